Context: an optimization exercise on an open-source flow, tuned for small area and a short achievable clock period. The choices shown serve that exercise and are no tape-out recipe. Function was checked by simulation only, so behaviour that the tests miss may differ from the original. The runs stand in the order in which they began. Some may have run side by side, so a run need not build on the results above it, and the first need not be the original design. Not every run is shown, and edits may drop behaviour that the tests do not exercise. No activity file was given, so power comes from the tool's default toggle rates.

**flow/design.v**
```verilog
`timescale 1ns/1ns
module instrDecoder (
	input logic [31:0] instr,
	output logic link,	 
	output logic regDst,	 
	output logic aluSrc,	 
	output logic signExt,
	output logic memRead,
	output logic memWrite,
	output logic memToReg,
	output logic regWrite,
	output logic sysCall,
	output logic illegal,
	output logic [2:0] branch,
	output logic [1:0] jump,
	output logic [5:0] aluOp
);
	localparam logic [5:0] aluNop = 6'd0;
	localparam logic [5:0] aluAdd = 6'd1;
	localparam logic [5:0] aluAddu = 6'd2;
	localparam logic [5:0] aluSub = 6'd3;
	localparam logic [5:0] aluSubu = 6'd4;
	localparam logic [5:0] aluAnd = 6'd5;
	localparam logic [5:0] aluOr = 6'd6;
	localparam logic [5:0] aluXor = 6'd7;
	localparam logic [5:0] aluNor = 6'd8;
	localparam logic [5:0] aluSlt = 6'd9;
	localparam logic [5:0] aluSltu = 6'd10;
	localparam logic [5:0] aluSll = 6'd11;
	localparam logic [5:0] aluSrl = 6'd12;
	localparam logic [5:0] aluSra = 6'd13;
	localparam logic [5:0] aluSllv = 6'd14;
	localparam logic [5:0] aluSrlv = 6'd15;
	localparam logic [5:0] aluSrav = 6'd16;
	localparam logic [5:0] aluLui = 6'd17;
	localparam logic [2:0] brNone = 3'd0;
	localparam logic [2:0] brEq = 3'd1;
	localparam logic [2:0] brNe = 3'd2;
	localparam logic [2:0] brLez = 3'd3;
	localparam logic [2:0] brGtz = 3'd4;
	localparam logic [2:0] brLtz = 3'd5;
	localparam logic [2:0] brGez = 3'd6;
	localparam logic [1:0] jmpNone = 2'd0;
	localparam logic [1:0] jmpImm = 2'd1;	 
	localparam logic [1:0] jmpReg = 2'd2;	 
	localparam logic [5:0] opSpecial = 6'b000000;
	localparam logic [5:0] opRegimm = 6'b000001;
	localparam logic [5:0] opJ = 6'b000010;
	localparam logic [5:0] opJal = 6'b000011;
	localparam logic [5:0] opBeq = 6'b000100;
	localparam logic [5:0] opBne = 6'b000101;
	localparam logic [5:0] opBlez = 6'b000110;
	localparam logic [5:0] opBgtz = 6'b000111;
	localparam logic [5:0] opAddi = 6'b001000;
	localparam logic [5:0] opAddiu = 6'b001001;
	localparam logic [5:0] opSlti = 6'b001010;
	localparam logic [5:0] opSltiu = 6'b001011;
	localparam logic [5:0] opAndi = 6'b001100;
	localparam logic [5:0] opOri = 6'b001101;
	localparam logic [5:0] opXori = 6'b001110;
	localparam logic [5:0] opLui = 6'b001111;
	localparam logic [5:0] opLb = 6'b100000;
	localparam logic [5:0] opLh = 6'b100001;
	localparam logic [5:0] opLw = 6'b100011;
	localparam logic [5:0] opLbu = 6'b100100;
	localparam logic [5:0] opLhu = 6'b100101;
	localparam logic [5:0] opSb = 6'b101000;
	localparam logic [5:0] opSh = 6'b101001;
	localparam logic [5:0] opSw = 6'b101011;
	localparam logic [5:0] fnSll = 6'b000000;
	localparam logic [5:0] fnSrl = 6'b000010;
	localparam logic [5:0] fnSra = 6'b000011;
	localparam logic [5:0] fnSllv = 6'b000100;
	localparam logic [5:0] fnSrlv = 6'b000110;
	localparam logic [5:0] fnSrav = 6'b000111;
	localparam logic [5:0] fnJr = 6'b001000;
	localparam logic [5:0] fnJalr = 6'b001001;
	localparam logic [5:0] fnSyscall = 6'b001100;
	localparam logic [5:0] fnAdd = 6'b100000;
	localparam logic [5:0] fnAddu = 6'b100001;
	localparam logic [5:0] fnSub = 6'b100010;
	localparam logic [5:0] fnSubu = 6'b100011;
	localparam logic [5:0] fnAnd = 6'b100100;
	localparam logic [5:0] fnOr = 6'b100101;
	localparam logic [5:0] fnXor = 6'b100110;
	localparam logic [5:0] fnNor = 6'b100111;
	localparam logic [5:0] fnSlt = 6'b101010;
	localparam logic [5:0] fnSltu = 6'b101011;
	localparam logic [4:0] rtBltz = 5'b00000;
	localparam logic [4:0] rtBgez = 5'b00001;
	logic [5:0] opcode;
	logic [5:0] fn;
	logic [4:0] rtField;
	assign opcode = instr[31:26];
	assign fn = instr[5:0];
	assign rtField = instr[20:16];
	always_comb begin
		link = 1'b0;
		regDst = 1'b0;
		aluSrc = 1'b0;
		signExt = 1'b0;
		memRead = 1'b0;
		memWrite = 1'b0;
		memToReg = 1'b0;
		regWrite = 1'b0;
		sysCall = 1'b0;
		illegal = 1'b0;
		branch = brNone;
		jump = jmpNone;
		aluOp = aluNop;
		case (opcode)
			opSpecial: begin
				case (fn)
					fnSll: begin regDst = 1'b1; regWrite = 1'b1; aluOp = aluSll; end
					fnSrl: begin regDst = 1'b1; regWrite = 1'b1; aluOp = aluSrl; end
					fnSra: begin regDst = 1'b1; regWrite = 1'b1; aluOp = aluSra; end
					fnSllv: begin regDst = 1'b1; regWrite = 1'b1; aluOp = aluSllv; end
					fnSrlv: begin regDst = 1'b1; regWrite = 1'b1; aluOp = aluSrlv; end
					fnSrav: begin regDst = 1'b1; regWrite = 1'b1; aluOp = aluSrav; end
					fnAdd: begin regDst = 1'b1; regWrite = 1'b1; aluOp = aluAdd; end
					fnAddu: begin regDst = 1'b1; regWrite = 1'b1; aluOp = aluAddu; end
					fnSub: begin regDst = 1'b1; regWrite = 1'b1; aluOp = aluSub; end
					fnSubu: begin regDst = 1'b1; regWrite = 1'b1; aluOp = aluSubu; end
					fnAnd: begin regDst = 1'b1; regWrite = 1'b1; aluOp = aluAnd; end
					fnOr: begin regDst = 1'b1; regWrite = 1'b1; aluOp = aluOr; end
					fnXor: begin regDst = 1'b1; regWrite = 1'b1; aluOp = aluXor; end
					fnNor: begin regDst = 1'b1; regWrite = 1'b1; aluOp = aluNor; end
					fnSlt: begin regDst = 1'b1; regWrite = 1'b1; aluOp = aluSlt; end
					fnSltu: begin regDst = 1'b1; regWrite = 1'b1; aluOp = aluSltu; end
					fnJr: begin jump = jmpReg; end
					fnJalr: begin jump = jmpReg; link = 1'b1; regWrite = 1'b1; aluOp = aluAdd; end
					fnSyscall: begin
						sysCall = 1'b1;
						aluOp = aluAdd;	 
					end
					default: illegal = 1'b1;
				endcase
			end
			opRegimm: begin
				case (rtField)
					rtBltz: branch = brLtz;
					rtBgez: branch = brGez;
					default: illegal = 1'b1;
				endcase
			end
			opJ: begin jump = jmpImm; end
			opJal: begin jump = jmpImm; link = 1'b1; regWrite = 1'b1; aluOp = aluAdd; end
			opBeq: branch = brEq;
			opBne: branch = brNe;
			opBlez: branch = brLez;
			opBgtz: branch = brGtz;
			opAddi: begin aluSrc = 1'b1; regWrite = 1'b1; signExt = 1'b1; aluOp = aluAdd; end
			opAddiu: begin aluSrc = 1'b1; regWrite = 1'b1; signExt = 1'b1; aluOp = aluAddu; end
			opSlti: begin aluSrc = 1'b1; regWrite = 1'b1; signExt = 1'b1; aluOp = aluSlt; end
			opSltiu: begin aluSrc = 1'b1; regWrite = 1'b1; signExt = 1'b1; aluOp = aluSltu; end
			opAndi: begin aluSrc = 1'b1; regWrite = 1'b1; aluOp = aluAnd; end
			opOri: begin aluSrc = 1'b1; regWrite = 1'b1; aluOp = aluOr; end
			opXori: begin aluSrc = 1'b1; regWrite = 1'b1; aluOp = aluXor; end
			opLui: begin aluSrc = 1'b1; regWrite = 1'b1; aluOp = aluLui; end
			opLb, opLh, opLw, opLbu, opLhu: begin
				aluSrc = 1'b1; signExt = 1'b1; aluOp = aluAdd;
				memRead = 1'b1; memToReg = 1'b1; regWrite = 1'b1;
			end
			opSb, opSh, opSw: begin
				aluSrc = 1'b1; signExt = 1'b1; aluOp = aluAdd;
				memWrite = 1'b1;
			end
			default: illegal = 1'b1;
		endcase
	end
endmodule
`timescale 1ns/1ns
module registerFile (
	input logic CLK,
	input logic [4:0] rsAddr,
	input logic [4:0] rtAddr,
	output logic [31:0] rsData,
	output logic [31:0] rtData,
	output logic [31:0] r2Value,	 
	input logic wbEnable,
	input logic [4:0] wbAddr,
	input logic [31:0] wbData
);
	logic [31:0] regs [0:31];
	always_ff @(posedge CLK) begin
		if (wbEnable && (wbAddr != 5'd0)) begin
			regs[wbAddr] <= wbData;
		end
	end
	assign rsData = (rsAddr == 5'd0) ? 32'd0 : regs[rsAddr];
	assign rtData = (rtAddr == 5'd0) ? 32'd0 : regs[rtAddr];
	assign r2Value = regs[2];	 
endmodule
`timescale 1ns/1ns
module branchResolver (
	input logic [2:0] branch,
	input logic [1:0] jump,
	input logic [31:0] instr,
	input logic [31:0] pc,	 
	input logic [31:0] rsData,
	input logic [31:0] rtData,
	output logic takenBranch,
	output logic [31:0] nextPc
);
	localparam logic [2:0] brEq = 3'd1;
	localparam logic [2:0] brNe = 3'd2;
	localparam logic [2:0] brLez = 3'd3;
	localparam logic [2:0] brGtz = 3'd4;
	localparam logic [2:0] brLtz = 3'd5;
	localparam logic [2:0] brGez = 3'd6;
	localparam logic [1:0] jmpNone = 2'd0;
	localparam logic [1:0] jmpImm = 2'd1;
	localparam logic [1:0] jmpReg = 2'd2;
	logic signed [31:0] rsSigned;
	logic condMet;
	logic [31:0] branchOffset;
	logic [31:0] branchTarget;
	logic [31:0] jumpTarget;
	assign rsSigned = rsData;
	assign branchOffset = {{14{instr[15]}}, instr[15:0], 2'b00};	 
	assign branchTarget = pc + branchOffset;
	assign jumpTarget = {pc[31:28], instr[25:0], 2'b00};	 
	always_comb begin
		case (branch)
			brEq: condMet = (rsData == rtData);
			brNe: condMet = (rsData != rtData);
			brLez: condMet = (rsSigned <= 0);
			brGtz: condMet = (rsSigned > 0);
			brLtz: condMet = (rsSigned < 0);
			brGez: condMet = (rsSigned >= 0);
			default: condMet = 1'b0;
		endcase
	end
	assign takenBranch = condMet || (jump != jmpNone);
	always_comb begin
		case (jump)
			jmpImm: nextPc = jumpTarget;
			jmpReg: nextPc = rsData;
			default: nextPc = condMet ? branchTarget : pc;	 
		endcase
	end
endmodule
`timescale 1ns/1ns
module decodeStage (
	input logic CLK,
	input logic RESET,
	input logic FREEZE,
	input logic BUBBLE,
	input logic [31:0] instr,
	input logic [31:0] pc,
	input logic [31:0] r2Input,
	input logic wbEnable,
	input logic [4:0] wbAddr,
	input logic [31:0] wbData,
	output logic [31:0] exOpA,
	output logic [31:0] exOpB,
	output logic [31:0] exRtData,
	output logic [4:0] exWriteReg,
	output logic [4:0] exRsAddr,
	output logic [4:0] exRtAddr,
	output logic [4:0] exShamt,
	output logic [31:0] exImm,
	output logic [5:0] exAluOp,
	output logic exAluSrc,
	output logic exMemRead,
	output logic exMemWrite,
	output logic exMemToReg,
	output logic exDoWriteback,
	output logic exTakenBranch,
	output logic sysCall,
	output logic illegalInstr,
	output logic [31:0] nextPc,
	output logic takenBranch,
	output logic [31:0] r2Value
);
	localparam logic [2:0] brLez = 3'd3;
	localparam logic [2:0] brGtz = 3'd4;
	localparam logic [2:0] brLtz = 3'd5;
	localparam logic [2:0] brGez = 3'd6;
	localparam logic [1:0] jmpNone = 2'd0;
	localparam logic [1:0] jmpImm = 2'd1;
	localparam logic [4:0] linkReg = 5'd31;	 
	localparam logic [31:0] linkOffset = 32'd4;
	logic cLink;
	logic cRegDst;
	logic cAluSrc;
	logic cSignExt;
	logic cMemRead;
	logic cMemWrite;
	logic cMemToReg;
	logic cRegWrite;
	logic cSysCall;
	logic cIllegal;
	logic [2:0] cBranch;
	logic [1:0] cJump;
	logic [5:0] cAluOp;
	logic [31:0] nOpA;
	logic [31:0] nOpB;
	logic [4:0] nWriteReg;
	logic [4:0] nRsAddr;
	logic [4:0] nRtAddr;
	logic [31:0] nImm;
	logic [4:0] rsField;
	logic [4:0] rtField;
	logic [4:0] rdField;
	logic [31:0] rsData;
	logic [31:0] rtData;
	logic rsUnused;
	logic rtUnused;
	assign rsField = instr[25:21];
	assign rtField = instr[20:16];
	assign rdField = instr[15:11];
	instrDecoder u0 (
		.instr(instr),
		.link(cLink),
		.regDst(cRegDst),
		.aluSrc(cAluSrc),
		.signExt(cSignExt),
		.memRead(cMemRead),
		.memWrite(cMemWrite),
		.memToReg(cMemToReg),
		.regWrite(cRegWrite),
		.sysCall(cSysCall),
		.illegal(cIllegal),
		.branch(cBranch),
		.jump(cJump),
		.aluOp(cAluOp)
	);
	registerFile u1 (
		.CLK(CLK),
		.rsAddr(rsField),
		.rtAddr(rtField),
		.rsData(rsData),
		.rtData(rtData),
		.r2Value(r2Value),
		.wbEnable(wbEnable),
		.wbAddr(wbAddr),
		.wbData(wbData)
	);
	branchResolver u2 (
		.branch(cBranch),
		.jump(cJump),
		.instr(instr),
		.pc(pc),
		.rsData(rsData),
		.rtData(rtData),
		.takenBranch(takenBranch),
		.nextPc(nextPc)
	);
	assign rsUnused = cLink || cSysCall || cIllegal || (cJump == jmpImm);
	assign rtUnused = cAluSrc || cLink || cSysCall || cIllegal
		|| (cJump != jmpNone) || (cBranch == brLez) || (cBranch == brGtz)
		|| (cBranch == brLtz) || (cBranch == brGez);
	always_comb begin
		nOpA = cLink ? pc : (cSysCall ? r2Input : rsData);
		nOpB = cLink ? linkOffset : (cSysCall ? 32'd0 : rtData);
		if (cRegDst)
			nWriteReg = rdField;
		else if (cLink)
			nWriteReg = linkReg;
		else if (cSysCall || cIllegal)
			nWriteReg = 5'd0;
		else
			nWriteReg = rtField;
		nRsAddr = rsUnused ? 5'd0 : rsField;
		nRtAddr = rtUnused ? 5'd0 : rtField;
		nImm = cSignExt ? {{16{instr[15]}}, instr[15:0]} : {16'd0, instr[15:0]};
	end
	always_ff @(posedge CLK or negedge RESET) begin
		if (!RESET) begin
			exOpA <= 32'd0;
			exOpB <= 32'd0;
			exRtData <= 32'd0;
			exWriteReg <= 5'd0;
			exRsAddr <= 5'd0;
			exRtAddr <= 5'd0;
			exShamt <= 5'd0;
			exImm <= 32'd0;
			exAluOp <= 6'd0;
			exAluSrc <= 1'b0;
			exMemRead <= 1'b0;
			exMemWrite <= 1'b0;
			exMemToReg <= 1'b0;
			exDoWriteback <= 1'b0;
			exTakenBranch <= 1'b0;
			sysCall <= 1'b0;
			illegalInstr <= 1'b0;
		end else if (BUBBLE) begin
			exOpA <= 32'd0;
			exOpB <= 32'd0;
			exRtData <= 32'd0;
			exWriteReg <= 5'd0;
			exRsAddr <= 5'd0;
			exRtAddr <= 5'd0;
			exShamt <= 5'd0;
			exImm <= 32'd0;
			exAluOp <= 6'd0;
			exAluSrc <= 1'b0;
			exMemRead <= 1'b0;
			exMemWrite <= 1'b0;
			exMemToReg <= 1'b0;
			exDoWriteback <= 1'b0;
			exTakenBranch <= 1'b0;
			sysCall <= 1'b0;
			illegalInstr <= 1'b0;
		end else if (!FREEZE) begin
			exOpA <= nOpA;
			exOpB <= nOpB;
			exRtData <= rtData;	 
			exWriteReg <= nWriteReg;
			exRsAddr <= nRsAddr;
			exRtAddr <= nRtAddr;
			exShamt <= instr[10:6];
			exImm <= nImm;
			exAluOp <= cAluOp;
			exAluSrc <= cAluSrc;
			exMemRead <= cMemRead;
			exMemWrite <= cMemWrite;
			exMemToReg <= cMemToReg;
			exDoWriteback <= cRegWrite || cMemToReg;
			exTakenBranch <= takenBranch;
			sysCall <= cSysCall;
			illegalInstr <= cIllegal;
		end
	end
endmodule
```
**flow/run.sh**
```bash
#!/bin/bash
# synth_recipe.tcl (not shown) runs the flow's synth.tcl, then flattens the netlist and writes it again
# the make line also repeats each setting of config.mk as NAME=value (left out here)
make -C /OpenROAD-flow-scripts/flow DESIGN_CONFIG=/design/flow/config.mk WORK_HOME=/design/flow/orfs CLKGATE_MAP_FILE= SYNTH_SCRIPT=/design/flow/synth_recipe.tcl finish
```
**flow/config.mk**
```make
export PLATFORM = sky130hd
export DESIGN_NAME = decodeStage
export DESIGN_NICKNAME = decodeStage
export VERILOG_FILES = /design/flow/design.v
export SDC_FILE = /design/flow/constraint.sdc
export NUM_CORES = 4
export LEC_CHECK = 0
export CAP_MARGIN = 20
export CORE_MARGIN = 2
export CORE_UTILIZATION = 45
export SETUP_SLACK_MARGIN = 0.3
export SLEW_MARGIN = 20
```
**flow/constraint.sdc**
```tcl
create_clock -name core_clock -period 8.0 [get_ports {CLK}]
set_input_delay 1.6000 -clock core_clock [delete_from_list [all_inputs] [get_ports {CLK}]]
set_output_delay 1.6000 -clock core_clock [all_outputs]
set_load 0.01 [all_outputs]
```
==> results of run 1 <==
-- placed cells by master, fill, tap and decap left out, drive strengths merged, types with 8 or more instances in the layout --
master	n
nand2b	15
o22ai	37
clkdlybuf4s50	308
bufinv	9
o221ai	23
a22oi	29
o211ai	11
nand4	25
buf	345
mux2	10
a221oi	13
dlymetal6s2s	26
edfxtp	1024
clkbuf	165
o21ai	68
nor2b	12
a22o	34
a21oi	173
a211o	10
dfrtp	140
a2111oi	11
xor2	19
inv	28
nor2	262
clkinv	53
ha	38
a21o	15
nand3	26
mux2i	258
a2bb2oi	8
mux4	501
xnor2	42
nor3	12
a211oi	52
o22a	13
nand2	96
conb	33
-- critical path, stage by stage --
cell	delay, ps
buf_12	200
buf_6	210
buf_12	190
mux4_2	320
a22oi_1	280
nand4_1	350
nand3_2	260
buf_4	210
nand4b_1	150
nor4_2	320
a41o_1	220
nand2_1	70
nand3_1	160
a31oi_4	130
buf_12	200
clkbuf_16	170
o311ai_1	340
buf_4	170
clkdlybuf4s50_1	520
-- layer usage --
metal | global-route usage (%) | wire length, um | vias to the layer above
met5 | 0 | 0 | -
met4 | 11.2 | 7480 | 0
met3 | 5.45 | 17400 | 348
met2 | 47.3 | 92400 | 2078
met1 | 40.3 | 76700 | 19530
li1 | - | - | 15053
-- registers in the layout, indices dropped and copies added (netlist names), 4 cells and up --
signal	flops
u1.regs	1024
exWriteReg	5
exRtData	32
exImm	13
exOpA	32
exRsAddr	5
exShamt	4
exRtAddr	5
exOpB	32
exAluOp	5
-- path summary, 6_finish.rpt --
kind,startpoint,to,slack [ps],cells past startpoint
worst min-delay path,exOpB[0]$_DFFE_PN0P_,exOpB[0]$_DFFE_PN0P_,480,2
max in group asynchronous,RESET,exOpA[29]$_DFFE_PN0P_,5790,2
worst max-delay path,instr[22],nextPc[6],300,19
worst min register to register,exOpB[0]$_DFFE_PN0P_,exOpB[0]$_DFFE_PN0P_,480,2
worst max register to register,u1.regs[11][10]$_DFFE_PP_,exTakenBranch$_DFFE_PN0P_,3860,14
min in group asynchronous,RESET,exRtData[19]$_DFFE_PN0P_,900,1
-- metrics by stage --
stage               hold slack, ps  setup WS (ps)
detailed placement             471          -25.9
floorplan                      516           1340
global placement               462           2.54
finish                         479            299
CTS                            482            293
global route                   499            136
-- where the power goes --
| part | internal, mW | switching (mW) | leakage [nW] |
|---|---|---|---|
| Sequential | 6.74 | 0.0635 | 11.1 |
| Combinational | 0.862 | 1.07 | 11.2 |
| Clock | 3.41 | 2.46 | 2.02 |
-- cells by family after synthesis --
| family | Yosys count |
|---|---|
| adder cells (fa/ha/maj) | 39 |
| AO/OA/AOI/OAI | 543 |
| other | 1 |
| AND/OR/NAND/NOR | 488 |
| flip-flops | 1164 |
| multiplexers | 769 |
| buffers and inverters | 300 |
| XOR/XNOR | 61 |
-- cells in the mapped netlist (7+ instances only) --
cell type | instances | area (um2)
inv_1 | 21 | 78.8
ha_1 | 38 | 475
buf_4 | 57 | 428
dfrtp_1 | 140 | 3500
o221ai_1 | 23 | 201
mux4_1 | 18 | 473
o22ai_1 | 37 | 231
a21oi_1 | 173 | 866
nand2b_1 | 15 | 93.8
xnor2_1 | 42 | 368
clkbuf_4 | 7 | 52.6
o21ai_0 | 62 | 310
clkbuf_1 | 81 | 304
buf_1 | 25 | 93.8
nor3_1 | 11 | 55.1
nor2_1 | 262 | 983
o211ai_1 | 10 | 75.1
buf_6 | 25 | 282
a22o_1 | 34 | 298
edfxtp_1 | 1024 | 30700
a211o_1 | 8 | 70.1
a221oi_1 | 11 | 96.3
a311oi_1 | 7 | 61.3
mux2_2 | 10 | 113
nand2_1 | 96 | 360
a2bb2oi_1 | 8 | 70.1
a22oi_1 | 29 | 218
mux2i_1 | 258 | 2580
nand3_1 | 26 | 130
nand4_1 | 25 | 156
nor2b_1 | 12 | 75.1
a211oi_1 | 50 | 375
mux4_2 | 476 | 10700
xor2_1 | 19 | 166
mux4_4 | 7 | 175
buf_2 | 64 | 320
a21o_1 | 15 | 113
o22a_1 | 13 | 114
buf_12 | 7 | 140
-- final cells by class --
type | count | area [um2] | area share, %
inverters | 22 | 82.6 | 0.119
flip-flops and latches | 1164 | 34300 | 49.4
multi-input cells | 1933 | 21700 | 31.2
clock inverters | 71 | 637 | 0.918
repair buffers | 692 | 7180 | 10.3
clock buffers | 159 | 3500 | 5.04
diodes | 1 | 2.50 | 0.00361
well taps | 1650 | 2060 | 2.98
-- repair_timing --
item | 4_1_cts | 5_1_grt
cloned | 9 | 5
gates resized for setup | 50 | 80
setup endpoints to repair | 31 | 30
setup buffers | 3 | 46
hold buffers | 0 | 0
pin swaps | 3 | 6
==> summary.md, run 1 <==
| Metric | Value |
|---|---|
| Slew @ Worst Pin | `1110 ps` |
| Synth warnings | `4` |
| Share of flip-flops with an asynchronous set or reset after synthesis | `12.0%` |
| Flip-flop cell with the highest count after synthesis | `edfxtp_1` |
| Area fraction in compound gates after synthesis | `6.43%` |
| Clk buf depth | `3` |
| EDFF count, synth | `1024` |
| Number of DRC markers after the initial detailed-route iteration | `4918` |
| Clock Skews | `27.2 ps` |
| Num CTS Buffers | `131` |
| Number of failing hold endpoints at the final stage | `0` |
| Critical path class | `in -> out` |
| FMAX | `130 MHz` |
| Height of the die | `360 um` |
| H-Tree Depth | `4` |
| Final #Nets | `4121` |
| Post-DP HPWL | `125 mm` |
| Ratio of final minimum period to clock period | `96.3%` |
| Effective utilization at floorplan | `45.4%` |
| TritonCTS clock tree | `built` |
| DIE AREA | `0.130 mm2` |
| Post-detailed-route count of antenna-violating nets | `0` |
| Largest family of logic cells by synthesized area | `multiplexers` |
| Routed via count | `37009` |
| Post-synthesis xor/xnor area fraction | `0.937%` |
| Power per cell area | `211 mW/mm2` |
| Number of standard cells after synthesis | `3365` |
| Status | `no timing/DRC/antenna violations` |
| Min Clock Period, post-route | `7700 ps` |
| Startpoint type of the worst setup path | `input pin` |
| Clock latency on the worst-skew pair | `760 ps` |
| Worst rel slew slack | `26.2%` |
| Gr usage total | `29.5%` |
| Clock net sink count | `1164` |
| Worst Hold Class | `reg -> reg` |
| Global placer's final weighted congestion | `0.903` |
| Overall routed net length | `194 mm` |
| Peak VDD IR | `0.254 mV` |
| Area of all placed cells without fillers | `0.0694 mm2` |
| Clock transition at path regs | `50 ps` |
| Placed inst area | `0.0639 mm2` |
| Top fanout value on the critical path | `21` |
| Row count | `130` |
| Grt ovf | `0` |
| Setup violations, final | `0` |
| Synthesized area | `0.0570 mm2` |
| Leakage power figure | `24.3 nW` |
| Adder-cell area share of the yosys netlist | `0.869%` |
| Register area share after synthesis | `60.0%` |
| Type of element capturing the critical path | `output port` |
| Area of the core region | `0.126 mm2` |
| Core Util, Final | `55.2%` |
| Pin count of the biggest net entering global routing | `92` |
| Placed Cells | `5397` |
| Post-route non-filler standard cell count | `5692` |
| Detailed-route DRC error count | `0` |
| Count of filler cells inserted in the layout | `9825` |
| Average cell area after synthesis | `17.0 um2` |
| Antenna violations before repair | `4` |
| Simple logic cell fraction of the synthesized area | `3.83%` |
| Routed length per instance | `34.1 um` |
| Summed negative setup slack over all endpoints | `0 ps` |
| Number of iterations in the first detailed-routing pass | `6` |
| # Max-Cap Violations | `0` |
| Die X-Extent | `360 um` |
| Count of input and output buffers | `363` |
| Data required time of the worst path | `6400 ps` |
| Clock root cell | `clkbuf_16` |
| Overall Power | `14.6 mW` |
| RSZ-0062 raised after global routing | `true` |
| Seq cells post-synth | `1164` |
| Netlist cell types | `92` |
| Multiplexer fraction of the synthesized cell area | `24.7%` |
| Wire length of the first global-routing pass | `272 mm` |
| Share of post-route cells with drive strength above 1 | `28.3%` |
| Top-level port count | `365` |
| Max Slew Vio Count | `0` |
| Vias in the first global route | `36367` |
| WP data arrival | `6100 ps` |
| Via density per instance | `6.50` |
| Growth of design area from synthesis to finish | `21.6%` |
==> inputs of run 2 (changes only) <==
--- a/flow/design.v
+++ b/flow/design.v
@@ -182,12 +182,27 @@
 	input logic [31:0] wbData
 );
-	logic [31:0] regs [0:31];
-	always_ff @(posedge CLK) begin
-		if (wbEnable && (wbAddr != 5'd0)) begin
-			regs[wbAddr] <= wbData;
+	logic [31:0] regs [1:31];
+	logic [31:1] rsSel;
+	logic [31:1] rtSel;
+	genvar i;
+	generate
+		for (i = 1; i < 32; i = i + 1) begin : g_reg
+			always_ff @(posedge CLK) begin
+				if (wbEnable && (wbAddr == i)) begin
+					regs[i] <= wbData;
+				end
+			end
+			assign rsSel[i] = (rsAddr == i);
+			assign rtSel[i] = (rtAddr == i);
+		end
+	endgenerate
+	always_comb begin
+		rsData = 32'd0;
+		rtData = 32'd0;
+		for (int k = 1; k < 32; k = k + 1) begin
+			rsData = rsData | (regs[k] & {32{rsSel[k]}});
+			rtData = rtData | (regs[k] & {32{rtSel[k]}});
 		end
 	end
-	assign rsData = (rsAddr == 5'd0) ? 32'd0 : regs[rsAddr];
-	assign rtData = (rtAddr == 5'd0) ? 32'd0 : regs[rtAddr];
 	assign r2Value = regs[2];	 
 endmodule
==> summary.md, run 2 <==
| Metric | Value |
|---|---|
| Peak VDD IR | `0.253 mV (-0.30%)` |
| Biggest area consumer among synthesized cells | `edfxtp_1` |
| HP Start | `exAluOp[3]$_DFFE_PN0P_` |
| Gr usage total | `51.1% (+22 points)` |
| Placed Cells | `6456 (+20%)` |
| TritonCTS clock tree | `built` |
| Reg2Reg Depth | `14 (unchanged)` |
| Routed via count | `52249 (+41%)` |
| Synthesized area | `0.0529 mm2 (-7.3%)` |
| Leakage power figure | `27.6 nW (+13%)` |
| Row count | `125 (-3.8%)` |
| Flip-flop count of the largest register, all copies and words added | `992 (-3.1%)` |
| Number of standard cells after synthesis | `4205 (+25%)` |
| Most used standard cell by instance count after synthesis | `edfxtp_1` |
| Antenna violations before repair | `33 (+29)` |
| Min Clock Period, post-route | `7860 ps (+155 ps)` |
| Clock root cell | `clkbuf_16` |
| Area of the core region | `0.116 mm2 (-7.5%)` |
| Number of DRC markers after the initial detailed-route iteration | `11353 (+130%)` |
| Vias in the first global route | `48186 (+32%)` |
| Setup violations, final | `0 (unchanged)` |
| Routed length per instance | `46.5 um (+36%)` |
| Register-to-Register Setup Slack | `3830 ps (-30 ps)` |
| Most area-consuming cells after synthesis | `edfxtp_1, a22oi_1, dfrtp_1` |
| Area fraction of the dominant cell type after synthesis | `56.3% (+2.4 points)` |
| Startpoint type of the worst setup path | `input pin` |
| Worst Hold Class | `reg -> reg` |
| Share of post-route cells with drive strength above 1 | `27.5% (-0.87 points)` |
| Pin count of the biggest net entering global routing | `87 (-5.4%)` |
| Register area share after synthesis | `63.0% (+2.9 points)` |
| Power per cell area | `201 mW/mm2 (-4.5%)` |
| FMAX | `127 MHz (-2.0%)` |
| Largest Register | `u1.regs` |
| Number of failing hold endpoints at the final stage | `0 (unchanged)` |
| Most numerous cell types in the synthesized netlist | `edfxtp_1, a22oi_1, and3_1` |
| DIE AREA | `0.120 mm2 (-7.2%)` |
| Detailed-route DRC error count | `0 (unchanged)` |
| Grt ovf | `0 (unchanged)` |
| Area of all placed cells without fillers | `0.0724 mm2 (+4.4%)` |
| Netlist cell types | `82 (-11%)` |
| H-Tree Depth | `3 (-1)` |
| Overall routed net length | `319 mm (+64%)` |
| Flip-flop cell with the highest count after synthesis | `edfxtp_1` |
| Final #Nets | `5383 (+31%)` |
| Growth of design area from synthesis to finish | `36.9%` |
| Clock latency on the worst-skew pair | `760 ps (about the same)` |
| Wire length of the first global-routing pass | `416 mm (+53%)` |
| Die X-Extent | `347 um (-3.7%)` |
| Via density per instance | `7.62 (+17%)` |
| Post-route non-filler standard cell count | `6856 (+20%)` |
| RSZ-0062 raised after global routing | `true` |
| Max Slew Vio Count | `0 (unchanged)` |
| Slew @ Worst Pin | `1250 ps (+138 ps)` |
| Post-detailed-route count of antenna-violating nets | `0 (unchanged)` |
| Share of flip-flops with an asynchronous set or reset after synthesis | `12.4% (+0.34 points)` |
| Worst rel slew slack | `17.0% (-9.2 points)` |
| Effective utilization at floorplan | `45.4% (+0.066 points)` |
| Seq cells post-synth | `1132 (-2.7%)` |
| Data required time of the worst path | `6400 ps (about the same)` |
| Launch point of the worst reg-to-reg path | `u1.regs[10][14]$_DFFE_PP_` |
| Clk buf depth | `3 (unchanged)` |
| Top-level port count | `365 (unchanged)` |
| # Max-Cap Violations | `0 (unchanged)` |
| Count of input and output buffers | `363 (unchanged)` |
| Worst-case hold path end point | `exAluOp[3]$_DFFE_PN0P_` |
| Average cell area after synthesis | `12.6 um2 (-26%)` |
| Num CTS Buffers | `116 (-11%)` |
| Synth warnings | `5 (+1)` |
| Clock Skews | `29.5 ps (+2.28 ps)` |
| Critical path class | `in -> out` |
| EDFF count, synth | `992 (-3.1%)` |
| Top fanout value on the critical path | `7 (-67%)` |
| Worst reg2reg path endpoint | `exTakenBranch$_DFFE_PN0P_` |
| Type of element capturing the critical path | `output port` |
| Height of the die | `347 um (-3.7%)` |
| Overall Power | `14.6 mW (-0.30%)` |
| Number of iterations in the first detailed-routing pass | `15 (+9)` |
| Clock net sink count | `1132 (-2.7%)` |
| Clock transition at path regs | `60 ps (about the same)` |
| Post-DP HPWL | `209 mm (+67%)` |
| Hold Path Cell Cnt | `2 (unchanged)` |
| Most common cell after layout, fill and taps aside | `edfxtp_1` |
| Global placer's final weighted congestion | `1.05 (+16%)` |
| Placed inst area | `0.0649 mm2 (+1.4%)` |
| Status | `no timing/DRC/antenna violations` |
| Top library cells by usage in the layout, fill and taps aside | `edfxtp_1, a22oi_1, buf_4` |
| WP data arrival | `6260 ps (+160 ps)` |
| Ratio of final minimum period to clock period | `98.2% (+1.9 points)` |
==> run 2: logic make-up (layout without fill, tap and decap cells) <==
group           Yosys count  count (layout)  share of synthesized area, %
flops                  1132            1132                          63.0
other cells               1              25                       0.00709
buf+inv                 371            1471                          3.14
simple gates           1374            1377                          14.1
xor+xnor                 58              58                         0.961
fa+ha+maj                39              39                         0.937
compound gates         1139            1139                          16.2
mux                      91              91                          1.76
==> run 2: how the worst max path moves through the flow <==
stage	slack (ps)	start	end
after floorplan	1310	instr[24]	nextPc[31]
after global placement	-1180	instr[24]	nextPc[17]
after detailed placement	-1200	instr[24]	nextPc[17]
after CTS	270	instr[21]	nextPc[17]
after global routing	90	instr[25]	nextPc[31]
final	140	instr[22]	nextPc[23]
==> run 2: per-stage QoR <==
| stage | util, % | TNS [ps] | hold slack [ps] | worst slack, ps |
|---|---|---|---|---|
| floorplan | - | 0 | 516 | 1310 |
| global placement | 55.5 | -30590 | 469 | -1180 |
| detailed placement | 55.7 | -30930 | 481 | -1200 |
| CTS | 61.1 | 0 | 495 | 274 |
| global route | 62.2 | 0 | 508 | 87.8 |
| finish | 62.2 | 0 | 491 | 143 |
==> run 2: metal layers <==
layer  global-route usage [%]  share of wire (%)  vias to the layer above  wire length [um]
li1                         -                  -                    19048                 -
met4                     40.4                 11                       24             33500
met5                     1.16               0.14                        -               448
met3                     22.1                 17                     1925             53200
met1                     61.7                 33                    25204            105000
met2                     71.1                 40                     6048            126000
==> run 2: cell type report <==
type                            count  area [um2]
Antenna cell                       24        60.1
Clock buffer                      133        2970
Clock inverter                     87         977
Fill cell                        9072       44000
Inverter                           26        97.6
Multi-Input combinational cell   2705       20300
Sequential cell                  1132       33300
Tap cell                         1524        1910
Timing Repair Buffer             1225       12800
==> run 2: critical path, cell delays in order <==
cell and delay [ps]:
buf_12 120, buf_12 150, buf_4 140, or3b_4 420, buf_4 170, nor2_4 500
buf_12 250, a22oi_1 90, nand4_1 110, or4_4 250, buf_12 140, xor2_4 70
nor4_4 380, nand4_1 200, or4_4 530, o311ai_4 160, buf_12 180, buf_16 120
buf_4 120, mux2i_1 60, a21oi_1 240, clkbuf_2 190
==> run 2: power by group <==
part / switching, mW / internal, mW
clock network: 2.53 / 3.20
registers: 0.0778 / 6.54
logic: 1.33 / 0.882
==> run 2: repair_timing <==
action	4_1_cts	5_1_grt
resized for setup	386	207
setup buffers	91	49
pin swaps	81	80
gates cloned	8	7
endpoints found under the setup margin	31	31
hold buffers	0	0
==> inputs of run 3 (changes only) <==
--- a/flow/design.v
+++ b/flow/design.v
@@ -182,27 +182,12 @@
 	input logic [31:0] wbData
 );
-	logic [31:0] regs [1:31];
-	logic [31:1] rsSel;
-	logic [31:1] rtSel;
-	genvar i;
-	generate
-		for (i = 1; i < 32; i = i + 1) begin : g_reg
-			always_ff @(posedge CLK) begin
-				if (wbEnable && (wbAddr == i)) begin
-					regs[i] <= wbData;
-				end
-			end
-			assign rsSel[i] = (rsAddr == i);
-			assign rtSel[i] = (rtAddr == i);
-		end
-	endgenerate
-	always_comb begin
-		rsData = 32'd0;
-		rtData = 32'd0;
-		for (int k = 1; k < 32; k = k + 1) begin
-			rsData = rsData | (regs[k] & {32{rsSel[k]}});
-			rtData = rtData | (regs[k] & {32{rtSel[k]}});
+	logic [31:0] regs [1:31];	 
+	always_ff @(posedge CLK) begin
+		if (wbEnable && (wbAddr != 5'd0)) begin
+			regs[wbAddr] <= wbData;
 		end
 	end
+	assign rsData = (rsAddr == 5'd0) ? 32'd0 : regs[rsAddr];
+	assign rtData = (rtAddr == 5'd0) ? 32'd0 : regs[rtAddr];
 	assign r2Value = regs[2];	 
 endmodule
@@ -310,6 +295,6 @@
 	logic [1:0] cJump;
 	logic [5:0] cAluOp;
+	logic exLink;
 	logic [31:0] nOpA;
-	logic [31:0] nOpB;
 	logic [4:0] nWriteReg;
 	logic [4:0] nRsAddr;
@@ -369,5 +354,4 @@
 	always_comb begin
 		nOpA = cLink ? pc : (cSysCall ? r2Input : rsData);
-		nOpB = cLink ? linkOffset : (cSysCall ? 32'd0 : rtData);
 		if (cRegDst)
 			nWriteReg = rdField;
@@ -382,8 +366,9 @@
 		nImm = cSignExt ? {{16{instr[15]}}, instr[15:0]} : {16'd0, instr[15:0]};
 	end
+	assign exOpB = exLink ? linkOffset : (sysCall ? 32'd0 : exRtData);
 	always_ff @(posedge CLK or negedge RESET) begin
 		if (!RESET) begin
 			exOpA <= 32'd0;
-			exOpB <= 32'd0;
+			exLink <= 1'b0;
 			exRtData <= 32'd0;
 			exWriteReg <= 5'd0;
@@ -403,5 +388,5 @@
 		end else if (BUBBLE) begin
 			exOpA <= 32'd0;
-			exOpB <= 32'd0;
+			exLink <= 1'b0;
 			exRtData <= 32'd0;
 			exWriteReg <= 5'd0;
@@ -421,5 +406,5 @@
 		end else if (!FREEZE) begin
 			exOpA <= nOpA;
-			exOpB <= nOpB;
+			exLink <= cLink;
 			exRtData <= rtData;	 
 			exWriteReg <= nWriteReg;
==> flow/flow/run.sh (new file) <==
#!/bin/bash
# Standard layout with two changes to how it is built:
#  - ports are buffered with buf_1 cells (repair upsizes them where timing needs it)
#    instead of the delay-cell buffer buffer_ports picks by default
#  - clock tree without dummy loads, built from mid-size clock buffers
set -euo pipefail
CTS="-sink_clustering_enable -repair_clock_nets -dont_use_dummy_load"
CTS="$CTS -buf_list {sky130_fd_sc_hd__clkbuf_8 sky130_fd_sc_hd__clkbuf_16}"
bash standard.sh \
	"BUFFER_PORTS_ARGS=-buffer_cell sky130_fd_sc_hd__buf_1" \
	"CTS_ARGS=$CTS" \
	finish > standard.log 2>&1
==> flow/standard.sh (new file) <==
#!/bin/bash
# synth_recipe.tcl (not shown) runs the flow's synth.tcl, then flattens the netlist and writes it again
# the make line also repeats each setting of config.mk as NAME=value (left out here)
make -C /OpenROAD-flow-scripts/flow DESIGN_CONFIG=/design/flow/config.mk WORK_HOME=/design/flow/orfs CLKGATE_MAP_FILE= SYNTH_SCRIPT=/design/flow/synth_recipe.tcl "${@:-finish}"
removed: flow/run.sh
==> summary.md, run 3 <==
| Metric | Value |
|---|---|
| Status | `no timing/DRC/antenna violations` |
| Peak VDD IR | `0.162 mV (-36%)` |
| Top Registers | `u1.regs x992, exOpA x32, exRtData x32` |
| Highest signal layer in the routed design | `met4` |
| Post-detailed-route count of antenna-violating nets | `0 (unchanged)` |
| Slew @ Worst Pin | `1010 ps (-231 ps)` |
| Area occupied by multi-input gates | `0.0211 mm2 (+3.6%)` |
| Antenna violations before repair | `4 (-88%)` |
| Setup violations, final | `0 (unchanged)` |
| Clock Skews | `36.7 ps (+7.18 ps)` |
| Sequential cell area | `0.0325 mm2 (-2.3%)` |
| Summed negative setup slack over all endpoints | `0 ps (unchanged)` |
| Most common cell after layout, fill and taps aside | `edfxtp_1` |
| Seq cells post-synth | `1101 (-2.7%)` |
| Gr usage total | `31.3% (-20 points)` |
| Clk pwr share | `35.8% (-3.6 points)` |
| Hold Path Cell Cnt | `1 (-1)` |
| Number of failing hold endpoints at the final stage | `0 (unchanged)` |
| Count of input and output buffers | `363 (unchanged)` |
| Effective utilization at floorplan | `45.5% (about the same)` |
| Top-level port count | `365 (unchanged)` |
| Leakage power figure | `21.3 nW (-23%)` |
| Launch point of the worst reg-to-reg path | `u1.regs[15][23]$_DFFE_PP_` |
| Data required time of the worst path | `6400 ps (about the same)` |
| Area fraction of the dominant cell type after synthesis | `54.5% (-1.9 points)` |
| Count of filler cells inserted in the layout | `9976 (+10%)` |
| Via density per instance | `6.74 (-12%)` |
| Vias in the first global route | `36631 (-24%)` |
| Portion of total power attributed to combinational logic | `13.6% (-1.6 points)` |
| Critical path class | `in -> out` |
| RSZ-0062 raised after global routing | `false` |
| Startpoint type of the worst setup path | `input pin` |
| Growth of design area from synthesis to finish | `14.9%` |
| Clock root cell | `clkbuf_16` |
| Share of flip-flops with an asynchronous set or reset after synthesis | `9.90% (-2.5 points)` |
| Psw | `3.16 mW (-20%)` |
| Overall routed net length | `198 mm (-38%)` |
| Top fanout value on the critical path | `11 (+4)` |
| TritonCTS clock tree | `built` |
| Met3 Routed Length | `21.7 mm (-59%)` |
| Final #Nets | `4197 (-22%)` |
| Routed via count | `37959 (-27%)` |
| DIE AREA | `0.124 mm2 (+3.4%)` |
| Largest Register | `u1.regs` |
| Placed Cells | `5503 (-15%)` |
| Num CTS Buffers | `116 (unchanged)` |
| WL met2 | `90.0 mm (-29%)` |
| Number of iterations in the first detailed-routing pass | `7 (-8)` |
| Int Pwr | `9.55 mW (-10%)` |
| Overall Power | `12.7 mW (-13%)` |
| # Max-Cap Violations | `0 (unchanged)` |
| Synth warnings | `4 (-1)` |
| Flip-flop count of the largest register, all copies and words added | `992 (unchanged)` |
| Synthesized area | `0.0547 mm2 (+3.4%)` |
| FMAX | `130 MHz (+2.3%)` |
| Wire length of the first global-routing pass | `277 mm (-33%)` |
| Worst Hold Class | `reg -> reg` |
| Min Clock Period, post-route | `7680 ps (-180 ps)` |
| Post-route non-filler standard cell count | `5633 (-18%)` |
| EDFF count, synth | `992 (unchanged)` |
| Sequential share of power | `50.6% (+5.1 points)` |
| WP data arrival | `6080 ps (-180 ps)` |
| Number of standard cells after synthesis | `3559 (-15%)` |
| Share of post-route cells with drive strength above 1 | `23.6% (-3.8 points)` |
| Worst reg2reg path endpoint | `exTakenBranch$_DFFE_PN0P_` |
| Ratio of final minimum period to clock period | `96.0% (-2.3 points)` |
| Worst rel slew slack | `31.9% (+15 points)` |
| Post-Route Hold Slack | `479 ps (-11.9 ps)` |
| Most area-consuming cells after synthesis | `edfxtp_1, mux4_2, dfrtp_1` |
| Area of the core region | `0.120 mm2 (+3.4%)` |
| Clk buf depth | `3 (unchanged)` |
| Register-to-Register Setup Slack | `3920 ps (+90 ps)` |
| HP Start | `exAluOp[0]$_DFFE_PN0P_` |
| Netlist cell types | `74 (-9.8%)` |
| Worst-case hold path end point | `exAluOp[0]$_DFFE_PN0P_` |
| Pin count of the biggest net entering global routing | `87 (unchanged)` |
| Register area share after synthesis | `59.5% (-3.5 points)` |
| Row count | `127 (+1.6%)` |
| Most numerous cell types in the synthesized netlist | `edfxtp_1, mux4_2, nor2_1` |
| Type of element capturing the critical path | `output port` |
| Routed length per instance | `35.2 um (-24%)` |
| Detailed-route DRC error count | `0 (unchanged)` |
| H-Tree Depth | `3 (unchanged)` |
| Number of DRC markers after the initial detailed-route iteration | `4986 (-56%)` |
| Clock latency on the worst-skew pair | `700 ps (-60 ps)` |
| Switching fraction of total power | `24.8% (-2.2 points)` |
| Biggest area consumer among synthesized cells | `edfxtp_1` |
| Die X-Extent | `353 um (+1.7%)` |
| Average cell area after synthesis | `15.4 um2 (+22%)` |
| Grt ovf | `0 (unchanged)` |
| Height of the die | `353 um (+1.7%)` |
| Clock transition at path regs | `50 ps (about the same)` |
| Power per cell area | `202 mW/mm2 (+0.55%)` |
| Max Slew Vio Count | `0 (unchanged)` |
| Post-DP HPWL | `127 mm (-39%)` |
| Clock net sink count | `1101 (-2.7%)` |
| Reg2Reg Depth | `12 (-2)` |
| Top library cells by usage in the layout, fill and taps aside | `edfxtp_1, mux4_2, buf_1` |
| Most used standard cell by instance count after synthesis | `edfxtp_1` |
| Flip-flop cell with the highest count after synthesis | `edfxtp_1` |
| Post-Route M1 WL | `76.1 mm (-28%)` |
| Global placer's final weighted congestion | `0.961 (-8.3%)` |
[run 3: worst max-delay path by stage]
| stage | startpoint | end | slack (ps) |
|---|---|---|---|
| floorplan | instr[16] | nextPc[12] | 920 |
| global placement | instr[16] | nextPc[31] | -150 |
| detailed placement | instr[16] | nextPc[31] | -220 |
| CTS | instr[21] | nextPc[24] | 310 |
| global route | instr[22] | nextPc[26] | 300 |
| finish | instr[17] | nextPc[23] | 320 |
[run 3: power by group through the flow]
stage	Combinational (mW)	Sequential, mW	Clock, mW
after floorplan	0.906	6.54	0
after global placement	1.66	6.54	0
after detailed placement	1.66	6.55	0
after CTS	1.69	6.43	4.61
after global routing	1.81	6.44	4.82
final	1.73	6.43	4.55
[run 3: critical path: stages]
cell	delay [ps]
clkbuf_4	250
nor4_1	700
nor3_2	280
buf_4	260
a221o_1	370
o21ai_0	520
xor2_1	250
buf_4	190
nand4_1	100
o31a_1	330
o21ai_2	180
buf_4	200
nand2_1	150
a311oi_2	320
buf_4	190
buf_1	150
[run 3: layout make-up]
class                   instances  area share (%)
flip-flops and latches       1101            51.8
clock buffers                 116            4.62
diodes                          3          0.0120
repair buffers                642            6.67
inverters                      31           0.191
multi-input cells            2128            33.5
well taps                    1612            3.21
[run 3: cell families after synthesis]
| kind of cell | synth area share, % |
|---|---|
| flops | 59.5 |
| simple gates | 5.69 |
| compound gates | 8.44 |
| mux | 21.7 |
| buf+inv | 2.85 |
| xor+xnor | 0.929 |
| fa+ha+maj | 0.906 |
| other cells | 0.00686 |
[run 3: layer usage]
| layer | vias to the layer above | track usage [%] |
|---|---|---|
| li1 | 15336 | - |
| met1 | 19607 | 42.9 |
| met2 | 2571 | 48.2 |
| met3 | 445 | 6.78 |
| met4 | 0 | 14.4 |
| met5 | - | 0 |
[run 3: timing repair]
| action | CTS | global route |
|---|---|---|
| gates resized for setup | 23 | 33 |
| hold buffers | 0 | 0 |
| pin swaps | 2 | 10 |
| setup buffers | 2 | 4 |
| endpoints found under the setup margin | 31 | 28 |
| gates cloned | 3 | 2 |
[run 3: per-stage QoR]
step	instance area, um2	util (%)	setup WS (ps)
2_1_floorplan	54700	-	919
3_3_place_gp	59400	49.4	-152
3_5_place_dp	59400	49.4	-215
4_1_cts	62600	52.0	309
5_1_grt	62800	52.2	301
6_report	62800	52.2	323
==> inputs of run 4 (changes only) <==
--- a/flow/design.v
+++ b/flow/design.v
@@ -182,13 +182,30 @@
 	input logic [31:0] wbData
 );
-	logic [31:0] regs [1:31];	 
-	always_ff @(posedge CLK) begin
-		if (wbEnable && (wbAddr != 5'd0)) begin
-			regs[wbAddr] <= wbData;
+	logic [32*32-1:0] rf;
+	assign rf[31:0] = 32'd0;
+	genvar i;
+	generate
+		for (i = 1; i < 32; i = i + 1) begin : g_reg
+			always_ff @(posedge CLK) begin
+				if (wbEnable && (wbAddr == i)) begin
+					rf[i*32 +: 32] <= wbData;
+				end
+			end
 		end
-	end
-	assign rsData = (rsAddr == 5'd0) ? 32'd0 : regs[rsAddr];
-	assign rtData = (rtAddr == 5'd0) ? 32'd0 : regs[rtAddr];
-	assign r2Value = regs[2];	 
+	endgenerate
+	function automatic logic [31:0] rd(input logic [32*32-1:0] v, input logic [4:0] a);
+		logic [16*32-1:0] l1;
+		logic [8*32-1:0] l2;
+		logic [4*32-1:0] l3;
+		logic [2*32-1:0] l4;
+		for (int k = 0; k < 16; k++) l1[k*32 +: 32] = a[0] ? v[(2*k+1)*32 +: 32] : v[(2*k)*32 +: 32];
+		for (int k = 0; k < 8; k++) l2[k*32 +: 32] = a[1] ? l1[(2*k+1)*32 +: 32] : l1[(2*k)*32 +: 32];
+		for (int k = 0; k < 4; k++) l3[k*32 +: 32] = a[2] ? l2[(2*k+1)*32 +: 32] : l2[(2*k)*32 +: 32];
+		for (int k = 0; k < 2; k++) l4[k*32 +: 32] = a[3] ? l3[(2*k+1)*32 +: 32] : l3[(2*k)*32 +: 32];
+		rd = a[4] ? l4[63:32] : l4[31:0];
+	endfunction
+	assign rsData = rd(rf, rsAddr);
+	assign rtData = rd(rf, rtAddr);
+	assign r2Value = rf[95:64];	 
 endmodule
 `timescale 1ns/1ns
==> summary.md, run 4 <==
| Metric | Value |
|---|---|
| Final #Nets | `4179 (-0.43%)` |
| Number of iterations in the first detailed-routing pass | `6 (-1)` |
| Most area-consuming cells after synthesis | `edfxtp_1, mux4_2, dfrtp_1` |
| Flip-flop count of the largest register, all copies and words added | `992 (unchanged)` |
| Netlist cell types | `68 (-8.1%)` |
| Post-DP HPWL | `118 mm (-7.0%)` |
| Largest Register | `u1.rf` |
| EDFF count, synth | `992 (unchanged)` |
| Setup violations, final | `0 (unchanged)` |
| Top library cells by usage in the layout, fill and taps aside | `edfxtp_1, mux4_2, buf_1` |
| Most common cell after layout, fill and taps aside | `edfxtp_1` |
| Antenna cell count | `0 (-3)` |
| Top fanout value on the critical path | `11 (unchanged)` |
| Met1 Use GR | `39.4% (-3.5 points)` |
| Pin count of the biggest net entering global routing | `91 (+4.6%)` |
| Number of failing hold endpoints at the final stage | `0 (unchanged)` |
| Portion of total power attributed to combinational logic | `13.5% (about the same)` |
| Most used standard cell by instance count after synthesis | `edfxtp_1` |
| WP data arrival | `6060 ps (-20 ps)` |
| Switching fraction of total power | `24.7% (-0.17 points)` |
| Average cell area after synthesis | `15.5 um2 (+0.86%)` |
| Peak VDD IR | `0.154 mV (-5.0%)` |
| Max Slew Vio Count | `0 (unchanged)` |
| Height of the die | `354 um (+0.48%)` |
| Row count | `128 (+0.79%)` |
| Power per cell area | `200 mW/mm2 (-1.2%)` |
| DIE AREA | `0.126 mm2 (+0.96%)` |
| Detailed-route DRC error count | `0 (unchanged)` |
| Critical-path cell list | `buf_12, buf_12, buf_16, buf_6, mux4_2, mux2i_1, o22ai_1, a221oi_1, buf_4, xor2_1, nand4_1, nor4_4, buf_4, and4_1, mux2_4, or2_4, buf_4, mux2i_1, o21ai_1, buf_1` |
| TritonCTS clock tree | `built` |
| Crit path top cell by count | `buf_4` |
| Clock latency on the worst-skew pair | `710 ps (about the same)` |
| Met2 Resource Use GR | `48.5% (+0.29 points)` |
| Top-level port count | `365 (unchanged)` |
| Post-detailed-route count of antenna-violating nets | `0 (unchanged)` |
| Overall routed net length | `190 mm (-4.2%)` |
| Worst reg2reg path endpoint | `exTakenBranch$_DFFE_PN0P_` |
| Max incr delay on CP | `520 ps (-180 ps)` |
| Biggest area consumer among synthesized cells | `edfxtp_1` |
| Worst Hold Class | `reg -> reg` |
| Routed via count | `37155 (-2.1%)` |
| Hold Path Cell Cnt | `1 (unchanged)` |
| Clk buf depth | `3 (unchanged)` |
| Grt ovf | `0 (unchanged)` |
| Count of input and output buffers | `363 (unchanged)` |
| Type of element capturing the critical path | `output port` |
| Leakage power figure | `21.3 nW (+0.11%)` |
| Status | `no timing/DRC/antenna violations` |
| Via density per instance | `6.61 (-2.0%)` |
| Clock net sink count | `1101 (unchanged)` |
| H-Tree Depth | `3 (unchanged)` |
| Global placer's final weighted congestion | `0.951 (-1.1%)` |
| Launch point of the worst reg-to-reg path | `u1.rf[882]$_DFFE_PP_` |
| Startpoint type of the worst setup path | `input pin` |
| Overall Power | `12.6 mW (-0.94%)` |
| Gr usage total | `29.6% (-1.8 points)` |
| Flip-flop cell with the highest count after synthesis | `edfxtp_1` |
| Data required time of the worst path | `6400 ps (about the same)` |
| Ratio of final minimum period to clock period | `95.7% (-0.25 points)` |
| Worst-case hold path end point | `exAluOp[0]$_DFFE_PN0P_` |
| HP Start | `exAluOp[0]$_DFFE_PN0P_` |
| Vias in the first global route | `36260 (-1.0%)` |
| GR Util met3 | `5.48% (-1.3 points)` |
| Antenna violations before repair | `3 (-1)` |
| Psw | `3.11 mW (-1.6%)` |
| Busiest layer in global routing | `met2` |
| Register-to-Register Setup Slack | `3610 ps (-310 ps)` |
| Number of DRC markers after the initial detailed-route iteration | `4873 (-2.3%)` |
| Clock transition at path regs | `60 ps (about the same)` |
| Die X-Extent | `354 um (+0.48%)` |
| Clock Skews | `53.5 ps (+16.9 ps)` |
| Placed inst area | `0.0595 mm2 (+0.17%)` |
| Share of post-route cells with drive strength above 1 | `24.5% (+0.88 points)` |
| Area fraction of the dominant cell type after synthesis | `53.9% (-0.53 points)` |
| Synthesized area | `0.0552 mm2 (+0.97%)` |
| Num CTS Buffers | `112 (-3.4%)` |
| Worst rel slew slack | `26.8% (-5.1 points)` |
| Post-Route Hold Slack | `495 ps (+15.8 ps)` |
| Area of all placed cells without fillers | `0.0630 mm2 (+0.23%)` |
| Int Pwr | `9.48 mW (-0.72%)` |
| RSZ-0062 raised after global routing | `false` |
| Clock root cell | `clkbuf_16` |
| Min Clock Period, post-route | `7660 ps (-20.3 ps)` |
| Share of flip-flops with an asynchronous set or reset after synthesis | `9.90% (unchanged)` |
| Slew @ Worst Pin | `1100 ps (+82.7 ps)` |
| Sequential share of power | `51.0% (+0.4 points)` |
| Area of the core region | `0.122 mm2 (+1.2%)` |
| FMAX | `131 MHz (+0.27%)` |
| Effective utilization at floorplan | `45.4% (-0.095 points)` |
| # Max-Cap Violations | `0 (unchanged)` |
| Growth of design area from synthesis to finish | `14.0%` |
| Most numerous cell types in the synthesized netlist | `edfxtp_1, mux4_2, nor2_1` |
| Wire length of the first global-routing pass | `266 mm (-3.9%)` |
| Top Registers | `u1.rf x992, exOpA x32, exRtData x32` |
| Routed length per instance | `33.7 um (-4.1%)` |
| Register area share after synthesis | `58.9% (-0.57 points)` |
| Synth warnings | `4 (unchanged)` |
| Reg2Reg Depth | `13 (+1)` |
| Clk pwr share | `35.4% (-0.4 points)` |
| Number of standard cells after synthesis | `3563 (+0.11%)` |
| Seq cells post-synth | `1101 (unchanged)` |
| Critical path class | `in -> out` |
| Crit path max-delay cell type | `mux4_2` |
==> run 4: cell families (layout without fill, tap and decap cells) <==
group / Yosys count / in the layout / share of synthesized area, %
flops: 1101 / 1101 / 58.9
mux: 683 / 683 / 21.9
compound gates: 660 / 660 / 8.17
simple gates: 644 / 644 / 5.25
buf+inv: 376 / 813 / 3.90
xor+xnor: 59 / 59 / 0.936
fa+ha+maj: 39 / 39 / 0.897
other cells: 1 / 1 / 0.00679
==> run 4: worst max-delay path, delay by kind of cell <==
family                 cells  cell delay, ps
AO/OA/AOI/OAI              3             500
buffers and inverters      8            1360
AND/OR/NAND/NOR            4            1230
XOR/XNOR                   1             150
multiplexers               4            1180
==> run 4: layout make-up <==
| class | count | area (um2) |
|---|---|---|
| Tap cell | 1625 | 2030 |
| Fill cell | 10049 | 58800 |
| Clock buffer | 112 | 2800 |
| Multi-Input combinational cell | 2086 | 21000 |
| Timing Repair Buffer | 652 | 4460 |
| Inverter | 49 | 184 |
| Sequential cell | 1101 | 32500 |
==> run 4: per-layer routing <==
layer / wire, um / up-vias
met3: 18700 / 388
met4: 7700 / 6
met1: 72200 / 19351
met5: 35 / -
li1: - / 15139
met2: 91100 / 2271
==> run 4: power groups by stage <==
stage,clock network (mW),registers [mW],logic [mW]
floorplan,0,6.54,0.937
global route,4.72,6.43,1.79
finish,4.46,6.42,1.70
global placement,0,6.54,1.63
CTS,4.51,6.42,1.65
detailed placement,0,6.54,1.63
==> run 4: repair_timing <==
item / in CTS / in global routing
pin swaps: 2 / 2
cloned: 2 / 6
endpoints found under the setup margin: 31 / 30
hold endpoints to repair: 0 / 0
setup buffers: 0 / 16
hold buffers: 0 / 0
resized for setup: 17 / 33
==> run 4: worst max path at each step <==
stage | start | endpoint | cells past startpoint
detailed placement | instr[19] | nextPc[29] | 16
floorplan | instr[17] | nextPc[31] | 16
finish | instr[16] | nextPc[29] | 20
global placement | instr[19] | nextPc[29] | 16
CTS | instr[16] | nextPc[29] | 20
global route | instr[16] | nextPc[29] | 20
==> run 4: through the flow <==
step           util [%]  worst slack [ps]  cells  setup TNS [ps]
5_1_grt            51.7               292   5625               0
4_1_cts            51.3               300   5603               0
3_3_place_gp       48.9              -186   5487           -3950
2_1_floorplan         -              1290   3563               0
6_report           51.7               344   5625               0
3_5_place_dp       48.9              -223   5489           -4780
==> inputs of run 5 (changes only) <==
--- a/flow/design.v
+++ b/flow/design.v
@@ -182,6 +182,8 @@
 	input logic [31:0] wbData
 );
-	logic [32*32-1:0] rf;
-	assign rf[31:0] = 32'd0;
+	logic [31:0] regs [1:31];
+	logic [31:1] rsSel;
+	logic [31:1] rtSel;
+	logic [32*31-1:0] regsFlat;
 	genvar i;
 	generate
@@ -189,23 +191,26 @@
 			always_ff @(posedge CLK) begin
 				if (wbEnable && (wbAddr == i)) begin
-					rf[i*32 +: 32] <= wbData;
+					regs[i] <= wbData;
 				end
 			end
+			assign rsSel[i] = (rsAddr == i);
+			assign rtSel[i] = (rtAddr == i);
+			assign regsFlat[(i-1)*32 +: 32] = regs[i];
 		end
 	endgenerate
-	function automatic logic [31:0] rd(input logic [32*32-1:0] v, input logic [4:0] a);
-		logic [16*32-1:0] l1;
-		logic [8*32-1:0] l2;
-		logic [4*32-1:0] l3;
-		logic [2*32-1:0] l4;
-		for (int k = 0; k < 16; k++) l1[k*32 +: 32] = a[0] ? v[(2*k+1)*32 +: 32] : v[(2*k)*32 +: 32];
-		for (int k = 0; k < 8; k++) l2[k*32 +: 32] = a[1] ? l1[(2*k+1)*32 +: 32] : l1[(2*k)*32 +: 32];
-		for (int k = 0; k < 4; k++) l3[k*32 +: 32] = a[2] ? l2[(2*k+1)*32 +: 32] : l2[(2*k)*32 +: 32];
-		for (int k = 0; k < 2; k++) l4[k*32 +: 32] = a[3] ? l3[(2*k+1)*32 +: 32] : l3[(2*k)*32 +: 32];
-		rd = a[4] ? l4[63:32] : l4[31:0];
-	endfunction
-	assign rsData = rd(rf, rsAddr);
-	assign rtData = rd(rf, rtAddr);
-	assign r2Value = rf[95:64];	 
+	readPort u_rs (.sel(rsSel), .regsFlat(regsFlat), .data(rsData));
+	readPort u_rt (.sel(rtSel), .regsFlat(regsFlat), .data(rtData));
+	assign r2Value = regs[2];	 
+endmodule
+module readPort (
+	input logic [31:1] sel,
+	input logic [32*31-1:0] regsFlat,
+	output logic [31:0] data
+);
+	always_comb begin
+		data = 32'd0;
+		for (int k = 1; k < 32; k = k + 1)
+			data = data | (regsFlat[(k-1)*32 +: 32] & {32{sel[k]}});
+	end
 endmodule
 `timescale 1ns/1ns
@@ -313,4 +318,5 @@
 	logic [5:0] cAluOp;
 	logic exLink;
+	logic exImmHi;
 	logic [31:0] nOpA;
 	logic [4:0] nWriteReg;
@@ -383,4 +389,8 @@
 		nImm = cSignExt ? {{16{instr[15]}}, instr[15:0]} : {16'd0, instr[15:0]};
 	end
+	assign exAluOp[5] = 1'b0;
+	assign exMemToReg = exMemRead;
+	assign exShamt = exImm[10:6];
+	assign exImm[31:16] = {16{exImmHi}};
 	assign exOpB = exLink ? linkOffset : (sysCall ? 32'd0 : exRtData);
 	always_ff @(posedge CLK or negedge RESET) begin
@@ -392,11 +402,10 @@
 			exRsAddr <= 5'd0;
 			exRtAddr <= 5'd0;
-			exShamt <= 5'd0;
-			exImm <= 32'd0;
-			exAluOp <= 6'd0;
+			exImm[15:0] <= 16'd0;
+			exImmHi <= 1'b0;
+			exAluOp[4:0] <= 5'd0;
 			exAluSrc <= 1'b0;
 			exMemRead <= 1'b0;
 			exMemWrite <= 1'b0;
-			exMemToReg <= 1'b0;
 			exDoWriteback <= 1'b0;
 			exTakenBranch <= 1'b0;
@@ -410,11 +419,10 @@
 			exRsAddr <= 5'd0;
 			exRtAddr <= 5'd0;
-			exShamt <= 5'd0;
-			exImm <= 32'd0;
-			exAluOp <= 6'd0;
+			exImm[15:0] <= 16'd0;
+			exImmHi <= 1'b0;
+			exAluOp[4:0] <= 5'd0;
 			exAluSrc <= 1'b0;
 			exMemRead <= 1'b0;
 			exMemWrite <= 1'b0;
-			exMemToReg <= 1'b0;
 			exDoWriteback <= 1'b0;
 			exTakenBranch <= 1'b0;
@@ -428,11 +436,10 @@
 			exRsAddr <= nRsAddr;
 			exRtAddr <= nRtAddr;
-			exShamt <= instr[10:6];
-			exImm <= nImm;
-			exAluOp <= cAluOp;
+			exImm[15:0] <= nImm[15:0];
+			exImmHi <= nImm[31];
+			exAluOp[4:0] <= cAluOp[4:0];
 			exAluSrc <= cAluSrc;
 			exMemRead <= cMemRead;
 			exMemWrite <= cMemWrite;
-			exMemToReg <= cMemToReg;
 			exDoWriteback <= cRegWrite || cMemToReg;
 			exTakenBranch <= takenBranch;
--- a/flow/config.mk
+++ b/flow/config.mk
@@ -11,2 +11,3 @@
 export SETUP_SLACK_MARGIN = 0.3
 export SLEW_MARGIN = 20
+export SYNTH_HIERARCHICAL = 1
==> summary.md, run 5 <==
| Metric | Value |
|---|---|
| Status | `no timing/DRC/antenna violations` |
| Leakage power figure | `19.9 nW (-6.7%)` |
| Post-detailed-route count of antenna-violating nets | `0 (unchanged)` |
| Synthesized area | `0.0507 mm2 (-8.3%)` |
| Synth warnings | `12 (+8)` |
| Number of DRC markers after the initial detailed-route iteration | `7621 (+56%)` |
| # Max-Cap Violations | `0 (unchanged)` |
| Count of input and output buffers | `363 (unchanged)` |
| Number of failing hold endpoints at the final stage | `0 (unchanged)` |
| Wire length of the first global-routing pass | `288 mm (+8.1%)` |
| Met3 Routed Length | `26.9 mm (+44%)` |
| Routed via count | `40733 (+9.6%)` |
| Setup violations, final | `0 (unchanged)` |
| Height of the die | `340 um (-4.2%)` |
| Clk buf depth | `3 (unchanged)` |
| Type of element capturing the critical path | `output port` |
| Clock net sink count | `1101 (unchanged)` |
| FMAX | `129 MHz (-1.3%)` |
| Clock latency on the worst-skew pair | `740 ps (+30 ps)` |
| Post-DP HPWL | `142 mm (+20%)` |
| DIE AREA | `0.115 mm2 (-8.2%)` |
| Vias in the first global route | `38174 (+5.3%)` |
| Register-to-Register Setup Slack | `3450 ps (-160 ps)` |
| Peak VDD IR | `0.208 mV (+35%)` |
| Pin count of the biggest net entering global routing | `59 (-35%)` |
| Highest signal layer in the routed design | `met5` |
| Most common cell after layout, fill and taps aside | `edfxtp_1` |
| Final setup slack of the worst path | `241 ps (-102 ps)` |
| Critical path class | `in -> out` |
| Number of iterations in the first detailed-routing pass | `14 (+8)` |
| RSZ-0062 raised after global routing | `true` |
| Detailed-route DRC error count | `0 (unchanged)` |
| Min Clock Period, post-route | `7760 ps (+102 ps)` |
| Global placer's final weighted congestion | `0.979 (+2.9%)` |
| Effective utilization at floorplan | `45.2% (-0.16 points)` |
| Clk pwr share | `36.1% (+0.7 points)` |
| Clock transition at path regs | `40 ps (-20 ps)` |
| Overall routed net length | `209 mm (+10%)` |
| Number of buffers inserted for hold repair after clock tree synthesis | `0 (unchanged)` |
| Power per cell area | `208 mW/mm2 (+4.0%)` |
| Max Slew Vio Count | `0 (unchanged)` |
| Top fanout value on the critical path | `18 (+7)` |
| Share of post-route cells with drive strength above 1 | `19.1% (-5.4 points)` |
| Final #Nets | `4422 (+5.8%)` |
| Via density per instance | `7.09 (+7.3%)` |
| Clock Skews | `83.5 ps (+30.0 ps)` |
| Row count | `123 (-3.9%)` |
| Sequential share of power | `51.9% (+0.9 points)` |
| Top library cells by usage in the layout, fill and taps aside | `edfxtp_1, a22oi_1, buf_1` |
| Routed length per instance | `36.4 um (+7.8%)` |
| Worst rel slew slack | `31.8% (+5.0 points)` |
| Worst Hold Class | `reg -> reg` |
| Gr usage total | `35.1% (+5.5 points)` |
| Antenna violations before repair | `5 (+2)` |
| Core Util, Final | `53.3% (+1.6 points)` |
| Slew @ Worst Pin | `1020 ps (-74.9 ps)` |
| Die X-Extent | `340 um (-4.2%)` |
| Startpoint type of the worst setup path | `input pin` |
| Number of standard cells after synthesis | `3702 (+3.9%)` |
| Ratio of final minimum period to clock period | `97.0% (+1.3 points)` |
| TritonCTS clock tree | `built` |
| Post-Route M1 WL | `74.5 mm (+3.2%)` |
| Worst slack at placement | `-439 ps (-216 ps)` |
| Data required time of the worst path | `6400 ps (about the same)` |
| Flip-flop count of the largest register, all copies and words added | `992 (unchanged)` |
| Psw | `3.09 mW (-0.55%)` |
| Average cell area after synthesis | `13.7 um2 (-12%)` |
| Grt ovf | `0 (unchanged)` |
| Top-level port count | `365 (unchanged)` |
| Portion of total power attributed to combinational logic | `12.0% (-1.5 points)` |
| Top Registers | `u1.regs x992, exOpA x32, exRtData x32` |
| H-Tree Depth | `3 (unchanged)` |
| Largest Register | `u1.regs` |
| Switching fraction of total power | `24.9% (+0.20 points)` |
| Clock root cell | `clkbuf_16` |
| Area of the core region | `0.112 mm2 (-8.0%)` |
| Growth of design area from synthesis to finish | `17.9%` |
| Int Pwr | `9.33 mW (-1.6%)` |
| WP data arrival | `6160 ps (+100 ps)` |
| WL met2 | `92.9 mm (+1.9%)` |
| Num CTS Buffers | `112 (unchanged)` |
[run 5: power groups by stage]
stage | logic [mW] | registers, mW | clock network, mW
finish | 1.49 | 6.44 | 4.49
global route | 1.53 | 6.45 | 4.71
CTS | 1.39 | 6.44 | 4.50
detailed placement | 1.34 | 6.56 | 0
global placement | 1.33 | 6.55 | 0
floorplan | 0.581 | 6.55 | 0
[run 5: area by class of cell]
class | instances | area [um2]
Multi-Input combinational cell | 2245 | 17600
Tap cell | 1500 | 1880
Clock buffer | 112 | 2800
Fill cell | 9411 | 52300
Inverter | 32 | 120
Antenna cell | 6 | 15.0
Sequential cell | 1101 | 32500
Timing Repair Buffer | 753 | 4800
[run 5: path summary, 6_finish.rpt]
| kind | from | endpoint | depth (start not counted) |
|---|---|---|---|
| worst min-delay path | exOpA[19]$_DFFE_PN0P_ | exOpA[19]$_DFFE_PN0P_ | 2 |
| worst max register to register | u1.regs[2][6]$_DFFE_PP_ | exTakenBranch$_DFFE_PN0P_ | 17 |
| worst max-delay path | instr[22] | nextPc[12] | 21 |
| worst min register to register | exOpA[19]$_DFFE_PN0P_ | exOpA[19]$_DFFE_PN0P_ | 2 |
| max in group asynchronous | RESET | exOpA[30]$_DFFE_PN0P_ | 2 |
| min in group asynchronous | RESET | exImm[5]$_DFFE_PN0P_ | 1 |
[run 5: what timing repair did]
item                                    in CTS  in global routing
pin swaps                                   12                 36
gates resized for setup                     53                 61
endpoints found under the setup margin      31                 31
setup buffers                                6                 12
[run 5: worst max-delay path, cell delays in order]
cell and delay, ps:
buf_2 160, buf_4 160, nand3b_1 150, buf_4 190, nor2_4 120, buf_4 230
a22oi_1 260, nand4_1 320, or4_4 630, xnor2_1 170, nand4_1 310, nor4_4 330
buf_4 180, a21boi_1 60, a311o_1 320, nand3_2 100, buf_12 160, buf_16 180
a21oi_1 90, a22oi_1 230, clkbuf_2 170
[run 5: routing by layer]
| metal | vias to the layer above | GRT usage (%) |
|---|---|---|
| met5 | - | 0 |
| met4 | 2 | 20.0 |
| met3 | 729 | 8.36 |
| met2 | 3541 | 54.0 |
| met1 | 20103 | 45.6 |
| li1 | 16358 | - |
[run 5: stage by stage]
step	cell area (um2)	power (mW)	std cells	hold WS [ps]	setup TNS (ps)
2_1_floorplan	50700	7.14	3702	514	0
3_3_place_gp	56200	7.89	5613	463	-8870
3_5_place_dp	56200	7.89	5613	471	-10160
4_1_cts	59300	12.3	5731	480	0
5_1_grt	59700	12.7	5746	503	0
6_report	59700	12.4	5749	480	0
==> inputs of run 6 (changes only) <==
==> flow/flow/run.sh (replaced) <==
#!/bin/bash
# Standard layout with two changes to how it is built:
#  - ports are buffered with buf_1 cells (repair upsizes them where timing needs it)
#    instead of the delay-cell buffer buffer_ports picks by default
#  - clock tree from clkbuf_8 cells, without dummy loads
set -euo pipefail
CTS="-sink_clustering_enable -repair_clock_nets -dont_use_dummy_load"
CTS="$CTS -buf_list {sky130_fd_sc_hd__clkbuf_8}"
bash standard.sh \
	"BUFFER_PORTS_ARGS=-buffer_cell sky130_fd_sc_hd__buf_1" \
	"CTS_ARGS=$CTS" \
	finish > standard.log 2>&1
--- a/flow/config.mk
+++ b/flow/config.mk
@@ -6,8 +6,8 @@
 export NUM_CORES = 4
 export LEC_CHECK = 0
-export CAP_MARGIN = 20
+export CAP_MARGIN = 5
 export CORE_MARGIN = 2
 export CORE_UTILIZATION = 45
 export SETUP_SLACK_MARGIN = 0.3
-export SLEW_MARGIN = 20
+export SLEW_MARGIN = 5
 export SYNTH_HIERARCHICAL = 1
==> summary.md, run 6 <==
| Metric | Value |
|---|---|
| Status | `no timing/DRC/antenna violations` |
| Area of the core region | `0.112 mm2 (unchanged)` |
| Top fanout value on the critical path | `13 (-5)` |
| Flip-flop count of the largest register, all copies and words added | `992 (unchanged)` |
| Register-to-Register Setup Slack | `3520 ps (+70 ps)` |
| Average cell area after synthesis | `13.7 um2 (unchanged)` |
| Growth of design area from synthesis to finish | `17.9% (about the same)` |
| Grt ovf | `0 (unchanged)` |
| Power per cell area | `200 mW/mm2 (-3.9%)` |
| Post-route non-filler standard cell count | `5837 (+1.5%)` |
| Synthesized area | `0.0507 mm2 (unchanged)` |
| RSZ-0062 raised after global routing | `false` |
| Height of the die | `340 um (unchanged)` |
| Post-DP HPWL | `142 mm (about the same)` |
| Overall routed net length | `209 mm (+0.19%)` |
| Leakage power figure | `20.0 nW (+0.40%)` |
| Most common cell after layout, fill and taps aside | `edfxtp_1` |
| Detailed-route DRC error count | `0 (unchanged)` |
| Worst Hold Class | `reg -> reg` |
| Clock net sink count | `1101 (unchanged)` |
| Number of iterations in the first detailed-routing pass | `14 (unchanged)` |
| Clk buf depth | `3 (unchanged)` |
| Top Registers | `u1.regs x992, exOpA x32, exRtData x32` |
| Count of filler cells inserted in the layout | `9383 (-0.30%)` |
| Area occupied by multi-input gates | `0.0177 mm2 (+0.56%)` |
| Post-detailed-route count of antenna-violating nets | `0 (unchanged)` |
| Number of failing hold endpoints at the final stage | `0 (unchanged)` |
| Vias in the first global route | `38605 (+1.1%)` |
| HP Start | `exOpA[19]$_DFFE_PN0P_` |
| Number of standard cells after synthesis | `3702 (unchanged)` |
| # Max-Cap Violations | `0 (unchanged)` |
| Synth warnings | `12 (unchanged)` |
| Antenna violations before repair | `6 (+1)` |
| Via density per instance | `7.06 (-0.31%)` |
| Max Slew Vio Count | `0 (unchanged)` |
| Peak VDD IR | `0.153 mV (-26%)` |
| Largest Register | `u1.regs` |
| Busiest layer in global routing | `met2` |
| Clock latency on the worst-skew pair | `860 ps (+120 ps)` |
| Routed via count | `41227 (+1.2%)` |
| Slew @ Worst Pin | `1260 ps (+239 ps)` |
| Worst-case hold path end point | `exOpA[19]$_DFFE_PN0P_` |
| Worst rel slew slack | `15.9% (-16 points)` |
| Pin count of the biggest net entering global routing | `59 (unchanged)` |
| Sequential cell area | `0.0325 mm2 (unchanged)` |
| Final #Nets | `4511 (+2.0%)` |
| Hold Path Cell Cnt | `2 (unchanged)` |
| Summed negative setup slack over all endpoints | `0 ps (unchanged)` |
| Count of input and output buffers | `363 (unchanged)` |
| WP data arrival | `6170 ps (about the same)` |
| Launch point of the worst reg-to-reg path | `u1.regs[2][6]$_DFFE_PP_` |
| Min Clock Period, post-route | `7770 ps (+14.8 ps)` |
| Met2 Resource Use GR | `54.1% (+0.055 points)` |
| Critical path class | `in -> out` |
| GR Util met3 | `9.38% (+1.0 points)` |
| Effective utilization at floorplan | `45.2% (unchanged)` |
| Reg2Reg Depth | `17 (unchanged)` |
| FMAX | `129 MHz (-0.19%)` |
| Startpoint type of the worst setup path | `input pin` |
| Overall Power | `11.9 mW (-3.8%)` |
| Global placer's final weighted congestion | `0.979 (unchanged)` |
| TritonCTS clock tree | `built` |
| Gr usage total | `35.1% (+0.094 points)` |
| Worst reg2reg path endpoint | `exTakenBranch$_DFFE_PN0P_` |
| Number of DRC markers after the initial detailed-route iteration | `6962 (-8.6%)` |
| Routed length per instance | `35.9 um (-1.3%)` |
| Top-level port count | `365 (unchanged)` |
| Clock Skews | `85.2 ps (+1.73 ps)` |
| Ratio of final minimum period to clock period | `97.2% (+0.19 points)` |
| Type of element capturing the critical path | `output port` |
| Num CTS Buffers | `179 (+60%)` |
| Placed Cells | `5613 (unchanged)` |
| DIE AREA | `0.115 mm2 (unchanged)` |
| Row count | `123 (unchanged)` |
| Data required time of the worst path | `6400 ps (about the same)` |
| Die X-Extent | `340 um (unchanged)` |
| Clock root cell | `clkbuf_8` |
| Met1 Use GR | `44.7% (-0.87 points)` |
| H-Tree Depth | `4 (+1)` |
| Clock transition at path regs | `50 ps (about the same)` |
| Share of post-route cells with drive strength above 1 | `20.8% (+1.7 points)` |
| Top library cells by usage in the layout, fill and taps aside | `edfxtp_1, a22oi_1, buf_4` |
| Wire length of the first global-routing pass | `288 mm (about the same)` |
| Setup violations, final | `0 (unchanged)` |
[run 6: what timing repair did]
action                     in CTS  in global routing
hold buffers                    0                  0
resized for setup              59                100
setup endpoints to repair      31                 31
gates cloned                    0                  3
setup buffers                   5                 32
pin swaps                      14                 52
[run 6: metal layers]
metal	up-vias	routed length (um)
met4	0	14800
met2	3460	93200
met5	-	0
met3	780	26200
li1	16513	-
met1	20474	75200
[run 6: worst max-delay path by stage]
stage	slack, ps	startpoint	end	depth (start not counted)
global placement	-370	instr[16]	nextPc[31]	18
CTS	300	instr[17]	nextPc[31]	19
detailed placement	-460	instr[16]	nextPc[31]	18
finish	230	instr[20]	nextPc[31]	19
global route	260	instr[21]	nextPc[31]	19
floorplan	1400	instr[24]	nextPc[12]	18
[run 6: layout make-up]
type,count,area share (%)
multi-input combinational,2247,29.6
tap,1500,3.14
sequential,1101,54.4
inverter,32,0.201
antenna,5,0.0209
clock buffer,179,4.12
timing repair buffer,773,8.50
[run 6: report_power, final]
group          internal, mW  total (mW)  switching (mW)
sequential             6.38        6.45          0.0673
combinational         0.540        1.52           0.979
clock                  1.96        3.98            2.02
[run 6: per-stage QoR]
| stage | util [%] | worst slack [ps] | hold slack [ps] | area, um2 |
|---|---|---|---|---|
| floorplan | - | 1400 | 514 | 50700 |
| global route | 53.3 | 265 | 504 | 59700 |
| global placement | 50.2 | -374 | 463 | 56200 |
| CTS | 52.7 | 303 | 480 | 59000 |
| finish | 53.3 | 227 | 473 | 59700 |
| detailed placement | 50.2 | -463 | 468 | 56200 |
[run 6: worst max-delay path, stage by stage]
cell and delay [ps]:
clkbuf_2 110, buf_6 130, or2_4 250, buf_12 150, nor2_4 650, buf_4 350
a22oi_1 140, nand3_1 120, or4_1 360, xnor2_1 170, nand4_1 260, nor4_4 330
buf_4 170, a311o_1 190, nand3_4 140, buf_12 190, or4_1 470, a31oi_1 220
buf_2 170
==> inputs of run 7 (changes only) <==
--- a/flow/design.v
+++ b/flow/design.v
@@ -175,6 +175,6 @@
 	input logic [4:0] rsAddr,
 	input logic [4:0] rtAddr,
-	output logic [31:0] rsData,
-	output logic [31:0] rtData,
+	output logic [31:0] rsDataN,	 
+	output logic [31:0] rtDataN,
 	output logic [31:0] r2Value,	 
 	input logic wbEnable,
@@ -191,5 +191,5 @@
 			always_ff @(posedge CLK) begin
 				if (wbEnable && (wbAddr == i)) begin
-					regs[i] <= wbData;
+					regs[i] <= ~wbData;
 				end
 			end
@@ -199,18 +199,20 @@
 		end
 	endgenerate
-	readPort u_rs (.sel(rsSel), .regsFlat(regsFlat), .data(rsData));
-	readPort u_rt (.sel(rtSel), .regsFlat(regsFlat), .data(rtData));
-	assign r2Value = regs[2];	 
+	readPort u_rs (.selN(~rsSel), .regsFlatN(regsFlat), .dataN(rsDataN));
+	readPort u_rt (.selN(~rtSel), .regsFlatN(regsFlat), .dataN(rtDataN));
+	assign r2Value = ~regs[2];	 
 endmodule
 module readPort (
-	input logic [31:1] sel,
-	input logic [32*31-1:0] regsFlat,
-	output logic [31:0] data
+	input logic [31:1] selN,
+	input logic [32*31-1:0] regsFlatN,
+	output logic [31:0] dataN
 );
+	logic [31:0] data;
 	always_comb begin
 		data = 32'd0;
 		for (int k = 1; k < 32; k = k + 1)
-			data = data | (regsFlat[(k-1)*32 +: 32] & {32{sel[k]}});
+			data = data | (~regsFlatN[(k-1)*32 +: 32] & {32{~selN[k]}});
 	end
+	assign dataN = ~data;
 endmodule
 `timescale 1ns/1ns
@@ -220,6 +222,6 @@
 	input logic [31:0] instr,
 	input logic [31:0] pc,	 
-	input logic [31:0] rsData,
-	input logic [31:0] rtData,
+	input logic [31:0] rsDataN,	 
+	input logic [31:0] rtDataN,
 	output logic takenBranch,
 	output logic [31:0] nextPc
@@ -234,32 +236,60 @@
 	localparam logic [1:0] jmpImm = 2'd1;
 	localparam logic [1:0] jmpReg = 2'd2;
-	logic signed [31:0] rsSigned;
 	logic condMet;
 	logic [31:0] branchOffset;
 	logic [31:0] branchTarget;
 	logic [31:0] jumpTarget;
-	assign rsSigned = rsData;
+	logic [31:0] basePc;
+	logic rsEqRt;
+	logic rsZero;
+	logic rsNeg;
+	logic condOther;
+	logic condIfEq;
+	logic condIfNe;
 	assign branchOffset = {{14{instr[15]}}, instr[15:0], 2'b00};	 
 	assign branchTarget = pc + branchOffset;
 	assign jumpTarget = {pc[31:28], instr[25:0], 2'b00};	 
-	always_comb begin
-		case (branch)
-			brEq: condMet = (rsData == rtData);
-			brNe: condMet = (rsData != rtData);
-			brLez: condMet = (rsSigned <= 0);
-			brGtz: condMet = (rsSigned > 0);
-			brLtz: condMet = (rsSigned < 0);
-			brGez: condMet = (rsSigned >= 0);
-			default: condMet = 1'b0;
-		endcase
-	end
+	wordEqual u_eq (.aN(rsDataN), .bN(rtDataN), .eq(rsEqRt));
+	assign rsZero = &rsDataN;
+	assign rsNeg = ~rsDataN[31];
+	assign condOther = ((branch == brLez) && (rsNeg || rsZero))
+		|| ((branch == brGtz) && !rsNeg && !rsZero)
+		|| ((branch == brLtz) && rsNeg)
+		|| ((branch == brGez) && !rsNeg);
+	assign condIfEq = (branch == brEq) || condOther;
+	assign condIfNe = (branch == brNe) || condOther;
+	bitSelect u_cond (.sel(rsEqRt), .a(condIfEq), .b(condIfNe), .y(condMet));
 	assign takenBranch = condMet || (jump != jmpNone);
 	always_comb begin
 		case (jump)
-			jmpImm: nextPc = jumpTarget;
-			jmpReg: nextPc = rsData;
-			default: nextPc = condMet ? branchTarget : pc;	 
+			jmpImm: basePc = jumpTarget;
+			jmpReg: basePc = ~rsDataN;
+			default: basePc = pc;	 
 		endcase
 	end
+	wordSelect u_pc (.sel(condMet), .a(branchTarget), .b(basePc), .y(nextPc));
+endmodule
+module wordEqual (
+	input logic [31:0] aN,
+	input logic [31:0] bN,
+	output logic eq
+);
+	assign eq = (aN == bN);
+endmodule
+module bitSelect (
+	input logic sel,
+	input logic a,
+	input logic b,
+	output logic y
+);
+	assign y = sel ? a : b;
+endmodule
+module wordSelect (
+	input logic sel,
+	input logic [31:0] a,
+	input logic [31:0] b,
+	output logic [31:0] y
+);
+	assign y = sel ? a : b;
 endmodule
 `timescale 1ns/1ns
@@ -329,4 +359,6 @@
 	logic [31:0] rsData;
 	logic [31:0] rtData;
+	logic [31:0] rsDataN;
+	logic [31:0] rtDataN;
 	logic rsUnused;
 	logic rtUnused;
@@ -354,6 +386,6 @@
 		.rsAddr(rsField),
 		.rtAddr(rtField),
-		.rsData(rsData),
-		.rtData(rtData),
+		.rsDataN(rsDataN),
+		.rtDataN(rtDataN),
 		.r2Value(r2Value),
 		.wbEnable(wbEnable),
@@ -366,9 +398,11 @@
 		.instr(instr),
 		.pc(pc),
-		.rsData(rsData),
-		.rtData(rtData),
+		.rsDataN(rsDataN),
+		.rtDataN(rtDataN),
 		.takenBranch(takenBranch),
 		.nextPc(nextPc)
 	);
+	assign rsData = ~rsDataN;
+	assign rtData = ~rtDataN;
 	assign rsUnused = cLink || cSysCall || cIllegal || (cJump == jmpImm);
 	assign rtUnused = cAluSrc || cLink || cSysCall || cIllegal
==> flow/flow/run.sh (replaced) <==
#!/bin/bash
# Standard layout with two changes to how it is built:
#  - ports are buffered with buf_1 cells (repair upsizes them where timing needs it)
#    instead of the delay-cell buffer buffer_ports picks by default
#  - clock tree with larger leaf clusters and no dummy loads
set -euo pipefail
CTS="-sink_clustering_enable -repair_clock_nets -dont_use_dummy_load"
CTS="$CTS -buf_list {sky130_fd_sc_hd__clkbuf_16} -sink_clustering_size 20 -sink_clustering_max_diameter 90"
bash standard.sh \
	"BUFFER_PORTS_ARGS=-buffer_cell sky130_fd_sc_hd__buf_1" \
	"CTS_ARGS=$CTS" \
	finish > standard.log 2>&1
--- a/flow/config.mk
+++ b/flow/config.mk
@@ -6,8 +6,8 @@
 export NUM_CORES = 4
 export LEC_CHECK = 0
-export CAP_MARGIN = 5
+export CAP_MARGIN = 20
 export CORE_MARGIN = 2
 export CORE_UTILIZATION = 45
 export SETUP_SLACK_MARGIN = 0.3
-export SLEW_MARGIN = 5
+export SLEW_MARGIN = 20
 export SYNTH_HIERARCHICAL = 1
==> summary.md, run 7 <==
| Metric | Value |
|---|---|
| Top fanout value on the critical path | `31 (+18)` |
| Clk pwr share | `30.2% (-3.1 points)` |
| Via density per instance | `6.82 (-3.4%)` |
| FMAX | `128 MHz (-0.80%)` |
| H-Tree Depth | `3 (-1)` |
| Final #Nets | `4702 (+4.2%)` |
| Worst slack at placement | `-116 ps (+347 ps)` |
| Number of standard cells after synthesis | `4176 (+13%)` |
| Worst rel slew slack | `22.0% (+6.1 points)` |
| Pin count of the biggest net entering global routing | `77 (+31%)` |
| Setup Buffers After CTS | `0 (-5)` |
| Register-to-Register Setup Slack | `4100 ps (+580 ps)` |
| Type of element capturing the critical path | `output port` |
| Clock latency on the worst-skew pair | `670 ps (-190 ps)` |
| Slew @ Worst Pin | `1170 ps (-93.7 ps)` |
| Routed length per instance | `33.2 um (-7.6%)` |
| Max Slew Vio Count | `0 (unchanged)` |
| Crit path max-delay cell type | `nor4_1` |
| Leakage power figure | `18.9 nW (-5.2%)` |
| Global placer's final weighted congestion | `0.973 (-0.63%)` |
| Height of the die | `338 um (-0.49%)` |
| Count of filler cells inserted in the layout | `9670 (+3.1%)` |
| Setup violations, final | `0 (unchanged)` |
| Data required time of the worst path | `6400 ps (about the same)` |
| Startpoint type of the worst setup path | `input pin` |
| Sequential share of power | `57.9% (+3.9 points)` |
| Launch point of the worst reg-to-reg path | `u1.regs[2][22]$_DFFE_PP_` |
| Placed inst area | `0.0544 mm2 (-3.2%)` |
| WP data arrival | `6240 ps (+70 ps)` |
| Gr usage total | `34.0% (-1.2 points)` |
| Count of input and output buffers | `363 (unchanged)` |
| Critical path class | `in -> out` |
| Number of DRC markers after the initial detailed-route iteration | `6248 (-10%)` |
| Crit path top cell by count | `nor2_1` |
| Min Clock Period, post-route | `7840 ps (+63.0 ps)` |
| Number of iterations in the first detailed-routing pass | `8 (-6)` |
| Critical-path cell list | `buf_1, nor3b_1, nand2_1, buf_12, o22ai_1, nor2_1, nand4_1, nor2_1, xor2_1, nor4_1, nand4_1, nor2_1, mux2_4, buf_12, mux2_4, buf_1` |
| Num CTS Buffers | `67 (-63%)` |
| DIE AREA | `0.114 mm2 (-0.98%)` |
| Top-level port count | `365 (unchanged)` |
| Routed via count | `41076 (-0.37%)` |
| Effective utilization at floorplan | `45.3% (+0.11 points)` |
| Final setup slack of the worst path | `164 ps (-63.0 ps)` |
| Die X-Extent | `338 um (-0.49%)` |
| Antenna violations before repair | `8 (+2)` |
| Wire length of the first global-routing pass | `275 mm (-4.5%)` |
| RSZ-0062 raised after global routing | `false` |
| Area occupied by multi-input gates | `0.0160 mm2 (-9.5%)` |
| Status | `no timing/DRC/antenna violations` |
| Portion of total power attributed to combinational logic | `12.0% (-0.7 points)` |
| Share of post-route cells with drive strength above 1 | `8.80% (-12 points)` |
| Most common cell after layout, fill and taps aside | `edfxtp_1` |
| Power per cell area | `198 mW/mm2 (-1.2%)` |
| Ratio of final minimum period to clock period | `98.0% (+0.79 points)` |
| Synthesized area | `0.0502 mm2 (-0.99%)` |
| Clock transition at path regs | `70 ps (+20 ps)` |
| TritonCTS clock tree | `built` |
| Psw | `2.84 mW (-7.4%)` |
| Vias in the first global route | `38380 (-0.58%)` |
| Area of the core region | `0.111 mm2 (-1.2%)` |
| # Max-Cap Violations | `0 (unchanged)` |
| Sequential cell area | `0.0325 mm2 (unchanged)` |
| Area of all placed cells without fillers | `0.0562 mm2 (-5.9%)` |
| Worst Hold Class | `reg -> reg` |
| Largest Register | `u1.regs` |
| HP Start | `exOpA[11]$_DFFE_PN0P_` |
| Clock net sink count | `1101 (unchanged)` |
| Detailed-route DRC error count | `0 (unchanged)` |
| Top Registers | `u1.regs x992, exOpA x32, exRtData x32` |
| Post-detailed-route count of antenna-violating nets | `0 (unchanged)` |
| Worst reg2reg path endpoint | `exTakenBranch$_DFFE_PN0P_` |
| Overall Power | `11.1 mW (-7.0%)` |
| Number of failing hold endpoints at the final stage | `0 (unchanged)` |
| Reg2Reg Depth | `14 (-3)` |
| Worst-case hold path end point | `exOpA[11]$_DFFE_PN0P_` |
| Synth warnings | `12 (unchanged)` |
| Post-DP HPWL | `124 mm (-13%)` |
| Peak VDD IR | `0.135 mV (-12%)` |
| Int Pwr | `8.27 mW (-6.9%)` |
| Max incr delay on CP | `600 ps (-50 ps)` |
| Grt ovf | `0 (unchanged)` |
| Row count | `122 (-0.81%)` |
| Hold Path Cell Cnt | `1 (-1)` |
| Clk buf depth | `3 (unchanged)` |
| Overall routed net length | `200 mm (-4.6%)` |
| Flip-flop count of the largest register, all copies and words added | `992 (unchanged)` |
| Switching fraction of total power | `25.6% (-0.12 points)` |
| Clock root cell | `clkbuf_16` |
| Average cell area after synthesis | `12.0 um2 (-12%)` |
| Clock Skews | `50.0 ps (-35.2 ps)` |
| Growth of design area from synthesis to finish | `12.1%` |
| Top library cells by usage in the layout, fill and taps aside | `edfxtp_1, o22ai_1, nor2_1` |
| Post-Route Hold Slack | `495 ps (+22.0 ps)` |
run 7: power groups by stage:
| stage | Combinational (mW) | Sequential [mW] | Clock [mW] |
|---|---|---|---|
| after floorplan | 0.642 | 6.55 | 0 |
| after global placement | 1.26 | 6.55 | 0 |
| after detailed placement | 1.27 | 6.55 | 0 |
| after CTS | 1.28 | 6.42 | 3.36 |
| after global routing | 1.39 | 6.44 | 3.55 |
| final | 1.33 | 6.43 | 3.35 |
run 7: metrics by stage:
step	instances	utilization [%]	setup TNS, ps
6_report	6022	50.8	0
5_1_grt	6013	50.8	0
4_1_cts	6009	50.7	0
3_5_place_dp	5942	49.1	-2430
3_3_place_gp	5940	49.1	-1620
2_1_floorplan	4176	-	0
run 7: routing by layer:
metal | share of wire [%] | wire length, um | GRT usage, % | vias to the layer above
met1 | 36 | 71800 | 44.0 | 20105
met5 | 0.0065 | 13 | 0 | -
met3 | 14 | 27500 | 8.27 | 655
met2 | 44 | 88600 | 53.0 | 3349
met4 | 5.9 | 11800 | 18.0 | 2
li1 | - | - | - | 16965
run 7: worst max-delay path, delay by kind of cell:
kind | cells | cell delay (ps)
simple gates | 8 | 2480
buf+inv | 4 | 1070
mux | 2 | 690
xor+xnor | 1 | 170
compound gates | 1 | 130
run 7: repair_timing:
action	CTS	global route
gates resized for setup	12	19
endpoints found under the hold margin	0	0
pin swaps	0	2
hold buffers	0	0
endpoints found under the setup margin	33	33
run 7: area by class of cell:
type                            count  share of cell area [%]
Tap cell                         1488                    3.31
Sequential cell                  1101                    57.8
Timing Repair Buffer              576                    6.60
Antenna cell                       11                  0.0490
Multi-Input combinational cell   2660                    28.4
Inverter                          119                   0.794
Clock buffer                       67                    2.98
run 7: how the worst max path moves through the flow:
stage / to / from / cells after the start / slack (ps)
global placement: nextPc[31] / instr[25] / 18 / -100
finish: nextPc[4] / instr[20] / 16 / 160
floorplan: nextPc[0] / instr[21] / 17 / 1970
detailed placement: nextPc[31] / instr[25] / 18 / -120
global route: nextPc[6] / instr[17] / 16 / 290
CTS: nextPc[31] / instr[21] / 18 / 310
==> inputs of run 8 (changes only) <==
==> flow/flow/run.sh (replaced) <==
#!/bin/bash
set -euo pipefail
CTS="-sink_clustering_enable -repair_clock_nets -dont_use_dummy_load"
CTS="$CTS -buf_list {sky130_fd_sc_hd__clkbuf_16} -sink_clustering_size 20 -sink_clustering_max_diameter 90"
ARGS=("BUFFER_PORTS_ARGS=-buffer_cell sky130_fd_sc_hd__buf_1" "CTS_ARGS=$CTS")
bash standard.sh "${ARGS[@]}" synth floorplan place > standard_place.log 2>&1
bash standard.sh "${ARGS[@]}" SETUP_SLACK_MARGIN=1.0 cts > standard_cts.log 2>&1
bash standard.sh "${ARGS[@]}" finish > standard.log 2>&1
==> summary.md, run 8 <==
| Metric | Value |
|---|---|
| Wire length of the first global-routing pass | `284 mm (+3.2%)` |
| Synth warnings | `12 (unchanged)` |
| Data required time of the worst path | `6400 ps (about the same)` |
| Power per cell area | `195 mW/mm2 (-1.3%)` |
| Top fanout value on the critical path | `19 (-39%)` |
| Clk buf depth | `3 (unchanged)` |
| Number of DRC markers after the initial detailed-route iteration | `6461 (+3.4%)` |
| Number of failing hold endpoints at the final stage | `0 (unchanged)` |
| Placed Cells | `5942 (unchanged)` |
| Post-DP HPWL | `124 mm (unchanged)` |
| Top-level port count | `365 (unchanged)` |
| Area of the core region | `0.111 mm2 (unchanged)` |
| Clock transition at path regs | `70 ps (about the same)` |
| Setup crit start | `instr[18]` |
| Post-route non-filler standard cell count | `6056 (+0.56%)` |
| Clock net sink count | `1101 (unchanged)` |
| Row count | `122 (unchanged)` |
| Pin count of the biggest net entering global routing | `77 (unchanged)` |
| TritonCTS clock tree | `built` |
| Flip-flop count of the largest register, all copies and words added | `992 (unchanged)` |
| Antenna violations before repair | `9 (+1)` |
| Launch point of the worst reg-to-reg path | `u1.regs[2][22]$_DFFE_PP_` |
| Status | `no timing/DRC/antenna violations` |
| Startpoint type of the worst setup path | `input pin` |
| Clock latency on the worst-skew pair | `660 ps (about the same)` |
| Post-detailed-route count of antenna-violating nets | `0 (unchanged)` |
| Top library cells by usage in the layout, fill and taps aside | `edfxtp_1, o22ai_1, nor2_1` |
| Height of the die | `338 um (unchanged)` |
| Share of post-route cells with drive strength above 1 | `11.1% (+2.3 points)` |
| Worst rel slew slack | `21.9% (-0.051 points)` |
| Gr usage total | `35.3% (+1.3 points)` |
| RSZ-0062 raised after global routing | `false` |
| Top Registers | `u1.regs x992, exOpA x32, exRtData x32` |
| Worst Hold Class | `reg -> reg` |
| Global placer's final weighted congestion | `0.973 (unchanged)` |
| Critical path class | `in -> out` |
| Routed via count | `41394 (+0.77%)` |
| DIE AREA | `0.114 mm2 (unchanged)` |
| Effective utilization at floorplan | `45.3% (unchanged)` |
| # Max-Cap Violations | `0 (unchanged)` |
| Type of element capturing the critical path | `output port` |
| Min Clock Period, post-route | `7260 ps (-579 ps)` |
| Count of input and output buffers | `363 (unchanged)` |
| Clock Skews | `48.9 ps (-1.11 ps)` |
| Average cell area after synthesis | `12.0 um2 (unchanged)` |
| Number of iterations in the first detailed-routing pass | `6 (-2)` |
| Peak VDD IR | `0.136 mV (+0.41%)` |
| Portion of total power attributed to combinational logic | `12.5% (+0.5 points)` |
| Num CTS Buffers | `67 (unchanged)` |
| Clock root cell | `clkbuf_16` |
| Max Slew Vio Count | `0 (unchanged)` |
| Sequential share of power | `57.5% (-0.4 points)` |
| Final #Nets | `4738 (+0.77%)` |
| Core Util, Final | `51.8% (+0.99 points)` |
| Synthesized area | `0.0502 mm2 (unchanged)` |
| Grt ovf | `0 (unchanged)` |
| Via density per instance | `6.84 (+0.21%)` |
| Detailed-route DRC error count | `0 (unchanged)` |
| Ratio of final minimum period to clock period | `90.7% (-7.2 points)` |
| Clk pwr share | `30.0% (-0.2 points)` |
| Setup violations, final | `0 (unchanged)` |
| Switching fraction of total power | `25.7% (+0.19 points)` |
| Growth of design area from synthesis to finish | `14.3%` |
| Most common cell after layout, fill and taps aside | `edfxtp_1` |
| Largest Register | `u1.regs` |
| Int Pwr | `8.30 mW (+0.37%)` |
| WP data arrival | `5660 ps (-580 ps)` |
| Die X-Extent | `338 um (unchanged)` |
| FMAX | `138 MHz (+8.0%)` |
| Leakage power figure | `19.6 nW (+3.5%)` |
| Slew @ Worst Pin | `1170 ps (+0.759 ps)` |
| Vias in the first global route | `38913 (+1.4%)` |
| Psw | `2.88 mW (+1.4%)` |
| Overall routed net length | `207 mm (+3.8%)` |
| Number of standard cells after synthesis | `4176 (unchanged)` |
| HP Start | `exOpA[11]$_DFFE_PN0P_` |
| Routed length per instance | `34.2 um (+3.2%)` |
| H-Tree Depth | `3 (unchanged)` |
==> run 8: through the flow <==
step                hold slack (ps)  power [mW]  setup slack (ps)  TNS (ps)  area [um2]
floorplan                       515        7.19              1970         0       50200
global route                    508        11.4               645         0       57300
finish                          494        11.2               742         0       57300
CTS                             497        11.1               986         0       57200
detailed placement              482        7.82              -116     -2430       54400
global placement                475        7.81             -95.6     -1620       54300
==> run 8: critical path: stages <==
cell and delay, ps:
buf_2 180, nor2b_1 170, buf_4 170, nand2_2 240, buf_12 250, o22ai_1 110, nor2_1 190, nand4_1 450
nor2_2 300, xor2_1 200, nor4_1 340, nand4_1 170, nor2_2 250, mux2_4 370, buf_12 180, mux2_4 310
buf_1 120
==> run 8: final timing paths <==
path                                        endpoint  slack, ps  depth (start not counted)
min                            exOpA[11]$_DFFE_PN0P_        490                          1
min reg2reg                    exOpA[11]$_DFFE_PN0P_        490                          1
min in group asynchronous       exAluSrc$_DFFE_PN0P_       1050                          1
max in group asynchronous    exRsAddr[2]$_DFFE_PN0P_       5600                          2
max                                        nextPc[4]        740                         17
max reg2reg                exTakenBranch$_DFFE_PN0P_       4420                         14
==> run 8: layer usage <==
metal	vias up	global-route usage, %	share of wire (%)	wire [um]
met2	3404	53.9	44	90100
met3	719	9.31	14	29000
met4	4	22.6	7.3	15200
met1	20222	44.8	35	72900
met5	-	0	0.015	32
li1	17045	-	-	-
==> run 8: power by group through the flow <==
stage,clock [mW],sequential (mW),combinational [mW]
2_1_floorplan,0,6.55,0.642
3_3_place_gp,0,6.55,1.26
3_5_place_dp,0,6.55,1.27
4_1_cts,3.36,6.42,1.34
5_1_grt,3.55,6.44,1.45
6_report,3.36,6.43,1.39
==> run 8: layout make-up <==
cell class,instances,area [um2]
inverter,119,447
timing repair buffer,612,4470
fill,9553,53300
antenna,9,22.5
clock buffer,67,1680
tap,1488,1860
multi-input combinational,2660,16300
sequential,1101,32500
==> run 8: what timing repair did <==
action / 4_1_cts / 5_1_grt
setup buffers: 23 / 0
gates resized for setup: 144 / 0
endpoints found under the setup margin: 33 / 0
hold buffers: 0 / 0
==> inputs of run 9 (changes only) <==
--- a/flow/flow/run.sh
+++ b/flow/flow/run.sh
@@ -5,4 +5,4 @@
 ARGS=("BUFFER_PORTS_ARGS=-buffer_cell sky130_fd_sc_hd__buf_1" "CTS_ARGS=$CTS")
 bash standard.sh "${ARGS[@]}" synth floorplan place > standard_place.log 2>&1
-bash standard.sh "${ARGS[@]}" SETUP_SLACK_MARGIN=1.0 cts > standard_cts.log 2>&1
+bash standard.sh "${ARGS[@]}" SETUP_SLACK_MARGIN=1.5 cts > standard_cts.log 2>&1
 bash standard.sh "${ARGS[@]}" finish > standard.log 2>&1
==> summary.md, run 9 <==
| Metric | Value |
|---|---|
| Status | `no timing/DRC/antenna violations` |
| Flip-flop count of the largest register, all copies and words added | `992 (unchanged)` |
| Top-level port count | `365 (unchanged)` |
| Setup crit start | `instr[18]` |
| Synthesized area | `0.0502 mm2 (unchanged)` |
| H-Tree Depth | `3 (unchanged)` |
| Row count | `122 (unchanged)` |
| Global placer's final weighted congestion | `0.973 (unchanged)` |
| Sequential cell area | `0.0325 mm2 (unchanged)` |
| Post-DP HPWL | `124 mm (unchanged)` |
| Crit path max-delay cell type | `nand4_1` |
| Max Slew Vio Count | `0 (unchanged)` |
| Routed via count | `41821 (+1.0%)` |
| Growth of design area from synthesis to finish | `15.0%` |
| Launch point of the worst reg-to-reg path | `u1.regs[2][3]$_DFFE_PP_` |
| Reg2Reg Depth | `14 (unchanged)` |
| GR Util met3 | `9.29% (-0.017 points)` |
| Most common cell after layout, fill and taps aside | `edfxtp_1` |
| Area occupied by multi-input gates | `0.0164 mm2 (+0.47%)` |
| Startpoint type of the worst setup path | `input pin` |
| WP data arrival | `5760 ps (+100 ps)` |
| Clock transition at path regs | `70 ps (about the same)` |
| Worst slack at placement | `-116 ps (unchanged)` |
| Post-Route Hold Slack | `494 ps (+0.140 ps)` |
| Clock latency on the worst-skew pair | `670 ps (about the same)` |
| DIE AREA | `0.114 mm2 (unchanged)` |
| Number of standard cells after synthesis | `4176 (unchanged)` |
| Overall routed net length | `209 mm (+0.89%)` |
| Area of the core region | `0.111 mm2 (unchanged)` |
| Count of input and output buffers | `363 (unchanged)` |
| Largest Register | `u1.regs` |
| Wire length of the first global-routing pass | `286 mm (+0.70%)` |
| Post-detailed-route count of antenna-violating nets | `0 (unchanged)` |
| Number of failing hold endpoints at the final stage | `0 (unchanged)` |
| FMAX | `136 MHz (-1.4%)` |
| Die X-Extent | `338 um (unchanged)` |
| Via density per instance | `6.88 (+0.72%)` |
| Top Registers | `u1.regs x992, exOpA x32, exRtData x32` |
| Top fanout value on the critical path | `19 (unchanged)` |
| Power per cell area | `194 mW/mm2 (-0.51%)` |
| TritonCTS clock tree | `built` |
| Average cell area after synthesis | `12.0 um2 (unchanged)` |
| RSZ-0062 raised after global routing | `false` |
| Busiest layer in global routing | `met2` |
| Number of iterations in the first detailed-routing pass | `6 (unchanged)` |
| # Max-Cap Violations | `0 (unchanged)` |
| Pin count of the biggest net entering global routing | `77 (unchanged)` |
| Gr usage total | `35.6% (+0.27 points)` |
| Clk buf depth | `3 (unchanged)` |
| Critical-path cell list | `buf_2, nor2b_1, buf_4, nand2_2, buf_12, o22ai_1, nor2_1, nand4_1, nor2_2, xor2_1, nor4_1, nand4_1, nor2_2, mux2_4, buf_12, mux2_4, buf_1` |
| Min Clock Period, post-route | `7360 ps (+104 ps)` |
| Num CTS Buffers | `67 (unchanged)` |
| HP Start | `exOpA[12]$_DFFE_PN0P_` |
| Clock Skews | `49.1 ps (+0.182 ps)` |
| Clock net sink count | `1101 (unchanged)` |
| Ratio of final minimum period to clock period | `92.0% (+1.3 points)` |
| Detailed-route DRC error count | `0 (unchanged)` |
| Worst reg2reg path endpoint | `exTakenBranch$_DFFE_PN0P_` |
| Met2 Resource Use GR | `54.5% (+0.61 points)` |
| Top library cells by usage in the layout, fill and taps aside | `edfxtp_1, o22ai_1, nor2_1` |
| Peak VDD IR | `0.136 mV (about the same)` |
| Antenna violations before repair | `10 (+1)` |
| Slew @ Worst Pin | `1170 ps (+0.716 ps)` |
| Synth warnings | `12 (unchanged)` |
| Setup violations, final | `0 (unchanged)` |
| Count of filler cells inserted in the layout | `9535 (-0.19%)` |
| Grt ovf | `0 (unchanged)` |
| Critical path class | `in -> out` |
| Number of DRC markers after the initial detailed-route iteration | `6718 (+4.0%)` |
| Type of element capturing the critical path | `output port` |
| Height of the die | `338 um (unchanged)` |
| Final setup slack of the worst path | `638 ps (-104 ps)` |
| Worst Hold Class | `reg -> reg` |
| Worst rel slew slack | `21.9% (-0.048 points)` |
| Hold Path Cell Cnt | `1 (unchanged)` |
| Effective utilization at floorplan | `45.3% (unchanged)` |
| Met1 Use GR | `45.4% (+0.61 points)` |
| Leakage power figure | `19.8 nW (+0.72%)` |
| Clock root cell | `clkbuf_16` |
| Register-to-Register Setup Slack | `4390 ps (-30 ps)` |
| Final #Nets | `4755 (+0.36%)` |
| Data required time of the worst path | `6400 ps (about the same)` |
| Share of post-route cells with drive strength above 1 | `11.6% (+0.53 points)` |
| Max incr delay on CP | `490 ps (+40 ps)` |
| Worst-case hold path end point | `exOpA[12]$_DFFE_PN0P_` |
| Routed length per instance | `34.4 um (+0.58%)` |
| Vias in the first global route | `39030 (+0.30%)` |
## run 9: area by class of cell
type                    instances  share of cell area, %
inverters                     119                  0.775
clock buffers                  67                   2.91
well taps                    1488                   3.23
repair buffers                629                   8.20
diodes                         11                 0.0477
multi-input cells            2660                   28.4
flip-flops and latches       1101                   56.4
## run 9: worst max-delay path by stage
stage | to | slack, ps | depth (start not counted)
5_1_grt | nextPc[6] | 660 | 16
4_1_cts | nextPc[31] | 1020 | 19
6_report | nextPc[6] | 640 | 17
3_5_place_dp | nextPc[31] | -120 | 18
3_3_place_gp | nextPc[31] | -100 | 18
2_1_floorplan | nextPc[0] | 1970 | 17
## run 9: power breakdown
part	total (mW)	internal [mW]	switching, mW
registers	6.43	6.36	0.0621
clock network	3.35	1.49	1.86
logic	1.41	0.447	0.959
## run 9: metal layers
metal	up-vias	share of wire (%)	wire [um]
met4	4	7.0	14700
li1	17081	-	-
met2	3649	44	91600
met5	-	0.011	22
met3	721	14	29100
met1	20366	35	73700
## run 9: stage by stage
stage	area, um2	TNS [ps]	util, %	power [mW]	std cells
detailed placement	54400	-2430	49.1	7.82	5942
CTS	57600	0	52.0	11.1	6062
floorplan	50200	0	-	7.19	4176
global route	57600	0	52.1	11.4	6068
finish	57700	0	52.1	11.2	6075
global placement	54300	-1620	49.1	7.81	5940
## run 9: worst max-delay path: cells and delay by family
kind	cells	cell delay [ps]
multiplexers	2	670
buffers and inverters	5	900
XOR/XNOR	1	200
AO/OA/AOI/OAI	1	110
AND/OR/NAND/NOR	8	2210
## run 9: timing repair
item	CTS	global route
endpoints found under the setup margin	33	0
resized for setup	167	0
setup buffers	37	0
hold buffers	0	0
==> inputs of run 10 (changes only) <==
==> flow/flow/run.sh (replaced) <==
#!/bin/bash
set -euo pipefail
CTS="-sink_clustering_enable -repair_clock_nets -dont_use_dummy_load"
CTS="$CTS -buf_list {sky130_fd_sc_hd__clkbuf_16} -sink_clustering_size 25 -sink_clustering_max_diameter 105"
ARGS=("BUFFER_PORTS_ARGS=-buffer_cell sky130_fd_sc_hd__buf_1" "CTS_ARGS=$CTS")
bash standard.sh "${ARGS[@]}" synth floorplan place > standard_place.log 2>&1
bash standard.sh "${ARGS[@]}" SETUP_SLACK_MARGIN=1.0 cts > standard_cts.log 2>&1
bash standard.sh "${ARGS[@]}" finish > standard.log 2>&1
==> summary.md, run 10 <==
| Metric | Value |
|---|---|
| Status | `no timing/DRC/antenna violations` |
| Routed length per instance | `34.2 um (-0.58%)` |
| Critical path class | `in -> out` |
| Row count | `122 (unchanged)` |
| Worst rel slew slack | `22.9% (+1.0 points)` |
| DIE AREA | `0.114 mm2 (unchanged)` |
| Reg2Reg Depth | `14 (unchanged)` |
| WP data arrival | `5700 ps (-60 ps)` |
| Top fanout value on the critical path | `19 (unchanged)` |
| Routed via count | `41425 (-0.95%)` |
| Startpoint type of the worst setup path | `input pin` |
| Ratio of final minimum period to clock period | `91.2% (-0.78 points)` |
| Final #Nets | `4729 (-0.55%)` |
| Clk pwr share | `27.2% (-2.8 points)` |
| Psw | `2.82 mW (-2.1%)` |
| Setup violations, final | `0 (unchanged)` |
| Number of iterations in the first detailed-routing pass | `6 (unchanged)` |
| Share of post-route cells with drive strength above 1 | `10.9% (-0.70 points)` |
| Effective utilization at floorplan | `45.3% (unchanged)` |
| Slew @ Worst Pin | `1150 ps (-15.6 ps)` |
| Critical-path cell list | `buf_2, buf_4, and3_2, nand2_4, buf_12, buf_8, o22ai_1, nor2_1, nand4_1, nor2_1, buf_4, xor2_1, nor4_1, nand4_1, nor2_2, mux2_4, buf_12, mux2_4, buf_1` |
| Top library cells by usage in the layout, fill and taps aside | `edfxtp_1, o22ai_1, nor2_1` |
| Via density per instance | `6.85 (-0.54%)` |
| Core Util, Final | `51.5% (-0.58 points)` |
| Number of standard cells after synthesis | `4176 (unchanged)` |
| Worst Hold Class | `reg -> reg` |
| Synth warnings | `12 (unchanged)` |
| Switching fraction of total power | `26.2% (+0.49 points)` |
| Height of the die | `338 um (unchanged)` |
| Detailed-route DRC error count | `0 (unchanged)` |
| Sequential share of power | `59.8% (+2.3 points)` |
| Hold Path Cell Cnt | `1 (unchanged)` |
| Count of input and output buffers | `363 (unchanged)` |
| Max Slew Vio Count | `0 (unchanged)` |
| Largest Register | `u1.regs` |
| Summed negative setup slack over all endpoints | `0 ps (unchanged)` |
| Max incr delay on CP | `380 ps (-110 ps)` |
| Data required time of the worst path | `6400 ps (about the same)` |
| Family with the most delay on the worst path | `simple AND/OR/NAND/NOR gates` |
| Num CTS Buffers | `50 (-25%)` |
| TritonCTS clock tree | `built` |
| Number of buffers inserted for hold repair after clock tree synthesis | `0 (unchanged)` |
| Clock root cell | `clkbuf_16` |
| Pin count of the biggest net entering global routing | `77 (unchanged)` |
| Peak VDD IR | `0.159 mV (+17%)` |
| Number of DRC markers after the initial detailed-route iteration | `6330 (-5.8%)` |
| FMAX | `137 MHz (+0.86%)` |
| Grt ovf | `0 (unchanged)` |
| Clock transition at path regs | `100 ps (+30 ps)` |
| Post-route non-filler standard cell count | `6050 (-0.41%)` |
| Power per cell area | `188 mW/mm2 (-2.9%)` |
| # Max-Cap Violations | `0 (unchanged)` |
| Gr usage total | `35.3% (-0.35 points)` |
| Flip-flop count of the largest register, all copies and words added | `992 (unchanged)` |
| Clk buf depth | `3 (unchanged)` |
| Clock net sink count | `1101 (unchanged)` |
| Synthesized area | `0.0502 mm2 (unchanged)` |
| Leakage power figure | `19.5 nW (-1.3%)` |
| Type of element capturing the critical path | `output port` |
| RSZ-0062 raised after global routing | `false` |
| Post-detailed-route count of antenna-violating nets | `0 (unchanged)` |
| Antenna violations before repair | `8 (-2)` |
| Die X-Extent | `338 um (unchanged)` |
| Average cell area after synthesis | `12.0 um2 (unchanged)` |
| Sum of buffers and inverters on the critical path | `7 (+2)` |
| Clock Skews | `40.5 ps (-8.58 ps)` |
| H-Tree Depth | `2 (-1)` |
| Overall routed net length | `207 mm (-0.99%)` |
| Cell depth of the worst setup path | `19 (+2)` |
| Growth of design area from synthesis to finish | `13.7%` |
| Clock latency on the worst-skew pair | `710 ps (+40 ps)` |
| Crit path max-delay cell type | `nand4_1` |
| Number of failing hold endpoints at the final stage | `0 (unchanged)` |
| Global placer's final weighted congestion | `0.973 (unchanged)` |
| Post-DP HPWL | `124 mm (unchanged)` |
| Int Pwr | `7.92 mW (-4.6%)` |
| Top Registers | `u1.regs x992, exOpA x32, exRtData x32` |
| Most common cell after layout, fill and taps aside | `edfxtp_1` |
| Area of the core region | `0.111 mm2 (unchanged)` |
| Wire length of the first global-routing pass | `284 mm (-0.78%)` |
| Top-level port count | `365 (unchanged)` |
| Min Clock Period, post-route | `7300 ps (-62.5 ps)` |
| Placed Cells | `5942 (unchanged)` |
| Vias in the first global route | `38691 (-0.87%)` |
| Portion of total power attributed to combinational logic | `13.0% (+0.4 points)` |
==> run 10: changes by cell type in the layout (fill, tap and decap cells not counted), sizes merged <==
cell | before | now
clkbuf | 70 | 53
buf | 614 | 604
bufbuf | 12 | 13
clkinv | 3 | 2
diode | 11 | 12
inv | 116 | 117
==> run 10: final cells by class <==
| class | instances | area, um2 |
|---|---|---|
| clock buffers | 50 | 1250 |
| well taps | 1488 | 1860 |
| fillers | 9596 | 53600 |
| diodes | 12 | 30.0 |
| multi-input cells | 2660 | 16300 |
| flip-flops and latches | 1101 | 32500 |
| repair buffers | 620 | 4580 |
| inverters | 119 | 447 |
==> run 10: worst reg2reg max path: cells and delay by family, from the launching register on <==
kind	cells	cell delay [ps]
AND/OR/NAND/NOR	8	1930
flip-flops	1	500
multiplexers	2	490
AO/OA/AOI/OAI	3	350
buffers and inverters	1	180
==> run 10: worst paths after layout <==
kind                                          start                   endpoint  slack (ps)
min in group asynchronous                     RESET       exImm[7]$_DFFE_PN0P_        1010
max in group asynchronous                     RESET    exRsAddr[2]$_DFFE_PN0P_        5690
min reg2reg                   exOpA[11]$_DFFE_PN0P_      exOpA[11]$_DFFE_PN0P_         500
max reg2reg                u1.regs[2][22]$_DFFE_PP_  exTakenBranch$_DFFE_PN0P_        4380
max                                       instr[17]                 nextPc[12]         700
min                           exOpA[11]$_DFFE_PN0P_      exOpA[11]$_DFFE_PN0P_         500
==> run 10: power by group through the flow <==
stage	logic, mW	registers, mW	clock network (mW)
after floorplan	0.642	6.55	0
after global placement	1.26	6.55	0
after detailed placement	1.27	6.55	0
after CTS	1.34	6.42	2.91
after global routing	1.45	6.44	3.09
final	1.39	6.43	2.92
==> run 10: layer usage <==
| metal | vias to the layer above | share of wire, % | wire length (um) | global-route usage [%] |
|---|---|---|---|---|
| met3 | 680 | 14 | 28600 | 8.94 |
| met1 | 20332 | 36 | 73500 | 45.2 |
| li1 | 17015 | - | - | - |
| met5 | - | 0 | 0 | 0 |
| met2 | 3398 | 44 | 90200 | 53.7 |
| met4 | 0 | 7.1 | 14700 | 22.1 |
==> run 10: what timing repair did <==
| action | 4_1_cts | 5_1_grt |
|---|---|---|
| gates resized for setup | 146 | 0 |
| setup buffers | 29 | 0 |
| setup endpoints to repair | 33 | 0 |
| endpoints found under the hold margin | 0 | 0 |
==> run 10: stage by stage <==
step	instance area, um2	setup slack [ps]	hold slack, ps	power, mW
final	57000	700	503	10.7
after detailed placement	54400	-116	482	7.82
after CTS	56900	998	504	10.7
after floorplan	50200	1970	515	7.19
after global placement	54300	-95.6	475	7.81
after global routing	57000	655	516	11.0
==> inputs of run 11 (changes only) <==
==> flow/flow/run.sh (replaced) <==
#!/bin/bash
set -euo pipefail
CTS="-sink_clustering_enable -repair_clock_nets -dont_use_dummy_load"
CTS="$CTS -buf_list {sky130_fd_sc_hd__clkbuf_16} -sink_clustering_size 20 -sink_clustering_max_diameter 90"
ARGS=("BUFFER_PORTS_ARGS=-buffer_cell sky130_fd_sc_hd__buf_1" "CTS_ARGS=$CTS")
bash standard.sh "${ARGS[@]}" synth floorplan place > standard_place.log 2>&1
bash standard.sh "${ARGS[@]}" SETUP_SLACK_MARGIN=1.0 cts > standard_cts.log 2>&1
bash standard.sh "${ARGS[@]}" finish > standard.log 2>&1
--- a/flow/config.mk
+++ b/flow/config.mk
@@ -8,5 +8,5 @@
 export CAP_MARGIN = 20
 export CORE_MARGIN = 2
-export CORE_UTILIZATION = 45
+export CORE_UTILIZATION = 55
 export SETUP_SLACK_MARGIN = 0.3
 export SLEW_MARGIN = 20
==> summary.md, run 11 <==
| Metric | Value |
|---|---|
| Final #Nets | `4775 (+0.97%)` |
| Final setup slack of the worst path | `673 ps (-27.3 ps)` |
| Max incr delay on CP | `410 ps (+30 ps)` |
| Post-detailed-route count of antenna-violating nets | `0 (unchanged)` |
| Clock root cell | `clkbuf_16` |
| Die X-Extent | `306 um (-9.4%)` |
| Growth of design area from synthesis to finish | `15.1%` |
| Peak VDD IR | `0.215 mV (+35%)` |
| Worst Hold Class | `reg -> reg` |
| Status | `no timing/DRC/antenna violations` |
| H-Tree Depth | `3 (+1)` |
| Placed inst area | `0.0539 mm2 (-0.97%)` |
| Worst slack at placement | `11.8 ps (+128 ps)` |
| Clock net sink count | `1101 (unchanged)` |
| Number of failing hold endpoints at the final stage | `0 (unchanged)` |
| Portion of total power attributed to combinational logic | `12.7% (-0.3 points)` |
| Post-DP HPWL | `128 mm (+2.9%)` |
| Area of all placed cells without fillers | `0.0577 mm2 (+1.2%)` |
| Launch point of the worst reg-to-reg path | `u1.regs[2][20]$_DFFE_PP_` |
| Sequential cell area | `0.0325 mm2 (unchanged)` |
| Psw | `2.89 mW (+2.4%)` |
| Count of input and output buffers | `363 (unchanged)` |
| Synthesized area | `0.0502 mm2 (unchanged)` |
| Min Clock Period, post-route | `7330 ps (+27.3 ps)` |
| Overall routed net length | `212 mm (+2.4%)` |
| Num CTS Buffers | `66 (+32%)` |
| Detailed-route DRC error count | `0 (unchanged)` |
| Critical path class | `in -> out` |
| Overall Power | `11.2 mW (+4.0%)` |
| Height of the die | `306 um (-9.4%)` |
| Max Slew Vio Count | `0 (unchanged)` |
| Leakage power figure | `20.1 nW (+3.1%)` |
| Routed length per instance | `36.6 um (+7.1%)` |
| Count of filler cells inserted in the layout | `6924 (-28%)` |
| Grt ovf | `0 (unchanged)` |
| Wire length of the first global-routing pass | `290 mm (+2.4%)` |
| Flip-flop count of the largest register, all copies and words added | `992 (unchanged)` |
| Type of element capturing the critical path | `output port` |
| Top Registers | `u1.regs x992, exOpA x32, exRtData x32` |
| WP data arrival | `5730 ps (+30 ps)` |
| Sum of buffers and inverters on the critical path | `6 (-1)` |
| Share of post-route cells with drive strength above 1 | `12.5% (+1.6 points)` |
| Clock transition at path regs | `60 ps (-40 ps)` |
| Sequential share of power | `57.6% (-2.2 points)` |
| DIE AREA | `0.0936 mm2 (-18%)` |
| Most common cell after layout, fill and taps aside | `edfxtp_1` |
| Vias in the first global route | `38918 (+0.59%)` |
| Clk buf depth | `3 (unchanged)` |
| # Max-Cap Violations | `0 (unchanged)` |
| Number of DRC markers after the initial detailed-route iteration | `6726 (+6.3%)` |
| Number of standard cells after synthesis | `4176 (unchanged)` |
| Row count | `110 (-9.8%)` |
| Ratio of final minimum period to clock period | `91.6% (+0.34 points)` |
| Family with the most delay on the worst path | `simple AND/OR/NAND/NOR gates` |
| Clock latency on the worst-skew pair | `660 ps (-50 ps)` |
| TritonCTS clock tree | `built` |
| Pin count of the biggest net entering global routing | `78 (+1.3%)` |
| Largest Register | `u1.regs` |
| Global placer's final weighted congestion | `1.03 (+6.0%)` |
| Core Util, Final | `64.0% (+13 points)` |
| Summed negative setup slack over all endpoints | `0 ps (unchanged)` |
| Switching fraction of total power | `25.8% (-0.41 points)` |
| Average cell area after synthesis | `12.0 um2 (unchanged)` |
| Post-route non-filler standard cell count | `5785 (-4.4%)` |
| Routed via count | `42178 (+1.8%)` |
| Placed Cells | `5625 (-5.3%)` |
| Data required time of the worst path | `6400 ps (about the same)` |
| RSZ-0062 raised after global routing | `false` |
| Clock Skews | `87.1 ps (+46.6 ps)` |
| Top-level port count | `365 (unchanged)` |
| Crit path max-delay cell type | `mux2_4` |
| Power per cell area | `194 mW/mm2 (+2.8%)` |
| Antenna violations before repair | `20 (+12)` |
| Synth warnings | `12 (unchanged)` |
| Setup crit start | `instr[17]` |
| Startpoint type of the worst setup path | `input pin` |
| Slew @ Worst Pin | `1120 ps (-31.3 ps)` |
| Via density per instance | `7.29 (+6.5%)` |
| Number of iterations in the first detailed-routing pass | `6 (unchanged)` |
| Area of the core region | `0.0901 mm2 (-19%)` |
| FMAX | `136 MHz (-0.37%)` |
| Area occupied by multi-input gates | `0.0166 mm2 (+1.4%)` |
| Clk pwr share | `29.7% (+2.5 points)` |
| HP Start | `exOpA[13]$_DFFE_PN0P_` |
| Post-Route Hold Slack | `494 ps (-9.06 ps)` |
| Setup violations, final | `0 (unchanged)` |
| Critical-path cell list | `buf_1, buf_6, nor3b_1, buf_4, nand2_2, buf_4, o22ai_1, nor4_1, nand3_1, nor2_1, xor2_1, nor4_1, nand4_1, nor2_2, mux2_4, buf_12, mux2_4, buf_1` |
| Top library cells by usage in the layout, fill and taps aside | `edfxtp_1, o22ai_1, nor2_1` |
| Effective utilization at floorplan | `55.6% (+10 points)` |
| Top fanout value on the critical path | `17 (-2)` |
| Int Pwr | `8.29 mW (+4.6%)` |
| Gr usage total | `44.2% (+9.0 points)` |
| Worst rel slew slack | `25.1% (+2.2 points)` |
-- run 11: what timing repair did --
action | 4_1_cts | 5_1_grt
setup buffers | 49 | 0
resized for setup | 218 | 0
hold buffers | 0 | 0
endpoints found under the setup margin | 33 | 0
-- run 11: final timing paths --
path                            slack (ps)                   endpoint  depth (start not counted)
worst max-delay path                   670                  nextPc[4]                         18
worst min-delay path                   490      exOpA[13]$_DFFE_PN0P_                          1
worst max register to register        4340  exTakenBranch$_DFFE_PN0P_                         15
worst min register to register         490      exOpA[13]$_DFFE_PN0P_                          1
max in group asynchronous             5540      exOpA[27]$_DFFE_PN0P_                          2
min in group asynchronous             1060      exImm[14]$_DFFE_PN0P_                          1
-- run 11: power groups by stage --
| stage | sequential, mW | clock, mW | combinational (mW) |
|---|---|---|---|
| after floorplan | 6.55 | 0 | 0.642 |
| after global placement | 6.56 | 0 | 1.25 |
| after detailed placement | 6.56 | 0 | 1.25 |
| after CTS | 6.43 | 3.30 | 1.35 |
| after global routing | 6.44 | 3.49 | 1.46 |
| final | 6.44 | 3.32 | 1.42 |
-- run 11: final cells by class --
type / instances / share of cell area, %
antenna: 13 / 0.0564
clock buffer: 66 / 2.86
multi-input combinational: 2660 / 28.7
sequential: 1101 / 56.3
tap: 1176 / 2.55
inverter: 119 / 0.774
timing repair buffer: 650 / 8.74
-- run 11: routing by layer --
metal  wire, um  vias to the layer above  global-route usage (%)
met1      73800                    20520                    56.5
li1           -                    17131                       -
met4      16600                       22                    28.4
met2      91700                     3650                    66.3
met3      29600                      855                    12.9
met5        211                        -                   0.620
==> inputs of run 12 (changes only) <==
==> flow/flow/run.sh (replaced) <==
#!/bin/bash
set -euo pipefail
CTS="-sink_clustering_enable -repair_clock_nets -dont_use_dummy_load"
CTS="$CTS -buf_list {sky130_fd_sc_hd__clkbuf_16} -sink_clustering_size 25 -sink_clustering_max_diameter 105"
ARGS=("BUFFER_PORTS_ARGS=-buffer_cell sky130_fd_sc_hd__buf_1" "CTS_ARGS=$CTS")
bash standard.sh "${ARGS[@]}" synth floorplan place > standard_place.log 2>&1
bash standard.sh "${ARGS[@]}" SETUP_SLACK_MARGIN=1.0 cts > standard_cts.log 2>&1
bash standard.sh "${ARGS[@]}" finish > standard.log 2>&1
--- a/flow/config.mk
+++ b/flow/config.mk
@@ -8,5 +8,6 @@
 export CAP_MARGIN = 20
 export CORE_MARGIN = 2
-export CORE_UTILIZATION = 55
+export CORE_UTILIZATION = 45
+export GPL_ROUTABILITY_DRIVEN = 0
 export SETUP_SLACK_MARGIN = 0.3
 export SLEW_MARGIN = 20
==> summary.md, run 12 <==
| Metric | Value |
|---|---|
| Wire length of the first global-routing pass | `278 mm (-4.3%)` |
| Routed via count | `41013 (-2.8%)` |
| Slew @ Worst Pin | `1110 ps (-12.8 ps)` |
| Vias in the first global route | `38379 (-1.4%)` |
| Max incr delay on CP | `520 ps (+110 ps)` |
| Setup crit start | `instr[25]` |
| Sum of buffers and inverters on the critical path | `6 (unchanged)` |
| Critical path endpoint | `nextPc[31]` |
| Core Util, Final | `51.1% (-13 points)` |
| Routed length per instance | `33.5 um (-8.5%)` |
| Growth of design area from synthesis to finish | `12.8%` |
| Most common cell after layout, fill and taps aside | `edfxtp_1` |
| Crit path max-delay cell type | `nor4_4` |
| Number of standard cells after synthesis | `4176 (unchanged)` |
| Synth warnings | `12 (unchanged)` |
| Top-level port count | `365 (unchanged)` |
| Area of the core region | `0.111 mm2 (+23%)` |
| Synthesized area | `0.0502 mm2 (unchanged)` |
| Startpoint type of the worst setup path | `input pin` |
| Family with the most delay on the worst path | `simple AND/OR/NAND/NOR gates` |
| Worst reg2reg path endpoint | `exTakenBranch$_DFFE_PN0P_` |
| H-Tree Depth | `2 (-1)` |
| Crit path top cell by count | `buf_4` |
| Clock net sink count | `1101 (unchanged)` |
| Die X-Extent | `338 um (+10%)` |
| Clk buf depth | `3 (unchanged)` |
| Post-DP HPWL | `125 mm (-2.3%)` |
| RSZ-0062 raised after global routing | `false` |
| Top Registers | `u1.regs x992, exOpA x32, exRtData x32` |
| Worst Hold Class | `reg -> reg` |
| Data required time of the worst path | `6400 ps (about the same)` |
| Worst rel slew slack | `26.0% (+0.85 points)` |
| Largest Register | `u1.regs` |
| Clock Skews | `49.6 ps (-37.4 ps)` |
| Clock latency on the worst-skew pair | `700 ps (+40 ps)` |
| Top fanout value on the critical path | `19 (+2)` |
| Via density per instance | `6.81 (-6.5%)` |
| Launch point of the worst reg-to-reg path | `u1.regs[2][24]$_DFFE_PP_` |
| Number of buffers inserted for hold repair after clock tree synthesis | `0 (unchanged)` |
| Overall Power | `10.7 mW (-4.0%)` |
| Antenna violations before repair | `9 (-55%)` |
| Pin count of the biggest net entering global routing | `72 (-7.7%)` |
| Type of element capturing the critical path | `output port` |
| DIE AREA | `0.114 mm2 (+22%)` |
| Number of iterations in the first detailed-routing pass | `8 (+2)` |
| Register-to-Register Setup Slack | `4200 ps (-140 ps)` |
| Critical path class | `in -> out` |
| Reg2Reg Depth | `15 (unchanged)` |
| Power per cell area | `190 mW/mm2 (-2.0%)` |
| Average cell area after synthesis | `12.0 um2 (unchanged)` |
| Number of DRC markers after the initial detailed-route iteration | `6236 (-7.3%)` |
| Detailed-route DRC error count | `0 (unchanged)` |
| Min Clock Period, post-route | `7500 ps (+174 ps)` |
| Critical-path cell list | `buf_4, buf_4, nor3b_4, nand2_4, buf_12, o22ai_1, nor2_1, nand4_1, nor2_1, buf_4, nand4_1, nor4_4, a21boi_2, a21oi_1, o21ai_0, o31ai_1, mux2_4, buf_12, mux2_2, buf_1` |
| Gr usage total | `34.4% (-9.9 points)` |
| Grt ovf | `0 (unchanged)` |
| Setup violations, final | `0 (unchanged)` |
| Flip-flop count of the largest register, all copies and words added | `992 (unchanged)` |
| Peak VDD IR | `0.184 mV (-15%)` |
| Ratio of final minimum period to clock period | `93.8% (+2.2 points)` |
| Number of failing hold endpoints at the final stage | `0 (unchanged)` |
| Clock root cell | `clkbuf_16` |
| Overall routed net length | `202 mm (-4.8%)` |
| Top library cells by usage in the layout, fill and taps aside | `edfxtp_1, o22ai_1, nor2_1` |
| Cell depth of the worst setup path | `20 (+2)` |
| Final #Nets | `4703 (-1.5%)` |
| Num CTS Buffers | `51 (-23%)` |
| Status | `no timing/DRC/antenna violations` |
| Area of all placed cells without fillers | `0.0566 mm2 (-2.0%)` |
| FMAX | `133 MHz (-2.3%)` |
| TritonCTS clock tree | `built` |
| Count of input and output buffers | `363 (unchanged)` |
| Row count | `122 (+11%)` |
| Share of post-route cells with drive strength above 1 | `9.84% (-2.7 points)` |
| Height of the die | `338 um (+10%)` |
| Effective utilization at floorplan | `45.3% (-10 points)` |
| # Max-Cap Violations | `0 (unchanged)` |
| Summed negative setup slack over all endpoints | `0 ps (unchanged)` |
| WP data arrival | `5900 ps (+170 ps)` |
| Max Slew Vio Count | `0 (unchanged)` |
| Clock transition at path regs | `100 ps (+40 ps)` |
| Post-detailed-route count of antenna-violating nets | `0 (unchanged)` |
| Placed inst area | `0.0543 mm2 (+0.92%)` |
| Leakage power figure | `19.2 nW (-4.5%)` |
## run 12: changes by cell type in the layout (fill, tap and decap cells not counted), moves of 10 or more
| cell | before | now |
|---|---|---|
| buf_16 | 11 | 1 |
| buf_4 | 185 | 156 |
| buf_6 | 13 | 1 |
| clkbuf_16 | 67 | 51 |
| nand2_1 | 74 | 99 |
| nand2_4 | 22 | 7 |
| nor2_1 | 650 | 668 |
| nor2_2 | 32 | 14 |
## run 12: how the worst min path moves through the flow
stage                               start               endpoint  slack, ps  cells past startpoint
floorplan              exLink$_DFFE_PN0P_     exLink$_DFFE_PN0P_        510                      2
global placement    exOpA[10]$_DFFE_PN0P_  exOpA[10]$_DFFE_PN0P_        480                      1
detailed placement   exOpA[0]$_DFFE_PN0P_   exOpA[0]$_DFFE_PN0P_        480                      1
CTS                 exOpA[12]$_DFFE_PN0P_  exOpA[12]$_DFFE_PN0P_        500                      1
global route        exOpA[30]$_DFFE_PN0P_  exOpA[30]$_DFFE_PN0P_        520                      1
finish               exOpA[0]$_DFFE_PN0P_   exOpA[0]$_DFFE_PN0P_        500                      1
## run 12: final cells by class
type / count / area, um2
Multi-Input combinational cell: 2660 / 16300
Timing Repair Buffer: 593 / 4170
Inverter: 119 / 447
Fill cell: 9659 / 54100
Clock buffer: 51 / 1280
Tap cell: 1488 / 1860
Sequential cell: 1101 / 32500
Antenna cell: 7 / 17.5
## run 12: worst register-to-register path: cells and delay by family (launching register included)
| kind | cells | cell delay, ps |
|---|---|---|
| and+or+nand+nor | 8 | 1950 |
| DFF | 1 | 470 |
| muxes | 2 | 500 |
| AOI/OAI and AO/OA | 3 | 340 |
| buffers and inverters | 2 | 370 |
## run 12: power by group
group	switching [mW]	internal (mW)	total [mW]
Combinational	0.946	0.422	1.37
Sequential	0.0632	6.36	6.43
Clock	1.79	1.14	2.93
## run 12: what timing repair did
action	4_1_cts	5_1_grt
gates resized for setup	113	0
endpoints found under the setup margin	33	0
setup buffers	14	0
hold endpoints to repair	0	0
## run 12: per-stage QoR
stage          hold slack (ps)  worst slack (ps)  instances
2_1_floorplan              515              1970       4176
3_3_place_gp               476              -168       5933
3_5_place_dp               480              -237       5934
4_1_cts                    503               881       6009
5_1_grt                    519               460       6013
6_report                   501               499       6019
## run 12: routing by layer
layer	share of wire, %	routed length (um)	vias to the layer above	global-route usage [%]
met2	43	87700	3346	52.5
li1	-	-	16984	-
met5	0.036	73	-	0
met4	7.0	14100	10	20.4
met3	14	29000	731	10.4
met1	35	71000	19942	43.2
==> inputs of run 13 (changes only) <==
--- a/flow/flow/run.sh
+++ b/flow/flow/run.sh
@@ -6,3 +6,3 @@
 bash standard.sh "${ARGS[@]}" synth floorplan place > standard_place.log 2>&1
 bash standard.sh "${ARGS[@]}" SETUP_SLACK_MARGIN=1.0 cts > standard_cts.log 2>&1
-bash standard.sh "${ARGS[@]}" finish > standard.log 2>&1
+bash standard.sh "${ARGS[@]}" SETUP_SLACK_MARGIN=0.75 finish > standard.log 2>&1
--- a/flow/config.mk
+++ b/flow/config.mk
@@ -9,5 +9,4 @@
 export CORE_MARGIN = 2
 export CORE_UTILIZATION = 45
-export GPL_ROUTABILITY_DRIVEN = 0
 export SETUP_SLACK_MARGIN = 0.3
 export SLEW_MARGIN = 20
==> summary.md, run 13 <==
| Metric | Value |
|---|---|
| Area occupied by multi-input gates | `0.0164 mm2 (+0.76%)` |
| Detailed-route DRC error count | `0 (unchanged)` |
| Number of DRC markers after the initial detailed-route iteration | `6261 (+0.40%)` |
| Leakage power figure | `19.5 nW (+1.7%)` |
| Average cell area after synthesis | `12.0 um2 (unchanged)` |
| Height of the die | `338 um (unchanged)` |
| Clock latency on the worst-skew pair | `710 ps (about the same)` |
| WL met2 | `90.5 mm (+3.1%)` |
| RSZ-0062 raised after global routing | `false` |
| Top fanout value on the critical path | `19 (unchanged)` |
| Post-route non-filler standard cell count | `6048 (+0.48%)` |
| Placed Cells | `5942 (+0.13%)` |
| Wire length of the first global-routing pass | `284 mm (+2.0%)` |
| Gr usage total | `35.3% (+0.90 points)` |
| Crit path max-delay cell type | `mux2_4` |
| Routed length per instance | `34.2 um (+2.0%)` |
| Worst Hold Class | `reg -> reg` |
| Row count | `122 (unchanged)` |
| Overall Power | `10.7 mW (+0.11%)` |
| Setup crit start | `instr[17]` |
| Startpoint type of the worst setup path | `input pin` |
| Critical-path cell list | `buf_2, buf_4, and3_2, nand2_4, buf_12, buf_8, o22ai_1, nor2_1, nand4_1, nor2_2, xor2_1, nor4_1, nand4_1, nor2_2, mux2_4, buf_12, mux2_4, buf_1` |
| Synthesized area | `0.0502 mm2 (unchanged)` |
| WP data arrival | `5640 ps (-260 ps)` |
| Slew @ Worst Pin | `1160 ps (+51.1 ps)` |
| Number of iterations in the first detailed-routing pass | `5 (-3)` |
| Max incr delay on CP | `370 ps (-150 ps)` |
| Status | `no timing/DRC/antenna violations` |
| Most common cell after layout, fill and taps aside | `edfxtp_1` |
| Summed negative setup slack over all endpoints | `0 ps (unchanged)` |
| Top library cells by usage in the layout, fill and taps aside | `edfxtp_1, o22ai_1, nor2_1` |
| Final setup slack of the worst path | `757 ps (+258 ps)` |
| Routed via count | `41463 (+1.1%)` |
| Worst slack at placement | `-116 ps (+122 ps)` |
| Sequential cell area | `0.0325 mm2 (unchanged)` |
| Post-detailed-route count of antenna-violating nets | `0 (unchanged)` |
| Clock net sink count | `1101 (unchanged)` |
| Number of standard cells after synthesis | `4176 (unchanged)` |
| Max Slew Vio Count | `0 (unchanged)` |
| Setup violations, final | `0 (unchanged)` |
| Highest signal layer in the routed design | `met4` |
| Placed inst area | `0.0544 mm2 (about the same)` |
| Global placer's final weighted congestion | `0.973` |
| Top-level port count | `365 (unchanged)` |
| Via density per instance | `6.86 (+0.61%)` |
| Pin count of the biggest net entering global routing | `77 (+6.9%)` |
| Synth warnings | `12 (unchanged)` |
| Worst rel slew slack | `22.5% (-3.5 points)` |
| # Max-Cap Violations | `0 (unchanged)` |
| Vias in the first global route | `38691 (+0.81%)` |
| Peak VDD IR | `0.157 mV (-15%)` |
| Data required time of the worst path | `6400 ps (about the same)` |
| Power per cell area | `188 mW/mm2 (-0.85%)` |
| Ratio of final minimum period to clock period | `90.5% (-3.2 points)` |
| Flip-flop count of the largest register, all copies and words added | `992 (unchanged)` |
| Num CTS Buffers | `50 (-2.0%)` |
| Type of element capturing the critical path | `output port` |
| Number of failing hold endpoints at the final stage | `0 (unchanged)` |
| Antenna violations before repair | `8 (-1)` |
| Effective utilization at floorplan | `45.3% (unchanged)` |
| Launch point of the worst reg-to-reg path | `u1.regs[2][22]$_DFFE_PP_` |
| Number of buffers inserted for hold repair after clock tree synthesis | `0 (unchanged)` |
| Final #Nets | `4731 (+0.60%)` |
| Top Registers | `u1.regs x992, exOpA x32, exRtData x32` |
| Die X-Extent | `338 um (unchanged)` |
| Area of all placed cells without fillers | `0.0571 mm2 (+0.97%)` |
| Critical path class | `in -> out` |
| Share of post-route cells with drive strength above 1 | `11.1% (+1.2 points)` |
| Growth of design area from synthesis to finish | `13.9%` |
| Register-to-Register Setup Slack | `4390 ps (+190 ps)` |
| Area of the core region | `0.111 mm2 (unchanged)` |
| Count of input and output buffers | `363 (unchanged)` |
| Min Clock Period, post-route | `7240 ps (-258 ps)` |
| Met3 Routed Length | `28.8 mm (-0.50%)` |
| Count of filler cells inserted in the layout | `9589 (-0.72%)` |
| FMAX | `138 MHz (+3.6%)` |
| Grt ovf | `0 (unchanged)` |
| Largest Register | `u1.regs` |
| Clk buf depth | `3 (unchanged)` |
| Overall routed net length | `207 mm (+2.5%)` |
| Post-Route M1 WL | `73.2 mm (+3.2%)` |
| TritonCTS clock tree | `built` |
| Clock transition at path regs | `100 ps (about the same)` |
| H-Tree Depth | `2 (unchanged)` |
| HP Start | `exOpA[11]$_DFFE_PN0P_` |
| Clock root cell | `clkbuf_16` |
| Post-DP HPWL | `124 mm (-0.51%)` |
| DIE AREA | `0.114 mm2 (unchanged)` |
| Clock Skews | `46.0 ps (-3.62 ps)` |
==> run 13: layer usage <==
layer / global-route usage, % / vias up
li1: - / 17012
met1: 45.2 / 20389
met2: 53.7 / 3391
met3: 8.94 / 671
met4: 22.1 / 0
met5: 0 / -
==> run 13: path summary, 6_finish.rpt <==
| check | end | cells after the start |
|---|---|---|
| worst max-delay path | nextPc[12] | 18 |
| worst min-delay path | exOpA[11]$_DFFE_PN0P_ | 1 |
| worst max register to register | exTakenBranch$_DFFE_PN0P_ | 14 |
| worst min register to register | exOpA[11]$_DFFE_PN0P_ | 1 |
| max in group asynchronous | exRsAddr[2]$_DFFE_PN0P_ | 2 |
| min in group asynchronous | exImm[7]$_DFFE_PN0P_ | 1 |
==> run 13: area by class of cell <==
| class | instances | share of cell area, % |
|---|---|---|
| Sequential cell | 1101 | 56.9 |
| Tap cell | 1488 | 3.26 |
| Clock buffer | 50 | 2.19 |
| Inverter | 119 | 0.782 |
| Timing Repair Buffer | 622 | 8.09 |
| Antenna cell | 8 | 0.0351 |
| Multi-Input combinational cell | 2660 | 28.7 |
==> run 13: per-stage QoR <==
stage          util [%]  hold slack, ps
5_1_grt            51.6             516
4_1_cts            51.4             504
2_1_floorplan         -             515
3_5_place_dp       49.1             482
6_report           51.6             501
3_3_place_gp       49.1             475
==> run 13: timing repair <==
item                                    CTS  global route
setup buffers                            29             2
endpoints found under the setup margin   33            32
resized for setup                       146            13
cloned                                   14             0
hold endpoints to repair                  0             0
pin swaps                                31            11
==> run 13: worst max-delay path, delay by kind of cell <==
| kind | cells | cell delay (ps) |
|---|---|---|
| compound gates | 1 | 90 |
| mux | 2 | 670 |
| buf+inv | 6 | 1120 |
| xor+xnor | 1 | 180 |
| simple gates | 8 | 1950 |
==> run 13: where the power goes <==
| group | internal (mW) | switching, mW |
|---|---|---|
| sequential | 6.36 | 0.0620 |
| combinational | 0.444 | 0.956 |
| clock | 1.12 | 1.80 |
| total | 7.93 | 2.82 |

==> re-timing with driven ports <==
In the flow no input, the clock included, has a driving cell. The finished layouts below were timed again as built, in two steps.
Step 1 (the two cells are an assumption about what drives the block):
set clk [get_ports {CLK}]
set_driving_cell -lib_cell sky130_fd_sc_hd__clkbuf_16 $clk
set_driving_cell -lib_cell sky130_fd_sc_hd__buf_2 [delete_from_list [all_inputs] $clk]
Step 2 times the ports against the registers' clock, not the clock port: input delays grow and output delays shrink by t, the midpoint of the rising clock arrivals with the driver on.
Three values: ideal ports, drivers, drivers and shift; two values: the first two.
run | t, ns | slack for setup (ns) | worst setup path after step 2 | worst data-port slew with drivers (ns) | pins driven straight from the clock port
run 1 | 0.829 | 0.299 / 0.123 / 0.123 | input to output | 0.21 | 1
run 2 | 0.821 | 0.143 / 0.057 / 0.057 | input to output | 0.13 | 1
run 3 | 0.765 | 0.323 / 0.297 / 0.297 | input to output | 0.17 | 1
run 4 | 0.769 | 0.344 / 0.278 / 0.278 | input to output | 0.14 | 1
run 5 | 0.771 | 0.241 / 0.180 / 0.180 | input to output | 0.09 | 1
run 6 | 0.891 | 0.227 / 0.167 / 0.167 | input to output | 0.08 | 1
run 7 | 0.716 | 0.164 / 0.082 / 0.082 | input to output | 0.18 | 1
run 8 | 0.714 | 0.742 / 0.676 / 0.676 | input to output | 0.18 | 1
run 9 | 0.714 | 0.638 / 0.543 / 0.543 | input to output | 0.15 | 1
run 10 | 0.762 | 0.700 / 0.630 / 0.630 | input to output | 0.16 | 1
run 11 | 0.695 | 0.673 / 0.597 / 0.597 | input to output | 0.10 | 1
run 12 | 0.751 | 0.499 / 0.446 / 0.446 | input to output | 0.19 | 1
run 13 | 0.764 | 0.757 / 0.689 / 0.689 | input to output | 0.16 | 1
After both steps setup and hold are still met in every run listed. For run 1, which loses most, drivers alone change the setup slack by -0.176 ns; drivers and shift together by -0.176 ns.
